This is an optimization exercise on Yosys and OpenROAD, whose aim is small area, a short achievable clock period and few clock cycles, not a production implementation.
At most, simulation tests tie the RTL to the original design; equivalence was not proved.
The runs stand in the order in which they began. Some may have run side by side, so a run need not build on the results above it, and the first need not be the original design.
Not every run is shown, and edits may drop behaviour that the tests do not exercise.
The RTL of run 4 was laid out without a check of its function.

<file path="flow/run.sh">
#!/bin/bash
# synth_recipe.tcl (not shown) runs the flow's synth.tcl, then flattens the netlist and writes it again
# the make line also repeats each setting of config.mk as NAME=value (left out here)
make -C /OpenROAD-flow-scripts/flow DESIGN_CONFIG=/design/flow/config.mk WORK_HOME=/design/flow/orfs CLKGATE_MAP_FILE= SYNTH_SCRIPT=/design/flow/synth_recipe.tcl finish
</file>
<file path="flow/config.mk">
export PLATFORM = sky130hd
export DESIGN_NAME = alu_cmd_responder
export DESIGN_NICKNAME = alu_cmd_responder
export VERILOG_FILES = /design/flow/design.v
export SDC_FILE = /design/flow/constraint.sdc
export NUM_CORES = 4
export LEC_CHECK = 0
export CAP_MARGIN = 20
export CORE_MARGIN = 2
export CORE_UTILIZATION = 40
export PLACE_DENSITY = 0.6
export SLEW_MARGIN = 20
</file>
<file path="flow/constraint.sdc">
create_clock -name core_clock -period 11.0 [get_ports {clk}]
set_input_delay 2.2000 -clock core_clock [delete_from_list [all_inputs] [get_ports {clk}]]
set_output_delay 2.2000 -clock core_clock [all_outputs]
set_load 0.01 [all_outputs]
</file>
<file path="flow/design.v">
module alu_cmd_responder #(
   parameter int WIDTH = 32
) (
   input  logic             clk,
   input  logic             rst,
   input  logic             cmd_valid,
   output logic             cmd_ready,
   input  logic [3:0]       cmd_op,
   input  logic [WIDTH-1:0] cmd_p,
   input  logic [WIDTH-1:0] cmd_q,
   output logic             rsp_valid,
   input  logic             rsp_ready,
   output logic [WIDTH-1:0] rsp_result,
   output logic [1:0]       rsp_error,
   output logic             busy
);
   localparam int CW = $clog2(WIDTH + 1);
   localparam logic [3:0] OP_NOP = 4'b0000;
   localparam logic [3:0] OP_ADD = 4'b0001;
   localparam logic [3:0] OP_MUL = 4'b0010;
   localparam logic [3:0] OP_DIV = 4'b0011;
   localparam logic [3:0] OP_SUB = 4'b0100;
   localparam logic [3:0] OP_CLR = 4'b1100;
   localparam logic [3:0] OP_POW = 4'b1111;
   localparam logic [1:0] ERR_OK  = 2'b00;
   localparam logic [1:0] ERR_OVF = 2'b01;
   localparam logic [1:0] ERR_DIV = 2'b10;
   localparam logic [1:0] ERR_ILL = 2'b11;
   typedef enum logic [1:0] {IDLE, EXEC, RESP} stateT;
   stateT state, nextState;
   logic [WIDTH-1:0] acc;
   logic [1:0]       err;
   logic [WIDTH-1:0] opP;
   logic [WIDTH-1:0] tmp;
   logic [WIDTH-1:0] quo;
   logic [WIDTH-1:0] rem;
   logic [CW-1:0]    cnt;
   logic             isDiv;
   logic             ovf;
   logic             accept;
   logic             startExec;
   logic             execDone;
   logic [WIDTH-1:0] immAcc;
   logic [1:0]       immErr;
   logic [WIDTH:0]   sum;
   logic [WIDTH:0]   diff;
   logic [2*WIDTH-1:0] prod;
   logic [2*WIDTH-1:0] powProd;
   logic [WIDTH-1:0] powNext;
   logic             powOvf;
   logic [WIDTH:0]   remShift;
   logic [WIDTH:0]   trial;
   logic [WIDTH-1:0] newRem;
   logic [WIDTH-1:0] newQuo;
   assign accept   = cmd_valid && (state == IDLE);
   assign execDone = (cnt == CW'(1));
   always_comb begin
      sum       = {1'b0, acc} + {1'b0, cmd_p};
      diff      = {1'b0, acc} - {1'b0, cmd_p};
      prod      = {{WIDTH{1'b0}}, acc} * {{WIDTH{1'b0}}, cmd_p};
      immAcc    = acc;
      immErr    = ERR_OK;
      startExec = 1'b0;
      case (cmd_op)
         OP_NOP: immAcc = acc;
         OP_ADD: begin
            immAcc = sum[WIDTH-1:0];
            immErr = sum[WIDTH] ? ERR_OVF : ERR_OK;
         end
         OP_SUB: begin
            immAcc = diff[WIDTH-1:0];
            immErr = diff[WIDTH] ? ERR_OVF : ERR_OK;
         end
         OP_MUL: begin
            immAcc = prod[WIDTH-1:0];
            immErr = (|prod[2*WIDTH-1:WIDTH]) ? ERR_OVF : ERR_OK;
         end
         OP_DIV: begin
            if (cmd_p == '0) immErr = ERR_DIV;
            else startExec = 1'b1;
         end
         OP_CLR: immAcc = '0;
         OP_POW: begin
            if (|cmd_q[WIDTH-1:5]) immErr = ERR_ILL;
            else if (cmd_q == '0) immAcc = WIDTH'(1);
            else startExec = 1'b1;
         end
         default: immErr = ERR_ILL;
      endcase
   end
   always_comb begin
      powProd  = {{WIDTH{1'b0}}, tmp} * {{WIDTH{1'b0}}, opP};
      powNext  = powProd[WIDTH-1:0];
      powOvf   = ovf | (|powProd[2*WIDTH-1:WIDTH]);
      remShift = {rem, quo[WIDTH-1]};
      trial    = remShift - {1'b0, opP};
      if (!trial[WIDTH]) begin
         newRem = trial[WIDTH-1:0];
         newQuo = {quo[WIDTH-2:0], 1'b1};
      end else begin
         newRem = remShift[WIDTH-1:0];
         newQuo = {quo[WIDTH-2:0], 1'b0};
      end
   end
   always_ff @(posedge clk or posedge rst) begin
      if (rst) state <= IDLE;
      else     state <= nextState;
   end
   always_comb begin
      nextState = state;
      cmd_ready = 1'b0;
      rsp_valid = 1'b0;
      busy      = 1'b1;
      case (state)
         IDLE: begin
            cmd_ready = 1'b1;
            busy      = 1'b0;
            if (accept) nextState = startExec ? EXEC : RESP;
         end
         EXEC: begin
            if (execDone) nextState = RESP;
         end
         RESP: begin
            rsp_valid = 1'b1;
            if (rsp_ready) nextState = IDLE;
         end
         default: nextState = IDLE;
      endcase
   end
   always_ff @(posedge clk or posedge rst) begin
      if (rst) begin
         acc   <= '0;
         err   <= ERR_OK;
         opP   <= '0;
         tmp   <= '0;
         quo   <= '0;
         rem   <= '0;
         cnt   <= '0;
         isDiv <= 1'b0;
         ovf   <= 1'b0;
      end else begin
         case (state)
            IDLE: begin
               if (accept) begin
                  if (startExec) begin
                     opP   <= cmd_p;
                     isDiv <= (cmd_op == OP_DIV);
                     ovf   <= 1'b0;
                     rem   <= '0;
                     quo   <= acc;
                     tmp   <= WIDTH'(1);
                     if (cmd_op == OP_DIV) cnt <= CW'(WIDTH);
                     else                  cnt <= CW'(cmd_q[4:0]);
                  end else begin
                     acc <= immAcc;
                     err <= immErr;
                  end
               end
            end
            EXEC: begin
               cnt <= cnt - CW'(1);
               if (isDiv) begin
                  rem <= newRem;
                  quo <= newQuo;
                  if (execDone) begin
                     acc <= newQuo;
                     err <= ERR_OK;
                  end
               end else begin
                  tmp <= powNext;
                  ovf <= powOvf;
                  if (execDone) begin
                     acc <= powNext;
                     err <= powOvf ? ERR_OVF : ERR_OK;
                  end
               end
            end
            default: ;
         endcase
      end
   end
   assign rsp_result = acc;
   assign rsp_error  = err;
endmodule
</file>
==> results of run 1 <==
synth_stat cells, types with 29 or more instances:
cell type	count	area, um^2
fa_1	1795	35900
inv_1	1768	6640
and2_1	1292	8080
nand2_1	1060	3980
ha_1	624	7810
clkbuf_1	523	1960
a21oi_1	249	1250
nor2_1	244	916
o21ai_0	201	1010
dfrtp_1	172	4300
a21o_1	98	736
xnor2_1	77	674
nand3_1	68	340
a31oi_1	65	407
nand4_1	60	375
xor2_1	47	412
nor3_1	42	210
nor4_1	35	219
o21bai_1	32	240
o211ai_1	30	225
a211oi_1	29	218
o311ai_0	29	254
routing by layer:
layer	wire length [um]	GRT usage, %	vias to the layer above
li1	-	-	27200
met1	104000	32.2	32600
met2	125000	44.4	1864
met3	11700	1.92	426
met4	8150	7.47	0
met5	0	0	-
stage by stage:
step | hold WS [ps] | util, % | cell area [um^2]
global route | 503 | 42.7 | 85200
global placement | 461 | 42.4 | 84500
CTS | 484 | 42.7 | 85200
floorplan | 456 | - | 80100
detailed placement | 470 | 42.4 | 84500
finish | 481 | 42.7 | 85200
worst max-delay path, delay by kind of cell:
family | cells | cell delay, ps
buf+inv | 6 | 1240
compound gates | 9 | 2080
simple gates | 3 | 670
mux | 1 | 240
fa+ha+maj | 9 | 4370
cells by family after synthesis:
| family | after synthesis |
|---|---|
| AO/OA/AOI/OAI | 1033 |
| buffers and inverters | 2311 |
| adder cells (fa/ha/maj) | 2419 |
| flip-flops | 172 |
| XOR/XNOR | 125 |
| AND/OR/NAND/NOR | 2949 |
| multiplexers | 22 |
state kept, by name, summed over array words and instances, names as in the netlist:
signal and flops:
err 2, opP 32, ovf 1, acc 32
state 2, isDiv 1, cnt 6, quo 32
rem 32, tmp 32
cell type report:
type	count	area share, %
Multi-Input combinational cell	6548	78.9
Inverter	1771	7.81
Sequential cell	172	5.06
Tap cell	2656	3.90
Timing Repair Buffer	348	3.52
Clock buffer	29	0.775
Clock inverter	4	0.0529
Antenna cell	3	0.00881
layout by cell type, fill, tap and decap left out, types with 22 or more instances in the layout:
cell,Yosys,layout
fa_1,1795,1795
inv_1,1768,1767
and2_1,1292,1292
nand2_1,1060,1058
ha_1,624,624
a21oi_1,249,247
nor2_1,244,240
buf_4,0,230
o21ai_0,201,201
dfrtp_1,172,165
clkdlybuf4s50_1,0,107
a21o_1,98,98
xnor2_1,77,77
nand3_1,68,68
a31oi_1,65,65
nand4_1,60,60
xor2_1,47,47
nor3_1,42,42
nor4_1,35,35
o21bai_1,32,32
o211ai_1,30,30
a211oi_1,29,29
o311ai_0,29,29
o21a_1,28,28
nor2b_1,27,27
a221o_1,25,25
and3_1,25,25
clkbuf_16,0,25
o31ai_1,23,23
a221oi_1,23,23
or3_1,22,22
worst min path at each step:
stage,from,endpoint
6_report,opP[28],opP[28]
4_1_cts,tmp[25],tmp[25]
3_5_place_dp,tmp[25],tmp[25]
5_1_grt,tmp[25],tmp[25]
3_3_place_gp,tmp[25],tmp[25]
2_1_floorplan,ovf,ovf
repair_timing:
item / 4_1_cts / 5_1_grt
gates resized for setup: 0 / 1
hold buffers: 0 / 0
setup endpoints to repair: 0 / 1
setup buffers: 0 / 0
==> metrics.yaml, run 1 <==
sta:
  rsz0062_at_grt: "false"
  tightest_slew_ps: 1190
  fin_ws_ps: 549
  setup_tns_ps: 0
  skew_ps: 27.7
  hold_viol_final: 0
  drv_slew: 0
  min_period_ps: 10450
  setup_viol: 0
  min_period_over_period_pct: 95.0
  max_clock_freq_mhz: 95.7
  max-slew-margin-rel_pct: 20.5
synth:
  syn_area_per_cell_um2: 8.87
  synth-xor-area-share_pct: 1.38
  yosys_warnings: 1
  ys_seq_elements: 172
  netlist_area_um2: 80100
  syn-num-nets: 11500
  synth-adder-area-share_pct: 54.6
  synth_comb_area_leader: "adder cells"
  synth_edf_count: 0
  synthDistinctLibCells: 91
  async_flop_share_pct: 100
  synthCells: 9031
  yosys-mux-area-fraction_pct: 0.283
  synth-compound-area-share_pct: 8.63
  ys.flop_type: "dfrtp_1"
  synthSimpleGateAreaFrac_pct: 18.9
  synth_seq_area_share_pct: 5.37
global_route:
  grt_pass1_vias: 68600
  antenna_found_initial: 7
  grt_overflow: 0
  grt_max_degree: 101
  grt_first_pass_wirelength_um: 398000
  track_usage_pct: 24.9
floorplanning:
  die_height_um: 452
  ios: 109
  core_um2: 199000
  fp.dieArea_um2: 204000
  start_util_pct: 40.2
  die_w_um: 452
  row_count: 164
detailed_routing:
  wl_per_cell_um: 21.6
  totalWireLength_um: 249000
  drt_iter0_drc: 4117
  drtAntennaViolNets: 0
  routed_via_density: 5.39
  drc_errors: 0
  vias: 62100
  first_pass_iters: 7
setup_path:
  cp_slowest_cell: "clkdlybuf4s50_1"
  crit_path_end: "err[0]"
  cp_max_fo: 12
  path_class: "in -> reg"
  end_kind: "register"
  r2r-start: "opP[9]"
  required_ps: 11380
  cpMostUsedCell: "fa_1"
  start_kind: "primary input"
  reg2reg_depth: 28
  r2r-end: "err[0]"
  ff2ff_setup_slack_ps: 1480
  crit_path_start: "cmd_p[20]"
  critPathArrivalTime_ps: 10830
  cpPeakStageDelay_ps: 670
placement:
  port_buffers: 108
  hpwl_um: 205000
  post-place-cells: 11500
  gp_congestion: 0.973
  dpl_worst_slack_ps: 49.3
cts:
  cts_buffers: 25
  cts_root_buffer: "clkbuf_16"
  cts_max_path_buffers: 3
  htree_levels: 4
  clk_pin_slew_worst_paths_ps: 60
  cts_tree: "built"
  clock_latency_ps: 520
  cts_sinks: 172
layout:
  fin_cells: 11500
  final_nets: 11400
  fillers: 19600
  drive_above_1_share_pct: 3.80
  multiInputGateArea_um2: 67200
  syn_to_final_growth_pct: 6.33
  regArea_um2: 4310
worst_hold_path:
  hold_class: "reg -> reg"
  whs_path_depth: 2
status:
  status: "complete, no violations"
job:
  cap_viol_max_count: 0
Testbench counts, summed over its fixed seeds: cycles 26,791.
Power of run 1 is left out: the tool's default activity adds up to more than one toggle a clock period on the data nets, which glitch-free logic cannot reach.
==> run 2, diff against run 1 <==
==> flow/design.v (replaced) <==
module alu_cmd_responder #(
   parameter int WIDTH = 32
) (
   input  logic             clk,
   input  logic             rst,
   input  logic             cmd_valid,
   output logic             cmd_ready,
   input  logic [3:0]       cmd_op,
   input  logic [WIDTH-1:0] cmd_p,
   input  logic [WIDTH-1:0] cmd_q,
   output logic             rsp_valid,
   input  logic             rsp_ready,
   output logic [WIDTH-1:0] rsp_result,
   output logic [1:0]       rsp_error,
   output logic             busy
);
   localparam logic [3:0] OP_NOP = 4'b0000;
   localparam logic [3:0] OP_ADD = 4'b0001;
   localparam logic [3:0] OP_MUL = 4'b0010;
   localparam logic [3:0] OP_DIV = 4'b0011;
   localparam logic [3:0] OP_SUB = 4'b0100;
   localparam logic [3:0] OP_CLR = 4'b1100;
   localparam logic [3:0] OP_POW = 4'b1111;
   localparam logic [1:0] ERR_OK  = 2'b00;
   localparam logic [1:0] ERR_OVF = 2'b01;
   localparam logic [1:0] ERR_DIV = 2'b10;
   localparam logic [1:0] ERR_ILL = 2'b11;
   localparam logic [1:0] IMM_ACC = 2'd0;
   localparam logic [1:0] IMM_ZERO = 2'd1;
   localparam logic [1:0] IMM_ONE = 2'd2;
   localparam logic [1:0] IMM_P = 2'd3;
   logic        rdy;         
   logic        bsy;         
   logic        v1;          
   logic        kAdd, kSub, kMul, kDiv, kPow, kImm;
   logic [1:0]  immSel;
   logic [1:0]  immErr;
   logic [31:0] P1;
   logic [31:0] acc;
   logic [1:0]  accErr;
   logic        accPend;     
   logic        rspV;
   logic [31:0] rspR;
   logic [1:0]  rspE;
   logic [31:0] X;           
   logic        xs;          
   logic [31:0] S;           
   logic        ovf;
   logic [2:0]  k;           
   logic [5:0]  i;           
   logic        cf;          
   logic        first;       
   logic        powFirst;    
   logic        phSq;        
   logic [2:0]  nb;          
   logic [3:0]  qs;          
   logic        done;        
   logic        last;        
   logic        accept;
   logic        pZero, pSmall, qBig;
   logic [4:0]  q5;
   logic        dAdd, dSub, dMul, dDiv, dPow, dImm;
   logic [1:0]  dSel, dErr;
   logic [2:0]  dNb;
   logic [3:0]  dQs;
   logic        dLast;
   assign accept = cmd_valid & rdy;
   assign pZero  = (cmd_p == 32'd0);
   assign pSmall = (cmd_p[31:4] == 28'd0);
   assign qBig   = |cmd_q[31:5];
   assign q5     = cmd_q[4:0];
   always_comb begin
      dAdd = 1'b0; dSub = 1'b0; dMul = 1'b0; dDiv = 1'b0; dPow = 1'b0; dImm = 1'b0;
      dSel = IMM_ACC; dErr = ERR_OK;
      case (cmd_op)
         OP_NOP: dImm = 1'b1;
         OP_ADD: dAdd = 1'b1;
         OP_SUB: dSub = 1'b1;
         OP_MUL: dMul = 1'b1;
         OP_DIV: begin
            if (pZero) begin dImm = 1'b1; dErr = ERR_DIV; end
            else dDiv = 1'b1;
         end
         OP_CLR: begin dImm = 1'b1; dSel = IMM_ZERO; end
         OP_POW: begin
            if (qBig) begin dImm = 1'b1; dErr = ERR_ILL; end
            else if (q5 == 5'd0) begin dImm = 1'b1; dSel = IMM_ONE; end
            else if (q5 == 5'd1) begin dImm = 1'b1; dSel = IMM_P; end
            else dPow = 1'b1;
         end
         default: begin dImm = 1'b1; dErr = ERR_ILL; end
      endcase
      if (q5[4])      begin dNb = 3'd4; dQs = q5[3:0]; end
      else if (q5[3]) begin dNb = 3'd3; dQs = {q5[2:0], 1'b0}; end
      else if (q5[2]) begin dNb = 3'd2; dQs = {q5[1:0], 2'b0}; end
      else            begin dNb = 3'd1; dQs = {q5[0], 3'b0}; end
      dLast = dImm | dAdd | dSub | (dMul & pSmall) | (dPow & (q5 == 5'd2) & pSmall);
   end
   logic        go;
   logic        sqMode;
   logic [31:0] mcand, mplier, sIn;
   logic [3:0]  digit;
   logic [35:0] term;
   logic [32:0] msum;
   logic        xsIn, ovfIn, mOvf;
   logic [7:0]  dnz;
   logic        restZero, restZero2;
   logic        finalMul;
   logic [32:0] asRes;
   logic        borrow;
   logic [31:0] remIn;
   logic [32:0] t1;
   logic        q1;
   logic [31:0] rem1, quo1;
   logic        sk16, sk4;
   assign go = v1 & ~accPend;
   assign sqMode = kPow & phSq & ~powFirst;
   assign mcand  = first ? ((kPow & powFirst) ? P1 : acc) : X;
   assign mplier = sqMode ? acc : P1;
   assign digit  = mplier[k*4 +: 4];
   assign term   = mcand * digit;
   assign sIn    = first ? 32'd0 : S;
   assign msum   = {1'b0, sIn} + {1'b0, term[31:0]};
   assign xsIn   = first ? 1'b0 : xs;
   assign ovfIn  = cf ? 1'b0 : ovf;
   assign mOvf   = ovfIn | msum[32] | (|term[35:32]) | (xsIn & (|digit));
   always_comb begin
      for (int j = 0; j < 8; j++) dnz[j] = |mplier[4*j +: 4];
      restZero  = ~|(dnz & (8'hFE << k));
      restZero2 = ~|(dnz & (8'hFC << k)) | (k == 3'd7);
   end
   assign finalMul = kMul | ((nb == 3'd1) & (~phSq | ~qs[3]));
   assign asRes  = {1'b0, acc} + {1'b0, P1 ^ {32{~kAdd}}} + {32'd0, ~kAdd};
   assign borrow = ~asRes[32];
   assign remIn = cf ? 32'd0 : S;
   assign t1    = {remIn, acc[31]} - {1'b0, P1};
   assign q1    = ~t1[32];
   assign rem1  = q1 ? t1[31:0] : {remIn[30:0], acc[31]};
   assign quo1  = {acc[30:0], q1};
   assign sk16  = (i > 6'd16) & (remIn[31:16] == 16'd0) & ({remIn[15:0], acc[31:16]} < P1);
   assign sk4   = (i > 6'd4) & (remIn[31:28] == 4'd0) & ({remIn[27:0], acc[31:28]} < P1);
   logic        fin;
   logic [31:0] resVal;
   logic [1:0]  resErr;
   assign fin = go & last;
   always_comb begin
      resVal = acc;
      resErr = ERR_OK;
      if (done) begin
         resVal = acc;
         resErr = (kMul | kPow) ? {1'b0, ovf} : ERR_OK;
      end else if (kImm) begin
         case (immSel)
            IMM_ACC:  resVal = acc;
            IMM_ZERO: resVal = 32'd0;
            IMM_ONE:  resVal = 32'd1;
            default:  resVal = P1;
         endcase
         resErr = immErr;
      end else if (kAdd) begin
         resVal = asRes[31:0];
         resErr = {1'b0, asRes[32]};
      end else if (kSub) begin
         resVal = asRes[31:0];
         resErr = {1'b0, borrow};
      end else if (kDiv) begin
         resVal = quo1;
      end else begin
         resVal = msum[31:0];
         resErr = {1'b0, mOvf};
      end
   end
   logic v1N, accPendN, rspVN, lastN;
   always_comb begin
      v1N = accept ? 1'b1 : (fin ? 1'b0 : v1);
      rspVN = rspV;
      accPendN = accPend;
      if (~rspV | rsp_ready) begin
         rspVN = accPend | fin;
         accPendN = 1'b0;
      end else if (fin) begin
         accPendN = 1'b1;
      end
   end
   always_ff @(posedge clk or posedge rst) begin
      if (rst) begin
         rdy     <= 1'b1;
         bsy     <= 1'b0;
         v1      <= 1'b0;
         accPend <= 1'b0;
         rspV    <= 1'b0;
         acc     <= 32'd0;
      end else begin
         rdy     <= ~v1N | (lastN & ~accPendN);
         bsy     <= v1N | rspVN | accPendN;
         v1      <= v1N;
         accPend <= accPendN;
         rspV    <= rspVN;
         if (fin) begin
            acc <= resVal;
         end else if (go & ~done) begin
            if (kMul | kPow) begin
               if (restZero) acc <= msum[31:0];
            end else if (kDiv) begin
               if (cf & borrow) acc <= 32'd0;
               else if (sk16) acc <= {acc[15:0], 16'd0};
               else if (sk4) acc <= {acc[27:0], 4'd0};
               else acc <= quo1;
            end
         end
      end
   end
   always_ff @(posedge clk) begin
      if (fin) accErr <= resErr;
      if (~rspV | rsp_ready) begin
         if (accPend) begin
            rspR <= acc;
            rspE <= accErr;
         end else begin
            rspR <= resVal;
            rspE <= resErr;
         end
      end
   end
   always_ff @(posedge clk) begin
      if (rdy) begin
         P1     <= cmd_p;
         kAdd   <= dAdd;
         kSub   <= dSub;
         kMul   <= dMul;
         kDiv   <= dDiv;
         kPow   <= dPow;
         kImm   <= dImm;
         immSel <= dSel;
         immErr <= dErr;
      end
   end
   always_ff @(posedge clk) begin
      last <= lastN;
      if (accept) begin
         cf       <= 1'b1;
         first    <= 1'b1;
         k        <= 3'd0;
         i        <= 6'd32;
         done     <= 1'b0;
         powFirst <= dPow;
         phSq     <= 1'b1;
         nb       <= dNb;
         qs       <= dQs;
      end else if (go & ~fin) begin
         cf <= 1'b0;
         if (kMul | kPow) begin
            S     <= msum[31:0];
            X     <= {mcand[27:0], 4'd0};
            xs    <= xsIn | (|mcand[31:28]);
            ovf   <= mOvf;
            k     <= k + 3'd1;
            first <= 1'b0;
            if (restZero) begin
               first    <= 1'b1;
               k        <= 3'd0;
               powFirst <= 1'b0;
               if (finalMul) begin
                  done <= 1'b1;
               end else begin
                  if (phSq & qs[3]) begin
                     phSq <= 1'b0;
                  end else begin
                     phSq <= 1'b1;
                     nb   <= nb - 3'd1;
                     qs   <= {qs[2:0], 1'b0};
                  end
               end
            end
         end else begin
            if (cf & borrow) begin
               done <= 1'b1;
            end else if (sk16) begin
               S    <= {remIn[15:0], acc[31:16]};
               i    <= i - 6'd16;
            end else if (sk4) begin
               S    <= {remIn[27:0], acc[31:28]};
               i    <= i - 6'd4;
            end else begin
               S    <= rem1;
               i    <= i - 6'd1;
            end
         end
      end
   end
   always_comb begin
      lastN = last;
      if (accept) lastN = dLast;
      else if (go & ~fin) begin
         if (kMul | kPow) begin
            lastN = finalMul & restZero2;
            if (restZero) begin
               if (finalMul) lastN = 1'b1;
               else if (phSq & qs[3]) lastN = (nb == 3'd1) & (P1[31:4] == 28'd0);
               else lastN = 1'b0;
            end
         end else begin
            if (cf & borrow) lastN = 1'b1;
            else if (sk16) lastN = (i == 6'd17);
            else if (sk4) lastN = (i == 6'd5);
            else lastN = (i == 6'd2);
         end
      end
   end
   assign cmd_ready  = rdy;
   assign busy       = bsy;
   assign rsp_valid  = rspV;
   assign rsp_result = rspR;
   assign rsp_error  = rspE;
endmodule
==> metrics.yaml, run 2 <==
global_route:
  track_usage_pct: 34.5  # +9.5 points
  grt_max_degree: 85  # -16%
  gr-usage-met2_pct: 51.9  # +7.4 points
  use_met1_pct: 42.9  # +11 points
  grt_first_pass_wirelength_um: 158000  # -60%
  gr-max-usage-layer: "met2"
  grt_overflow: 0  # unchanged
  use_met3_pct: 11.3  # +9.3 points
  grt_pass1_vias: 23100  # -66%
  antenna_found_initial: 7  # unchanged
setup_path:
  end_kind: "register"
  r2r-end: "acc[30]"
  cpMostUsedCell: "a21oi_1"
  cp_slowest_cell: "dfxtp_1"
  path_buf_inv: 3  # -3
  cp_max_fo: 27  # +15
  reg2reg_depth: 28  # unchanged
  critPathArrivalTime_ps: 9680  # -1150 ps
  required_ps: 11400  # +20 ps
  r2r-start: "k[0]"
  cpPeakStageDelay_ps: 880  # +210 ps
  crit_family: "compound AO/OA/AOI/OAI gates"
  crit_path_start: "k[0]"
  path_class: "reg -> reg"
  ff2ff_setup_slack_ps: 1720  # +240 ps
  crit_path_end: "acc[30]"
  crit_cells: 28  # unchanged
  start_kind: "register"
floorplanning:
  row_count: 89  # -46%
  ios: 109  # unchanged
  start_util_pct: 40.5  # +0.35 points
  core_um2: 59000  # -70%
  die_w_um: 249  # -45%
  die_height_um: 249  # -45%
  fp.dieArea_um2: 61800  # -70%
cts:
  postCtsSetupBuffers: 0  # unchanged
  clock_latency_ps: 530  # about the same
  htree_levels: 4  # unchanged
  cts_sinks: 199  # +16%
  hold_buffers: 0  # unchanged
  cts_root_buffer: "clkbuf_16"
  cts_buffers: 17  # -32%
  cts_resized: 0  # unchanged
  clk_pin_slew_worst_paths_ps: 100  # +40 ps
  cts_max_path_buffers: 2  # -1
  cts_tree: "built"
detailed_routing:
  drt_iter0_drc: 2701  # -34%
  drtAntennaViolNets: 0  # unchanged
  drc_errors: 0  # unchanged
  first_pass_iters: 6  # -1
  totalWireLength_um: 109000  # -56%
  vias: 24500  # -61%
  routed_via_density: 6.50  # +21%
  wl_per_cell_um: 29.1  # +35%
sta:
  whs_ps: 490  # +9.09 ps
  drv_slew: 0  # unchanged
  setup_tns_ps: 0  # unchanged
  min_period_ps: 9280  # -1170 ps
  rsz0062_at_grt: "false"
  setup_viol: 0  # unchanged
  hold_viol_final: 0  # unchanged
  skew_ps: 22.3  # -5.44 ps
  max_clock_freq_mhz: 108  # +13%
  max-slew-margin-rel_pct: 20.7  # +0.21 points
  min_period_over_period_pct: 84.4  # -11 points
  tightest_slew_ps: 1180  # -11.7 ps
job:
  cap_viol_max_count: 0  # unchanged
synth:
  syn_area_per_cell_um2: 8.10  # -8.7%
  synth_top_area_share_pct: 18.6  # -26 points
  synth_area_leader_cell: "edfxtp_1"
  yosys.cell_count.top_type: "nor2_1"
  yosys-top-cells-count: "277 x nor2_1, 272 x nand2_1, 236 x inv_1, 217 x a21oi_1, 211 x ha_1"
  async_flop_share_pct: 18.6  # -81 points
  synthTopCellsByArea: "edfxtp_1 19%, ha_1 11%, fa_1 5.3%, a21oi_1 4.5%, nor2_1 4.3%"
  ys.flop_type: "edfxtp_1"
  yosys_warnings: 1  # unchanged
  synthDistinctLibCells: 102  # +12%
  ys_seq_elements: 199  # +16%
  synth_seq_area_share_pct: 23.6  # +18 points
  netlist_area_um2: 23900  # -70%
  synthCells: 2953  # -67%
  syn-num-nets: 3299  # -71%
  synth_edf_count: 148  # +148
layout:
  final_nets: 3323  # -71%
  final_common_cell: "nor2_1"
  syn_to_final_growth_pct: 10.9
  post-route-util_pct: 44.9  # +2.2 points
  fillers: 5900  # -70%
  layout_common_cells: "274 x nor2_1, 272 x nand2_1, 235 x inv_1"
  drive_above_1_share_pct: 6.05  # +2.3 points
status:
  status: "complete, no violations"
placement:
  port_buffers: 108  # unchanged
  gp_congestion: 1.10  # +13%
  hpwl_um: 81300  # -60%
worst_hold_path:
  hold_class: "reg -> reg"
## run 2: cell count changes in the layout (fill, tap and decap cells not counted), moves of 157 or more
cell     delta
fa_1     -1732
inv_1    -1532
and2_1   -1270
nand2_1   -786
ha_1      -413
buf_4     -157
## run 2: worst register-to-register path: cells and delay by family, from the launching register on
family,cells,cell delay [ps]
muxes,1,490
and+or+nand+nor,3,960
buffers and inverters,3,500
xor gates and xnor gates,2,910
DFF,1,880
AOI/OAI and AO/OA,15,3660
adders and majority gates,4,1750
## run 2: area by class of cell
cell class / instances / area, um^2 / share of cell area [%]
repair buffers: 182 / 1640 / 6.18
clock buffers: 17 / 425 / 1.60
multi-input cells: 2338 / 16700 / 63.0
clock inverters: 15 / 216 / 0.816
flip-flops and latches: 199 / 5650 / 21.3
diodes: 1 / 2.50 / 0.00943
inverters: 239 / 897 / 3.38
well taps: 773 / 967 / 3.65
## run 2: cell families after synthesis
family	count (synthesis)	synth area share (%)
buffers and inverters	416	6.72
AND/OR/NAND/NOR	965	19.3
flip-flops	199	23.6
XOR/XNOR	136	4.98
multiplexers	92	4.72
adder cells (fa/ha/maj)	274	16.3
AO/OA/AOI/OAI	871	24.4
## run 2: how the worst min path moves through the flow
| stage | to | slack, ps | from | depth (start not counted) |
|---|---|---|---|---|
| floorplan | i[3] | 470 | i[3] | 2 |
| global placement | first | 470 | first | 1 |
| detailed placement | first | 470 | first | 1 |
| CTS | first | 490 | first | 1 |
| global route | first | 520 | first | 1 |
| finish | first | 490 | first | 1 |
## run 2: per-layer routing
layer	up-vias	routed length [um]
met1	11800	41900
met5	-	74
li1	10800	-
met2	1542	46900
met3	345	13100
met4	12	7510
## run 2: through the flow
step	setup WS, ps	instance area [um^2]	cells
floorplan	3490	23900	2953
global placement	1900	25900	3730
detailed placement	1570	25900	3730
CTS	1460	26500	3762
global route	1240	26500	3763
finish	1720	26500	3764
Testbench counts for the RTL of run 2, summed over its fixed seeds: cycles 16,233.
Power of run 2 is left out for the same reason.
==> run 3, diff against run 2 <==
--- a/flow/config.mk
+++ b/flow/config.mk
@@ -7,2 +7,3 @@
 export LEC_CHECK = 0
+export ABC_CLOCK_PERIOD_IN_PS = 3000
 export CAP_MARGIN = 20
@@ -11,2 +12,3 @@
 export PLACE_DENSITY = 0.6
+export SETUP_SLACK_MARGIN = 5
 export SLEW_MARGIN = 20
==> metrics.yaml, run 3 <==
floorplanning:
  die_height_um: 249  # unchanged
  fp.dieArea_um2: 61800  # unchanged
  die_w_um: 249  # unchanged
  ios: 109  # unchanged
  core_um2: 59000  # unchanged
  start_util_pct: 40.5  # unchanged
  row_count: 89  # unchanged
cts:
  cts_root_buffer: "clkbuf_16"
  htree_levels: 4  # unchanged
  hold_buffers: 0  # unchanged
  clock_latency_ps: 530  # about the same
  cts_buffers: 17  # unchanged
  clk_pin_slew_worst_paths_ps: 90  # about the same
  cts_max_path_buffers: 2  # unchanged
  cts_tree: "built"
  cts_sinks: 199  # unchanged
sta:
  hold_viol_final: 0  # unchanged
  whs_ps: 534  # +44.3 ps
  setup_viol: 0  # unchanged
  skew_ps: 13.2  # -9.08 ps
  max_clock_freq_mhz: 133  # +23%
  tightest_slew_ps: 1110  # -73.7 ps
  rsz0062_at_grt: "true"
  setup_tns_ps: 0  # unchanged
  max-slew-margin-rel_pct: 25.9  # +5.2 points
  min_period_over_period_pct: 68.4  # -16 points
  min_period_ps: 7530  # -1750 ps
  drv_slew: 0  # unchanged
synth:
  yosys.cell_count.top_type: "nor2_1"
  yosys_warnings: 1  # unchanged
  async_flop_share_pct: 18.6  # unchanged
  netlist_area_um2: 23900  # unchanged
  synthCells: 2953  # unchanged
  synthDistinctLibCells: 102  # unchanged
  synth_area_leader_cell: "edfxtp_1"
  ys.flop_type: "edfxtp_1"
  synth_top_area_share_pct: 18.6  # unchanged
  ys_seq_elements: 199  # unchanged
  synth_seq_area_share_pct: 23.6  # unchanged
  syn_area_per_cell_um2: 8.10  # unchanged
  synthTopCellsByArea: "edfxtp_1 19%, ha_1 11%, fa_1 5.3%, a21oi_1 4.5%, nor2_1 4.3%"
  syn-num-nets: 3299  # unchanged
  synth_edf_count: 148  # unchanged
  yosys-top-cells-count: "277 x nor2_1, 272 x nand2_1, 236 x inv_1, 217 x a21oi_1, 211 x ha_1"
setup_path:
  path_class: "reg -> reg"
  cpPeakStageDelay_ps: 960  # +80 ps
  required_ps: 11350  # -50 ps
  path_buf_inv: 2  # -1
  start_kind: "register"
  cp_slowest_cell: "edfxtp_1"
  crit_family: "compound AO/OA/AOI/OAI gates"
  cpMostUsedCell: "a21o_1"
  critPathArrivalTime_ps: 7880  # -1800 ps
  cp_max_fo: 26  # -3.7%
  end_kind: "register"
global_route:
  grt_first_pass_wirelength_um: 162000  # +2.0%
  track_usage_pct: 35.1  # +0.61 points
  grt_pass1_vias: 24200  # +4.4%
  antenna_found_initial: 6  # -1
  grt_overflow: 0  # unchanged
  grt_max_degree: 88  # +3.5%
detailed_routing:
  drc_errors: 0  # unchanged
  wl_per_cell_um: 28.6  # -1.6%
  totalWireLength_um: 113000  # +3.3%
  drtAntennaViolNets: 0  # unchanged
  drt_iter0_drc: 3208  # +19%
  vias: 25700  # +5.1%
  first_pass_iters: 7  # +1
  routed_via_density: 6.51  # +0.13%
layout:
  final_cell_area_um2: 30300  # +14%
  syn_to_final_growth_pct: 26.5
  drive_above_1_share_pct: 19.8  # +14 points
  final_nets: 3504  # +5.4%
  layout_common_cells: "261 x nand2_1, 248 x nor2_1, 224 x inv_1"
  fillers: 5482  # -7.1%
  final_common_cell: "nand2_1"
job:
  cap_viol_max_count: 0  # unchanged
worst_hold_path:
  hold_class: "reg -> reg"
placement:
  hpwl_um: 79600  # -2.1%
  placed_area_um2: 26100  # +1.1%
  port_buffers: 108  # unchanged
  gp_congestion: 1.06  # -3.3%
status:
  status: "complete, no violations"
[run 3: logic make-up (layout without fill, tap and decap cells)]
| family | after synthesis | count (layout) | synth area share (%) |
|---|---|---|---|
| adder cells (fa/ha/maj) | 274 | 274 | 16.3 |
| flip-flops | 199 | 199 | 23.6 |
| multiplexers | 92 | 92 | 4.72 |
| buffers and inverters | 416 | 630 | 6.72 |
| AO/OA/AOI/OAI | 871 | 871 | 24.4 |
| XOR/XNOR | 136 | 136 | 4.98 |
| AND/OR/NAND/NOR | 965 | 969 | 19.3 |
| other | 0 | 6 | 0 |
[run 3: worst min-delay path, delay by kind of cell, from the launching register on]
kind | cells | cell delay, ps
simple gates | 1 | 40
flops | 1 | 330
compound gates | 1 | 60
[run 3: final timing paths]
check / start / to / slack, ps / cells after the start
max in group asynchronous: rst / acc[2] / 8370 / 3
min reg2reg: qs[0] / qs[1] / 530 / 2
max: P1[12] / rspR[31] / 3470 / 26
max reg2reg: P1[12] / rspR[31] / 3470 / 26
min: qs[0] / qs[1] / 530 / 2
min in group asynchronous: rst / acc[22] / 2130 / 3
[run 3: through the flow]
stage               utilization [%]  std cells  worst slack, ps
finish                         51.3       3950             3470
global route                   51.2       3946             3260
CTS                            49.0       3874             3580
detailed placement             44.3       3732             1640
global placement               44.3       3732             1750
floorplan                         -       2953             4130
[run 3: layout make-up]
cell class,instances,area [um^2],area share (%)
clock inverters,15,233,0.769
flip-flops and latches,199,5670,18.7
repair buffers,359,3340,11.0
multi-input cells,2342,18700,61.8
diodes,6,15.0,0.0496
inverters,239,903,2.99
well taps,773,967,3.20
clock buffers,17,425,1.41
[run 3: metal layers]
layer | up-vias | wire [um] | GRT usage [%]
met5 | - | 94 | 0
met4 | 8 | 8840 | 21.9
met3 | 458 | 14200 | 11.9
met2 | 1619 | 47800 | 51.7
met1 | 12500 | 42100 | 43.9
li1 | 11100 | - | -
[run 3: what timing repair did]
| item | CTS | global route |
|---|---|---|
| gates resized for setup | 257 | 176 |
| pin swaps | 94 | 128 |
| setup buffers | 105 | 70 |
| endpoints found under the hold margin | 0 | 0 |
| cloned | 5 | 0 |
| endpoints found under the setup margin | 89 | 81 |
Power of run 3 is left out for the same reason.
==> run 4, diff against run 3 <==
--- a/flow/design.v
+++ b/flow/design.v
@@ -27,6 +27,18 @@
    localparam logic [1:0] ERR_ILL = 2'b11;
-   localparam logic [1:0] IMM_ACC = 2'd0;
+   localparam logic [1:0] IMM_ACC  = 2'd0;
    localparam logic [1:0] IMM_ZERO = 2'd1;
-   localparam logic [1:0] IMM_ONE = 2'd2;
-   localparam logic [1:0] IMM_P = 2'd3;
+   localparam logic [1:0] IMM_ONE  = 2'd2;
+   localparam logic [1:0] IMM_P    = 2'd3;
+   function automatic logic [31:0] sqInit(input logic [31:0] r);
+      sqInit = {r[30:4], 1'b0, r[3:0]};
+   endfunction
+   function automatic logic [31:0] sqNext(input logic [31:0] x, input logic [1:0] kk);
+      logic [31:0] y;
+      y = '0;
+      for (int b = 0; b < 32; b++) begin
+         if (b >= 8*kk + 8 && b <= 8*kk + 11) y[b] = x[b-3];
+         else if (b >= 8*kk + 13) y[b] = x[b-4];
+      end
+      sqNext = y;
+   endfunction
    logic        rdy;         
@@ -45,2 +57,3 @@
    logic [31:0] X;           
+   logic [3:0]  D;           
    logic        xs;          
@@ -51,3 +64,2 @@
    logic        cf;          
-   logic        first;       
    logic        powFirst;    
@@ -100,13 +112,12 @@
    logic        sqMode;
-   logic [31:0] mcand, mplier, sIn;
-   logic [3:0]  digit;
-   logic [35:0] term;
-   logic [32:0] msum;
-   logic        xsIn, ovfIn, mOvf;
+   logic [31:0] src;
+   logic [35:0] full;
+   logic        mOvf;
    logic [7:0]  dnz;
    logic        restZero, restZero2;
+   logic        mulDone;
    logic        finalMul;
+   logic        nextSq;
    logic [32:0] asRes;
    logic        borrow;
-   logic [31:0] remIn;
    logic [32:0] t1;
@@ -116,27 +127,22 @@
    assign go = v1 & ~accPend;
-   assign sqMode = kPow & phSq & ~powFirst;
-   assign mcand  = first ? ((kPow & powFirst) ? P1 : acc) : X;
-   assign mplier = sqMode ? acc : P1;
-   assign digit  = mplier[k*4 +: 4];
-   assign term   = mcand * digit;
-   assign sIn    = first ? 32'd0 : S;
-   assign msum   = {1'b0, sIn} + {1'b0, term[31:0]};
-   assign xsIn   = first ? 1'b0 : xs;
-   assign ovfIn  = cf ? 1'b0 : ovf;
-   assign mOvf   = ovfIn | msum[32] | (|term[35:32]) | (xsIn & (|digit));
+   assign sqMode = kPow & phSq;
+   assign src    = (sqMode & ~powFirst) ? acc : P1;
+   assign full   = {4'd0, S} + X * D;
+   assign mOvf   = ovf | (|full[35:32]) | (xs & (|D));
    always_comb begin
-      for (int j = 0; j < 8; j++) dnz[j] = |mplier[4*j +: 4];
-      restZero  = ~|(dnz & (8'hFE << k));
-      restZero2 = ~|(dnz & (8'hFC << k)) | (k == 3'd7);
+      for (int j = 0; j < 8; j++) dnz[j] = |src[4*j +: 4];
+      restZero  = ~|(dnz & (8'hFE << k)) | (sqMode & (k == 3'd3));
+      restZero2 = ~|(dnz & (8'hFC << k)) | (sqMode & (k == 3'd2)) | (k == 3'd7);
    end
+   assign mulDone  = restZero;
    assign finalMul = kMul | ((nb == 3'd1) & (~phSq | ~qs[3]));
+   assign nextSq   = ~(phSq & qs[3]);
    assign asRes  = {1'b0, acc} + {1'b0, P1 ^ {32{~kAdd}}} + {32'd0, ~kAdd};
    assign borrow = ~asRes[32];
-   assign remIn = cf ? 32'd0 : S;
-   assign t1    = {remIn, acc[31]} - {1'b0, P1};
+   assign t1    = {S, acc[31]} - {1'b0, P1};
    assign q1    = ~t1[32];
-   assign rem1  = q1 ? t1[31:0] : {remIn[30:0], acc[31]};
+   assign rem1  = q1 ? t1[31:0] : {S[30:0], acc[31]};
    assign quo1  = {acc[30:0], q1};
-   assign sk16  = (i > 6'd16) & (remIn[31:16] == 16'd0) & ({remIn[15:0], acc[31:16]} < P1);
-   assign sk4   = (i > 6'd4) & (remIn[31:28] == 4'd0) & ({remIn[27:0], acc[31:28]} < P1);
+   assign sk16  = (i > 6'd16) & (S[31:16] == 16'd0) & ({S[15:0], acc[31:16]} < P1);
+   assign sk4   = (i > 6'd4) & (S[31:28] == 4'd0) & ({S[27:0], acc[31:28]} < P1);
    logic        fin;
@@ -168,3 +174,3 @@
       end else begin
-         resVal = msum[31:0];
+         resVal = full[31:0];
          resErr = {1'b0, mOvf};
@@ -173,2 +179,3 @@
    logic v1N, accPendN, rspVN, lastN;
+   logic [31:0] accN;
    always_comb begin
@@ -184,2 +191,35 @@
    end
+   always_comb begin
+      accN = acc;
+      if (fin) accN = resVal;
+      else if (go & ~done) begin
+         if (kMul | kPow) begin
+            if (mulDone) accN = full[31:0];
+         end else if (kDiv) begin
+            if (cf & borrow) accN = 32'd0;
+            else if (sk16) accN = {acc[15:0], 16'd0};
+            else if (sk4) accN = {acc[27:0], 4'd0};
+            else accN = quo1;
+         end
+      end
+   end
+   always_comb begin
+      lastN = last;
+      if (accept) lastN = dLast;
+      else if (go & ~fin) begin
+         if (kMul | kPow) begin
+            lastN = finalMul & restZero2;
+            if (mulDone) begin
+               if (finalMul) lastN = 1'b1;
+               else if (~nextSq) lastN = (nb == 3'd1) & (P1[31:4] == 28'd0);
+               else lastN = 1'b0;
+            end
+         end else begin
+            if (cf & borrow) lastN = 1'b1;
+            else if (sk16) lastN = (i == 6'd17);
+            else if (sk4) lastN = (i == 6'd5);
+            else lastN = (i == 6'd2);
+         end
+      end
+   end
    always_ff @(posedge clk or posedge rst) begin
@@ -198,14 +238,3 @@
          rspV    <= rspVN;
-         if (fin) begin
-            acc <= resVal;
-         end else if (go & ~done) begin
-            if (kMul | kPow) begin
-               if (restZero) acc <= msum[31:0];
-            end else if (kDiv) begin
-               if (cf & borrow) acc <= 32'd0;
-               else if (sk16) acc <= {acc[15:0], 16'd0};
-               else if (sk4) acc <= {acc[27:0], 4'd0};
-               else acc <= quo1;
-            end
-         end
+         acc     <= accN;
       end
@@ -241,3 +270,2 @@
          cf       <= 1'b1;
-         first    <= 1'b1;
          k        <= 3'd0;
@@ -245,3 +273,3 @@
          done     <= 1'b0;
-         powFirst <= dPow;
+         powFirst <= 1'b1;
          phSq     <= 1'b1;
@@ -249,2 +277,12 @@
          qs       <= dQs;
+         S        <= 32'd0;
+         xs       <= 1'b0;
+         D        <= cmd_p[3:0];
+         if (dPow) begin
+            X   <= sqInit(cmd_p);
+            ovf <= |cmd_p[31:16];
+         end else begin
+            X   <= accN;
+            ovf <= 1'b0;
+         end
       end else if (go & ~fin) begin
@@ -252,10 +290,12 @@
          if (kMul | kPow) begin
-            S     <= msum[31:0];
-            X     <= {mcand[27:0], 4'd0};
-            xs    <= xsIn | (|mcand[31:28]);
-            ovf   <= mOvf;
-            k     <= k + 3'd1;
-            first <= 1'b0;
-            if (restZero) begin
-               first    <= 1'b1;
+            ovf <= mOvf;
+            if (~mulDone) begin
+               S  <= full[31:0];
+               X  <= sqMode ? sqNext(X, k[1:0]) : {X[27:0], 4'd0};
+               xs <= xs | (~sqMode & (|X[31:28]));
+               D  <= src[4*(k+1) +: 4];
+               k  <= k + 3'd1;
+            end else begin
+               S        <= 32'd0;
+               xs       <= 1'b0;
                k        <= 3'd0;
@@ -264,10 +304,13 @@
                   done <= 1'b1;
+               end else if (~nextSq) begin
+                  phSq <= 1'b0;
+                  X    <= full[31:0];
+                  D    <= P1[3:0];
                end else begin
-                  if (phSq & qs[3]) begin
-                     phSq <= 1'b0;
-                  end else begin
-                     phSq <= 1'b1;
-                     nb   <= nb - 3'd1;
-                     qs   <= {qs[2:0], 1'b0};
-                  end
+                  phSq <= 1'b1;
+                  nb   <= nb - 3'd1;
+                  qs   <= {qs[2:0], 1'b0};
+                  X    <= sqInit(full[31:0]);
+                  D    <= full[3:0];
+                  ovf  <= mOvf | (|full[31:16]);
                end
@@ -278,30 +321,11 @@
             end else if (sk16) begin
-               S    <= {remIn[15:0], acc[31:16]};
-               i    <= i - 6'd16;
+               S <= {S[15:0], acc[31:16]};
+               i <= i - 6'd16;
             end else if (sk4) begin
-               S    <= {remIn[27:0], acc[31:28]};
-               i    <= i - 6'd4;
+               S <= {S[27:0], acc[31:28]};
+               i <= i - 6'd4;
             end else begin
-               S    <= rem1;
-               i    <= i - 6'd1;
-            end
-         end
-      end
-   end
-   always_comb begin
-      lastN = last;
-      if (accept) lastN = dLast;
-      else if (go & ~fin) begin
-         if (kMul | kPow) begin
-            lastN = finalMul & restZero2;
-            if (restZero) begin
-               if (finalMul) lastN = 1'b1;
-               else if (phSq & qs[3]) lastN = (nb == 3'd1) & (P1[31:4] == 28'd0);
-               else lastN = 1'b0;
+               S <= rem1;
+               i <= i - 6'd1;
             end
-         end else begin
-            if (cf & borrow) lastN = 1'b1;
-            else if (sk16) lastN = (i == 6'd17);
-            else if (sk4) lastN = (i == 6'd5);
-            else lastN = (i == 6'd2);
          end
==> flow/flow/run.sh (new file) <==
#!/bin/bash
# The standard layout (same make targets and synthesis script as standard.sh), with a
# tighter setup-repair target so that timing repair keeps improving past the 11 ns clock.
set -euo pipefail
W=$PWD
SETTINGS=$(sed -n 's/^make .*SYNTH_SCRIPT=[^ ]* \(.*\) "\${@:-finish}"$/\1/p' standard.sh)
SETTINGS=$(echo "$SETTINGS" | sed 's/SETUP_SLACK_MARGIN=[^ ]*//')
echo "settings: $SETTINGS" > run_settings.log
make -C "$FLOW_HOME" DESIGN_CONFIG=$W/config.mk WORK_HOME=$W/orfs CLKGATE_MAP_FILE= \
   SYNTH_SCRIPT=$W/synth_recipe.tcl $SETTINGS SETUP_SLACK_MARGIN=7 finish > make_finish.log 2>&1
R=$W/orfs/results/$FLOW_PLATFORM/alu_cmd_responder/base
: # left out here: write the final layout as DEF
==> flow/standard.sh (new file) <==
#!/bin/bash
# synth_recipe.tcl (not shown) runs the flow's synth.tcl, then flattens the netlist and writes it again
# the make line also repeats each setting of config.mk as NAME=value (left out here)
make -C /OpenROAD-flow-scripts/flow DESIGN_CONFIG=/design/flow/config.mk WORK_HOME=/design/flow/orfs CLKGATE_MAP_FILE= SYNTH_SCRIPT=/design/flow/synth_recipe.tcl "${@:-finish}"
removed: flow/run.sh
==> metrics.yaml, run 4 <==
setup_path:
  start_kind: "register"
  cp_max_fo: 8  # -69%
  crit_path_end: "X[31]"
  r2r-end: "X[31]"
  path_class: "reg -> reg"
  required_ps: 11300  # -50 ps
  r2r-start: "D[1]"
  critPathArrivalTime_ps: 5960  # -1920 ps
  end_kind: "register"
  reg2reg_depth: 24  # -7.7%
  ff2ff_setup_slack_ps: 5340  # +1870 ps
  crit_path_start: "D[1]"
cts:
  cts_root_buffer: "clkbuf_16"
  cts_buffers: 26  # +9
  clock_latency_ps: 590  # +60 ps
  clk_pin_slew_worst_paths_ps: 70  # -20 ps
  cts_tree: "built"
  htree_levels: 1  # -3
  cts_sinks: 206  # +3.5%
  cts_max_path_buffers: 3  # +1
detailed_routing:
  routed_via_density: 6.75  # +3.7%
  drtAntennaViolNets: 0  # unchanged
  totalWireLength_um: 141000  # +24%
  wl_per_cell_um: 32.8  # +15%
  drt_iter0_drc: 4052  # +26%
  vias: 28900  # +13%
  drc_errors: 0  # unchanged
  first_pass_iters: 7  # unchanged
status:
  status: "complete, no violations"
sta:
  min_period_over_period_pct: 51.4  # -17 points
  min_period_ps: 5660  # -1870 ps
  drv_slew: 0  # unchanged
  skew_ps: 16.6  # +3.41 ps
  setup_tns_ps: 0  # unchanged
  rsz0062_at_grt: "true"
  max_clock_freq_mhz: 177  # +33%
  setup_viol: 0  # unchanged
  tightest_slew_ps: 1210  # +99.6 ps
  max-slew-margin-rel_pct: 19.5  # -6.4 points
  hold_viol_final: 0  # unchanged
placement:
  hpwl_um: 96100  # +21%
  gp_congestion: 1.05  # -1.5%
  port_buffers: 108  # unchanged
layout:
  multiInputGateArea_um2: 20800  # +11%
  final_nets: 3828  # +9.2%
  layout_common_cells: "312 x buf_4, 280 x nand2_1, 203 x inv_1"
  regArea_um2: 5540  # -2.3%
  drive_above_1_share_pct: 29.8  # +10 points
  syn_to_final_growth_pct: 41.4
  fillers: 5408  # -1.3%
  final_common_cell: "buf_4"
synth:
  yosys_warnings: 8  # +7
  ys_seq_elements: 206  # +3.5%
  async_flop_share_pct: 18.0  # -0.63 points
  synth_edf_count: 122  # -18%
  synth_top_area_share_pct: 14.9  # -3.7 points
  yosys.cell_count.top_type: "nand2_1"
  synthDistinctLibCells: 95  # -6.9%
  syn_area_per_cell_um2: 8.11  # about the same
  synthTopCellsByArea: "edfxtp_1 15%, ha_1 9.5%, fa_1 7.5%, a21oi_1 5.0%, nand2_1 4.6%"
  ys.flop_type: "edfxtp_1"
  synth_seq_area_share_pct: 22.4  # -1.2 points
  synth_area_leader_cell: "edfxtp_1"
  yosys-top-cells-count: "305 x nand2_1, 245 x a21oi_1, 229 x inv_1, 190 x o21ai_0, 187 x ha_1"
  netlist_area_um2: 24700  # +3.1%
  syn-num-nets: 3394  # +2.9%
  synthCells: 3042  # +3.0%
global_route:
  grt_first_pass_wirelength_um: 194000  # +20%
  antenna_found_initial: 7  # +1
  grt_pass1_vias: 27100  # +12%
  grt_max_degree: 61  # -31%
  track_usage_pct: 42.2  # +7.1 points
  grt_overflow: 0  # unchanged
floorplanning:
  core_um2: 61400  # +4.0%
  die_height_um: 252  # +1.5%
  die_w_um: 252  # +1.5%
  start_util_pct: 40.2  # -0.35 points
  ios: 109  # unchanged
  row_count: 91  # +2.2%
  fp.dieArea_um2: 63700  # +3.0%
worst_hold_path:
  whs_path_depth: 2  # unchanged
  hold_class: "reg -> reg"
job:
  cap_viol_max_count: 0  # unchanged
## run 4: worst min path at each step
stage	start	end
finish	powFirst	powFirst
global route	powFirst	powFirst
CTS	powFirst	powFirst
detailed placement	powFirst	powFirst
global placement	powFirst	powFirst
floorplan	powFirst	powFirst
## run 4: timing repair
action / CTS / global route
resized for setup: 500 / 245
endpoints found under the setup margin: 179 / 174
pin swaps: 212 / 211
cloned: 6 / 3
setup buffers: 262 / 149
hold buffers: 0 / 0
## run 4: cells by family (layout without fill, tap and decap cells)
family	after synthesis	count (layout)	synth area share [%]
mux	78	78	3.86
simple gates	948	948	18.9
compound gates	997	997	27.3
fa+ha+maj	280	280	17.0
flops	206	206	22.4
buf+inv	419	873	6.49
other cells	0	2	0
xor+xnor	114	114	4.08
## run 4: final cells by class
cell class | instances | share of cell area (%)
Multi-Input combinational cell | 2417 | 59.7
Timing Repair Buffer | 593 | 16.6
Sequential cell | 206 | 15.9
Clock inverter | 11 | 0.348
Tap cell | 790 | 2.83
Clock buffer | 37 | 2.13
Antenna cell | 2 | 0.0144
Inverter | 232 | 2.52
## run 4: critical path, cell delays in order, from the launching register on
cell and delay, ps:
edfxtp_1 430, buf_6 140, buf_6 120, buf_12 140, and2_4 140, fa_2 470
fa_1 490, inv_1 50, fa_1 510, inv_2 50, ha_4 280, o211ai_1 110
a21oi_2 240, buf_4 170, o2111ai_4 150, a21boi_4 220, buf_12 140, buf_6 90
o21ba_4 170, buf_6 100, mux2_4 320, nand2_8 90, mux2i_1 90, a222oi_1 460
o31ai_1 180
## run 4: per-stage QoR
| stage | std cells | instance area [um^2] | utilization, % | setup WS (ps) | hold WS (ps) |
|---|---|---|---|---|---|
| 6_report | 4288 | 34900 | 56.8 | 5340 | 460 |
| 5_1_grt | 4286 | 34900 | 56.8 | 5300 | 494 |
| 4_1_cts | 4134 | 32500 | 52.9 | 5540 | 452 |
| 3_5_place_dp | 3818 | 27000 | 44.0 | 4040 | 444 |
| 3_3_place_gp | 3818 | 27000 | 44.0 | 4130 | 441 |
| 2_1_floorplan | 3042 | 25200 | - | 5920 | 426 |
## run 4: per-layer routing
metal | up-vias | routed length (um) | track usage, %
met5 | - | 35 | 0
met4 | 4 | 13300 | 30.2
met3 | 604 | 18300 | 13.5
met2 | 2231 | 57900 | 62.1
met1 | 14100 | 51100 | 51.9
li1 | 12100 | - | -
Power of run 4 is left out for the same reason.
==> run 5, diff against run 4 <==
--- a/flow/design.v
+++ b/flow/design.v
@@ -62,3 +62,3 @@
    logic [2:0]  k;           
-   logic [5:0]  i;           
+   logic [4:0]  i;           
    logic        cf;          
@@ -122,5 +122,5 @@
    logic        borrow;
-   logic [32:0] t1;
-   logic        q1;
-   logic [31:0] rem1, quo1;
+   logic [32:0] tA, tB;
+   logic        qA, qB;
+   logic [31:0] remA, remB, quo2;
    logic        sk16, sk4;
@@ -141,8 +141,11 @@
    assign borrow = ~asRes[32];
-   assign t1    = {S, acc[31]} - {1'b0, P1};
-   assign q1    = ~t1[32];
-   assign rem1  = q1 ? t1[31:0] : {S[30:0], acc[31]};
-   assign quo1  = {acc[30:0], q1};
-   assign sk16  = (i > 6'd16) & (S[31:16] == 16'd0) & ({S[15:0], acc[31:16]} < P1);
-   assign sk4   = (i > 6'd4) & (S[31:28] == 4'd0) & ({S[27:0], acc[31:28]} < P1);
+   assign tA    = {S, acc[31]} - {1'b0, P1};
+   assign qA    = ~tA[32];
+   assign remA  = qA ? tA[31:0] : {S[30:0], acc[31]};
+   assign tB    = {remA, acc[30]} - {1'b0, P1};
+   assign qB    = ~tB[32];
+   assign remB  = qB ? tB[31:0] : {remA[30:0], acc[30]};
+   assign quo2  = {acc[29:0], qA, qB};
+   assign sk16  = (i > 5'd8) & (S[31:16] == 16'd0) & ({S[15:0], acc[31:16]} < P1);
+   assign sk4   = (i > 5'd2) & (S[31:28] == 4'd0) & ({S[27:0], acc[31:28]} < P1);
    logic        fin;
@@ -172,3 +175,3 @@
       end else if (kDiv) begin
-         resVal = quo1;
+         resVal = quo2;
       end else begin
@@ -201,3 +204,3 @@
             else if (sk4) accN = {acc[27:0], 4'd0};
-            else accN = quo1;
+            else accN = quo2;
          end
@@ -218,5 +221,5 @@
             if (cf & borrow) lastN = 1'b1;
-            else if (sk16) lastN = (i == 6'd17);
-            else if (sk4) lastN = (i == 6'd5);
-            else lastN = (i == 6'd2);
+            else if (sk16) lastN = (i == 5'd9);
+            else if (sk4) lastN = (i == 5'd3);
+            else lastN = (i == 5'd2);
          end
@@ -271,3 +274,3 @@
          k        <= 3'd0;
-         i        <= 6'd32;
+         i        <= 5'd16;
          done     <= 1'b0;
@@ -322,9 +325,9 @@
                S <= {S[15:0], acc[31:16]};
-               i <= i - 6'd16;
+               i <= i - 5'd8;
             end else if (sk4) begin
                S <= {S[27:0], acc[31:28]};
-               i <= i - 6'd4;
+               i <= i - 5'd2;
             end else begin
-               S <= rem1;
-               i <= i - 6'd1;
+               S <= remB;
+               i <= i - 5'd1;
             end
==> flow/run.sh (new file) <==
#!/bin/bash
# synth_recipe.tcl (not shown) runs the flow's synth.tcl, then flattens the netlist and writes it again
# the make line also repeats each setting of config.mk as NAME=value (left out here)
make -C /OpenROAD-flow-scripts/flow DESIGN_CONFIG=/design/flow/config.mk WORK_HOME=/design/flow/orfs CLKGATE_MAP_FILE= SYNTH_SCRIPT=/design/flow/synth_recipe.tcl finish
removed: flow/flow/run.sh
removed: flow/standard.sh
==> metrics.yaml, run 5 <==
sta:
  max_clock_freq_mhz: 165  # -6.4%
  max-slew-margin-rel_pct: 30.9  # +11 points
  whs_ps: 444  # -15.2 ps
  setup_tns_ps: 0  # unchanged
  min_period_over_period_pct: 54.9  # +3.5 points
  setup_viol: 0  # unchanged
  skew_ps: 26.0  # +9.44 ps
  tightest_slew_ps: 1040  # -170 ps
  hold_viol_final: 0  # unchanged
  min_period_ps: 6040  # +389 ps
  drv_slew: 0  # unchanged
  rsz0062_at_grt: "true"
synth:
  synth_area_leader_cell: "edfxtp_1"
  synthSimpleGateAreaFrac_pct: 17.9  # -0.95 points
  ys_seq_elements: 205  # -0.49%
  netlist_area_um2: 26000  # +5.6%
  synth_top_area_share_pct: 14.1  # -0.79 points
  synth-xor-area-share_pct: 5.01  # +0.93 points
  synth-compound-area-share_pct: 27.6  # +0.40 points
  yosys_warnings: 8  # unchanged
  synth_edf_count: 122  # unchanged
  synthTopCellsByArea: "edfxtp_1 14%, ha_1 11%, fa_1 7.2%, a21oi_1 5.5%, nand2_1 4.9%"
  yosys-top-cells-count: "341 x nand2_1, 285 x a21oi_1, 239 x o21ai_0, 227 x inv_1, 222 x ha_1"
  async_flop_share_pct: 18.0  # +0.088 points
  yosys.cell_count.top_type: "nand2_1"
  syn-num-nets: 3639  # +7.2%
  synth_seq_area_share_pct: 21.2  # -1.3 points
  synth-adder-area-share_pct: 17.9  # +0.86 points
  synth_comb_area_leader: "compound AO/OA/AOI/OAI gates"
  synthCells: 3251  # +6.9%
  synthDistinctLibCells: 97  # +2.1%
  ys.flop_type: "edfxtp_1"
  yosys-mux-area-fraction_pct: 4.18  # +0.32 points
  syn_area_per_cell_um2: 8.01  # -1.2%
floorplanning:
  die_w_um: 259  # +2.7%
  core_um2: 64500  # +5.0%
  die_height_um: 259  # +2.7%
  row_count: 93  # +2.2%
  fp.dieArea_um2: 67200  # +5.5%
  ios: 109  # unchanged
  start_util_pct: 40.4  # +0.21 points
global_route:
  antenna_found_initial: 5  # -2
  track_usage_pct: 36.1  # -6.1 points
  grt_max_degree: 46  # -25%
  use_met3_pct: 13.8  # +0.28 points
  use_met1_pct: 47.2  # -4.8 points
  gr-max-usage-layer: "met2"
  gr-usage-met2_pct: 49.9  # -12 points
  grt_first_pass_wirelength_um: 179000  # -7.6%
  grt_overflow: 0  # unchanged
  grt_pass1_vias: 26000  # -3.9%
placement:
  post-place-cells: 4109  # +7.6%
  port_buffers: 108  # unchanged
  gp_congestion: 1.08  # +3.2%
  hpwl_um: 92600  # -3.7%
detailed_routing:
  totalWireLength_um: 126000  # -10%
  wl_per_cell_um: 29.8  # -9.1%
  drc_errors: 0  # unchanged
  routed_via_density: 6.70  # -0.69%
  first_pass_iters: 13  # +6
  vias: 28300  # -2.2%
  drtAntennaViolNets: 0  # unchanged
  drt_iter0_drc: 4478  # +11%
setup_path:
  ff2ff_setup_slack_ps: 4960  # -390 ps
  path_class: "reg -> reg"
  crit_path_end: "X[30]"
  end_kind: "register"
  crit_path_start: "D[3]"
  required_ps: 11320  # +20 ps
  r2r-start: "D[3]"
  path_cells: "buf_4 > clkbuf_16 > and2_1 > fa_1 > fa_1 > inv_1 > fa_1 > inv_1 > ha_4 > nand2_2 > or4_4 > o21ai_4 > a211o_1 > a31oi_1 > xnor2_1 > buf_6 > a2111oi_4 > a21oi_1 > o31a_2 > a211o_1"
  cp_slowest_cell: "or4_4"
  reg2reg_depth: 20  # -17%
  cp_max_fo: 16  # +8
  r2r-end: "X[30]"
  critPathArrivalTime_ps: 6370  # +410 ps
  cpPeakStageDelay_ps: 560  # +50 ps
  cpMostUsedCell: "fa_1"
  start_kind: "register"
worst_hold_path:
  hold_class: "reg -> reg"
  whs_path_depth: 2  # unchanged
cts:
  htree_levels: 1  # unchanged
  hold_buffers: 0  # unchanged
  cts_root_buffer: "clkbuf_16"
  cts_max_path_buffers: 3  # unchanged
  clock_latency_ps: 600  # about the same
  cts_buffers: 27  # +3.8%
  clk_pin_slew_worst_paths_ps: 60  # about the same
  cts_sinks: 205  # -0.49%
  cts_tree: "built"
layout:
  layout_common_cells: "338 x nand2_1, 278 x a21oi_1, 228 x o21ai_0"
  final_nets: 3729  # -2.6%
  final_common_cell: "nand2_1"
  fin_cells: 4222  # -1.5%
  syn_to_final_growth_pct: 16.7
  drive_above_1_share_pct: 11.4  # -18 points
  post-route-util_pct: 47.2  # -9.7 points
job:
  cap_viol_max_count: 0  # unchanged
status:
  status: "complete, no violations"
-- run 5: changes by cell type in the layout (fill, tap and decap cells not counted), moves of 22 or more --
cell / change
buf_4: -181
buf_6: -126
o21ai_0: +96
a21oi_1: +82
nand2_1: +58
ha_1: +50
nor2_1: +39
and2_4: -31
a21oi_2: -30
xnor2_1: +30
o21ai_2: -26
buf_12: -23
ha_4: -22
-- run 5: kinds of logic (layout without fill, tap and decap cells) --
group / after synthesis / in the layout
AOI/OAI and AO/OA: 1090 / 1090
and+or+nand+nor: 975 / 975
other: 0 / 5
buffers and inverters: 420 / 531
muxes: 99 / 99
DFF: 205 / 205
xor gates and xnor gates: 146 / 146
adders and majority gates: 316 / 316
-- run 5: stage by stage --
| stage | worst slack (ps) | area (um^2) |
|---|---|---|
| 6_report | 4960 | 30400 |
| 5_1_grt | 4800 | 30400 |
| 4_1_cts | 4980 | 29500 |
| 3_5_place_dp | 3590 | 28200 |
| 3_3_place_gp | 3690 | 28200 |
| 2_1_floorplan | 5020 | 26000 |
-- run 5: final cells by class --
class                   count  area (um^2)
multi-input cells        2626        19700
well taps                 855         1070
clock inverters            12          139
fillers                  6393        34100
inverters                 228          871
flip-flops and latches    205         5510
diodes                      5         12.5
repair buffers            253         2350
clock buffers              38          747
-- run 5: critical path, delay by kind of cell, from the launching register on --
family                   cells  cell delay (ps)
AO/OA/AOI/OAI                7             1760
XOR/XNOR                     1              160
adder cells (fa/ha/maj)      4             1870
buffers and inverters        5              680
flip-flops                   1              440
AND/OR/NAND/NOR              3              830
-- run 5: timing repair --
item	4_1_cts	5_1_grt
endpoints found under the setup margin	56	82
pin swaps	13	27
setup buffers	9	43
cloned	3	3
gates resized for setup	55	116
-- run 5: routing by layer --
| metal | wire, um | up-vias | part of all wire, % |
|---|---|---|---|
| met5 | 297 | - | 0.24 |
| met4 | 9470 | 12 | 7.5 |
| met3 | 18400 | 577 | 15 |
| met2 | 49900 | 2190 | 40 |
| met1 | 47900 | 13400 | 38 |
| li1 | - | 12200 | - |
-- run 5: worst min path at each step --
stage          from  end  slack (ps)
6_report         cf   cf         440
4_1_cts          cf   cf         440
2_1_floorplan    cf   cf         420
5_1_grt          cf   cf         460
3_5_place_dp     cf   cf         440
3_3_place_gp     cf   cf         430
Testbench counts for the RTL of run 5, summed over its fixed seeds: cycles 12,372.
Power of run 5 is left out for the same reason.
==> run 6, diff against run 5 <==
--- a/flow/design.v
+++ b/flow/design.v
@@ -32,12 +32,6 @@
    function automatic logic [31:0] sqInit(input logic [31:0] r);
-      sqInit = {r[30:4], 1'b0, r[3:0]};
+      sqInit = {r[30:8], 1'b0, r[7:0]};
    endfunction
-   function automatic logic [31:0] sqNext(input logic [31:0] x, input logic [1:0] kk);
-      logic [31:0] y;
-      y = '0;
-      for (int b = 0; b < 32; b++) begin
-         if (b >= 8*kk + 8 && b <= 8*kk + 11) y[b] = x[b-3];
-         else if (b >= 8*kk + 13) y[b] = x[b-4];
-      end
-      sqNext = y;
+   function automatic logic [31:0] sqNext(input logic [31:0] x);
+      sqNext = {x[23:17], 1'b0, x[16:9], 16'd0};
    endfunction
@@ -57,3 +51,3 @@
    logic [31:0] X;           
-   logic [3:0]  D;           
+   logic [7:0]  D;           
    logic        xs;          
@@ -61,3 +55,3 @@
    logic        ovf;
-   logic [2:0]  k;           
+   logic [1:0]  k;           
    logic [4:0]  i;           
@@ -80,3 +74,3 @@
    assign pZero  = (cmd_p == 32'd0);
-   assign pSmall = (cmd_p[31:4] == 28'd0);
+   assign pSmall = (cmd_p[31:8] == 24'd0);
    assign qBig   = |cmd_q[31:5];
@@ -113,5 +107,5 @@
    logic [31:0] src;
-   logic [35:0] full;
+   logic [39:0] full;
    logic        mOvf;
-   logic [7:0]  dnz;
+   logic [3:0]  dnz;
    logic        restZero, restZero2;
@@ -129,8 +123,8 @@
    assign src    = (sqMode & ~powFirst) ? acc : P1;
-   assign full   = {4'd0, S} + X * D;
-   assign mOvf   = ovf | (|full[35:32]) | (xs & (|D));
+   assign full   = {8'd0, S} + X * D;
+   assign mOvf   = ovf | (|full[39:32]) | (xs & (|D));
    always_comb begin
-      for (int j = 0; j < 8; j++) dnz[j] = |src[4*j +: 4];
-      restZero  = ~|(dnz & (8'hFE << k)) | (sqMode & (k == 3'd3));
-      restZero2 = ~|(dnz & (8'hFC << k)) | (sqMode & (k == 3'd2)) | (k == 3'd7);
+      for (int j = 0; j < 4; j++) dnz[j] = |src[8*j +: 8];
+      restZero  = ~|(dnz & (4'hE << k)) | (sqMode & (k == 2'd1));
+      restZero2 = ~|(dnz & (4'hC << k)) | (sqMode & (k == 2'd0)) | (k == 2'd3);
    end
@@ -216,3 +210,3 @@
                if (finalMul) lastN = 1'b1;
-               else if (~nextSq) lastN = (nb == 3'd1) & (P1[31:4] == 28'd0);
+               else if (~nextSq) lastN = (nb == 3'd1) & (P1[31:8] == 24'd0);
                else lastN = 1'b0;
@@ -273,3 +267,3 @@
          cf       <= 1'b1;
-         k        <= 3'd0;
+         k        <= 2'd0;
          i        <= 5'd16;
@@ -282,3 +276,3 @@
          xs       <= 1'b0;
-         D        <= cmd_p[3:0];
+         D        <= cmd_p[7:0];
          if (dPow) begin
@@ -296,6 +290,6 @@
                S  <= full[31:0];
-               X  <= sqMode ? sqNext(X, k[1:0]) : {X[27:0], 4'd0};
-               xs <= xs | (~sqMode & (|X[31:28]));
-               D  <= src[4*(k+1) +: 4];
-               k  <= k + 3'd1;
+               X  <= sqMode ? sqNext(X) : {X[23:0], 8'd0};
+               xs <= xs | (~sqMode & (|X[31:24]));
+               D  <= src[8*(k+1) +: 8];
+               k  <= k + 2'd1;
             end else begin
@@ -303,3 +297,3 @@
                xs       <= 1'b0;
-               k        <= 3'd0;
+               k        <= 2'd0;
                powFirst <= 1'b0;
@@ -310,3 +304,3 @@
                   X    <= full[31:0];
-                  D    <= P1[3:0];
+                  D    <= P1[7:0];
                end else begin
@@ -316,3 +310,3 @@
                   X    <= sqInit(full[31:0]);
-                  D    <= full[3:0];
+                  D    <= full[7:0];
                   ovf  <= mOvf | (|full[31:16]);
==> metrics.yaml, run 6 <==
floorplanning:
  fp.dieArea_um2: 77600  # +15%
  die_w_um: 279  # +7.5%
  core_um2: 74600  # +16%
  start_util_pct: 40.4  # about the same
  row_count: 100  # +7.5%
  ios: 109  # unchanged
  die_height_um: 279  # +7.5%
global_route:
  grt_max_degree: 68  # +48%
  grt_pass1_vias: 30600  # +18%
  antenna_found_initial: 6  # +1
  grt_overflow: 0  # unchanged
  track_usage_pct: 36.5  # +0.42 points
  grt_first_pass_wirelength_um: 209000  # +17%
cts:
  clk_pin_slew_worst_paths_ps: 70  # about the same
  htree_levels: 1  # unchanged
  cts_sinks: 208  # +1.5%
  cts_max_path_buffers: 3  # unchanged
  hold_buffers: 0  # unchanged
  clock_latency_ps: 640  # +40 ps
  cts_buffers: 28  # +3.7%
  cts_tree: "built"
  cts_root_buffer: "clkbuf_16"
detailed_routing:
  routed_via_density: 6.53  # -2.6%
  first_pass_iters: 9  # -4
  drtAntennaViolNets: 0  # unchanged
  wl_per_cell_um: 29.7  # -0.55%
  drc_errors: 0  # unchanged
  totalWireLength_um: 148000  # +17%
  vias: 32600  # +15%
  drt_iter0_drc: 4219  # -5.8%
synth:
  syn_area_per_cell_um2: 8.15  # +1.7%
  netlist_area_um2: 30100  # +16%
  yosys_warnings: 1  # -7
  synthCells: 3699  # +14%
  ys_seq_elements: 208  # +1.5%
  ys.flop_type: "edfxtp_1"
  yosys.cell_count.top_type: "nand2_1"
  synthTopCellsByArea: "fa_1 14%, edfxtp_1 13%, ha_1 9.6%, nand2_1 5.1%, inv_1 4.6%"
  yosys-top-cells-count: "410 x nand2_1, 367 x inv_1, 274 x a21oi_1, 232 x ha_1, 223 x o21ai_0"
  synth_top_area_share_pct: 14.3  # +0.21 points
  synth_edf_count: 126  # +3.3%
  synth_area_leader_cell: "fa_1"
  synthDistinctLibCells: 98  # +1.0%
  async_flop_share_pct: 17.8  # -0.26 points
  synth_seq_area_share_pct: 18.6  # -2.5 points
  syn-num-nets: 4218  # +16%
sta:
  setup_tns_ps: 0  # unchanged
  setup_viol: 0  # unchanged
  max_clock_freq_mhz: 156  # -5.5%
  max-slew-margin-rel_pct: 22.4  # -8.5 points
  hold_viol_final: 0  # unchanged
  skew_ps: 72.5  # +46.5 ps
  drv_slew: 0  # unchanged
  min_period_ps: 6390  # +349 ps
  min_period_over_period_pct: 58.1  # +3.2 points
  tightest_slew_ps: 1160  # +118 ps
  rsz0062_at_grt: "true"
worst_hold_path:
  hold_class: "reg -> reg"
setup_path:
  start_kind: "register"
  cp_slowest_cell: "a22oi_2"
  crit_family: "compound AO/OA/AOI/OAI gates"
  critPathArrivalTime_ps: 6850  # +480 ps
  cp_max_fo: 8  # -8
  path_cells: "buf_6 > clkbuf_16 > and2_1 > fa_1 > fa_2 > fa_1 > inv_1 > fa_1 > inv_1 > ha_4 > a21oi_2 > o21ai_2 > a21oi_2 > a21o_1 > a211oi_2 > o21a_2 > o311a_4 > a21oi_2 > o21ai_2 > a22oi_2 > nand2_1 > a22oi_2"
  path_class: "reg -> reg"
  end_kind: "register"
  required_ps: 11460  # +140 ps
  path_buf_inv: 4  # -1
  cpPeakStageDelay_ps: 620  # +60 ps
layout:
  fillers: 6964  # +8.9%
  final_nets: 4512  # +21%
  syn_to_final_growth_pct: 27.2
  drive_above_1_share_pct: 20.8  # +9.5 points
  layout_common_cells: "395 x nand2_1, 336 x inv_1, 291 x buf_4"
  final_common_cell: "nand2_1"
placement:
  port_buffers: 108  # unchanged
  gp_congestion: 1.09  # +0.86%
  hpwl_um: 103000  # +11%
status:
  status: "complete, no violations"
job:
  cap_viol_max_count: 0  # unchanged
run 6: cell count changes after synthesis, sizes merged, moves of 15 or more:
| cell | previous run | this run |
|---|---|---|
| o22ai | 31 | 14 |
| fa | 94 | 215 |
| inv | 227 | 367 |
| a21o | 74 | 115 |
| nor2 | 200 | 175 |
| mux2i | 67 | 49 |
| nand2b | 15 | 30 |
| nand2 | 342 | 411 |
| and2 | 120 | 201 |
run 6: worst paths after layout:
kind	start	end	slack [ps]	cells past startpoint
setup / recovery	D[4]	X[26]	4610	22
hold / removal	powFirst	powFirst	460	2
setup reg to reg	D[4]	X[26]	4610	22
hold reg to reg	powFirst	powFirst	460	2
max in group asynchronous	rst	acc[31]	8480	3
min in group asynchronous	rst	rspV	2010	3
run 6: logic make-up after synthesis:
kind of cell / Yosys count / share of synthesized area [%]
AND/OR/NAND/NOR: 1133 / 18.4
AO/OA/AOI/OAI: 1095 / 24.0
buffers and inverters: 581 / 7.39
adder cells (fa/ha/maj): 447 / 23.9
flip-flops: 208 / 18.6
XOR/XNOR: 141 / 4.10
multiplexers: 94 / 3.61
run 6: layout make-up:
class,instances,area [um^2],area share [%]
Antenna cell,4,10.0,0.0261
Clock buffer,41,820,2.14
Clock inverter,11,96.3,0.251
Inverter,369,1440,3.75
Multi-Input combinational cell,2913,24600,64.2
Sequential cell,208,5640,14.7
Tap cell,969,1210,3.16
Timing Repair Buffer,473,4520,11.8
run 6: metrics by stage:
| step | instances | util, % | hold slack (ps) | setup slack [ps] | instance area [um^2] |
|---|---|---|---|---|---|
| 2_1_floorplan | 3699 | - | 423 | 4960 | 30200 |
| 3_3_place_gp | 4670 | 43.7 | 443 | 3330 | 32600 |
| 3_5_place_dp | 4670 | 43.7 | 449 | 3270 | 32600 |
| 4_1_cts | 4864 | 48.5 | 459 | 4910 | 36200 |
| 5_1_grt | 4984 | 51.4 | 481 | 4480 | 38300 |
| 6_report | 4988 | 51.4 | 460 | 4610 | 38300 |
run 6: worst register-to-register path: stages (launching register included):
cell	delay (ps)
edfxtp_1	490
buf_6	190
clkbuf_16	170
and2_1	160
fa_1	600
fa_2	440
fa_1	490
inv_1	50
fa_1	500
inv_1	70
ha_4	190
a21oi_2	170
o21ai_2	90
a21oi_2	240
a21o_1	280
a211oi_2	140
o21a_2	260
o311a_4	390
a21oi_2	160
o21ai_2	100
a22oi_2	620
nand2_1	170
a22oi_2	260
run 6: metal layers:
layer / track usage [%] / up-vias / routed length, um
met5: 0 / - / 26
met4: 22.9 / 4 / 12500
met3: 11.5 / 662 / 19500
met2: 54.1 / 2406 / 61400
met1: 46.1 / 15800 / 54500
li1: - / 13700 / -
run 6: what timing repair did:
action / CTS / global route
setup endpoints to repair: 105 / 78
gates resized for setup: 293 / 246
setup buffers: 135 / 113
hold endpoints to repair: 0 / 0
gates cloned: 7 / 7
pin swaps: 87 / 140
Testbench counts for the RTL of run 6, summed over its fixed seeds: cycles 9,043.
Power of run 6 is left out for the same reason.
==> run 7, diff against run 6 <==
--- a/flow/design.v
+++ b/flow/design.v
@@ -37,6 +37,5 @@
    endfunction
-   logic        rdy;         
    logic        bsy;         
    logic        v1;          
-   logic        kAdd, kSub, kMul, kDiv, kPow, kImm;
+   logic        kSub, kMul, kDiv, kPow, kImm;
    logic [1:0]  immSel;
@@ -46,6 +45,3 @@
    logic [1:0]  accErr;
-   logic        accPend;     
    logic        rspV;
-   logic [31:0] rspR;
-   logic [1:0]  rspE;
    logic [31:0] X;           
@@ -53,2 +49,3 @@
    logic        xs;          
+   logic        cin;         
    logic [31:0] S;           
@@ -65,2 +62,4 @@
    logic        accept;
+   logic        free;        
+   logic        rdy;
    logic        pZero, pSmall, qBig;
@@ -72,2 +71,4 @@
    logic        dLast;
+   assign free   = ~rspV | rsp_ready;
+   assign rdy    = ~v1 | (last & free);
    assign accept = cmd_valid & rdy;
@@ -114,4 +115,4 @@
    logic        nextSq;
-   logic [32:0] asRes;
    logic        borrow;
+   logic [31:0] remIn;
    logic [32:0] tA, tB;
@@ -120,6 +121,6 @@
    logic        sk16, sk4;
-   assign go = v1 & ~accPend;
+   assign go = v1 & free;
    assign sqMode = kPow & phSq;
    assign src    = (sqMode & ~powFirst) ? acc : P1;
-   assign full   = {8'd0, S} + X * D;
+   assign full   = {8'd0, S} + X * D + {39'd0, cin};
    assign mOvf   = ovf | (|full[39:32]) | (xs & (|D));
@@ -133,7 +134,7 @@
    assign nextSq   = ~(phSq & qs[3]);
-   assign asRes  = {1'b0, acc} + {1'b0, P1 ^ {32{~kAdd}}} + {32'd0, ~kAdd};
-   assign borrow = ~asRes[32];
-   assign tA    = {S, acc[31]} - {1'b0, P1};
+   assign borrow = ~full[32];
+   assign remIn = cf ? 32'd0 : S;
+   assign tA    = {remIn, acc[31]} - {1'b0, P1};
    assign qA    = ~tA[32];
-   assign remA  = qA ? tA[31:0] : {S[30:0], acc[31]};
+   assign remA  = qA ? tA[31:0] : {remIn[30:0], acc[31]};
    assign tB    = {remA, acc[30]} - {1'b0, P1};
@@ -142,4 +143,4 @@
    assign quo2  = {acc[29:0], qA, qB};
-   assign sk16  = (i > 5'd8) & (S[31:16] == 16'd0) & ({S[15:0], acc[31:16]} < P1);
-   assign sk4   = (i > 5'd2) & (S[31:28] == 4'd0) & ({S[27:0], acc[31:28]} < P1);
+   assign sk16  = (i > 5'd8) & (remIn[31:16] == 16'd0) & ({remIn[15:0], acc[31:16]} < P1);
+   assign sk4   = (i > 5'd2) & (remIn[31:28] == 4'd0) & ({remIn[27:0], acc[31:28]} < P1);
    logic        fin;
@@ -162,7 +163,4 @@
          resErr = immErr;
-      end else if (kAdd) begin
-         resVal = asRes[31:0];
-         resErr = {1'b0, asRes[32]};
       end else if (kSub) begin
-         resVal = asRes[31:0];
+         resVal = full[31:0];
          resErr = {1'b0, borrow};
@@ -175,15 +173,6 @@
    end
-   logic v1N, accPendN, rspVN, lastN;
+   logic v1N, rspVN, lastN;
    logic [31:0] accN;
-   always_comb begin
-      v1N = accept ? 1'b1 : (fin ? 1'b0 : v1);
-      rspVN = rspV;
-      accPendN = accPend;
-      if (~rspV | rsp_ready) begin
-         rspVN = accPend | fin;
-         accPendN = 1'b0;
-      end else if (fin) begin
-         accPendN = 1'b1;
-      end
-   end
+   assign v1N   = accept ? 1'b1 : (fin ? 1'b0 : v1);
+   assign rspVN = fin | (rspV & ~rsp_ready);
    always_comb begin
@@ -223,6 +212,4 @@
       if (rst) begin
-         rdy     <= 1'b1;
          bsy     <= 1'b0;
          v1      <= 1'b0;
-         accPend <= 1'b0;
          rspV    <= 1'b0;
@@ -230,6 +217,4 @@
       end else begin
-         rdy     <= ~v1N | (lastN & ~accPendN);
-         bsy     <= v1N | rspVN | accPendN;
+         bsy     <= v1N | rspVN;
          v1      <= v1N;
-         accPend <= accPendN;
          rspV    <= rspVN;
@@ -240,11 +225,2 @@
       if (fin) accErr <= resErr;
-      if (~rspV | rsp_ready) begin
-         if (accPend) begin
-            rspR <= acc;
-            rspE <= accErr;
-         end else begin
-            rspR <= resVal;
-            rspE <= resErr;
-         end
-      end
    end
@@ -253,3 +229,2 @@
          P1     <= cmd_p;
-         kAdd   <= dAdd;
          kSub   <= dSub;
@@ -274,5 +249,9 @@
          qs       <= dQs;
-         S        <= 32'd0;
          xs       <= 1'b0;
-         D        <= cmd_p[7:0];
+         cin      <= dSub | dDiv;
+         if (dAdd) S <= cmd_p;
+         else if (dSub | dDiv) S <= ~cmd_p;
+         else S <= 32'd0;
+         if (dAdd | dSub | dDiv) D <= 8'd1;
+         else D <= cmd_p[7:0];
          if (dPow) begin
@@ -318,6 +297,6 @@
             end else if (sk16) begin
-               S <= {S[15:0], acc[31:16]};
+               S <= {remIn[15:0], acc[31:16]};
                i <= i - 5'd8;
             end else if (sk4) begin
-               S <= {S[27:0], acc[31:28]};
+               S <= {remIn[27:0], acc[31:28]};
                i <= i - 5'd2;
@@ -333,4 +312,4 @@
    assign rsp_valid  = rspV;
-   assign rsp_result = rspR;
-   assign rsp_error  = rspE;
+   assign rsp_result = acc;
+   assign rsp_error  = accErr;
 endmodule
==> metrics.yaml, run 7 <==
status:
  status: "complete, no violations"
synth:
  synthTopCellsByArea: "fa_1 16%, edfxtp_1 14%, ha_1 9.0%, inv_1 4.8%, nand2_1 4.8%"
  synth_edf_count: 125  # -0.79%
  synth_seq_area_share_pct: 18.0  # -0.59 points
  synth_top_area_share_pct: 15.9  # +1.7 points
  yosys-top-cells-count: "349 x inv_1, 342 x nand2_1, 215 x fa_1, 210 x a21oi_1, 201 x and2_1"
  ys_seq_elements: 172  # -17%
  synthCells: 3284  # -11%
  syn-num-nets: 3766  # -11%
  async_flop_share_pct: 20.3  # +2.6 points
  synth_area_leader_cell: "fa_1"
  ys.flop_type: "edfxtp_1"
  yosys.cell_count.top_type: "inv_1"
  netlist_area_um2: 27000  # -10%
  syn_area_per_cell_um2: 8.23  # +0.97%
  synthDistinctLibCells: 101  # +3.1%
  yosys_warnings: 1  # unchanged
cts:
  clock_latency_ps: 500  # -140 ps
  cts_sinks: 172  # -17%
  cts_tree: "built"
  cts_root_buffer: "clkbuf_16"
  htree_levels: 4  # +3
  cts_buffers: 17  # -39%
  clk_pin_slew_worst_paths_ps: 80  # about the same
  cts_max_path_buffers: 2  # -1
  hold_buffers: 0  # unchanged
global_route:
  grt_max_degree: 59  # -13%
  grt_pass1_vias: 28000  # -8.5%
  grt_first_pass_wirelength_um: 193000  # -7.7%
  antenna_found_initial: 7  # +1
  track_usage_pct: 37.7  # +1.2 points
  grt_overflow: 0  # unchanged
layout:
  drive_above_1_share_pct: 21.4  # +0.57 points
  fillers: 6250  # -10%
  final_common_cell: "nand2_1"
  layout_common_cells: "330 x nand2_1, 311 x inv_1, 236 x buf_4"
  final_nets: 4036  # -11%
  multiInputGateArea_um2: 22500  # -8.8%
  syn_to_final_growth_pct: 28.6
  regArea_um2: 4870  # -13%
floorplanning:
  die_height_um: 264  # -5.2%
  start_util_pct: 40.3  # -0.12 points
  ios: 109  # unchanged
  die_w_um: 264  # -5.2%
  fp.dieArea_um2: 69600  # -10%
  row_count: 95  # -5.0%
  core_um2: 67000  # -10%
setup_path:
  r2r-start: "D[0]"
  crit_path_start: "D[0]"
  critPathArrivalTime_ps: 6470  # -380 ps
  cp_max_fo: 6  # -2
  end_kind: "register"
  reg2reg_depth: 24  # +9.1%
  required_ps: 11200  # -260 ps
  start_kind: "register"
  path_class: "reg -> reg"
sta:
  hold_viol_final: 0  # unchanged
  tightest_slew_ps: 1300  # +141 ps
  max-slew-margin-rel_pct: 13.0  # -9.4 points
  rsz0062_at_grt: "true"
  drv_slew: 0  # unchanged
  setup_tns_ps: 0  # unchanged
  min_period_ps: 6270  # -119 ps
  skew_ps: 28.3  # -44.3 ps
  min_period_over_period_pct: 57.0  # -1.1 points
  setup_viol: 0  # unchanged
  max_clock_freq_mhz: 159  # +1.9%
detailed_routing:
  vias: 29500  # -9.5%
  wl_per_cell_um: 30.6  # +3.3%
  drt_iter0_drc: 4484  # +6.3%
  drtAntennaViolNets: 0  # unchanged
  drc_errors: 0  # unchanged
  routed_via_density: 6.64  # +1.6%
  totalWireLength_um: 136000  # -8.0%
  first_pass_iters: 12  # +3
placement:
  port_buffers: 108  # unchanged
  gp_congestion: 1.10  # +0.54%
  hpwl_um: 96200  # -6.4%
job:
  cap_viol_max_count: 0  # unchanged
worst_hold_path:
  hold_class: "reg -> reg"
  whs_path_depth: 2  # unchanged
  min_from: "powFirst"
## run 7: cell types whose count changed in the layout (fill, tap and decap cells not counted), moves of 34 or more
cell | before | now
xnor2_1 | 89 | 55
nand2_1 | 395 | 330
o21ai_0 | 189 | 155
a21o_1 | 114 | 52
ha_1 | 182 | 140
buf_4 | 291 | 236
a21oi_1 | 232 | 171
## run 7: worst paths after layout
| check | endpoint | slack (ps) |
|---|---|---|
| min reg2reg | powFirst | 500 |
| min in group asynchronous | bsy | 2190 |
| max | X[15] | 4730 |
| min | powFirst | 500 |
| max reg2reg | X[15] | 4730 |
| max in group asynchronous | acc[31] | 8340 |
## run 7: through the flow
stage / std cells / cell area (um^2) / setup WS, ps / hold WS, ps / util, %
6_report: 4443 / 34700 / 4730 / 496 / 51.8
3_5_place_dp: 4165 / 29200 / 3080 / 478 / 43.5
4_1_cts: 4355 / 32900 / 4940 / 492 / 49.1
5_1_grt: 4443 / 34700 / 4670 / 526 / 51.8
3_3_place_gp: 4165 / 29200 / 3150 / 472 / 43.5
2_1_floorplan: 3284 / 27100 / 5010 / 445 / -
## run 7: kinds of logic after synthesis
kind of cell             share of synthesized area, %
flip-flops                                       18.0
adder cells (fa/ha/maj)                          25.0
AND/OR/NAND/NOR                                  19.5
AO/OA/AOI/OAI                                    23.3
XOR/XNOR                                         3.53
multiplexers                                     3.19
buffers and inverters                            7.48
## run 7: worst max-delay path, cell delays in order, from the launching register on
cell      delay [ps]
edfxtp_1         400
buf_4            160
buf_6            130
buf_16           140
buf_4            150
nand2_2           70
fa_1             440
inv_1             90
fa_1             410
ha_1             280
inv_1             40
fa_1             490
inv_1             70
ha_4             230
nor2b_2          160
o31a_1           340
buf_4            170
o31ai_4          290
a21bo_2          240
a21oi_1           90
a211oi_1         320
xnor2_2          190
mux2_2           290
a222oi_1         570
o31ai_1          190
## run 7: cell type report
type / count / share of cell area [%]
clock buffers: 17 / 1.22
repair buffers: 424 / 12.5
inverters: 353 / 3.95
flip-flops and latches: 172 / 14.0
clock inverters: 15 / 0.479
well taps: 873 / 3.14
multi-input cells: 2586 / 64.6
diodes: 3 / 0.0216
## run 7: repair_timing
item | 4_1_cts | 5_1_grt
pin swaps | 110 | 157
cloned | 13 | 3
setup endpoints to repair | 138 | 87
setup buffers | 145 | 81
gates resized for setup | 327 | 237
## run 7: metal layers
layer,GRT usage [%],part of all wire (%),vias to the layer above
met5,1.39,0.21,-
li1,-,-,12300
met4,19.8,7.3,14
met2,54.7,41,2281
met1,48.2,37,14200
met3,14.7,15,669
Testbench counts for the RTL of run 7, summed over its fixed seeds: cycles 9,043.
Power of run 7 is left out for the same reason.
==> run 8, diff against run 7 <==
--- a/flow/config.mk
+++ b/flow/config.mk
@@ -7,7 +7,6 @@
 export LEC_CHECK = 0
-export ABC_CLOCK_PERIOD_IN_PS = 3000
 export CAP_MARGIN = 20
 export CORE_MARGIN = 2
-export CORE_UTILIZATION = 40
-export PLACE_DENSITY = 0.6
+export CORE_UTILIZATION = 60
+export PLACE_DENSITY = 0.72
 export SETUP_SLACK_MARGIN = 5
==> metrics.yaml, run 8 <==
synth:
  ys_seq_elements: 172  # unchanged
  yosys-top-cells-count: "349 x inv_1, 342 x nand2_1, 215 x fa_1, 210 x a21oi_1, 201 x and2_1"
  yosys.cell_count.top_type: "inv_1"
  synthTopCellsByArea: "fa_1 16%, edfxtp_1 14%, ha_1 9.0%, inv_1 4.8%, nand2_1 4.8%"
  netlist_area_um2: 27000  # unchanged
  synthCells: 3284  # unchanged
  synth_top_area_share_pct: 15.9  # unchanged
  yosys_warnings: 1  # unchanged
  syn_area_per_cell_um2: 8.23  # unchanged
  synthDistinctLibCells: 101  # unchanged
  synth_seq_area_share_pct: 18.0  # unchanged
  synth_area_leader_cell: "fa_1"
  synth_edf_count: 125  # unchanged
  syn-num-nets: 3766  # unchanged
  ys.flop_type: "edfxtp_1"
  async_flop_share_pct: 20.3  # unchanged
cts:
  cts_buffers: 17  # unchanged
  cts_max_path_buffers: 2  # unchanged
  cts_sinks: 172  # unchanged
  hold_buffers: 0  # unchanged
  cts_root_buffer: "clkbuf_16"
  htree_levels: 4  # unchanged
global_route:
  track_usage_pct: 80.3
  grt_overflow: 10
  grt_max_degree: 61
floorplanning:
  start_util_pct: 61.0  # +21 points
  die_height_um: 216  # -18%
  die_w_um: 216  # -18%
  row_count: 77  # -19%
  ios: 109  # unchanged
placement:
  hpwl_um: 97500  # +1.4%
  post-place-cells: 3891  # -6.6%
  port_buffers: 108  # unchanged
  gp_congestion: 1.13  # +2.8%
status:
  outcome.stop_stage: "global routing"
  status: "aborted with a tool error"
  error_line: "[ERROR GRT-0232] Routing congestion too high. Check the congestion heatmap in the GUI."
[run 8: cell counts after synthesis]
Identical to the previous run, type by type.
[run 8: through the flow]
stage                     area [um^2]  setup slack [ps]  utilization (%)
after floorplan                 27100              5010                -
after global placement          28800              3100             65.1
after detailed placement        28800              2900             65.1
after CTS                       32900              4940             74.2
[run 8: worst min path at each step]
stage | start | end | slack [ps] | cells after the start
2_1_floorplan | powFirst | powFirst | 450 | 2
3_5_place_dp | powFirst | powFirst | 480 | 2
3_3_place_gp | powFirst | powFirst | 460 | 2
4_1_cts | powFirst | powFirst | 490 | 2
[run 8: what timing repair did]
item                       CTS
resized for setup          359
pin swaps                  142
setup endpoints to repair  138
cloned                      15
setup buffers              155
[run 8: per-layer routing]
metal	GRT overflow	global-route usage, %
met1	0	81.2
met2	3	91.0
met3	0	71.9
met4	7	73.4
met5	0	59.1
[run 8: logic make-up after synthesis]
group	count (synthesis)	synth area share [%]
AND/OR/NAND/NOR	1063	19.5
adder cells (fa/ha/maj)	410	25.0
XOR/XNOR	106	3.53
multiplexers	75	3.19
flip-flops	172	18.0
buffers and inverters	528	7.48
AO/OA/AOI/OAI	930	23.3
==> run 9, diff against run 8 <==
--- a/flow/design.v
+++ b/flow/design.v
@@ -43,3 +43,3 @@
    logic [31:0] P1;
-   logic [31:0] acc;
+   logic [31:0] acc;         
    logic [1:0]  accErr;
@@ -48,5 +48,5 @@
    logic [7:0]  D;           
-   logic        xs;          
    logic        cin;         
-   logic [31:0] S;           
+   logic        first;       
+   logic        xs;          
    logic        ovf;
@@ -55,3 +55,2 @@
    logic        cf;          
-   logic        powFirst;    
    logic        phSq;        
@@ -61,2 +60,3 @@
    logic        last;        
+   logic        lastE;       
    logic        accept;
@@ -72,3 +72,3 @@
    assign free   = ~rspV | rsp_ready;
-   assign rdy    = ~v1 | (last & free);
+   assign rdy    = ~v1 | (lastE & free);
    assign accept = cmd_valid & rdy;
@@ -103,3 +103,4 @@
       else            begin dNb = 3'd1; dQs = {q5[0], 3'b0}; end
-      dLast = dImm | dAdd | dSub | (dMul & pSmall) | (dPow & (q5 == 5'd2) & pSmall);
+      dLast = dImm | dAdd | dSub | (dMul & pSmall)
+            | (dPow & (q5 == 5'd2) & (cmd_p[15:8] == 8'd0));
    end
@@ -107,3 +108,3 @@
    logic        sqMode;
-   logic [31:0] src;
+   logic [31:0] sIn;
    logic [39:0] full;
@@ -112,3 +113,2 @@
    logic        restZero, restZero2;
-   logic        mulDone;
    logic        finalMul;
@@ -116,2 +116,3 @@
    logic        borrow;
+   logic        aLtP;
    logic [31:0] remIn;
@@ -123,11 +124,15 @@
    assign sqMode = kPow & phSq;
-   assign src    = (sqMode & ~powFirst) ? acc : P1;
-   assign full   = {8'd0, S} + X * D + {39'd0, cin};
+   assign sIn    = first ? 32'd0 : acc;
+   assign full   = {8'd0, sIn} + X * D + {39'd0, cin};
    assign mOvf   = ovf | (|full[39:32]) | (xs & (|D));
    always_comb begin
-      for (int j = 0; j < 4; j++) dnz[j] = |src[8*j +: 8];
-      restZero  = ~|(dnz & (4'hE << k)) | (sqMode & (k == 2'd1));
-      restZero2 = ~|(dnz & (4'hC << k)) | (sqMode & (k == 2'd0)) | (k == 2'd3);
+      for (int j = 0; j < 4; j++) dnz[j] = |P1[8*j +: 8];
+      if (sqMode) begin
+         restZero  = k[0] | (X[16:9] == 8'd0);
+         restZero2 = 1'b1;
+      end else begin
+         restZero  = ~|(dnz & (4'hE << k));
+         restZero2 = ~|(dnz & (4'hC << k)) | (k == 2'd3);
+      end
    end
-   assign mulDone  = restZero;
    assign finalMul = kMul | ((nb == 3'd1) & (~phSq | ~qs[3]));
@@ -135,12 +140,14 @@
    assign borrow = ~full[32];
-   assign remIn = cf ? 32'd0 : S;
-   assign tA    = {remIn, acc[31]} - {1'b0, P1};
+   assign aLtP   = acc < P1;
+   assign lastE  = last | (kDiv & cf & aLtP);
+   assign remIn = cf ? 32'd0 : acc;
+   assign tA    = {remIn, X[31]} - {1'b0, P1};
    assign qA    = ~tA[32];
-   assign remA  = qA ? tA[31:0] : {remIn[30:0], acc[31]};
-   assign tB    = {remA, acc[30]} - {1'b0, P1};
+   assign remA  = qA ? tA[31:0] : {remIn[30:0], X[31]};
+   assign tB    = {remA, X[30]} - {1'b0, P1};
    assign qB    = ~tB[32];
-   assign remB  = qB ? tB[31:0] : {remA[30:0], acc[30]};
-   assign quo2  = {acc[29:0], qA, qB};
-   assign sk16  = (i > 5'd8) & (remIn[31:16] == 16'd0) & ({remIn[15:0], acc[31:16]} < P1);
-   assign sk4   = (i > 5'd2) & (remIn[31:28] == 4'd0) & ({remIn[27:0], acc[31:28]} < P1);
+   assign remB  = qB ? tB[31:0] : {remA[30:0], X[30]};
+   assign quo2  = {X[29:0], qA, qB};
+   assign sk16  = (i > 5'd8) & (remIn[31:16] == 16'd0) & ({remIn[15:0], X[31:16]} < P1);
+   assign sk4   = (i > 5'd2) & (remIn[31:28] == 4'd0) & ({remIn[27:0], X[31:28]} < P1);
    logic        fin;
@@ -148,3 +155,3 @@
    logic [1:0]  resErr;
-   assign fin = go & last;
+   assign fin = go & lastE;
    always_comb begin
@@ -167,3 +174,3 @@
       end else if (kDiv) begin
-         resVal = quo2;
+         resVal = cf ? 32'd0 : quo2;
       end else begin
@@ -182,8 +189,8 @@
          if (kMul | kPow) begin
-            if (mulDone) accN = full[31:0];
+            accN = full[31:0];
          end else if (kDiv) begin
-            if (cf & borrow) accN = 32'd0;
-            else if (sk16) accN = {acc[15:0], 16'd0};
-            else if (sk4) accN = {acc[27:0], 4'd0};
-            else accN = quo2;
+            if (cf & aLtP) accN = 32'd0;
+            else if (sk16) accN = {remIn[15:0], X[31:16]};
+            else if (sk4) accN = {remIn[27:0], X[31:28]};
+            else accN = remB;
          end
@@ -197,9 +204,9 @@
             lastN = finalMul & restZero2;
-            if (mulDone) begin
+            if (restZero) begin
                if (finalMul) lastN = 1'b1;
                else if (~nextSq) lastN = (nb == 3'd1) & (P1[31:8] == 24'd0);
-               else lastN = 1'b0;
+               else lastN = (nb == 3'd2) & ~qs[2] & (full[15:8] == 8'd0);
             end
          end else begin
-            if (cf & borrow) lastN = 1'b1;
+            if (cf & aLtP) lastN = 1'b1;
             else if (sk16) lastN = (i == 5'd9);
@@ -212,11 +219,11 @@
       if (rst) begin
-         bsy     <= 1'b0;
-         v1      <= 1'b0;
-         rspV    <= 1'b0;
-         acc     <= 32'd0;
+         bsy  <= 1'b0;
+         v1   <= 1'b0;
+         rspV <= 1'b0;
+         acc  <= 32'd0;
       end else begin
-         bsy     <= v1N | rspVN;
-         v1      <= v1N;
-         rspV    <= rspVN;
-         acc     <= accN;
+         bsy  <= v1N | rspVN;
+         v1   <= v1N;
+         rspV <= rspVN;
+         acc  <= accN;
       end
@@ -241,24 +248,19 @@
       if (accept) begin
-         cf       <= 1'b1;
-         k        <= 2'd0;
-         i        <= 5'd16;
-         done     <= 1'b0;
-         powFirst <= 1'b1;
-         phSq     <= 1'b1;
-         nb       <= dNb;
-         qs       <= dQs;
-         xs       <= 1'b0;
-         cin      <= dSub | dDiv;
-         if (dAdd) S <= cmd_p;
-         else if (dSub | dDiv) S <= ~cmd_p;
-         else S <= 32'd0;
-         if (dAdd | dSub | dDiv) D <= 8'd1;
-         else D <= cmd_p[7:0];
-         if (dPow) begin
-            X   <= sqInit(cmd_p);
-            ovf <= |cmd_p[31:16];
-         end else begin
-            X   <= accN;
-            ovf <= 1'b0;
-         end
+         cf    <= 1'b1;
+         k     <= 2'd0;
+         i     <= 5'd16;
+         done  <= 1'b0;
+         phSq  <= 1'b1;
+         nb    <= dNb;
+         qs    <= dQs;
+         xs    <= 1'b0;
+         cin   <= dSub;
+         first <= dMul | dPow;
+         ovf   <= dPow & (|cmd_p[31:16]);
+         if (dAdd) X <= cmd_p;
+         else if (dSub) X <= ~cmd_p;
+         else if (dPow) X <= sqInit(cmd_p);
+         else X <= accN;
+         if (dMul | dPow) D <= cmd_p[7:0];
+         else D <= 8'd1;
       end else if (go & ~fin) begin
@@ -266,14 +268,13 @@
          if (kMul | kPow) begin
-            ovf <= mOvf;
-            if (~mulDone) begin
-               S  <= full[31:0];
+            ovf   <= mOvf;
+            first <= 1'b0;
+            if (~restZero) begin
                X  <= sqMode ? sqNext(X) : {X[23:0], 8'd0};
                xs <= xs | (~sqMode & (|X[31:24]));
-               D  <= src[8*(k+1) +: 8];
+               D  <= sqMode ? X[16:9] : P1[8*(k+1) +: 8];
                k  <= k + 2'd1;
             end else begin
-               S        <= 32'd0;
-               xs       <= 1'b0;
-               k        <= 2'd0;
-               powFirst <= 1'b0;
+               first <= 1'b1;
+               xs    <= 1'b0;
+               k     <= 2'd0;
                if (finalMul) begin
@@ -294,12 +295,12 @@
          end else begin
-            if (cf & borrow) begin
+            if (cf & aLtP) begin
                done <= 1'b1;
             end else if (sk16) begin
-               S <= {remIn[15:0], acc[31:16]};
+               X <= {X[15:0], 16'd0};
                i <= i - 5'd8;
             end else if (sk4) begin
-               S <= {remIn[27:0], acc[31:28]};
+               X <= {X[27:0], 4'd0};
                i <= i - 5'd2;
             end else begin
-               S <= remB;
+               X <= quo2;
                i <= i - 5'd1;
--- a/flow/config.mk
+++ b/flow/config.mk
@@ -9,4 +9,4 @@
 export CORE_MARGIN = 2
-export CORE_UTILIZATION = 60
-export PLACE_DENSITY = 0.72
+export CORE_UTILIZATION = 40
+export PLACE_DENSITY = 0.6
 export SETUP_SLACK_MARGIN = 5
==> metrics.yaml, run 9 <==
cts:
  cts_sinks: 140  # -19%
  cts_root_buffer: "clkbuf_16"
  clock_latency_ps: 480
  clk_pin_slew_worst_paths_ps: 70
  htree_levels: 4  # unchanged
  cts_max_path_buffers: 2  # unchanged
  cts_tree: "built"
  cts_buffers: 17  # unchanged
  hold_buffers: 0  # unchanged
layout:
  final_nets: 4287
  layout_common_cells: "391 x nand2_1, 325 x buf_4, 293 x inv_1"
  drive_above_1_share_pct: 22.3
  syn_to_final_growth_pct: 29.9
  reg_top3: "P1 (32), X (32), acc (32)"
  final_common_cell: "nand2_1"
  fillers: 6340
synth:
  synthCells: 3456  # +5.2%
  synth_edf_count: 94  # -25%
  synth_seq_area_share_pct: 14.5  # -3.5 points
  ys_seq_elements: 140  # -19%
  synthDistinctLibCells: 99  # -2.0%
  syn_area_per_cell_um2: 7.82  # -5.0%
  yosys.cell_count.top_type: "nand2_1"
  syn-num-nets: 3969  # +5.4%
  ys.flop_type: "edfxtp_1"
  synth_top_area_share_pct: 15.9  # about the same
  synth_area_leader_cell: "fa_1"
  synthTopCellsByArea: "fa_1 16%, ha_1 10%, edfxtp_1 10%, nand2_1 5.6%, inv_1 4.7%"
  async_flop_share_pct: 25.0  # +4.7 points
  yosys_warnings: 1  # unchanged
  netlist_area_um2: 27000  # about the same
  yosys-top-cells-count: "403 x nand2_1, 340 x inv_1, 231 x a21oi_1, 226 x ha_1, 216 x nor2_1"
worst_hold_path:
  hold_class: "reg -> reg"
  min_from: "qs[0]"
sta:
  max_clock_freq_mhz: 150
  fin_ws_ps: 4350
  rsz0062_at_grt: "true"
  whs_ps: 520
  min_period_ps: 6650
  max-slew-margin-rel_pct: 18.8
  skew_ps: 19.8
  setup_viol: 0
  tightest_slew_ps: 1210
  min_period_over_period_pct: 60.5
  hold_viol_final: 0
  setup_tns_ps: 0
  drv_slew: 0
setup_path:
  r2r-start: "P1[0]"
  cp_slowest_cell: "edfxtp_1"
  cp_max_fo: 8
  critPathArrivalTime_ps: 6870
  required_ps: 11220
  cpPeakStageDelay_ps: 540
  crit_path_start: "P1[0]"
  start_kind: "register"
  path_class: "reg -> reg"
  ff2ff_setup_slack_ps: 4350
  end_kind: "register"
global_route:
  track_usage_pct: 38.4
  grt_max_degree: 63
  grt_first_pass_wirelength_um: 197000
  grt_pass1_vias: 28400
  grt_overflow: 0
  antenna_found_initial: 11
detailed_routing:
  totalWireLength_um: 141000
  drc_errors: 0
  drtAntennaViolNets: 0
  routed_via_density: 6.63
  drt_iter0_drc: 4698
  vias: 30900
  first_pass_iters: 13
  wl_per_cell_um: 30.3
placement:
  dpl_worst_slack_ps: 2730  # -171 ps
  gp_congestion: 1.05  # -7.2%
  hpwl_um: 97900  # +0.44%
  port_buffers: 108  # unchanged
floorplanning:
  die_height_um: 264  # +22%
  start_util_pct: 40.3  # -21 points
  ios: 109  # unchanged
  die_w_um: 264  # +22%
  fp.dieArea_um2: 69600
  core_um2: 67000
  row_count: 95  # +23%
job:
  cap_viol_max_count: 0
status:
  status: "complete, no violations"
## run 9: through the flow
step / area [um^2] / utilization (%) / std cells
2_1_floorplan: 27200 / - / 3456
3_3_place_gp: 29400 / 43.8 / 4335
3_5_place_dp: 29400 / 43.8 / 4335
4_1_cts: 32100 / 47.9 / 4512
5_1_grt: 35100 / 52.3 / 4661
6_report: 35100 / 52.4 / 4665
## run 9: timing repair
item | in CTS | in global routing
gates cloned | 9 | 6
pin swaps | 45 | 161
endpoints found under the setup margin | 79 | 68
gates resized for setup | 218 | 365
setup buffers | 136 | 141
## run 9: logic make-up after synthesis
kind of cell / share of synthesized area [%]
fa+ha+maj: 26.5
flops: 14.5
xor+xnor: 2.75
mux: 2.03
compound gates: 24.4
buf+inv: 7.88
simple gates: 22.0
## run 9: final timing paths
path,end,depth (start not counted)
worst max register to register,X[27],26
worst max-delay path,X[27],26
worst min-delay path,qs[1],2
min in group asynchronous,acc[26],3
worst min register to register,qs[1],2
max in group asynchronous,acc[3],3
## run 9: per-layer routing
layer | wire length (um) | GRT usage [%] | up-vias
met5 | 309 | 0 | -
met2 | 56600 | 54.6 | 2394
met1 | 51600 | 48.6 | 14800
li1 | - | - | 13000
met4 | 11700 | 22.9 | 16
met3 | 21100 | 15.6 | 759
## run 9: cell type report
cell class                 count  area (um^2)  share of cell area, %
timing repair buffer         500         4550                   13.0
clock buffer                  18          429                   1.22
inverter                     344         1380                   3.93
multi-input combinational   2771        23600                   67.1
sequential                   140         3930                   11.2
antenna                        5         12.5                 0.0356
clock inverter                14          159                  0.453
tap                          873         1090                   3.11
## run 9: critical path, delay by kind of cell (launching register included)
kind / cells / cell delay [ps]
xor gates and xnor gates: 3 / 940
DFF: 1 / 540
and+or+nand+nor: 5 / 700
buffers and inverters: 3 / 510
adders and majority gates: 3 / 970
AOI/OAI and AO/OA: 12 / 2730
Testbench counts for the RTL of run 9, summed over its fixed seeds: cycles 8,794.
Power of run 9 is left out for the same reason.
==> run 10, diff against run 9 <==
--- a/flow/design.v
+++ b/flow/design.v
@@ -143,5 +143,5 @@
    assign remIn = cf ? 32'd0 : acc;
-   assign tA    = {remIn, X[31]} - {1'b0, P1};
+   assign tA    = {acc, X[31]} - {1'b0, P1};
    assign qA    = ~tA[32];
-   assign remA  = qA ? tA[31:0] : {remIn[30:0], X[31]};
+   assign remA  = qA ? tA[31:0] : {acc[30:0], X[31]};
    assign tB    = {remA, X[30]} - {1'b0, P1};
@@ -194,2 +194,3 @@
             else if (sk4) accN = {remIn[27:0], X[31:28]};
+            else if (cf) accN = 32'd0;
             else accN = remB;
@@ -213,2 +214,3 @@
             else if (sk4) lastN = (i == 5'd3);
+            else if (cf) lastN = 1'b0;
             else lastN = (i == 5'd2);
@@ -303,3 +305,3 @@
                i <= i - 5'd2;
-            end else begin
+            end else if (~cf) begin
                X <= quo2;
==> metrics.yaml, run 10 <==
detailed_routing:
  wl_per_cell_um: 29.6  # -2.3%
  drc_errors: 0  # unchanged
  drt_iter0_drc: 4701  # +0.064%
  routed_via_density: 6.65  # +0.42%
  vias: 30400  # -1.7%
  first_pass_iters: 11  # -2
  totalWireLength_um: 135000  # -4.3%
  drtAntennaViolNets: 0  # unchanged
cts:
  cts_sinks: 140  # unchanged
  cts_buffers: 17  # unchanged
  clock_latency_ps: 480  # about the same
  hold_buffers: 0  # unchanged
  clk_pin_slew_worst_paths_ps: 80  # about the same
  cts_max_path_buffers: 2  # unchanged
  htree_levels: 4  # unchanged
  cts_root_buffer: "clkbuf_16"
  cts_tree: "built"
sta:
  rsz0062_at_grt: "true"
  max_clock_freq_mhz: 150  # -0.46%
  tightest_slew_ps: 1400  # +185 ps
  max-slew-margin-rel_pct: 6.30  # -12 points
  min_period_over_period_pct: 60.7  # +0.28 points
  setup_viol: 0  # unchanged
  skew_ps: 14.5  # -5.32 ps
  drv_slew: 0  # unchanged
  hold_viol_final: 0  # unchanged
  min_period_ps: 6680  # +30.8 ps
  setup_tns_ps: 0  # unchanged
synth:
  synthCells: 3399  # -1.6%
  syn_area_per_cell_um2: 7.84  # +0.25%
  synth_edf_count: 94  # unchanged
  yosys_warnings: 1  # unchanged
  synth_area_leader_cell: "fa_1"
  synth_top_area_share_pct: 16.2  # +0.23 points
  synthDistinctLibCells: 96  # -3.0%
  yosys-top-cells-count: "377 x nand2_1, 324 x inv_1, 230 x ha_1, 218 x a21oi_1, 215 x fa_1"
  ys.flop_type: "edfxtp_1"
  synthTopCellsByArea: "fa_1 16%, ha_1 11%, edfxtp_1 11%, nand2_1 5.3%, inv_1 4.6%"
  netlist_area_um2: 26600  # -1.4%
  ys_seq_elements: 140  # unchanged
  yosys.cell_count.top_type: "nand2_1"
  synth_seq_area_share_pct: 14.7  # +0.21 points
  async_flop_share_pct: 25.0  # unchanged
  syn-num-nets: 3916  # -1.3%
setup_path:
  cpMostUsedCell: "fa_1"
  cpPeakStageDelay_ps: 550  # about the same
  start_kind: "register"
  cp_max_fo: 10  # +2
  end_kind: "register"
  path_class: "reg -> reg"
  path_cells: "buf_6 > nand2b_4 > fa_1 > inv_1 > fa_1 > inv_1 > fa_2 > fa_1 > inv_2 > ha_4 > nand3_4 > or3_4 > a211oi_4 > o211ai_1 > buf_4 > o21ai_4 > a21oi_4 > o2111ai_2 > or3b_4 > buf_6 > nand2_1 > a311o_1 > nand3_2 > o311a_4"
  critPathArrivalTime_ps: 6900  # +30 ps
  reg2reg_depth: 24  # -7.7%
  required_ps: 11220  # about the same
  cp_slowest_cell: "dfrtp_1"
placement:
  gp_congestion: 1.04  # -0.46%
  port_buffers: 108  # unchanged
  hpwl_um: 91100  # -7.0%
global_route:
  track_usage_pct: 38.1  # -0.32 points
  grt_pass1_vias: 28700  # +0.96%
  grt_first_pass_wirelength_um: 191000  # -3.2%
  grt_max_degree: 56  # -11%
  grt_overflow: 0  # unchanged
  antenna_found_initial: 8  # -3
layout:
  fillers: 6175  # -2.6%
  layout_common_cells: "361 x nand2_1, 297 x buf_4, 287 x inv_1"
  final_common_cell: "nand2_1"
  final_nets: 4200  # -2.0%
  reg_top3: "P1 (32), X (32), acc (32)"
  drive_above_1_share_pct: 22.8  # +0.44 points
  syn_to_final_growth_pct: 30.1
floorplanning:
  fp.dieArea_um2: 68700  # -1.4%
  start_util_pct: 40.4  # +0.15 points
  ios: 109  # unchanged
  row_count: 94  # -1.1%
  core_um2: 65900  # -1.8%
  die_w_um: 262  # -0.69%
  die_height_um: 262  # -0.69%
worst_hold_path:
  whs_path_depth: 2  # unchanged
  hold_class: "reg -> reg"
job:
  cap_viol_max_count: 0  # unchanged
status:
  status: "complete, no violations"
[run 10: cell types whose count changed after synthesis, sizes merged, moves of 12 or more]
cell,before,now
a21o,83,68
a21oi,232,218
buf,28,41
inv,341,325
mux2i,39,51
nand2,403,377
o211ai,57,45
o21ai,192,224
[run 10: logic make-up after synthesis]
family          after synthesis  synth area share, %
fa+ha+maj                   445                 27.0
compound gates              961                 23.8
mux                          65                 2.54
flops                       140                 14.7
simple gates               1154                 21.3
buf+inv                     547                 7.87
xor+xnor                     87                 2.86
[run 10: final timing paths]
kind / to / start / slack [ps]
max: X[31] / acc[12] / 4320
min: i[2] / i[2] / 540
max reg2reg: X[31] / acc[12] / 4320
min reg2reg: i[2] / i[2] / 540
max in group asynchronous: acc[6] / rst / 8230
min in group asynchronous: rspV / rst / 2220
[run 10: critical path: cells and delay by family (launching register included)]
family          cells  cell delay (ps)
simple gates        6             1280
buf+inv             6              910
flops               1              550
fa+ha+maj           5             2300
compound gates      7             1360
[run 10: metrics by stage]
stage	hold WS, ps	cell area [um^2]	utilization, %	setup slack, ps	instances
6_report	538	34700	52.6	4320	4566
5_1_grt	585	34600	52.6	4250	4561
4_1_cts	535	32100	48.7	4390	4438
3_5_place_dp	527	28800	43.8	2930	4252
3_3_place_gp	519	28800	43.8	3060	4252
2_1_floorplan	480	26700	-	4810	3399
[run 10: cell type report]
cell class | instances | area, um^2 | share of cell area (%)
clock inverter | 15 | 164 | 0.473
timing repair buffer | 477 | 4400 | 12.7
sequential | 140 | 3930 | 11.3
tap | 864 | 1080 | 3.12
multi-input combinational | 2721 | 23400 | 67.4
clock buffer | 17 | 425 | 1.23
antenna | 6 | 15.0 | 0.0433
inverter | 326 | 1260 | 3.64
[run 10: timing repair]
action	4_1_cts	5_1_grt
pin swaps	88	159
endpoints found under the setup margin	84	64
gates cloned	14	3
setup buffers	140	119
gates resized for setup	288	335
[run 10: layer usage]
| layer | up-vias | share of wire [%] | track usage [%] | wire length, um |
|---|---|---|---|---|
| li1 | 12700 | - | - | - |
| met1 | 14500 | 36 | 47.4 | 49300 |
| met2 | 2466 | 41 | 55.5 | 54900 |
| met3 | 772 | 14 | 14.5 | 19100 |
| met4 | 6 | 8.7 | 23.7 | 11800 |
| met5 | - | 0.085 | 0.139 | 115 |
Testbench counts for the RTL of run 10, summed over its fixed seeds: cycles 8,808.
Power of run 10 is left out for the same reason.
==> run 11, diff against run 10 <==
==> flow/design.v: back to that of run 7 <==
--- a/flow/config.mk
+++ b/flow/config.mk
@@ -9,4 +9,4 @@
 export CORE_MARGIN = 2
-export CORE_UTILIZATION = 40
-export PLACE_DENSITY = 0.6
+export CORE_UTILIZATION = 45
+export PLACE_DENSITY = 0.62
 export SETUP_SLACK_MARGIN = 5
==> metrics.yaml, run 11 <==
synth:
  syn-num-nets: 3766  # -3.8%
  yosys_warnings: 1  # unchanged
  syn_area_per_cell_um2: 8.23  # +5.0%
  synthDistinctLibCells: 101  # +5.2%
  synthCells: 3284  # -3.4%
  async_flop_share_pct: 20.3  # -4.7 points
  synthTopCellsByArea: "fa_1 16%, edfxtp_1 14%, ha_1 9.0%, inv_1 4.8%, nand2_1 4.8%"
  synth_seq_area_share_pct: 18.0  # +3.3 points
  yosys-top-cells-count: "349 x inv_1, 342 x nand2_1, 215 x fa_1, 210 x a21oi_1, 201 x and2_1"
  synth_edf_count: 125  # +33%
  synth_top_area_share_pct: 15.9  # -0.23 points
  yosys.cell_count.top_type: "inv_1"
  ys_seq_elements: 172  # +23%
  synth_area_leader_cell: "fa_1"
  netlist_area_um2: 27000  # +1.4%
  ys.flop_type: "edfxtp_1"
setup_path:
  required_ps: 11180  # -40 ps
  start_kind: "register"
  reg2reg_depth: 22  # -8.3%
  cp_max_fo: 10  # unchanged
  end_kind: "register"
  path_class: "reg -> reg"
  critPathArrivalTime_ps: 6470  # -430 ps
layout:
  final_common_cell: "nand2_1"
  fillers: 5226  # -15%
  layout_common_cells: "330 x nand2_1, 313 x inv_1, 258 x buf_4"
  multiInputGateArea_um2: 22400  # -4.3%
  regArea_um2: 4870  # +24%
  final_nets: 4071  # -3.1%
  syn_to_final_growth_pct: 29.0
  drive_above_1_share_pct: 21.8  # -0.99 points
sta:
  setup_tns_ps: 0  # unchanged
  hold_viol_final: 0  # unchanged
  rsz0062_at_grt: "true"
  tightest_slew_ps: 1250  # -145 ps
  drv_slew: 0  # unchanged
  fin_ws_ps: 4710  # +388 ps
  min_period_ps: 6290  # -388 ps
  max-slew-margin-rel_pct: 15.8  # +9.5 points
  max_clock_freq_mhz: 159  # +6.2%
  min_period_over_period_pct: 57.2  # -3.5 points
  skew_ps: 19.4  # +4.88 ps
  setup_viol: 0  # unchanged
cts:
  hold_buffers: 0  # unchanged
  cts_root_buffer: "clkbuf_16"
  htree_levels: 4  # unchanged
  cts_tree: "built"
  cts_sinks: 172  # +23%
  clock_latency_ps: 500  # +20 ps
  cts_max_path_buffers: 2  # unchanged
  cts_buffers: 17  # unchanged
  clk_pin_slew_worst_paths_ps: 90  # about the same
placement:
  port_buffers: 108  # unchanged
  gp_congestion: 1.08  # +3.3%
  dpl_worst_slack_ps: 2940  # +5.53 ps
  hpwl_um: 103000  # +13%
floorplanning:
  core_um2: 59200  # -10%
  die_w_um: 249  # -5.0%
  start_util_pct: 45.6  # +5.2 points
  fp.dieArea_um2: 62000  # -9.7%
  row_count: 89  # -5.3%
  die_height_um: 249  # -5.0%
  ios: 109  # unchanged
detailed_routing:
  drtAntennaViolNets: 0  # unchanged
  wl_per_cell_um: 33.1  # +12%
  routed_via_density: 6.84  # +2.8%
  drc_errors: 0  # unchanged
  vias: 30000  # -1.4%
  first_pass_iters: 8  # -3
  totalWireLength_um: 145000  # +7.0%
  drt_iter0_drc: 4262  # -9.3%
global_route:
  grt_first_pass_wirelength_um: 201000  # +5.2%
  grt_pass1_vias: 28400  # -0.74%
  grt_overflow: 0  # unchanged
  grt_max_degree: 46  # -18%
  track_usage_pct: 44.2  # +6.1 points
  antenna_found_initial: 7  # -1
worst_hold_path:
  whs_path_depth: 2  # unchanged
  hold_class: "reg -> reg"
job:
  cap_viol_max_count: 0  # unchanged
status:
  status: "complete, no violations"
## run 11: what timing repair did
action / in CTS / in global routing
endpoints found under the hold margin: 0 / 0
pin swaps: 84 / 101
setup buffers: 152 / 96
cloned: 16 / 7
gates resized for setup: 314 / 243
setup endpoints to repair: 138 / 113
## run 11: kinds of logic after synthesis
logic type | synth area share (%)
mux | 3.19
flops | 18.0
xor+xnor | 3.53
simple gates | 19.5
buf+inv | 7.48
compound gates | 23.3
fa+ha+maj | 25.0
## run 11: routing by layer
layer	part of all wire (%)	global-route usage (%)	vias up
li1	-	-	12300
met1	37	55.9	14600
met2	41	65.1	2325
met3	13	14.6	663
met4	8.4	27.7	6
met5	0.039	0	-
## run 11: cell type report
type	instances	share of cell area, %
diodes	2	0.0144
repair buffers	459	13.3
multi-input cells	2586	64.2
flip-flops and latches	172	14.0
inverters	353	4.00
clock inverters	15	0.603
clock buffers	17	1.22
well taps	773	2.77
## run 11: worst max-delay path, cell delays in order (launching register included)
cell and delay [ps]:
dfxtp_4 400, bufbuf_16 310, nor2_4 190, ha_2 340, a21o_1 230, or4_1 470, nand3_1 210, o21a_1 140
o21ai_1 280, a2111oi_0 590, a31oi_1 80, a41o_2 310, ha_1 370, a21oi_1 220, nand2_1 100, o311a_4 400
a221oi_4 280, buf_6 160, xor2_4 220, buf_12 150, buf_12 140, mux2i_2 250, a31oi_1 120
## run 11: final timing paths
path,to,slack [ps],startpoint
max,S[2],4710,cf
max in group asynchronous,acc[31],8320,rst
min in group asynchronous,bsy,2190,rst
min reg2reg,powFirst,480,powFirst
min,powFirst,480,powFirst
max reg2reg,S[2],4710,cf
## run 11: per-stage QoR
stage / instance area, um^2 / hold WS, ps / instances / utilization, %
6_report: 34900 / 481 / 4377 / 58.8
3_5_place_dp: 29100 / 466 / 4071 / 49.1
5_1_grt: 34900 / 498 / 4375 / 58.8
2_1_floorplan: 27100 / 445 / 3284 / -
4_1_cts: 32900 / 478 / 4271 / 55.5
3_3_place_gp: 29100 / 460 / 4071 / 49.1
Testbench counts for the RTL of run 11, summed over its fixed seeds: cycles 9,043.
Power of run 11 is left out for the same reason.
==> run 12, diff against run 11 <==
--- a/flow/design.v
+++ b/flow/design.v
@@ -43,3 +43,3 @@
    logic [31:0] P1;
-   logic [31:0] acc;
+   logic [31:0] acc;         
    logic [1:0]  accErr;
@@ -48,5 +48,5 @@
    logic [7:0]  D;           
-   logic        xs;          
    logic        cin;         
-   logic [31:0] S;           
+   logic        first;       
+   logic        xs;          
    logic        ovf;
@@ -55,3 +55,2 @@
    logic        cf;          
-   logic        powFirst;    
    logic        phSq;        
@@ -61,2 +60,3 @@
    logic        last;        
+   logic        lastE;       
    logic        accept;
@@ -72,3 +72,3 @@
    assign free   = ~rspV | rsp_ready;
-   assign rdy    = ~v1 | (last & free);
+   assign rdy    = ~v1 | (lastE & free);
    assign accept = cmd_valid & rdy;
@@ -103,3 +103,4 @@
       else            begin dNb = 3'd1; dQs = {q5[0], 3'b0}; end
-      dLast = dImm | dAdd | dSub | (dMul & pSmall) | (dPow & (q5 == 5'd2) & pSmall);
+      dLast = dImm | dAdd | dSub | (dMul & pSmall)
+            | (dPow & (q5 == 5'd2) & (cmd_p[15:8] == 8'd0));
    end
@@ -107,3 +108,3 @@
    logic        sqMode;
-   logic [31:0] src;
+   logic [31:0] sIn;
    logic [39:0] full;
@@ -112,3 +113,2 @@
    logic        restZero, restZero2;
-   logic        mulDone;
    logic        finalMul;
@@ -116,2 +116,3 @@
    logic        borrow;
+   logic        aLtP;
    logic [31:0] remIn;
@@ -123,11 +124,15 @@
    assign sqMode = kPow & phSq;
-   assign src    = (sqMode & ~powFirst) ? acc : P1;
-   assign full   = {8'd0, S} + X * D + {39'd0, cin};
+   assign sIn    = first ? 32'd0 : acc;
+   assign full   = {8'd0, sIn} + X * D + {39'd0, cin};
    assign mOvf   = ovf | (|full[39:32]) | (xs & (|D));
    always_comb begin
-      for (int j = 0; j < 4; j++) dnz[j] = |src[8*j +: 8];
-      restZero  = ~|(dnz & (4'hE << k)) | (sqMode & (k == 2'd1));
-      restZero2 = ~|(dnz & (4'hC << k)) | (sqMode & (k == 2'd0)) | (k == 2'd3);
+      for (int j = 0; j < 4; j++) dnz[j] = |P1[8*j +: 8];
+      if (sqMode) begin
+         restZero  = k[0] | (X[16:9] == 8'd0);
+         restZero2 = 1'b1;
+      end else begin
+         restZero  = ~|(dnz & (4'hE << k));
+         restZero2 = ~|(dnz & (4'hC << k)) | (k == 2'd3);
+      end
    end
-   assign mulDone  = restZero;
    assign finalMul = kMul | ((nb == 3'd1) & (~phSq | ~qs[3]));
@@ -135,12 +140,14 @@
    assign borrow = ~full[32];
-   assign remIn = cf ? 32'd0 : S;
-   assign tA    = {remIn, acc[31]} - {1'b0, P1};
+   assign aLtP   = acc < P1;
+   assign lastE  = last | (kDiv & cf & aLtP);
+   assign remIn = cf ? 32'd0 : acc;
+   assign tA    = {acc, X[31]} - {1'b0, P1};
    assign qA    = ~tA[32];
-   assign remA  = qA ? tA[31:0] : {remIn[30:0], acc[31]};
-   assign tB    = {remA, acc[30]} - {1'b0, P1};
+   assign remA  = qA ? tA[31:0] : {acc[30:0], X[31]};
+   assign tB    = {remA, X[30]} - {1'b0, P1};
    assign qB    = ~tB[32];
-   assign remB  = qB ? tB[31:0] : {remA[30:0], acc[30]};
-   assign quo2  = {acc[29:0], qA, qB};
-   assign sk16  = (i > 5'd8) & (remIn[31:16] == 16'd0) & ({remIn[15:0], acc[31:16]} < P1);
-   assign sk4   = (i > 5'd2) & (remIn[31:28] == 4'd0) & ({remIn[27:0], acc[31:28]} < P1);
+   assign remB  = qB ? tB[31:0] : {remA[30:0], X[30]};
+   assign quo2  = {X[29:0], qA, qB};
+   assign sk16  = (i > 5'd8) & (remIn[31:16] == 16'd0) & ({remIn[15:0], X[31:16]} < P1);
+   assign sk4   = (i > 5'd2) & (remIn[31:28] == 4'd0) & ({remIn[27:0], X[31:28]} < P1);
    logic        fin;
@@ -148,3 +155,3 @@
    logic [1:0]  resErr;
-   assign fin = go & last;
+   assign fin = go & lastE;
    always_comb begin
@@ -167,3 +174,3 @@
       end else if (kDiv) begin
-         resVal = quo2;
+         resVal = cf ? 32'd0 : quo2;
       end else begin
@@ -177,13 +184,53 @@
    assign rspVN = fin | (rspV & ~rsp_ready);
+   logic        aFull, aRem, aQuo;
+   logic [31:0] accE;
+   assign aFull = (fin & ~done & ~kImm & ~kDiv) | (go & ~fin & ~done & (kMul | kPow));
+   assign aRem  = go & ~fin & ~done & kDiv & ~cf & ~sk16 & ~sk4;
+   assign aQuo  = fin & ~done & kDiv & ~cf;
    always_comb begin
-      accN = acc;
-      if (fin) accN = resVal;
-      else if (go & ~done) begin
+      accE = acc;
+      if (fin) begin
+         if (~done & kImm) begin
+            case (immSel)
+               IMM_ACC:  accE = acc;
+               IMM_ZERO: accE = 32'd0;
+               IMM_ONE:  accE = 32'd1;
+               default:  accE = P1;
+            endcase
+         end else if (~done & kDiv) begin
+            accE = 32'd0;
+         end
+      end else if (go & ~done & kDiv) begin
+         if (sk16) accE = {remIn[15:0], X[31:16]};
+         else if (sk4) accE = {remIn[27:0], X[31:28]};
+         else accE = 32'd0;
+      end
+   end
+   always_comb begin
+      if (aFull) accN = full[31:0];
+      else if (aRem) accN = remB;
+      else if (aQuo) accN = quo2;
+      else accN = accE;
+   end
+   logic        xFromAcc, xFull, xSqi, xQuo;
+   logic [31:0] xE, xN;
+   assign xFromAcc = ~(dAdd | dSub | dPow);
+   assign xFull = accept ? (xFromAcc & aFull)
+                         : (go & ~fin & (kMul | kPow) & restZero & ~finalMul);
+   assign xSqi  = ~accept & nextSq;
+   assign xQuo  = accept ? (xFromAcc & aQuo)
+                         : (go & ~fin & ~done & kDiv & ~cf & ~sk16 & ~sk4);
+   always_comb begin
+      xE = X;
+      if (accept) begin
+         if (dAdd) xE = cmd_p;
+         else if (dSub) xE = ~cmd_p;
+         else if (dPow) xE = sqInit(cmd_p);
+         else xE = accE;
+      end else if (go & ~fin) begin
          if (kMul | kPow) begin
-            if (mulDone) accN = full[31:0];
-         end else if (kDiv) begin
-            if (cf & borrow) accN = 32'd0;
-            else if (sk16) accN = {acc[15:0], 16'd0};
-            else if (sk4) accN = {acc[27:0], 4'd0};
-            else accN = quo2;
+            if (~restZero) xE = sqMode ? sqNext(X) : {X[23:0], 8'd0};
+         end else if (~done) begin
+            if (sk16) xE = {X[15:0], 16'd0};
+            else if (sk4) xE = {X[27:0], 4'd0};
          end
@@ -192,2 +239,7 @@
    always_comb begin
+      if (xFull) xN = xSqi ? sqInit(full[31:0]) : full[31:0];
+      else if (xQuo) xN = quo2;
+      else xN = xE;
+   end
+   always_comb begin
       lastN = last;
@@ -197,11 +249,12 @@
             lastN = finalMul & restZero2;
-            if (mulDone) begin
+            if (restZero) begin
                if (finalMul) lastN = 1'b1;
                else if (~nextSq) lastN = (nb == 3'd1) & (P1[31:8] == 24'd0);
-               else lastN = 1'b0;
+               else lastN = (nb == 3'd2) & ~qs[2] & (full[15:8] == 8'd0);
             end
          end else begin
-            if (cf & borrow) lastN = 1'b1;
+            if (cf & aLtP) lastN = 1'b1;
             else if (sk16) lastN = (i == 5'd9);
             else if (sk4) lastN = (i == 5'd3);
+            else if (cf) lastN = 1'b0;
             else lastN = (i == 5'd2);
@@ -212,11 +265,11 @@
       if (rst) begin
-         bsy     <= 1'b0;
-         v1      <= 1'b0;
-         rspV    <= 1'b0;
-         acc     <= 32'd0;
+         bsy  <= 1'b0;
+         v1   <= 1'b0;
+         rspV <= 1'b0;
+         acc  <= 32'd0;
       end else begin
-         bsy     <= v1N | rspVN;
-         v1      <= v1N;
-         rspV    <= rspVN;
-         acc     <= accN;
+         bsy  <= v1N | rspVN;
+         v1   <= v1N;
+         rspV <= rspVN;
+         acc  <= accN;
       end
@@ -240,25 +293,17 @@
       last <= lastN;
+      X    <= xN;
       if (accept) begin
-         cf       <= 1'b1;
-         k        <= 2'd0;
-         i        <= 5'd16;
-         done     <= 1'b0;
-         powFirst <= 1'b1;
-         phSq     <= 1'b1;
-         nb       <= dNb;
-         qs       <= dQs;
-         xs       <= 1'b0;
-         cin      <= dSub | dDiv;
-         if (dAdd) S <= cmd_p;
-         else if (dSub | dDiv) S <= ~cmd_p;
-         else S <= 32'd0;
-         if (dAdd | dSub | dDiv) D <= 8'd1;
-         else D <= cmd_p[7:0];
-         if (dPow) begin
-            X   <= sqInit(cmd_p);
-            ovf <= |cmd_p[31:16];
-         end else begin
-            X   <= accN;
-            ovf <= 1'b0;
-         end
+         cf    <= 1'b1;
+         k     <= 2'd0;
+         i     <= 5'd16;
+         done  <= 1'b0;
+         phSq  <= 1'b1;
+         nb    <= dNb;
+         qs    <= dQs;
+         xs    <= 1'b0;
+         cin   <= dSub;
+         first <= dMul | dPow;
+         ovf   <= dPow & (|cmd_p[31:16]);
+         if (dMul | dPow) D <= cmd_p[7:0];
+         else D <= 8'd1;
       end else if (go & ~fin) begin
@@ -266,14 +311,12 @@
          if (kMul | kPow) begin
-            ovf <= mOvf;
-            if (~mulDone) begin
-               S  <= full[31:0];
-               X  <= sqMode ? sqNext(X) : {X[23:0], 8'd0};
+            ovf   <= mOvf;
+            first <= 1'b0;
+            if (~restZero) begin
                xs <= xs | (~sqMode & (|X[31:24]));
-               D  <= src[8*(k+1) +: 8];
+               D  <= sqMode ? X[16:9] : P1[8*(k+1) +: 8];
                k  <= k + 2'd1;
             end else begin
-               S        <= 32'd0;
-               xs       <= 1'b0;
-               k        <= 2'd0;
-               powFirst <= 1'b0;
+               first <= 1'b1;
+               xs    <= 1'b0;
+               k     <= 2'd0;
                if (finalMul) begin
@@ -282,3 +325,2 @@
                   phSq <= 1'b0;
-                  X    <= full[31:0];
                   D    <= P1[7:0];
@@ -288,3 +330,2 @@
                   qs   <= {qs[2:0], 1'b0};
-                  X    <= sqInit(full[31:0]);
                   D    <= full[7:0];
@@ -294,12 +335,9 @@
          end else begin
-            if (cf & borrow) begin
+            if (cf & aLtP) begin
                done <= 1'b1;
             end else if (sk16) begin
-               S <= {remIn[15:0], acc[31:16]};
                i <= i - 5'd8;
             end else if (sk4) begin
-               S <= {remIn[27:0], acc[31:28]};
                i <= i - 5'd2;
-            end else begin
-               S <= remB;
+            end else if (~cf) begin
                i <= i - 5'd1;
--- a/flow/config.mk
+++ b/flow/config.mk
@@ -9,4 +9,4 @@
 export CORE_MARGIN = 2
-export CORE_UTILIZATION = 45
-export PLACE_DENSITY = 0.62
+export CORE_UTILIZATION = 40
+export PLACE_DENSITY = 0.6
 export SETUP_SLACK_MARGIN = 5
==> metrics.yaml, run 12 <==
layout:
  final_nets: 3917  # -3.8%
  final_common_cell: "nand2_1"
  reg_top3: "P1 (32), X (32), acc (32)"
  fillers: 6094  # +17%
  layout_common_cells: "311 x nand2_1, 299 x inv_1, 214 x buf_4"
  multiInputGateArea_um2: 21300  # -4.9%
  fin_cells: 4265  # -2.6%
  post-route-util_pct: 50.3  # -8.6 points
  regArea_um2: 3920  # -20%
  syn_to_final_growth_pct: 24.2
  drive_above_1_share_pct: 16.5  # -5.2 points
global_route:
  track_usage_pct: 36.5  # -7.8 points
  grt_max_degree: 52  # +13%
  grt_pass1_vias: 26600  # -6.4%
  grt_overflow: 0  # unchanged
  grt_first_pass_wirelength_um: 178000  # -11%
  antenna_found_initial: 7  # unchanged
setup_path:
  path_class: "reg -> reg"
  crit_path_end: "acc[31]"
  r2r-end: "acc[31]"
  start_kind: "register"
  required_ps: 11350  # +170 ps
  cpPeakStageDelay_ps: 570  # -20 ps
  end_kind: "register"
  cp_slowest_cell: "edfxtp_1"
  cpMostUsedCell: "buf_12"
  critPathArrivalTime_ps: 6720  # +250 ps
  reg2reg_depth: 27  # +23%
  r2r-start: "P1[4]"
  crit_path_start: "P1[4]"
  ff2ff_setup_slack_ps: 4620  # -80 ps
  cp_max_fo: 5  # -5
status:
  status: "complete, no violations"
synth:
  synth_comb_area_leader: "adder cells"
  synth-compound-area-share_pct: 23.3  # -0.036 points
  synthCells: 3186  # -3.0%
  async_flop_share_pct: 25.0  # +4.7 points
  synthSimpleGateAreaFrac_pct: 20.9  # +1.4 points
  ys.flop_type: "edfxtp_1"
  synthDistinctLibCells: 90  # -11%
  synth_area_leader_cell: "fa_1"
  synth-xor-area-share_pct: 2.67  # -0.86 points
  syn-num-nets: 3702  # -1.7%
  synthTopCellsByArea: "fa_1 17%, ha_1 11%, edfxtp_1 11%, and2_1 4.9%, inv_1 4.6%"
  syn_area_per_cell_um2: 8.01  # -2.6%
  ys_seq_elements: 140  # -19%
  synth_top_area_share_pct: 16.9  # +0.93 points
  synth-adder-area-share_pct: 28.1  # +3.1 points
  yosys-top-cells-count: "316 x inv_1, 316 x nand2_1, 229 x ha_1, 215 x fa_1, 211 x a21oi_1"
  synth_edf_count: 94  # -25%
  netlist_area_um2: 25500  # -5.5%
  synth_seq_area_share_pct: 15.3  # -2.7 points
  yosys-mux-area-fraction_pct: 2.29  # -0.90 points
  yosys_warnings: 1  # unchanged
placement:
  post-place-cells: 4051  # -0.49%
  gp_congestion: 1.09  # +1.7%
  hpwl_um: 86700  # -16%
  port_buffers: 108  # unchanged
sta:
  max-slew-margin-rel_pct: 10.6  # -5.2 points
  rsz0062_at_grt: "true"
  setup_tns_ps: 0  # unchanged
  setup_viol: 0  # unchanged
  min_period_ps: 6380  # +82.5 ps
  hold_viol_final: 0  # unchanged
  drv_slew: 0  # unchanged
  skew_ps: 22.3  # +2.93 ps
  max_clock_freq_mhz: 157  # -1.3%
  min_period_over_period_pct: 58.0  # +0.75 points
  whs_ps: 515  # +33.6 ps
  tightest_slew_ps: 1330  # +79.3 ps
cts:
  cts_tree: "built"
  cts_buffers: 17  # unchanged
  clk_pin_slew_worst_paths_ps: 70  # -20 ps
  cts_sinks: 140  # -19%
  cts_max_path_buffers: 2  # unchanged
  cts_root_buffer: "clkbuf_16"
  clock_latency_ps: 480  # -20 ps
  htree_levels: 4  # unchanged
detailed_routing:
  totalWireLength_um: 123000  # -15%
  first_pass_iters: 9  # +1
  drt_iter0_drc: 3908  # -8.3%
  routed_via_density: 6.46  # -5.5%
  wl_per_cell_um: 28.8  # -13%
  drtAntennaViolNets: 0  # unchanged
  vias: 27600  # -7.9%
  drc_errors: 0  # unchanged
worst_hold_path:
  hold_class: "reg -> reg"
  min_from: "i[4]"
job:
  cap_viol_max_count: 0  # unchanged
floorplanning:
  core_um2: 63100  # +6.5%
  die_height_um: 257  # +3.1%
  ios: 109  # unchanged
  die_w_um: 257  # +3.1%
  row_count: 92  # +3.4%
  start_util_pct: 40.5  # -5.1 points
  fp.dieArea_um2: 65900  # +6.2%
-- run 12: changes by cell type after synthesis, moves of 23 or more --
cell | before | now
nand2b_1 | 21 | 60
ha_1 | 195 | 229
inv_1 | 349 | 316
edfxtp_1 | 125 | 94
nand2_1 | 342 | 316
o211ai_1 | 42 | 16
nor2b_1 | 22 | 45
-- run 12: through the flow --
stage / area (um^2) / setup slack [ps]
2_1_floorplan: 25600 / 4980
5_1_grt: 31700 / 4530
6_report: 31700 / 4620
3_5_place_dp: 27800 / 3570
4_1_cts: 30600 / 4770
3_3_place_gp: 27800 / 3520
-- run 12: repair_timing --
action                                  in CTS  in global routing
setup buffers                              111                 53
endpoints found under the setup margin      55                 56
pin swaps                                   66                100
gates cloned                                12                  0
hold buffers                                 0                  0
resized for setup                          195                138
-- run 12: how the worst min path moves through the flow --
stage,end,cells after the start
CTS,i[4],2
global placement,i[4],2
finish,i[4],2
floorplan,i[4],2
detailed placement,i[4],2
global route,i[4],2
-- run 12: cell families after synthesis --
| group | after synthesis |
|---|---|
| and+or+nand+nor | 1069 |
| AOI/OAI and AO/OA | 902 |
| buffers and inverters | 497 |
| adders and majority gates | 444 |
| DFF | 140 |
| xor gates and xnor gates | 77 |
| muxes | 57 |
-- run 12: layer usage --
layer	wire [um]	vias to the layer above	track usage, %
met5	95	-	0.585
met4	9860	8	23.8
met3	15100	536	11.7
met2	50300	1970	52.8
met1	47400	13300	46.5
li1	-	11800	-
-- run 12: cell type report --
cell class	instances	share of cell area, %
Clock buffer	17	1.34
Antenna cell	5	0.0395
Inverter	319	3.84
Timing Repair Buffer	374	11.4
Multi-Input combinational cell	2549	67.1
Tap cell	846	3.34
Sequential cell	140	12.4
Clock inverter	15	0.529
-- run 12: critical path: cells and delay by family (launching register included) --
kind / cells / cell delay, ps
flops: 1 / 570
xor+xnor: 1 / 240
mux: 1 / 300
fa+ha+maj: 2 / 620
buf+inv: 6 / 930
simple gates: 3 / 680
compound gates: 14 / 2900
Testbench counts for the RTL of run 12, summed over its fixed seeds: cycles 8,808.
Power of run 12 is left out for the same reason.
==> run 13, diff against run 12 <==
--- a/flow/design.v
+++ b/flow/design.v
@@ -208,8 +208,9 @@
    end
-   always_comb begin
-      if (aFull) accN = full[31:0];
-      else if (aRem) accN = remB;
-      else if (aQuo) accN = quo2;
-      else accN = accE;
-   end
+   logic aOth;
+   assign aOth = ~aFull & ~aRem & ~aQuo;
+   assign accN = ({32{aFull}} & full[31:0])
+               | ({32{aRem & qB}} & tB[31:0])
+               | ({32{aRem & ~qB}} & {remA[30:0], X[30]})
+               | ({32{aQuo}} & quo2)
+               | ({32{aOth}} & accE);
    logic        xFromAcc, xFull, xSqi, xQuo;
==> metrics.yaml, run 13 <==
detailed_routing:
  top_layer: "met5"
  routed_via_density: 6.46  # about the same
  totalWireLength_um: 118000  # -3.5%
  first_pass_iters: 7  # -2
  wl_met3_um: 13700  # -8.9%
  drtAntennaViolNets: 0  # unchanged
  wl_met2_um: 50200  # -0.34%
  drc_errors: 0  # unchanged
  wl_met1_um: 47900  # +1.0%
  drt_iter0_drc: 3914  # +0.15%
  wl_per_cell_um: 28.2  # -2.0%
  vias: 27100  # -1.6%
cts:
  cts_max_path_buffers: 2  # unchanged
  cts_buffers: 17  # unchanged
  cts_root_buffer: "clkbuf_16"
  cts_tree: "built"
  clock_latency_ps: 480  # about the same
  htree_levels: 4  # unchanged
  cts_sinks: 140  # unchanged
  clk_pin_slew_worst_paths_ps: 70  # about the same
  hold_buffers: 0  # unchanged
worst_hold_path:
  hold_class: "reg -> reg"
  whs_path_depth: 2  # unchanged
synth:
  synthTopCellsByArea: "fa_1 17%, ha_1 11%, edfxtp_1 11%, and2_1 4.8%, inv_1 4.7%"
  yosys_warnings: 1  # unchanged
  synth_edf_count: 94  # unchanged
  async_flop_share_pct: 25.0  # unchanged
  ys_seq_elements: 140  # unchanged
  syn_area_per_cell_um2: 8.16  # +1.8%
  synth_area_leader_cell: "fa_1"
  synthCells: 3146  # -1.3%
  ys.flop_type: "edfxtp_1"
  synthDistinctLibCells: 83  # -7.8%
  netlist_area_um2: 25700  # +0.51%
  yosys-top-cells-count: "318 x inv_1, 267 x nand2_1, 229 x ha_1, 216 x a21oi_1, 215 x fa_1"
  synth_top_area_share_pct: 16.8  # -0.085 points
  yosys.cell_count.top_type: "inv_1"
  syn-num-nets: 3662  # -1.1%
  synth_seq_area_share_pct: 15.3  # -0.078 points
setup_path:
  crit_family: "compound AO/OA/AOI/OAI gates"
  cpPeakStageDelay_ps: 970  # +400 ps
  path_buf_inv: 2  # -4
  cp_max_fo: 26  # +21
  end_kind: "register"
  reg2reg_depth: 14  # -48%
  required_ps: 11400  # +50 ps
  crit_cells: 14  # -48%
  path_class: "reg -> reg"
  critPathArrivalTime_ps: 6630  # -90 ps
  start_kind: "register"
  path_cells: "buf_4 > nor2b_1 > ha_1 > and4_1 > a221oi_1 > o21ai_0 > a31o_2 > a21oi_1 > o21a_1 > or3_1 > buf_4 > nand3_1 > o21ai_0 > a221o_1"
  cp_slowest_cell: "o21ai_0"
sta:
  drv_slew: 0  # unchanged
  tightest_slew_ps: 1200  # -128 ps
  setup_tns_ps: 0  # unchanged
  hold_viol_final: 0  # unchanged
  setup_viol: 0  # unchanged
  skew_ps: 15.1  # -7.16 ps
  max_clock_freq_mhz: 161  # +2.4%
  min_period_over_period_pct: 56.6  # -1.4 points
  min_period_ps: 6230  # -150 ps
  rsz0062_at_grt: "true"
  max-slew-margin-rel_pct: 18.9  # +8.3 points
global_route:
  track_usage_pct: 35.0  # -1.5 points
  grt_first_pass_wirelength_um: 174000  # -2.3%
  antenna_found_initial: 3  # -4
  grt_overflow: 0  # unchanged
  grt_max_degree: 53  # +1.9%
  grt_pass1_vias: 26500  # -0.55%
floorplanning:
  start_util_pct: 40.6  # +0.13 points
  die_w_um: 257  # +0.25%
  die_height_um: 257  # +0.25%
  ios: 109  # unchanged
  fp.dieArea_um2: 66200  # +0.50%
  core_um2: 63200  # +0.18%
  row_count: 92  # unchanged
placement:
  hpwl_um: 86300  # -0.51%
  gp_congestion: 1.04  # -4.9%
  placed_area_um2: 27700  # -0.57%
  port_buffers: 108  # unchanged
layout:
  final_nets: 3852  # -1.7%
  syn_to_final_growth_pct: 22.7
  fillers: 5976  # -1.9%
  drive_above_1_share_pct: 15.9  # -0.69 points
  layout_common_cells: "298 x inv_1, 265 x nand2_1, 212 x fa_1"
  final_common_cell: "inv_1"
  reg_top3: "P1 (32), X (32), acc (32)"
  final_cell_area_um2: 31500  # -0.66%
job:
  cap_viol_max_count: 0  # unchanged
status:
  status: "complete, no violations"
run 13: cell types whose count changed after synthesis, moves of 11 or more:
| cell | change |
|---|---|
| o21ai_0 | -52 |
| nand2_1 | -49 |
| nand3_1 | +33 |
| nor2_1 | -26 |
| o211ai_1 | +26 |
| a21o_1 | +25 |
| nor3_1 | -14 |
| a31oi_1 | +13 |
| mux2i_1 | +13 |
| o22ai_1 | -13 |
| o221ai_1 | -11 |
run 13: final timing paths:
path / startpoint / to / slack (ps)
setup / recovery: acc[4] / acc[7] / 4770
hold / removal: xs / xs / 480
setup reg to reg: acc[4] / acc[7] / 4770
hold reg to reg: xs / xs / 480
max in group asynchronous: rst / acc[24] / 8390
min in group asynchronous: rst / acc[12] / 2160
run 13: layout make-up:
class                           count  area [um^2]  area share (%)
Inverter                          321         1230            3.91
Antenna cell                        3         7.51          0.0238
Multi-Input combinational cell   2511        21400            67.8
Sequential cell                   140         3940            12.5
Clock buffer                       21          493            1.57
Clock inverter                     11         78.8           0.250
Tap cell                          846         1060            3.36
Timing Repair Buffer              345         3330            10.6
run 13: timing repair:
item,CTS,global route
setup endpoints to repair,54,47
pin swaps,80,72
setup buffers,123,50
resized for setup,214,103
cloned,5,0
run 13: cells by family after synthesis:
family          Yosys count  share of synthesized area (%)
compound gates          900                           23.4
xor+xnor                 78                           2.76
fa+ha+maj               444                           27.9
buf+inv                 496                           7.33
flops                   140                           15.3
mux                      74                           2.96
simple gates           1014                           20.3
run 13: per-stage QoR:
stage,setup WS [ps],hold slack [ps],utilization [%],cells
2_1_floorplan,5000,430,-,3146
3_3_place_gp,3600,464,43.8,3984
3_5_place_dp,3390,471,43.8,3984
4_1_cts,4870,489,48.4,4144
5_1_grt,4550,519,49.8,4196
6_report,4770,485,49.8,4198
run 13: layer usage:
layer	up-vias	track usage (%)
met2	1699	51.8
met4	2	16.1
met5	-	0
met1	13400	48.1
li1	11700	-
met3	349	8.25
run 13: worst min-delay path, stage by stage, from the launching register on:
cell	delay (ps)
dfxtp_1	330
a31oi_1	50
nor2_1	70
Testbench counts for the RTL of run 13, summed over its fixed seeds: cycles 8,808.
Power of run 13 is left out for the same reason.
==> run 14, diff against run 13 <==
--- a/flow/design.v
+++ b/flow/design.v
@@ -239,7 +239,8 @@
    end
-   always_comb begin
-      if (xFull) xN = xSqi ? sqInit(full[31:0]) : full[31:0];
-      else if (xQuo) xN = quo2;
-      else xN = xE;
-   end
+   logic xOth;
+   assign xOth = ~xFull & ~xQuo;
+   assign xN = ({32{xFull & xSqi}} & sqInit(full[31:0]))
+             | ({32{xFull & ~xSqi}} & full[31:0])
+             | ({32{xQuo}} & quo2)
+             | ({32{xOth}} & xE);
    always_comb begin
@@ -277,4 +278,14 @@
    end
+   logic eLate;
+   logic hiNZ;
+   logic [1:0] accErrN;
+   assign eLate = fin & ~done & ~kImm & ~kDiv;
+   assign hiNZ  = |full[39:32];
+   always_comb begin
+      accErrN = accErr;
+      if (eLate) accErrN = {1'b0, kSub ? ~full[32] : (ovf | (xs & (|D)) | hiNZ)};
+      else if (fin) accErrN = resErr;
+   end
    always_ff @(posedge clk) begin
-      if (fin) accErr <= resErr;
+      accErr <= accErrN;
    end
==> metrics.yaml, run 14 <==
global_route:
  grt_max_degree: 48  # -9.4%
  grt_first_pass_wirelength_um: 174000  # +0.13%
  grt_overflow: 0  # unchanged
  track_usage_pct: 35.2  # +0.20 points
  grt_pass1_vias: 26300  # -0.59%
  antenna_found_initial: 5  # +2
synth:
  yosys.cell_count.top_type: "nand2_1"
  ys_seq_elements: 140  # unchanged
  netlist_area_um2: 25500  # -0.46%
  synthCells: 3194  # +1.5%
  yosys-top-cells-count: "332 x nand2_1, 309 x inv_1, 229 x ha_1, 215 x fa_1, 198 x a21oi_1"
  ys.flop_type: "edfxtp_1"
  synthTopCellsByArea: "fa_1 17%, ha_1 11%, edfxtp_1 7.2%, nand2_1 4.9%, inv_1 4.5%"
  yosys_warnings: 1  # unchanged
  async_flop_share_pct: 25.0  # unchanged
  synthDistinctLibCells: 93  # +12%
  synth_edf_count: 61  # -35%
  synth_seq_area_share_pct: 14.0  # -1.2 points
  syn_area_per_cell_um2: 8.00  # -2.0%
  synth_top_area_share_pct: 16.9  # +0.078 points
  synth_area_leader_cell: "fa_1"
  syn-num-nets: 3710  # +1.3%
setup_path:
  crit_cells: 25  # +11
  crit_path_start: "P1[6]"
  r2r-end: "acc[2]"
  end_kind: "register"
  crit_path_end: "acc[2]"
  cpPeakStageDelay_ps: 690  # -280 ps
  start_kind: "register"
  ff2ff_setup_slack_ps: 4930  # +160 ps
  critPathArrivalTime_ps: 6390  # -240 ps
  reg2reg_depth: 25  # +11
  crit_family: "compound AO/OA/AOI/OAI gates"
  cp_max_fo: 6  # -77%
  required_ps: 11320  # -80 ps
  path_buf_inv: 4  # +2
  cp_slowest_cell: "edfxtp_1"
  path_class: "reg -> reg"
  r2r-start: "P1[6]"
layout:
  final_cell_area_um2: 30800  # -2.3%
  drive_above_1_share_pct: 13.6  # -2.2 points
  fin_cells: 4225  # +0.64%
  reg_top3: "P1 (32), X (32), acc (32)"
  syn_to_final_growth_pct: 20.4
  layout_common_cells: "329 x nand2_1, 286 x inv_1, 212 x fa_1"
  final_nets: 3877  # +0.65%
  final_common_cell: "nand2_1"
sta:
  rsz0062_at_grt: "true"
  max_clock_freq_mhz: 165  # +2.6%
  skew_ps: 13.5  # -1.67 ps
  tightest_slew_ps: 1290  # +81.3 ps
  fin_ws_ps: 4930  # +155 ps
  drv_slew: 0  # unchanged
  setup_viol: 0  # unchanged
  min_period_ps: 6070  # -155 ps
  min_period_over_period_pct: 55.2  # -1.4 points
  max-slew-margin-rel_pct: 14.2  # -4.7 points
  setup_tns_ps: 0  # unchanged
  hold_viol_final: 0  # unchanged
detailed_routing:
  wl_per_cell_um: 29.0  # +2.9%
  drtAntennaViolNets: 0  # unchanged
  totalWireLength_um: 123000  # +3.5%
  drc_errors: 0  # unchanged
  vias: 27700  # +2.1%
  first_pass_iters: 13  # +6
  drt_iter0_drc: 4672  # +19%
  routed_via_density: 6.55  # +1.5%
floorplanning:
  row_count: 92  # unchanged
  start_util_pct: 40.5  # -0.11 points
  ios: 109  # unchanged
  fp.dieArea_um2: 65900  # -0.46%
  core_um2: 63100  # -0.18%
  die_w_um: 257  # -0.23%
  die_height_um: 257  # -0.23%
placement:
  post-place-cells: 4067  # +2.1%
  hpwl_um: 88000  # +2.0%
  gp_congestion: 1.05  # +1.1%
  placed_area_um2: 27700  # +0.27%
  dpl_worst_slack_ps: 3320  # -75.3 ps
  port_buffers: 108  # unchanged
status:
  status: "complete, no violations"
cts:
  cts_max_path_buffers: 2  # unchanged
  htree_levels: 4  # unchanged
  cts_tree: "built"
  clock_latency_ps: 470  # about the same
  cts_buffers: 17  # unchanged
  clk_pin_slew_worst_paths_ps: 70  # about the same
  hold_buffers: 0  # unchanged
  cts_root_buffer: "clkbuf_16"
  cts_sinks: 140  # unchanged
worst_hold_path:
  hold_class: "reg -> reg"
job:
  cap_viol_max_count: 0  # unchanged
==> run 14: tightest hold or removal path, delay by kind of cell (launching register included) <==
kind,cells,cell delay (ps)
flip-flops,1,320
AND/OR/NAND/NOR,2,90
==> run 14: cell type report <==
cell class	count	area, um^2
flip-flops and latches	140	3610
multi-input cells	2570	21100
clock inverters	5	58.8
repair buffers	321	3130
diodes	5	12.5
well taps	846	1060
fillers	6323	32300
clock buffers	27	599
inverters	311	1180
==> run 14: cell families after synthesis <==
family | after synthesis | share of synthesized area, %
xor+xnor | 86 | 3.02
simple gates | 1053 | 20.5
compound gates | 934 | 25.0
buf+inv | 487 | 7.35
fa+ha+maj | 444 | 28.1
mux | 50 | 1.98
flops | 140 | 14.0
==> run 14: worst min path at each step <==
stage	start	end	slack [ps]	depth (start not counted)
2_1_floorplan	immErr[1]	accErr[1]	440	2
3_3_place_gp	accErr[1]	accErr[1]	450	2
3_5_place_dp	accErr[1]	accErr[1]	440	2
4_1_cts	accErr[1]	accErr[1]	460	2
5_1_grt	accErr[1]	accErr[1]	480	2
6_report	accErr[1]	accErr[1]	450	2
==> run 14: what timing repair did <==
action,in CTS,in global routing
endpoints found under the setup margin,51,47
gates resized for setup,136,140
pin swaps,53,67
cloned,4,13
setup buffers,41,60
==> run 14: routing by layer <==
layer	global-route usage, %	vias to the layer above	part of all wire (%)
li1	-	11800	-
met1	45.3	13300	38
met2	52.2	1986	42
met3	12.0	568	13
met4	17.7	6	6.7
met5	0	-	0.14
==> run 14: per-stage QoR <==
stage	util, %	hold slack [ps]
floorplan	-	436
global placement	44.0	447
detailed placement	44.0	442
CTS	46.7	455
global route	48.8	480
finish	48.8	455
Testbench counts for the RTL of run 14, summed over its fixed seeds: cycles 8,808.
Power of run 14 is left out for the same reason.
==> run 15, diff against run 14 <==
--- a/flow/config.mk
+++ b/flow/config.mk
@@ -9,4 +9,4 @@
 export CORE_MARGIN = 2
-export CORE_UTILIZATION = 40
-export PLACE_DENSITY = 0.6
+export CORE_UTILIZATION = 45
+export PLACE_DENSITY = 0.62
 export SETUP_SLACK_MARGIN = 5
==> metrics.yaml, run 15 <==
status:
  status: "complete, no violations"
detailed_routing:
  totalWireLength_um: 121000  # -0.93%
  drc_errors: 0  # unchanged
  wl_per_cell_um: 29.7  # +2.3%
  routed_via_density: 6.65  # +1.4%
  vias: 27200  # -1.8%
  drt_iter0_drc: 3275  # -30%
  first_pass_iters: 8  # -5
  drtAntennaViolNets: 0  # unchanged
setup_path:
  critPathArrivalTime_ps: 6720  # +330 ps
  reg2reg_depth: 21  # -16%
  end_kind: "register"
  start_kind: "primary input"
  path_class: "in -> reg"
  r2r-start: "first"
  ff2ff_setup_slack_ps: 4900  # -30 ps
  cp_max_fo: 9  # +3
  r2r-end: "ovf"
  required_ps: 11400  # +80 ps
placement:
  port_buffers: 108  # unchanged
  hpwl_um: 90100  # +2.4%
  gp_congestion: 1.02  # -3.5%
sta:
  tightest_slew_ps: 1310  # +18.8 ps
  min_period_over_period_pct: 57.5  # +2.3 points
  rsz0062_at_grt: "true"
  skew_ps: 19.7  # +6.25 ps
  max_clock_freq_mhz: 158  # -4.0%
  setup_tns_ps: 0  # unchanged
  drv_slew: 0  # unchanged
  min_period_ps: 6320  # +250 ps
  setup_viol: 0  # unchanged
  max-slew-margin-rel_pct: 12.6  # -1.7 points
  hold_viol_final: 0  # unchanged
cts:
  cts_max_path_buffers: 2  # unchanged
  cts_tree: "built"
  htree_levels: 4  # unchanged
  clk_pin_slew_worst_paths_ps: 70  # about the same
  cts_sinks: 140  # unchanged
  cts_root_buffer: "clkbuf_16"
  clock_latency_ps: 490  # +20 ps
  cts_buffers: 17  # unchanged
synth:
  syn-num-nets: 3710  # unchanged
  syn_area_per_cell_um2: 8.00  # unchanged
  synthCells: 3194  # unchanged
  synthDistinctLibCells: 93  # unchanged
  synth_edf_count: 61  # unchanged
  netlist_area_um2: 25500  # unchanged
  yosys-top-cells-count: "332 x nand2_1, 309 x inv_1, 229 x ha_1, 215 x fa_1, 198 x a21oi_1"
  ys_seq_elements: 140  # unchanged
  synth_seq_area_share_pct: 14.0  # unchanged
  yosys_warnings: 1  # unchanged
  ys.flop_type: "edfxtp_1"
  synth_area_leader_cell: "fa_1"
  yosys.cell_count.top_type: "nand2_1"
  async_flop_share_pct: 25.0  # unchanged
  synthTopCellsByArea: "fa_1 17%, ha_1 11%, edfxtp_1 7.2%, nand2_1 4.9%, inv_1 4.5%"
  synth_top_area_share_pct: 16.9  # unchanged
layout:
  syn_to_final_growth_pct: 16.7
  reg_top3: "P1 (32), X (32), acc (32)"
  drive_above_1_share_pct: 11.6  # -2.0 points
  layout_common_cells: "330 x nand2_1, 292 x inv_1, 213 x fa_1"
  final_nets: 3836  # -1.1%
  final_common_cell: "nand2_1"
worst_hold_path:
  hold_end: "accErr[1]"
  whs_path_depth: 2  # unchanged
  min_from: "accErr[1]"
  hold_class: "reg -> reg"
floorplanning:
  die_w_um: 242  # -5.6%
  die_height_um: 242  # -5.6%
  start_util_pct: 45.4  # +4.9 points
  fp.dieArea_um2: 58700  # -11%
  ios: 109  # unchanged
  core_um2: 56300  # -11%
  row_count: 87  # -5.4%
global_route:
  antenna_found_initial: 8  # +3
  grt_pass1_vias: 27000  # +2.7%
  grt_first_pass_wirelength_um: 178000  # +2.2%
  track_usage_pct: 40.6  # +5.4 points
  grt_overflow: 0  # unchanged
  grt_max_degree: 48  # unchanged
job:
  cap_viol_max_count: 0  # unchanged
## run 15: what timing repair did
| item | in CTS | in global routing |
|---|---|---|
| resized for setup | 113 | 80 |
| setup endpoints to repair | 48 | 41 |
| endpoints found under the hold margin | 0 | 0 |
| pin swaps | 32 | 56 |
| hold buffers | 0 | 0 |
| gates cloned | 5 | 1 |
| setup buffers | 42 | 44 |
## run 15: worst max-delay path by stage
stage          startpoint   endpoint  slack [ps]  cells after the start
5_1_grt             first        ovf        4700                     22
4_1_cts             first        ovf        4890                     22
6_report        cmd_op[2]      X[23]        4680                     12
2_1_floorplan       P1[0]    acc[10]        5070                     26
3_3_place_gp        first  accErr[0]        3650                     20
3_5_place_dp        X[31]    acc[21]        3460                     27
## run 15: cell type report
type,instances,area [um^2]
Clock buffer,20,437
Fill cell,5340,26500
Multi-Input combinational cell,2568,20800
Tap cell,756,946
Clock inverter,12,138
Antenna cell,3,7.51
Inverter,311,1170
Sequential cell,140,3620
Timing Repair Buffer,282,2680
## run 15: kinds of logic after synthesis
group,synth area share [%]
AO/OA/AOI/OAI,25.0
XOR/XNOR,3.02
adder cells (fa/ha/maj),28.1
buffers and inverters,7.35
flip-flops,14.0
multiplexers,1.98
AND/OR/NAND/NOR,20.5
## run 15: worst max-delay path, cell delays in order
cell             delay, ps
clkdlybuf4s50_1        610
nand2_1                160
nor3_1                 170
nand4_1                140
nor2_1                 300
nand2_1                460
inv_1                  440
nor2_1                 220
buf_4                  240
a31oi_1               1040
o221ai_1               530
nand3_1                190
## run 15: stage by stage
step	cell area [um^2]	std cells	worst slack, ps	utilization (%)	hold slack (ps)
2_1_floorplan	25500	3194	5070	-	436
3_3_place_gp	27600	3965	3650	49.0	434
3_5_place_dp	27600	3965	3460	49.0	443
4_1_cts	29200	4044	4890	51.8	452
5_1_grt	29800	4090	4700	53.0	484
6_report	29800	4092	4680	53.0	444
## run 15: layer usage
layer,GRT usage (%),vias to the layer above,share of wire (%)
met1,52.5,13300,39
met5,0,-,0.040
met4,21.2,8,6.2
met3,9.86,409,11
met2,62.8,1741,43
li1,-,11700,-
Power of run 15 is left out for the same reason.
==> run 16, diff against run 15 <==
--- a/flow/config.mk
+++ b/flow/config.mk
@@ -9,4 +9,5 @@
 export CORE_MARGIN = 2
-export CORE_UTILIZATION = 45
-export PLACE_DENSITY = 0.62
+export CORE_UTILIZATION = 40
+export GPL_ROUTABILITY_DRIVEN = 0
+export PLACE_DENSITY = 0.6
 export SETUP_SLACK_MARGIN = 5
==> metrics.yaml, run 16 <==
status:
  status: "complete, no violations"
synth:
  yosys.cell_count.top_type: "nand2_1"
  synth_seq_area_share_pct: 14.0  # unchanged
  syn-num-nets: 3710  # unchanged
  synth_comb_area_leader: "adder cells"
  synth-compound-area-share_pct: 25.0  # unchanged
  async_flop_share_pct: 25.0  # unchanged
  synth_top_area_share_pct: 16.9  # unchanged
  synthDistinctLibCells: 93  # unchanged
  ys.flop_type: "edfxtp_1"
  synthSimpleGateAreaFrac_pct: 20.5  # unchanged
  yosys-mux-area-fraction_pct: 1.98  # unchanged
  synth-adder-area-share_pct: 28.1  # unchanged
  yosys-top-cells-count: "332 x nand2_1, 309 x inv_1, 229 x ha_1, 215 x fa_1, 198 x a21oi_1"
  yosys_warnings: 1  # unchanged
  synth-xor-area-share_pct: 3.02  # unchanged
  synthTopCellsByArea: "fa_1 17%, ha_1 11%, edfxtp_1 7.2%, nand2_1 4.9%, inv_1 4.5%"
  synth_edf_count: 61  # unchanged
  netlist_area_um2: 25500  # unchanged
  syn_area_per_cell_um2: 8.00  # unchanged
  ys_seq_elements: 140  # unchanged
  synthCells: 3194  # unchanged
  synth_area_leader_cell: "fa_1"
cts:
  cts_buffers: 17  # unchanged
  cts_max_path_buffers: 2  # unchanged
  clock_latency_ps: 480  # about the same
  cts_root_buffer: "clkbuf_16"
  htree_levels: 4  # unchanged
  cts_tree: "built"
  hold_buffers: 0  # unchanged
  cts_sinks: 140  # unchanged
  clk_pin_slew_worst_paths_ps: 60  # about the same
floorplanning:
  core_um2: 63100  # +12%
  start_util_pct: 40.5  # -4.9 points
  die_w_um: 257  # +6.0%
  row_count: 92  # +5.7%
  fp.dieArea_um2: 65900  # +12%
  ios: 109  # unchanged
  die_height_um: 257  # +6.0%
placement:
  port_buffers: 108  # unchanged
  post-place-cells: 4069  # +2.6%
  hpwl_um: 84100  # -6.7%
global_route:
  track_usage_pct: 33.7  # -6.9 points
  grt_first_pass_wirelength_um: 168000  # -5.5%
  antenna_found_initial: 12  # +4
  grt_overflow: 0  # unchanged
  grt_pass1_vias: 25800  # -4.5%
  grt_max_degree: 48  # unchanged
detailed_routing:
  vias: 27500  # +1.3%
  drtAntennaViolNets: 0  # unchanged
  drc_errors: 0  # unchanged
  totalWireLength_um: 118000  # -2.9%
  first_pass_iters: 17  # +9
  routed_via_density: 6.56  # -1.3%
  drt_iter0_drc: 4401  # +34%
  wl_per_cell_um: 28.1  # -5.3%
worst_hold_path:
  hold_class: "reg -> reg"
sta:
  max-slew-margin-rel_pct: 19.1  # +6.5 points
  drv_slew: 0  # unchanged
  hold_viol_final: 0  # unchanged
  tightest_slew_ps: 1200  # -105 ps
  min_period_ps: 6170  # -150 ps
  skew_ps: 17.2  # -2.57 ps
  rsz0062_at_grt: "true"
  min_period_over_period_pct: 56.1  # -1.4 points
  setup_tns_ps: 0  # unchanged
  setup_viol: 0  # unchanged
  max_clock_freq_mhz: 162  # +2.4%
layout:
  post-route-util_pct: 48.3  # -4.7 points
  syn_to_final_growth_pct: 19.3
  fillers: 6238  # +17%
  reg_top3: "P1 (32), X (32), acc (32)"
  final_nets: 3849  # +0.34%
  layout_common_cells: "330 x nand2_1, 291 x inv_1, 210 x fa_1"
  final_common_cell: "nand2_1"
  drive_above_1_share_pct: 12.8  # +1.2 points
  fin_cells: 4197  # +2.6%
job:
  cap_viol_max_count: 0  # unchanged
setup_path:
  reg2reg_depth: 21  # unchanged
  r2r-end: "ovf"
  crit_path_start: "rsp_ready"
  required_ps: 11320  # -80 ps
  cp_max_fo: 18  # +9
  start_kind: "primary input"
  path_class: "in -> reg"
  end_kind: "register"
  critPathArrivalTime_ps: 6490  # -230 ps
  r2r-start: "D[3]"
  ff2ff_setup_slack_ps: 4960  # +60 ps
  crit_path_end: "X[17]"
[run 16: cell counts after synthesis]
Identical to the previous run, type by type.
[run 16: repair_timing]
| item | 4_1_cts | 5_1_grt |
|---|---|---|
| setup endpoints to repair | 43 | 41 |
| setup buffers | 25 | 47 |
| resized for setup | 108 | 166 |
| pin swaps | 30 | 89 |
| gates cloned | 2 | 14 |
[run 16: logic make-up (layout without fill, tap and decap cells)]
kind of cell               Yosys count  after routing
AOI/OAI and AO/OA                  934            935
DFF                                140            140
buffers and inverters              487            638
and+or+nand+nor                   1053           1053
xor gates and xnor gates            86             86
muxes                               50             50
other                                0              5
adders and majority gates          444            444
[run 16: per-stage QoR]
stage / setup WS [ps] / hold slack (ps) / area (um^2)
2_1_floorplan: 5070 / 436 / 25500
3_3_place_gp: 3360 / 434 / 27700
3_5_place_dp: 3240 / 445 / 27800
4_1_cts: 4960 / 459 / 29100
5_1_grt: 4790 / 494 / 30500
6_report: 4830 / 451 / 30500
[run 16: metal layers]
layer  part of all wire [%]  wire (um)  global-route usage, %
met5                  0.022         26                      0
met4                    7.5       8860                   17.9
met3                     14      16300                   13.5
met2                     41      48200                   48.5
met1                     38      44500                   43.0
[run 16: layout make-up]
class | instances | area (um^2) | share of cell area (%)
Tap cell | 846 | 1060 | 3.47
Clock buffer | 19 | 433 | 1.42
Clock inverter | 13 | 128 | 0.419
Antenna cell | 5 | 12.5 | 0.0411
Sequential cell | 140 | 3610 | 11.9
Multi-Input combinational cell | 2568 | 21100 | 69.3
Timing Repair Buffer | 295 | 2950 | 9.67
Inverter | 311 | 1170 | 3.85
[run 16: worst min path at each step]
stage | start | cells after the start | to | slack (ps)
2_1_floorplan | immErr[1] | 2 | accErr[1] | 440
3_3_place_gp | accErr[1] | 2 | accErr[1] | 430
3_5_place_dp | accErr[1] | 2 | accErr[1] | 440
4_1_cts | accErr[1] | 2 | accErr[1] | 460
5_1_grt | accErr[1] | 2 | accErr[1] | 490
6_report | accErr[1] | 2 | accErr[1] | 450
[run 16: worst max-delay path: stages]
cell             delay [ps]
clkdlybuf4s50_1         420
nor2b_2                 310
nor2_1                  180
nand2_1                 100
inv_1                   130
a31oi_4                 490
inv_2                   370
mux2_2                  560
a221oi_1                600
a2111oi_0               150
a2111oi_1               850
o31ai_1                 110
Power of run 16 is left out for the same reason.
==> run 17, diff against run 16 <==
--- a/flow/design.v
+++ b/flow/design.v
@@ -291,2 +291,13 @@
    end
+   logic ovfStep, ovfSqB, ovfN;
+   assign ovfStep = ~accept & go & ~fin & (kMul | kPow);
+   assign ovfSqB  = restZero & ~finalMul & nextSq;
+   always_comb begin
+      if (ovfStep) ovfN = ovf | (xs & (|D)) | hiNZ | (ovfSqB & (|full[31:16]));
+      else if (accept) ovfN = dPow & (|cmd_p[31:16]);
+      else ovfN = ovf;
+   end
+   always_ff @(posedge clk) begin
+      ovf <= ovfN;
+   end
    always_ff @(posedge clk) begin
@@ -317,3 +328,2 @@
          first <= dMul | dPow;
-         ovf   <= dPow & (|cmd_p[31:16]);
          if (dMul | dPow) D <= cmd_p[7:0];
@@ -323,3 +333,2 @@
          if (kMul | kPow) begin
-            ovf   <= mOvf;
             first <= 1'b0;
@@ -343,3 +352,2 @@
                   D    <= full[7:0];
-                  ovf  <= mOvf | (|full[31:16]);
                end
--- a/flow/config.mk
+++ b/flow/config.mk
@@ -10,3 +10,2 @@
 export CORE_UTILIZATION = 40
-export GPL_ROUTABILITY_DRIVEN = 0
 export PLACE_DENSITY = 0.6
==> metrics.yaml, run 17 <==
global_route:
  track_usage_pct: 36.2  # +2.5 points
  grt_first_pass_wirelength_um: 178000  # +5.8%
  grt_pass1_vias: 26900  # +4.2%
  grt_max_degree: 53  # +10%
  antenna_found_initial: 4  # -8
  grt_overflow: 0  # unchanged
synth:
  yosys.cell_count.top_type: "nand2_1"
  synth_area_leader_cell: "fa_1"
  netlist_area_um2: 25600  # about the same
  yosys_warnings: 1  # unchanged
  syn_area_per_cell_um2: 7.93  # -0.84%
  synthDistinctLibCells: 86  # -7.5%
  synth_top_area_share_pct: 16.8  # about the same
  synth_seq_area_share_pct: 14.0  # about the same
  synthCells: 3224  # +0.94%
  synthTopCellsByArea: "fa_1 17%, ha_1 11%, edfxtp_1 7.2%, nand2_1 4.8%, inv_1 4.4%"
  ys.flop_type: "edfxtp_1"
  synth_edf_count: 61  # unchanged
  syn-num-nets: 3740  # +0.81%
  yosys-top-cells-count: "326 x nand2_1, 303 x inv_1, 229 x ha_1, 217 x a21oi_1, 215 x fa_1"
  ys_seq_elements: 140  # unchanged
  async_flop_share_pct: 25.0  # unchanged
layout:
  multiInputGateArea_um2: 21400  # +1.3%
  post-route-util_pct: 49.5  # +1.2 points
  reg_top3: "P1 (32), X (32), acc (32)"
  final_nets: 3909  # +1.6%
  drive_above_1_share_pct: 15.5  # +2.7 points
  regArea_um2: 3620  # +0.24%
  fillers: 6140  # -1.6%
  syn_to_final_growth_pct: 22.1
  layout_common_cells: "323 x nand2_1, 278 x inv_1, 209 x fa_1"
  final_common_cell: "nand2_1"
cts:
  htree_levels: 4  # unchanged
  cts_sinks: 140  # unchanged
  clock_latency_ps: 520  # +40 ps
  cts_tree: "built"
  cts_buffers: 17  # unchanged
  cts_max_path_buffers: 2  # unchanged
  hold_buffers: 0  # unchanged
  cts_root_buffer: "clkbuf_16"
  clk_pin_slew_worst_paths_ps: 80  # +20 ps
sta:
  tightest_slew_ps: 1420  # +222 ps
  min_period_ps: 6260  # +87.8 ps
  drv_slew: 0  # unchanged
  setup_tns_ps: 0  # unchanged
  max-slew-margin-rel_pct: 2.74  # -16 points
  hold_viol_final: 0  # unchanged
  whs_ps: 467  # +16.0 ps
  skew_ps: 12.8  # -4.36 ps
  rsz0062_at_grt: "true"
  fin_ws_ps: 4740  # -87.8 ps
  setup_viol: 0  # unchanged
  min_period_over_period_pct: 56.9  # +0.80 points
  max_clock_freq_mhz: 160  # -1.4%
placement:
  port_buffers: 108  # unchanged
  gp_congestion: 1.05
  dpl_worst_slack_ps: 3650  # +411 ps
  hpwl_um: 85400  # +1.5%
floorplanning:
  core_um2: 63100  # unchanged
  row_count: 92  # unchanged
  start_util_pct: 40.5  # about the same
  die_w_um: 257  # about the same
  fp.dieArea_um2: 66000  # about the same
  die_height_um: 257  # about the same
  ios: 109  # unchanged
setup_path:
  path_class: "reg -> reg"
  critPathArrivalTime_ps: 6500  # about the same
  cp_max_fo: 8  # -10
  end_kind: "register"
  required_ps: 11240  # -80 ps
  reg2reg_depth: 23  # +9.5%
  start_kind: "register"
  r2r-end: "ovf"
  ff2ff_setup_slack_ps: 4740  # -220 ps
  r2r-start: "first"
status:
  violations: "capacitance limit"
  status: "finished with violations"
worst_hold_path:
  whs_path_depth: 2  # unchanged
  hold_end: "accErr[1]"
  hold_class: "reg -> reg"
  min_from: "accErr[1]"
detailed_routing:
  totalWireLength_um: 122000  # +3.1%
  routed_via_density: 6.48  # -1.3%
  drt_iter0_drc: 4197  # -4.6%
  first_pass_iters: 12  # -5
  wl_per_cell_um: 28.5  # +1.6%
  vias: 27600  # +0.23%
  drtAntennaViolNets: 0  # unchanged
  drc_errors: 0  # unchanged
job:
  cap_viol_max_count: 1  # +1
## run 17: repair_timing
action / CTS / global route
pin swaps: 75 / 72
resized for setup: 235 / 116
gates cloned: 15 / 2
endpoints found under the hold margin: 0 / 0
setup buffers: 70 / 55
endpoints found under the setup margin: 49 / 48
## run 17: how the worst max path moves through the flow
stage | startpoint | cells past startpoint | to
2_1_floorplan | acc[19] | 24 | acc[6]
3_3_place_gp | P1[0] | 26 | acc[1]
3_5_place_dp | P1[0] | 26 | acc[1]
4_1_cts | D[6] | 22 | ovf
5_1_grt | first | 21 | ovf
6_report | first | 23 | ovf
## run 17: critical path, stage by stage (launching register included)
cell and delay (ps):
edfxtp_1 380, buf_6 160, buf_16 150, nand2b_4 150
fa_1 540, inv_1 60, fa_1 460, fa_1 570
inv_2 50, fa_1 520, inv_2 50, ha_4 280
a21o_1 170, nor2_1 60, a311o_2 440, o31ai_4 340
a21o_1 240, buf_6 120, a41oi_2 90, xor2_1 170
nand2_1 70, or4_4 520, a31oi_4 260, o211ai_1 110
## run 17: per-layer routing
metal  up-vias  part of all wire (%)  global-route usage [%]
li1      11900                     -                       -
met1     13300                    38                    45.1
met2      1879                    42                    53.5
met3       554                    12                    11.9
met4        10                   7.8                    22.8
met5         -                  0.18                    1.17
## run 17: logic make-up after synthesis
family | share of synthesized area (%)
flops | 14.0
fa+ha+maj | 28.0
simple gates | 20.9
xor+xnor | 3.11
compound gates | 23.9
mux | 2.53
buf+inv | 7.44
## run 17: area by class of cell
type                    instances  share of cell area (%)
flip-flops and latches        140                    11.6
repair buffers                338                    10.9
well taps                     846                    3.39
clock inverters                15                   0.413
clock buffers                  17                    1.36
diodes                          8                  0.0642
inverters                     305                    3.73
multi-input cells            2591                    68.5
## run 17: metrics by stage
step / instance area (um^2) / instances
4_1_cts: 30200 / 4195
3_5_place_dp: 27700 / 4078
5_1_grt: 31200 / 4254
2_1_floorplan: 25600 / 3224
6_report: 31200 / 4260
3_3_place_gp: 27700 / 4078
Testbench counts for the RTL of run 17, summed over its fixed seeds: cycles 8,808.
Power of run 17 is left out for the same reason.

-- static timing again, ports no longer ideal --
No port has a modelled driver above. Below, the same layouts with a new extraction and two added sets of constraints.
Step 1 (the two cells are an assumption about what drives the block):
set clk [get_ports {clk}]
set_driving_cell -lib_cell sky130_fd_sc_hd__clkbuf_16 $clk
set_driving_cell -lib_cell sky130_fd_sc_hd__buf_2 [delete_from_list [all_inputs] $clk]
Step 2, shift: input delay + t, output delay - t, t = (earliest + latest rising clock arrival at the registers) / 2. This alone moves slack from input paths to output paths.
Three values: ideal ports, drivers, drivers and shift; two values: the first two.
run	shift t [ns]	slack for setup (ns)	worst slew at a driven data input, ns
run 1	0.566	0.549 / 0.579 / 0.013	0.14
run 2	0.573	1.719 / 1.719 / 1.719	0.07
run 3	0.583	3.471 / 3.471 / 3.471	0.06
run 4	0.639	5.345 / 5.345 / 5.345	0.05
run 5	0.645	4.956 / 4.956 / 4.956	0.05
run 6	0.671	4.607 / 4.607 / 4.607	0.04
run 7	0.546	4.726 / 4.726 / 4.726	0.07
run 9	0.525	4.350 / 4.350 / 4.350	0.06
run 10	0.532	4.319 / 4.319 / 4.319	0.05
run 11	0.554	4.707 / 4.707 / 4.370	0.10
run 12	0.532	4.625 / 4.625 / 4.292	0.06
run 13	0.543	4.774 / 4.774 / 4.383	0.13
run 14	0.522	4.930 / 4.930 / 4.473	0.04
run 15	0.532	4.680 / 4.700 / 4.168	0.06
run 16	0.524	4.830 / 4.860 / 4.335	0.04
run 17	0.570	4.743 / 4.743 / 4.476	0.05
For run 1, which loses most, drivers alone change the setup slack by +0.030 ns; drivers and shift together by -0.536 ns.
